This design comes from an exercise in tuning for small area, a short achievable clock period and few clock cycles per item on the open sky130 flow, not from production work.
RTL that was checked went through simulation tests only; none was proved equivalent to the original.
The runs stand in the order in which they began. Some may have run side by side, so a run need not build on the results above it, and the first need not be the original design.
The series may have gaps, and a smaller design here may also do less where the tests do not look.
Function not checked in run 3: the RTL went through the layout flow alone.
Power is estimated from default activity; no workload was simulated.

--- flow/run.sh ---
#!/bin/bash
# synth_recipe.tcl (not shown) runs the flow's synth.tcl, then flattens the netlist and writes it again
# the make line also repeats each setting of config.mk as NAME=value (left out here)
make -C /OpenROAD-flow-scripts/flow DESIGN_CONFIG=/design/flow/config.mk WORK_HOME=/design/flow/orfs CLKGATE_MAP_FILE= SYNTH_SCRIPT=/design/flow/synth_recipe.tcl finish
--- flow/config.mk ---
export PLATFORM = sky130hd
export DESIGN_NAME = signed_int_to_radix_digits
export DESIGN_NICKNAME = signed_int_to_radix_digits
export VERILOG_FILES = /design/flow/design.v
export SDC_FILE = /design/flow/constraint.sdc
export NUM_CORES = 4
export LEC_CHECK = 0
export CAP_MARGIN = 20
export CORE_MARGIN = 2
export CORE_UTILIZATION = 40
export SLEW_MARGIN = 20
--- flow/constraint.sdc ---
create_clock -name core_clock -period 8.0 [get_ports {clk}]
set_input_delay 1.6000 -clock core_clock [delete_from_list [all_inputs] [get_ports {clk}]]
set_output_delay 1.6000 -clock core_clock [all_outputs]
set_load 0.01 [all_outputs]
--- flow/design.v ---
`timescale 1ns / 1ps
`default_nettype none
package sirdig_pkg;
  localparam int VAL_W        = 32;
  localparam int CHAR_W       = 8;
  localparam int LEN_W        = 5;
  localparam int CFG_DATA_W   = 64;
  localparam int CFG_ADDR_W   = 5;
  localparam int ALPH_BYTES   = 16;
  localparam int MAX_BASE_DEF = 16;
  localparam int MAX_DIGITS   = 32;
  localparam int DIG_IDX_W    = 5;
  localparam int DIG_CNT_W    = 6;
  localparam int DIV_STEP     = 4;
  localparam logic [CHAR_W-1:0] MINUS_CHAR = 8'h2D;
  localparam logic [CHAR_W-1:0] PLUS_CHAR  = 8'h2B;
  localparam logic [1:0] REG_BASE_LEN  = 2'd0;
  localparam logic [1:0] REG_ALPH_LOW  = 2'd1;
  localparam logic [1:0] REG_ALPH_HIGH = 2'd2;
  typedef struct packed {
    logic done;
    logic ok;
  } chk_stat_t;
endpackage
`default_nettype wire
`timescale 1ns / 1ps
`default_nettype none
module sirdig_div #(
  parameter int MAX_BASE = sirdig_pkg::MAX_BASE_DEF
) (
  input  logic                                 clk,
  input  logic                                 rst_n,
  input  logic                                 go,
  input  logic [sirdig_pkg::VAL_W-1:0]         dividend,
  input  logic [$clog2(2*MAX_BASE)-1:0]        divisor,
  output logic                                 done,
  output logic [sirdig_pkg::VAL_W-1:0]         quotient,
  output logic [$clog2(MAX_BASE)-1:0]          remainder
);
  localparam int REM_W = $clog2(2*MAX_BASE);
  localparam int DIG_W = $clog2(MAX_BASE);
  localparam int NCYC  = sirdig_pkg::VAL_W / sirdig_pkg::DIV_STEP;
  localparam int CNT_W = $clog2(NCYC);
  logic [sirdig_pkg::VAL_W-1:0] q_r, q_nxt;
  logic [REM_W-1:0] r_r, r_nxt;
  logic [CNT_W-1:0] cnt_r;
  logic             running_r;
  logic             done_r;
  always_comb begin
    q_nxt = q_r;
    r_nxt = r_r;
    for (int i = 0; i < sirdig_pkg::DIV_STEP; i++) begin
      r_nxt = {r_nxt[REM_W-2:0], q_nxt[sirdig_pkg::VAL_W-1]};
      q_nxt = {q_nxt[sirdig_pkg::VAL_W-2:0], 1'b0};
      if (r_nxt >= divisor) begin
        r_nxt    = r_nxt - divisor;
        q_nxt[0] = 1'b1;
      end
    end
  end
  always_ff @(posedge clk) begin
    if (!rst_n) begin
      running_r <= 1'b0;
      done_r    <= 1'b0;
      cnt_r     <= '0;
    end else begin
      done_r <= 1'b0;
      if (go) begin
        running_r <= 1'b1;
        cnt_r     <= '0;
      end else if (running_r) begin
        cnt_r <= cnt_r + CNT_W'(1);
        if (cnt_r == CNT_W'(NCYC - 1)) begin
          running_r <= 1'b0;
          done_r    <= 1'b1;
        end
      end
    end
  end
  always_ff @(posedge clk) begin
    if (go) begin
      q_r <= dividend;
      r_r <= '0;
    end else if (running_r) begin
      q_r <= q_nxt;
      r_r <= r_nxt;
    end
  end
  assign done      = done_r;
  assign quotient  = q_r;
  assign remainder = r_r[DIG_W-1:0];
endmodule
`default_nettype wire
`timescale 1ns / 1ps
`default_nettype none
module sirdig_achk #(
  parameter int MAX_BASE = sirdig_pkg::MAX_BASE_DEF
) (
  input  logic                                   clk,
  input  logic                                   rst_n,
  input  logic                                   go,
  input  logic [sirdig_pkg::LEN_W-1:0]           len,
  input  logic [MAX_BASE-1:0][sirdig_pkg::CHAR_W-1:0] alph,
  output sirdig_pkg::chk_stat_t                  stat
);
  localparam int DIG_W = $clog2(MAX_BASE);
  logic [DIG_W-1:0]  row_r;
  logic              running_r;
  logic              done_r;
  logic              ok_r;
  logic [sirdig_pkg::CHAR_W-1:0] row_char;
  logic              row_bad;
  logic              last_row;
  always_comb begin
    row_char = alph[row_r];
    row_bad  = (row_char == sirdig_pkg::PLUS_CHAR) || (row_char == sirdig_pkg::MINUS_CHAR);
    for (int b = 0; b < MAX_BASE; b++) begin
      if ((sirdig_pkg::LEN_W'(b) < len) && (DIG_W'(b) > row_r) && (alph[b] == row_char)) begin
        row_bad = 1'b1;
      end
    end
    last_row = ({{(sirdig_pkg::LEN_W-DIG_W){1'b0}}, row_r} == (len - sirdig_pkg::LEN_W'(1)));
  end
  always_ff @(posedge clk) begin
    if (!rst_n) begin
      running_r <= 1'b0;
      done_r    <= 1'b0;
      ok_r      <= 1'b0;
      row_r     <= '0;
    end else begin
      done_r <= 1'b0;
      if (go) begin
        running_r <= 1'b1;
        row_r     <= '0;
      end else if (running_r) begin
        if (row_bad) begin
          done_r    <= 1'b1;
          ok_r      <= 1'b0;
          running_r <= 1'b0;
        end else if (last_row) begin
          done_r    <= 1'b1;
          ok_r      <= 1'b1;
          running_r <= 1'b0;
        end else begin
          row_r <= row_r + DIG_W'(1);
        end
      end
    end
  end
  assign stat.done = done_r;
  assign stat.ok   = ok_r;
endmodule
`default_nettype wire
`timescale 1ns / 1ps
`default_nettype none
module signed_int_to_radix_digits #(
  parameter int MAX_BASE = sirdig_pkg::MAX_BASE_DEF
) (
  input  logic                                  clk,
  input  logic                                  rst_n,
  input  logic                                  start,
  output logic                                  busy,
  input  logic signed [sirdig_pkg::VAL_W-1:0]   in_value,
  output logic                                  out_strobe,
  output logic [sirdig_pkg::CHAR_W-1:0]         out_character,
  output logic                                  out_last,
  input  logic                                  psel,
  input  logic                                  penable,
  input  logic                                  pwrite,
  input  logic [sirdig_pkg::CFG_ADDR_W-1:0]     paddr,
  input  logic [sirdig_pkg::CFG_DATA_W-1:0]     pwdata,
  output logic [sirdig_pkg::CFG_DATA_W-1:0]     prdata,
  output logic                                  pready
);
  localparam int DIG_W = $clog2(MAX_BASE);
  localparam int REM_W = $clog2(2*MAX_BASE);
  localparam logic [2:0] S_IDLE  = 3'd0;
  localparam logic [2:0] S_CHECK = 3'd1;
  localparam logic [2:0] S_DIV   = 3'd2;
  localparam logic [2:0] S_SIGN  = 3'd3;
  localparam logic [2:0] S_EMIT  = 3'd4;
  logic [sirdig_pkg::LEN_W-1:0]      len_r;
  logic [sirdig_pkg::CFG_DATA_W-1:0] alow_r;
  logic [sirdig_pkg::CFG_DATA_W-1:0] ahigh_r;
  logic [2:0]            state_r;
  logic                  neg_r;
  logic [sirdig_pkg::VAL_W-1:0]      mag_r;
  logic                  div_go_r;
  logic [sirdig_pkg::DIG_CNT_W-1:0]  nd_r;
  logic [sirdig_pkg::DIG_CNT_W-1:0]  nd_m1;
  logic [DIG_W-1:0]      stack_r [sirdig_pkg::MAX_DIGITS];
  logic                  out_strobe_r;
  logic [sirdig_pkg::CHAR_W-1:0]     out_character_r;
  logic                  out_last_r;
  logic [MAX_BASE-1:0][sirdig_pkg::CHAR_W-1:0] alph;
  logic [2*sirdig_pkg::CFG_DATA_W-1:0]         alph_all;
  logic                  cfg_wr;
  logic                  accept;
  logic                  len_ok;
  sirdig_pkg::chk_stat_t chk_stat;
  logic                  div_done;
  logic [sirdig_pkg::VAL_W-1:0]      div_q;
  logic [DIG_W-1:0]      div_rem;
  assign alph_all = {ahigh_r, alow_r};
  always_comb begin
    for (int k = 0; k < MAX_BASE; k++) begin
      alph[k] = alph_all[8*k +: 8];
    end
  end
  assign pready = 1'b1;
  assign cfg_wr = psel && penable && pwrite && pready;
  always_ff @(posedge clk) begin
    if (!rst_n) begin
      len_r   <= '0;
      alow_r  <= '0;
      ahigh_r <= '0;
    end else if (cfg_wr) begin
      case (paddr[4:3])
        sirdig_pkg::REG_BASE_LEN:  len_r   <= pwdata[sirdig_pkg::LEN_W-1:0];
        sirdig_pkg::REG_ALPH_LOW:  alow_r  <= pwdata;
        sirdig_pkg::REG_ALPH_HIGH: ahigh_r <= pwdata;
        default:       ;
      endcase
    end
  end
  always_comb begin
    case (paddr[4:3])
      sirdig_pkg::REG_BASE_LEN:  prdata = {{(sirdig_pkg::CFG_DATA_W-sirdig_pkg::LEN_W){1'b0}}, len_r};
      sirdig_pkg::REG_ALPH_LOW:  prdata = alow_r;
      sirdig_pkg::REG_ALPH_HIGH: prdata = ahigh_r;
      default:       prdata = '0;
    endcase
  end
  assign busy   = (state_r != S_IDLE);
  assign accept = start && !busy;
  assign len_ok = (len_r >= sirdig_pkg::LEN_W'(2)) && (len_r <= sirdig_pkg::LEN_W'(MAX_BASE));
  assign nd_m1  = nd_r - sirdig_pkg::DIG_CNT_W'(1);
  sirdig_achk #(.MAX_BASE(MAX_BASE)) u_achk (
    .clk   (clk),
    .rst_n (rst_n),
    .go    (accept && len_ok),
    .len   (len_r),
    .alph  (alph),
    .stat  (chk_stat)
  );
  sirdig_div #(.MAX_BASE(MAX_BASE)) u_div (
    .clk       (clk),
    .rst_n     (rst_n),
    .go        (div_go_r),
    .dividend  (mag_r),
    .divisor   (len_r[REM_W-1:0]),
    .done      (div_done),
    .quotient  (div_q),
    .remainder (div_rem)
  );
  always_ff @(posedge clk) begin
    if (!rst_n) begin
      state_r      <= S_IDLE;
      div_go_r     <= 1'b0;
      nd_r         <= '0;
      out_strobe_r <= 1'b0;
    end else begin
      div_go_r     <= 1'b0;
      out_strobe_r <= 1'b0;
      case (state_r)
        S_IDLE: begin
          if (accept && len_ok) begin
            state_r <= S_CHECK;
            nd_r    <= '0;
          end
        end
        S_CHECK: begin
          if (chk_stat.done) begin
            if (chk_stat.ok) begin
              state_r  <= S_DIV;
              div_go_r <= 1'b1;
            end else begin
              state_r <= S_IDLE;
            end
          end
        end
        S_DIV: begin
          if (div_done) begin
            nd_r <= nd_r + sirdig_pkg::DIG_CNT_W'(1);
            if (div_q != '0) begin
              div_go_r <= 1'b1;
            end else if (neg_r) begin
              state_r <= S_SIGN;
            end else begin
              state_r <= S_EMIT;
            end
          end
        end
        S_SIGN: begin
          out_strobe_r <= 1'b1;
          state_r      <= S_EMIT;
        end
        S_EMIT: begin
          out_strobe_r <= 1'b1;
          nd_r         <= nd_m1;
          if (nd_r == sirdig_pkg::DIG_CNT_W'(1)) begin
            state_r <= S_IDLE;
          end
        end
        default: state_r <= S_IDLE;
      endcase
    end
  end
  always_ff @(posedge clk) begin
    if (accept) begin
      neg_r <= in_value[sirdig_pkg::VAL_W-1];
      mag_r <= in_value[sirdig_pkg::VAL_W-1] ? (sirdig_pkg::VAL_W'(~in_value) + sirdig_pkg::VAL_W'(1)) : sirdig_pkg::VAL_W'(in_value);
    end else if ((state_r == S_DIV) && div_done) begin
      mag_r <= div_q;
    end
    if ((state_r == S_DIV) && div_done) begin
      stack_r[nd_r[sirdig_pkg::DIG_IDX_W-1:0]] <= div_rem;
    end
    if (state_r == S_SIGN) begin
      out_character_r <= sirdig_pkg::MINUS_CHAR;
      out_last_r      <= 1'b0;
    end else if (state_r == S_EMIT) begin
      out_character_r <= alph[stack_r[nd_m1[sirdig_pkg::DIG_IDX_W-1:0]]];
      out_last_r      <= (nd_r == sirdig_pkg::DIG_CNT_W'(1));
    end
  end
  assign out_strobe    = out_strobe_r;
  assign out_character = out_character_r;
  assign out_last      = out_last_r;
endmodule
`default_nettype wire
==> metrics.cfg, run 1 <==
[run_status]
status = complete, no violations

[yosys]
ys_ff_latch = 362
syn_area_per_cell_um2 = 10.26
ys_seq_area_frac = 0.4234
synth_top_area_share = 0.2673
ys_types = 83
synthTopCellsByArea = edfxtp_1 27%, dfxtp_1 16%, mux4_2 6.9%, nand2_1 5.4%, a21boi_0 4.7%
syn_inst = 2113
synth_warnings = 3
syn-num-nets = 2258
yosys.area.top_type = edfxtp_1
syn-cell-area_um2 = 21680
async_flop_share = 0
synthFlopType = edfxtp_1
synth-edff-count = 193

[setup_path]
r2r-start = len_r[1]
cp_common_cell = a21o_1
cp_slowest_cell = a21oi_1
worstPathMaxFanout = 7
rr_worst_depth = 34
slowest_delay_ps = 430
critPathLaunch = len_r[1]
critical_path_required_ps = 8440
reg2reg_to = u_div.r_r[1]
worst-setup-path-type = flip-flop to flip-flop
critPathCapture = u_div.r_r[1]
critPathLaunchType = flip-flop
worstPathArrival_ps = 7440
worst-r2r-setup-slack_ps = 1000
end_kind = flip-flop

[hold_path]
min_path_type = flip-flop to flip-flop

[sta]
setup_viol = 0
finalWorstPathRequiredPeriod_ps = 6998
fin_skew_ps = 16.62
worst_slew_pin_slew_ps = 1066
final_hold_viol_count = 0
rsz0062_at_grt = no
slew_viol_final = 0
fin_crit_sh = 0.8747
fmax_ghz = 0.1429
fin_setup_tns_ps = 0
slew_headroom = 0.2893

[cts]
post_cts_buffers = 0
htreeDepth = 2
cts_tree = built
insertion_delay_ps = 590
cts_hold_buf = 0
numCtsBuffers = 41
clk_pin_slew_worst_paths_ps = 60
clock_sinks = 362
root_buffer = clkbuf_16
cts_resized = 0
clockBufferDepth = 3

[grt]
track_usage = 0.2491
grt_overflow = 0
antenna_found_initial = 1
grt_max_degree = 86
grt_pass1_vias = 17260
grt_pass1_wl_um = 107500

[layout]
num_antenna_cells = 0
n_fill_cell = 4914
syn_to_final_growth_pct = 16.89
final_layout_size_suffix_gt1_frac = 0.1178
final_nets = 2362

[power]
ir_worst_vdd_v = 0.0002167
p_leak_nw = 8.657
power_mw = 5.922
p_per_area_nw_per_um2 = 233.7

[place]
place_congestion = 0.9682
dp_hpwl_um = 50830
numPortBuffers = 178

[drt]
drc = 0
wl_um = 70680
viasPerCell = 5.919
dr.pass1.iters = 6
drtIter0Drc = 1554
vias = 17440
final_antenna_net_count = 0
detail_route.wl_per_cell_um = 23.99

[floorplan]
io_pins = 183
core_area_um2 = 53710
rows = 85
die_width_um = 236.8
die_h_um = 236.8
die-area_um2 = 56070
initial_utilization = 0.4036

[job]
drv_cap = 0

==> layer usage <==
layer  global-route usage  vias to the layer above  share of wire
met2               0.4281                      629           0.50
met4               0.1074                        2          0.044
met1               0.3118                     8601           0.41
met3              0.03742                      168          0.052
met5                    0                        -        0.00014
li1                     -                     8037              -
==> cells in the mapped netlist (11+ instances only) <==
| master | instances |
|---|---|
| nand2_1 | 314 |
| edfxtp_1 | 193 |
| dfxtp_1 | 169 |
| a21boi_0 | 137 |
| nor2_1 | 120 |
| clkbuf_1 | 105 |
| mux2i_1 | 102 |
| xor2_1 | 82 |
| xnor2_1 | 73 |
| a22o_1 | 70 |
| o21ai_0 | 67 |
| mux4_2 | 66 |
| mux2_2 | 65 |
| a21oi_1 | 57 |
| ha_1 | 34 |
| nand3_1 | 34 |
| nor3_1 | 31 |
| inv_1 | 29 |
| nor4_1 | 29 |
| buf_1 | 20 |
| a22oi_1 | 19 |
| nor2b_1 | 18 |
| buf_2 | 16 |
| a21o_1 | 15 |
| a2111oi_0 | 14 |
| a221oi_1 | 14 |
| o211ai_1 | 12 |
| a31oi_1 | 11 |
| or4_1 | 11 |
==> cell type report <==
| class | count | area [um2] | area share |
|---|---|---|---|
| multi-input cells | 1566 | 11750 | 0.4637 |
| inverters | 32 | 120.1 | 0.004740 |
| repair buffers | 214 | 2049 | 0.08088 |
| flip-flops and latches | 362 | 9184 | 0.3624 |
| clock inverters | 15 | 181.4 | 0.007159 |
| clock buffers | 61 | 1184 | 0.04671 |
| well taps | 696 | 870.8 | 0.03437 |
==> worst max-delay path: cells and delay by family (launching register included) <==
family                   cells  cell delay [ps]
flip-flops                   1              330
multiplexers                 5             1530
buffers and inverters        3              190
AND/OR/NAND/NOR              8              870
AO/OA/AOI/OAI               14             2870
adder cells (fa/ha/maj)      4             1080
==> how the worst min path moves through the flow <==
stage	depth (start not counted)	to	start
final	2	out_character_r[6]	out_character_r[6]
after floorplan	1	u_achk.ok_r	u_achk.running_r
after global placement	2	out_character_r[1]	out_character_r[1]
after CTS	2	out_character_r[1]	out_character_r[1]
after global routing	2	out_character_r[1]	out_character_r[1]
after detailed placement	2	out_character_r[1]	out_character_r[1]
==> cell usage in the layout, fill, tap and decap left out, drive strengths merged, types with 7 or more instances in the layout <==
cell type / instances
nand2: 316
edfxtp: 193
clkdlybuf4s50: 177
dfxtp: 169
a21boi: 138
nor2: 123
mux2i: 106
xor2: 82
xnor2: 73
o21ai: 71
a22o: 70
mux4: 66
mux2: 65
clkbuf: 61
a21oi: 57
buf: 37
nand3: 34
ha: 34
nor3: 32
inv: 31
nor4: 29
a22oi: 19
nor2b: 18
a21o: 15
a221oi: 14
a2111oi: 14
o211ai: 12
or4: 12
o22ai: 12
a31oi: 11
nand4: 11
clkinv: 11
or3: 10
and3: 9
nand2b: 8
and2: 8
or2: 7
o31ai: 7
o211a: 7
o22a: 7
==> power by group <==
group,switching (mW),total (mW),internal (mW)
clock,0.794,1.92,1.13
combinational,1.04,1.83,0.790
sequential,0.0459,2.16,2.12
==> logic make-up after synthesis <==
kind of cell,after synthesis,share of synthesized area
other,1,0.0001730
adder cells (fa/ha/maj),38,0.02332
flip-flops,362,0.4234
AO/OA/AOI/OAI,496,0.1662
multiplexers,237,0.1532
AND/OR/NAND/NOR,639,0.1341
XOR/XNOR,155,0.06262
buffers and inverters,185,0.03705
==> state kept, by name, summed over array words and instances (netlist names), 3 cells and up <==
register	flops
ahigh_r	64
alow_r	64
len_r	5
mag_r	32
nd_r	6
out_character_r	8
stack_r	128
state_r	3
u_achk.row_r	4
u_div.cnt_r	3
u_div.q_r	32
u_div.r_r	4
==> stage by stage <==
stage / area [um2] / instances / worst slack (ps) / hold WS (ps) / util
after floorplan: 21680 / 2113 / 1110 / 448.4 / -
after global placement: 23970 / 2870 / 1136 / 447.5 / 0.4463
after detailed placement: 23970 / 2870 / 965.6 / 452.4 / 0.4463
after CTS: 25330 / 2946 / 939.3 / 466.1 / 0.4717
after global routing: 25340 / 2946 / 303.3 / 484.0 / 0.4718
final: 25340 / 2946 / 1002 / 460.2 / 0.4718
Testbench counts, summed over its fixed seeds: cycles 296,417, items 3,078.
==> inputs of run 2 (changes only) <==
==> flow/design.v (replaced) <==
`timescale 1ns / 1ps
`default_nettype none
package sirdig_pkg;
  localparam int VAL_W        = 32;
  localparam int CHAR_W       = 8;
  localparam int LEN_W        = 5;
  localparam int CFG_DATA_W   = 64;
  localparam int CFG_ADDR_W   = 5;
  localparam int ALPH_BYTES   = 16;
  localparam int MAX_BASE_DEF = 16;
  localparam int NSTAGE       = 8;    
  localparam int CHUNK        = 4;    
  localparam int NSLOT        = 32;   
  localparam int SLOT_W       = 5;
  localparam logic [CHAR_W-1:0] MINUS_CHAR = 8'h2D;
  localparam logic [CHAR_W-1:0] PLUS_CHAR  = 8'h2B;
  localparam logic [1:0] REG_BASE_LEN  = 2'd0;
  localparam logic [1:0] REG_ALPH_LOW  = 2'd1;
  localparam logic [1:0] REG_ALPH_HIGH = 2'd2;
  function automatic logic [5:0] nd_est(input logic [4:0] b, input logic [5:0] bl);
    logic [5:0] k;
    k = 6'd1;
    case (b)
      5'd2: case (bl)
          6'd5: k = 6'd2;
          6'd6: k = 6'd2;
          6'd7: k = 6'd2;
          6'd8: k = 6'd2;
          6'd9: k = 6'd3;
          6'd10: k = 6'd3;
          6'd11: k = 6'd3;
          6'd12: k = 6'd3;
          6'd13: k = 6'd4;
          6'd14: k = 6'd4;
          6'd15: k = 6'd4;
          6'd16: k = 6'd4;
          6'd17: k = 6'd5;
          6'd18: k = 6'd5;
          6'd19: k = 6'd5;
          6'd20: k = 6'd5;
          6'd21: k = 6'd6;
          6'd22: k = 6'd6;
          6'd23: k = 6'd6;
          6'd24: k = 6'd6;
          6'd25: k = 6'd7;
          6'd26: k = 6'd7;
          6'd27: k = 6'd7;
          6'd28: k = 6'd7;
          6'd29: k = 6'd8;
          6'd30: k = 6'd8;
          6'd31: k = 6'd8;
          6'd32: k = 6'd8;
          default: k = 6'd1;
        endcase
      5'd3: case (bl)
          6'd2: k = 6'd2;
          6'd3: k = 6'd2;
          6'd4: k = 6'd3;
          6'd5: k = 6'd4;
          6'd6: k = 6'd4;
          6'd7: k = 6'd5;
          6'd8: k = 6'd6;
          6'd9: k = 6'd6;
          6'd10: k = 6'd7;
          6'd11: k = 6'd7;
          6'd12: k = 6'd8;
          6'd13: k = 6'd9;
          6'd14: k = 6'd9;
          6'd15: k = 6'd10;
          6'd16: k = 6'd11;
          6'd17: k = 6'd11;
          6'd18: k = 6'd12;
          6'd19: k = 6'd12;
          6'd20: k = 6'd13;
          6'd21: k = 6'd14;
          6'd22: k = 6'd14;
          6'd23: k = 6'd15;
          6'd24: k = 6'd16;
          6'd25: k = 6'd16;
          6'd26: k = 6'd17;
          6'd27: k = 6'd18;
          6'd28: k = 6'd18;
          6'd29: k = 6'd19;
          6'd30: k = 6'd19;
          6'd31: k = 6'd20;
          6'd32: k = 6'd21;
          default: k = 6'd1;
        endcase
      5'd4: case (bl)
          6'd5: k = 6'd2;
          6'd6: k = 6'd2;
          6'd7: k = 6'd2;
          6'd8: k = 6'd2;
          6'd9: k = 6'd3;
          6'd10: k = 6'd3;
          6'd11: k = 6'd3;
          6'd12: k = 6'd3;
          6'd13: k = 6'd4;
          6'd14: k = 6'd4;
          6'd15: k = 6'd4;
          6'd16: k = 6'd4;
          6'd17: k = 6'd5;
          6'd18: k = 6'd5;
          6'd19: k = 6'd5;
          6'd20: k = 6'd5;
          6'd21: k = 6'd6;
          6'd22: k = 6'd6;
          6'd23: k = 6'd6;
          6'd24: k = 6'd6;
          6'd25: k = 6'd7;
          6'd26: k = 6'd7;
          6'd27: k = 6'd7;
          6'd28: k = 6'd7;
          6'd29: k = 6'd8;
          6'd30: k = 6'd8;
          6'd31: k = 6'd8;
          6'd32: k = 6'd8;
          default: k = 6'd1;
        endcase
      5'd5: case (bl)
          6'd3: k = 6'd2;
          6'd4: k = 6'd2;
          6'd5: k = 6'd3;
          6'd6: k = 6'd3;
          6'd7: k = 6'd4;
          6'd8: k = 6'd4;
          6'd9: k = 6'd4;
          6'd10: k = 6'd5;
          6'd11: k = 6'd5;
          6'd12: k = 6'd6;
          6'd13: k = 6'd6;
          6'd14: k = 6'd7;
          6'd15: k = 6'd7;
          6'd16: k = 6'd7;
          6'd17: k = 6'd8;
          6'd18: k = 6'd8;
          6'd19: k = 6'd9;
          6'd20: k = 6'd9;
          6'd21: k = 6'd10;
          6'd22: k = 6'd10;
          6'd23: k = 6'd10;
          6'd24: k = 6'd11;
          6'd25: k = 6'd11;
          6'd26: k = 6'd12;
          6'd27: k = 6'd12;
          6'd28: k = 6'd13;
          6'd29: k = 6'd13;
          6'd30: k = 6'd13;
          6'd31: k = 6'd14;
          6'd32: k = 6'd14;
          default: k = 6'd1;
        endcase
      5'd6: case (bl)
          6'd3: k = 6'd2;
          6'd4: k = 6'd2;
          6'd5: k = 6'd2;
          6'd6: k = 6'd3;
          6'd7: k = 6'd3;
          6'd8: k = 6'd4;
          6'd9: k = 6'd4;
          6'd10: k = 6'd4;
          6'd11: k = 6'd5;
          6'd12: k = 6'd5;
          6'd13: k = 6'd6;
          6'd14: k = 6'd6;
          6'd15: k = 6'd6;
          6'd16: k = 6'd7;
          6'd17: k = 6'd7;
          6'd18: k = 6'd7;
          6'd19: k = 6'd8;
          6'd20: k = 6'd8;
          6'd21: k = 6'd9;
          6'd22: k = 6'd9;
          6'd23: k = 6'd9;
          6'd24: k = 6'd10;
          6'd25: k = 6'd10;
          6'd26: k = 6'd11;
          6'd27: k = 6'd11;
          6'd28: k = 6'd11;
          6'd29: k = 6'd12;
          6'd30: k = 6'd12;
          6'd31: k = 6'd12;
          6'd32: k = 6'd13;
          default: k = 6'd1;
        endcase
      5'd7: case (bl)
          6'd3: k = 6'd2;
          6'd4: k = 6'd2;
          6'd5: k = 6'd2;
          6'd6: k = 6'd3;
          6'd7: k = 6'd3;
          6'd8: k = 6'd3;
          6'd9: k = 6'd4;
          6'd10: k = 6'd4;
          6'd11: k = 6'd4;
          6'd12: k = 6'd5;
          6'd13: k = 6'd5;
          6'd14: k = 6'd5;
          6'd15: k = 6'd6;
          6'd16: k = 6'd6;
          6'd17: k = 6'd7;
          6'd18: k = 6'd7;
          6'd19: k = 6'd7;
          6'd20: k = 6'd8;
          6'd21: k = 6'd8;
          6'd22: k = 6'd8;
          6'd23: k = 6'd9;
          6'd24: k = 6'd9;
          6'd25: k = 6'd9;
          6'd26: k = 6'd10;
          6'd27: k = 6'd10;
          6'd28: k = 6'd10;
          6'd29: k = 6'd11;
          6'd30: k = 6'd11;
          6'd31: k = 6'd12;
          6'd32: k = 6'd12;
          default: k = 6'd1;
        endcase
      5'd8: case (bl)
          6'd4: k = 6'd2;
          6'd5: k = 6'd2;
          6'd6: k = 6'd2;
          6'd7: k = 6'd3;
          6'd8: k = 6'd3;
          6'd9: k = 6'd3;
          6'd10: k = 6'd4;
          6'd11: k = 6'd4;
          6'd12: k = 6'd4;
          6'd13: k = 6'd5;
          6'd14: k = 6'd5;
          6'd15: k = 6'd5;
          6'd16: k = 6'd6;
          6'd17: k = 6'd6;
          6'd18: k = 6'd6;
          6'd19: k = 6'd7;
          6'd20: k = 6'd7;
          6'd21: k = 6'd7;
          6'd22: k = 6'd8;
          6'd23: k = 6'd8;
          6'd24: k = 6'd8;
          6'd25: k = 6'd9;
          6'd26: k = 6'd9;
          6'd27: k = 6'd9;
          6'd28: k = 6'd10;
          6'd29: k = 6'd10;
          6'd30: k = 6'd10;
          6'd31: k = 6'd11;
          6'd32: k = 6'd11;
          default: k = 6'd1;
        endcase
      5'd9: case (bl)
          6'd4: k = 6'd2;
          6'd5: k = 6'd2;
          6'd6: k = 6'd2;
          6'd7: k = 6'd3;
          6'd8: k = 6'd3;
          6'd9: k = 6'd3;
          6'd10: k = 6'd4;
          6'd11: k = 6'd4;
          6'd12: k = 6'd4;
          6'd13: k = 6'd5;
          6'd14: k = 6'd5;
          6'd15: k = 6'd5;
          6'd16: k = 6'd6;
          6'd17: k = 6'd6;
          6'd18: k = 6'd6;
          6'd19: k = 6'd6;
          6'd20: k = 6'd7;
          6'd21: k = 6'd7;
          6'd22: k = 6'd7;
          6'd23: k = 6'd8;
          6'd24: k = 6'd8;
          6'd25: k = 6'd8;
          6'd26: k = 6'd9;
          6'd27: k = 6'd9;
          6'd28: k = 6'd9;
          6'd29: k = 6'd10;
          6'd30: k = 6'd10;
          6'd31: k = 6'd10;
          6'd32: k = 6'd11;
          default: k = 6'd1;
        endcase
      5'd10: case (bl)
          6'd4: k = 6'd2;
          6'd5: k = 6'd2;
          6'd6: k = 6'd2;
          6'd7: k = 6'd3;
          6'd8: k = 6'd3;
          6'd9: k = 6'd3;
          6'd10: k = 6'd4;
          6'd11: k = 6'd4;
          6'd12: k = 6'd4;
          6'd13: k = 6'd4;
          6'd14: k = 6'd5;
          6'd15: k = 6'd5;
          6'd16: k = 6'd5;
          6'd17: k = 6'd6;
          6'd18: k = 6'd6;
          6'd19: k = 6'd6;
          6'd20: k = 6'd7;
          6'd21: k = 6'd7;
          6'd22: k = 6'd7;
          6'd23: k = 6'd7;
          6'd24: k = 6'd8;
          6'd25: k = 6'd8;
          6'd26: k = 6'd8;
          6'd27: k = 6'd9;
          6'd28: k = 6'd9;
          6'd29: k = 6'd9;
          6'd30: k = 6'd10;
          6'd31: k = 6'd10;
          6'd32: k = 6'd10;
          default: k = 6'd1;
        endcase
      5'd11: case (bl)
          6'd4: k = 6'd2;
          6'd5: k = 6'd2;
          6'd6: k = 6'd2;
          6'd7: k = 6'd3;
          6'd8: k = 6'd3;
          6'd9: k = 6'd3;
          6'd10: k = 6'd3;
          6'd11: k = 6'd4;
          6'd12: k = 6'd4;
          6'd13: k = 6'd4;
          6'd14: k = 6'd5;
          6'd15: k = 6'd5;
          6'd16: k = 6'd5;
          6'd17: k = 6'd5;
          6'd18: k = 6'd6;
          6'd19: k = 6'd6;
          6'd20: k = 6'd6;
          6'd21: k = 6'd7;
          6'd22: k = 6'd7;
          6'd23: k = 6'd7;
          6'd24: k = 6'd7;
          6'd25: k = 6'd8;
          6'd26: k = 6'd8;
          6'd27: k = 6'd8;
          6'd28: k = 6'd9;
          6'd29: k = 6'd9;
          6'd30: k = 6'd9;
          6'd31: k = 6'd9;
          6'd32: k = 6'd10;
          default: k = 6'd1;
        endcase
      5'd12: case (bl)
          6'd4: k = 6'd2;
          6'd5: k = 6'd2;
          6'd6: k = 6'd2;
          6'd7: k = 6'd2;
          6'd8: k = 6'd3;
          6'd9: k = 6'd3;
          6'd10: k = 6'd3;
          6'd11: k = 6'd4;
          6'd12: k = 6'd4;
          6'd13: k = 6'd4;
          6'd14: k = 6'd4;
          6'd15: k = 6'd5;
          6'd16: k = 6'd5;
          6'd17: k = 6'd5;
          6'd18: k = 6'd6;
          6'd19: k = 6'd6;
          6'd20: k = 6'd6;
          6'd21: k = 6'd6;
          6'd22: k = 6'd7;
          6'd23: k = 6'd7;
          6'd24: k = 6'd7;
          6'd25: k = 6'd7;
          6'd26: k = 6'd8;
          6'd27: k = 6'd8;
          6'd28: k = 6'd8;
          6'd29: k = 6'd9;
          6'd30: k = 6'd9;
          6'd31: k = 6'd9;
          6'd32: k = 6'd9;
          default: k = 6'd1;
        endcase
      5'd13: case (bl)
          6'd4: k = 6'd2;
          6'd5: k = 6'd2;
          6'd6: k = 6'd2;
          6'd7: k = 6'd2;
          6'd8: k = 6'd3;
          6'd9: k = 6'd3;
          6'd10: k = 6'd3;
          6'd11: k = 6'd3;
          6'd12: k = 6'd4;
          6'd13: k = 6'd4;
          6'd14: k = 6'd4;
          6'd15: k = 6'd5;
          6'd16: k = 6'd5;
          6'd17: k = 6'd5;
          6'd18: k = 6'd5;
          6'd19: k = 6'd6;
          6'd20: k = 6'd6;
          6'd21: k = 6'd6;
          6'd22: k = 6'd6;
          6'd23: k = 6'd7;
          6'd24: k = 6'd7;
          6'd25: k = 6'd7;
          6'd26: k = 6'd8;
          6'd27: k = 6'd8;
          6'd28: k = 6'd8;
          6'd29: k = 6'd8;
          6'd30: k = 6'd9;
          6'd31: k = 6'd9;
          6'd32: k = 6'd9;
          default: k = 6'd1;
        endcase
      5'd14: case (bl)
          6'd4: k = 6'd2;
          6'd5: k = 6'd2;
          6'd6: k = 6'd2;
          6'd7: k = 6'd2;
          6'd8: k = 6'd3;
          6'd9: k = 6'd3;
          6'd10: k = 6'd3;
          6'd11: k = 6'd3;
          6'd12: k = 6'd4;
          6'd13: k = 6'd4;
          6'd14: k = 6'd4;
          6'd15: k = 6'd4;
          6'd16: k = 6'd5;
          6'd17: k = 6'd5;
          6'd18: k = 6'd5;
          6'd19: k = 6'd5;
          6'd20: k = 6'd6;
          6'd21: k = 6'd6;
          6'd22: k = 6'd6;
          6'd23: k = 6'd7;
          6'd24: k = 6'd7;
          6'd25: k = 6'd7;
          6'd26: k = 6'd7;
          6'd27: k = 6'd8;
          6'd28: k = 6'd8;
          6'd29: k = 6'd8;
          6'd30: k = 6'd8;
          6'd31: k = 6'd9;
          6'd32: k = 6'd9;
          default: k = 6'd1;
        endcase
      5'd15: case (bl)
          6'd4: k = 6'd2;
          6'd5: k = 6'd2;
          6'd6: k = 6'd2;
          6'd7: k = 6'd2;
          6'd8: k = 6'd3;
          6'd9: k = 6'd3;
          6'd10: k = 6'd3;
          6'd11: k = 6'd3;
          6'd12: k = 6'd4;
          6'd13: k = 6'd4;
          6'd14: k = 6'd4;
          6'd15: k = 6'd4;
          6'd16: k = 6'd5;
          6'd17: k = 6'd5;
          6'd18: k = 6'd5;
          6'd19: k = 6'd5;
          6'd20: k = 6'd6;
          6'd21: k = 6'd6;
          6'd22: k = 6'd6;
          6'd23: k = 6'd6;
          6'd24: k = 6'd7;
          6'd25: k = 6'd7;
          6'd26: k = 6'd7;
          6'd27: k = 6'd7;
          6'd28: k = 6'd8;
          6'd29: k = 6'd8;
          6'd30: k = 6'd8;
          6'd31: k = 6'd8;
          6'd32: k = 6'd9;
          default: k = 6'd1;
        endcase
      5'd16: case (bl)
          6'd5: k = 6'd2;
          6'd6: k = 6'd2;
          6'd7: k = 6'd2;
          6'd8: k = 6'd2;
          6'd9: k = 6'd3;
          6'd10: k = 6'd3;
          6'd11: k = 6'd3;
          6'd12: k = 6'd3;
          6'd13: k = 6'd4;
          6'd14: k = 6'd4;
          6'd15: k = 6'd4;
          6'd16: k = 6'd4;
          6'd17: k = 6'd5;
          6'd18: k = 6'd5;
          6'd19: k = 6'd5;
          6'd20: k = 6'd5;
          6'd21: k = 6'd6;
          6'd22: k = 6'd6;
          6'd23: k = 6'd6;
          6'd24: k = 6'd6;
          6'd25: k = 6'd7;
          6'd26: k = 6'd7;
          6'd27: k = 6'd7;
          6'd28: k = 6'd7;
          6'd29: k = 6'd8;
          6'd30: k = 6'd8;
          6'd31: k = 6'd8;
          6'd32: k = 6'd8;
          default: k = 6'd1;
        endcase
      default: k = 6'd1;
    endcase
    nd_est = k;
  endfunction
endpackage
`default_nettype wire
`timescale 1ns / 1ps
`default_nettype none
module sirdig_div #(
  parameter int STAGE = 0
) (
  input  logic                          clk,
  input  logic                          rst_n,
  input  logic                          v_in,
  input  logic                          first_in,    
  input  logic                          sel_x,       
  input  logic                          tag_in,      
  input  logic                          last_in,     
  input  logic [3:0]                    u_in,
  input  logic [sirdig_pkg::CHUNK-1:0]  xa,          
  input  logic [sirdig_pkg::CHUNK-1:0]  xb,          
  input  logic [3:0]                    k0,
  input  logic [3:0]                    k1,
  input  logic [3:0]                    k0p,         
  input  logic [3:0]                    k1p,         
  input  logic                          odd,
  output logic                          v_out,
  output logic                          first_out,
  output logic                          tag_out,
  output logic                          last_out,
  output logic [3:0]                    u_out
);
  logic [sirdig_pkg::CHUNK-1:0] q_r;    
  logic [sirdig_pkg::CHUNK-1:0] dvd;
  logic [sirdig_pkg::CHUNK-1:0] q_nxt;
  logic [3:0]                   u_nxt;
  function automatic logic [3:0] add2v(input logic [2:0] v, input logic [3:0] kk);
    logic c2, c3;
    c2 = v[0] & kk[1];
    c3 = (v[1] & kk[2]) | (v[1] & c2) | (kk[2] & c2);
    add2v = {v[2] ^ kk[3] ^ c3, v[1] ^ kk[2] ^ c2, v[0] ^ kk[1], kk[0]};
  endfunction
  always_comb begin
    logic [3:0] u;
    logic       c;
    logic       x;
    logic [3:0] kk0, kk1;
    dvd = sel_x ? (tag_in ? xb : xa) : q_r;
    u   = u_in;
    for (int i = sirdig_pkg::CHUNK - 1; i >= 0; i--) begin
      x        = dvd[i];
      kk0      = x ? k0p : k0;
      kk1      = x ? k1p : k1;
      c        = u[3] | (odd & x & u[2] & u[1] & u[0]);
      q_nxt[i] = c;
      u        = c ? add2v(u[2:0], kk1) : add2v(u[2:0], kk0);
    end
    u_nxt = u;
  end
  always_ff @(posedge clk) begin
    if (!rst_n) begin
      v_out <= 1'b0;
    end else begin
      v_out <= v_in;
    end
  end
  always_ff @(posedge clk) begin
    if (v_in) begin
      q_r       <= q_nxt;
      u_out     <= u_nxt;
      first_out <= first_in;
      tag_out   <= tag_in;
      last_out  <= last_in;
    end
  end
endmodule
`default_nettype wire
`timescale 1ns / 1ps
`default_nettype none
module sirdig_achk #(
  parameter int MAX_BASE = sirdig_pkg::MAX_BASE_DEF
) (
  input  logic                                        clk,
  input  logic                                        rst_n,
  input  logic                                        restart,
  input  logic [sirdig_pkg::LEN_W-1:0]                len,
  input  logic [MAX_BASE-1:0][sirdig_pkg::CHAR_W-1:0] alph,
  input  logic [sirdig_pkg::CHAR_W-1:0]               row_char,
  output logic [$clog2(MAX_BASE)-1:0]                 row,
  output logic                                        done,
  output logic                                        ok
);
  localparam int DIG_W = $clog2(MAX_BASE);
  logic             row_bad;
  logic             last_row;
  logic             len_ok;
  assign len_ok = (len >= sirdig_pkg::LEN_W'(2)) && (len <= sirdig_pkg::LEN_W'(MAX_BASE));
  always_comb begin
    row_bad = (row_char == sirdig_pkg::PLUS_CHAR) || (row_char == sirdig_pkg::MINUS_CHAR);
    for (int b = 1; b < MAX_BASE; b++) begin
      if ((sirdig_pkg::LEN_W'(b) < len) && (DIG_W'(b) > row) && (alph[b] == row_char)) begin
        row_bad = 1'b1;
      end
    end
    last_row = ({{(sirdig_pkg::LEN_W-DIG_W){1'b0}}, row} == (len - sirdig_pkg::LEN_W'(1)));
  end
  always_ff @(posedge clk) begin
    if (!rst_n || restart) begin
      done <= 1'b0;
      ok   <= 1'b0;
      row  <= '0;
    end else if (!done) begin
      if (!len_ok || row_bad) begin
        done <= 1'b1;
        ok   <= 1'b0;
      end else if (last_row) begin
        done <= 1'b1;
        ok   <= 1'b1;
      end else begin
        row <= row + DIG_W'(1);
      end
    end
  end
endmodule
`default_nettype wire
`timescale 1ns / 1ps
`default_nettype none
module signed_int_to_radix_digits #(
  parameter int MAX_BASE = sirdig_pkg::MAX_BASE_DEF
) (
  input  logic                                  clk,
  input  logic                                  rst_n,
  input  logic                                  start,
  output logic                                  busy,
  input  logic signed [sirdig_pkg::VAL_W-1:0]   in_value,
  output logic                                  out_strobe,
  output logic [sirdig_pkg::CHAR_W-1:0]         out_character,
  output logic                                  out_last,
  input  logic                                  psel,
  input  logic                                  penable,
  input  logic                                  pwrite,
  input  logic [sirdig_pkg::CFG_ADDR_W-1:0]     paddr,
  input  logic [sirdig_pkg::CFG_DATA_W-1:0]     pwdata,
  output logic [sirdig_pkg::CFG_DATA_W-1:0]     prdata,
  output logic                                  pready
);
  localparam int NS    = sirdig_pkg::NSTAGE;
  localparam int CW    = sirdig_pkg::CHUNK;
  localparam int SW    = sirdig_pkg::SLOT_W;
  localparam int NSLOT = sirdig_pkg::NSLOT;
  localparam int DIG_W = $clog2(MAX_BASE);
  logic [sirdig_pkg::LEN_W-1:0]      len_r;
  logic [sirdig_pkg::CFG_DATA_W-1:0] alow_r;
  logic [sirdig_pkg::CFG_DATA_W-1:0] ahigh_r;
  logic [MAX_BASE-1:0][sirdig_pkg::CHAR_W-1:0] alph;
  logic                  cfg_wr;
  logic                  flush_n;
  assign alph   = {ahigh_r, alow_r};
  assign pready = 1'b1;
  assign cfg_wr = psel && penable && pwrite;
  always_ff @(posedge clk) begin
    if (!rst_n) begin
      len_r   <= '0;
      alow_r  <= '0;
      ahigh_r <= '0;
    end else if (cfg_wr) begin
      case (paddr[4:3])
        sirdig_pkg::REG_BASE_LEN:  len_r   <= pwdata[sirdig_pkg::LEN_W-1:0];
        sirdig_pkg::REG_ALPH_LOW:  alow_r  <= pwdata;
        sirdig_pkg::REG_ALPH_HIGH: ahigh_r <= pwdata;
        default:       ;
      endcase
    end
  end
  always_comb begin
    case (paddr[4:3])
      sirdig_pkg::REG_BASE_LEN:  prdata = {{(sirdig_pkg::CFG_DATA_W-sirdig_pkg::LEN_W){1'b0}}, len_r};
      sirdig_pkg::REG_ALPH_LOW:  prdata = alow_r;
      sirdig_pkg::REG_ALPH_HIGH: prdata = ahigh_r;
      default:       prdata = '0;
    endcase
  end
  logic [3:0] k0_r, k1_r, k0p_r, k1p_r, dlt_r;
  logic       odd_r, m2_r, m4_r;
  always_ff @(posedge clk) begin
    logic [4:0] beff;
    logic [4:0] dl;
    beff  = ((len_r == 5'd2) || (len_r == 5'd4)) ? 5'd16 : len_r;
    dl    = (5'd16 - beff) >> 1;
    dlt_r <= dl[3:0];
    k0_r  <= 4'(5'd0 - dl);
    k1_r  <= 4'(5'd0 - dl - beff);
    k0p_r <= 4'(5'd1 - dl);
    k1p_r <= 4'(5'd1 - dl - beff);
    odd_r <= beff[0];
    m2_r  <= (len_r == 5'd2);
    m4_r  <= (len_r == 5'd4);
  end
  logic             chk_done, chk_ok;
  logic [DIG_W-1:0] chk_row;
  logic [3:0]       alph_sel;
  logic [sirdig_pkg::CHAR_W-1:0] alph_char;
  assign alph_char = alph[alph_sel];
  sirdig_achk #(.MAX_BASE(MAX_BASE)) u_achk (
    .clk      (clk),
    .rst_n    (rst_n),
    .restart  (cfg_wr),
    .len      (len_r),
    .alph     (alph),
    .row_char (alph_char),
    .row      (chk_row),
    .done     (chk_done),
    .ok       (chk_ok)
  );
  logic [1:0][sirdig_pkg::VAL_W-1:0] xm_r;    
  logic [1:0]            xn_r;      
  logic [1:0]            xf_r;      
  logic [1:0]            xs_r;      
  logic                  wr_p, rd_p;
  logic [1:0]            x_free;    
  logic                  accept;
  assign busy   = xf_r[wr_p] && !x_free[wr_p];
  assign accept = start && !busy;
  always_ff @(posedge clk) begin
    if (accept) begin
      xn_r[wr_p] <= in_value[sirdig_pkg::VAL_W-1];
      xm_r[wr_p] <= in_value[sirdig_pkg::VAL_W-1] ? (sirdig_pkg::VAL_W'(~in_value) + sirdig_pkg::VAL_W'(1))
                                                  : sirdig_pkg::VAL_W'(in_value);
    end
  end
  logic [5:0]  icnt_r;        
  logic [5:0]  occ_r;         
  logic [2:0]  push_p, cmp_p, pop_p;    
  logic        issue, istart;
  logic        i_last;
  logic [5:0]  nde;
  logic [5:0]  bl;
  logic [sirdig_pkg::VAL_W-1:0] xsel;
  always_comb begin
    xsel = xm_r[rd_p];
    bl   = '0;
    for (int i = 0; i < sirdig_pkg::VAL_W; i++) begin
      if (xsel[i]) bl = 6'(i + 1);
    end
    nde = sirdig_pkg::nd_est(len_r, bl);
  end
  always_comb begin
    logic room;
    room   = (occ_r < 6'(NSLOT));
    issue  = 1'b0;
    istart = 1'b0;
    i_last = 1'b0;
    if (icnt_r != '0) begin
      issue  = room;
      i_last = (icnt_r == 6'd1);
    end else if (xf_r[rd_p] && !xs_r[rd_p] && ((push_p - pop_p) != 3'd4) && room) begin
      issue  = 1'b1;
      istart = 1'b1;
      i_last = (nde == 6'd1);
    end
  end
  logic [NS-1:0]      sv, sf, st, sl;
  logic [NS-1:0][3:0] su;
  for (genvar s = 0; s < NS; s++) begin : g_stage
    sirdig_div #(.STAGE(s)) u_stage (
      .clk       (clk),
      .rst_n     (flush_n),
      .v_in      ((s == 0) ? issue  : sv[(s == 0) ? 0 : s-1]),
      .first_in  ((s == 0) ? istart : sf[(s == 0) ? 0 : s-1]),
      .sel_x     ((s == 0) ? (icnt_r == '0) : sf[(s == 0) ? 0 : s-1]),
      .tag_in    ((s == 0) ? rd_p   : st[(s == 0) ? 0 : s-1]),
      .last_in   ((s == 0) ? i_last : sl[(s == 0) ? 0 : s-1]),
      .u_in      ((s == 0) ? dlt_r  : su[(s == 0) ? 0 : s-1]),
      .xa        (xm_r[0][sirdig_pkg::VAL_W-1-CW*s -: CW]),
      .xb        (xm_r[1][sirdig_pkg::VAL_W-1-CW*s -: CW]),
      .k0        (k0_r),
      .k1        (k1_r),
      .k0p       (k0p_r),
      .k1p       (k1p_r),
      .odd       (odd_r),
      .v_out     (sv[s]),
      .first_out (sf[s]),
      .tag_out   (st[s]),
      .last_out  (sl[s]),
      .u_out     (su[s])
    );
  end
  assign x_free[0] = sv[NS-2] && sf[NS-2] && !st[NS-2];
  assign x_free[1] = sv[NS-2] && sf[NS-2] &&  st[NS-2];
  logic [3:0]       d_neg, d_multi, d_done;
  logic [3:0][SW-1:0] d_top;
  logic [3:0][1:0]    d_sub;     
  logic [3:0]    slot_r [NSLOT];
  logic [SW-1:0] wp_r;
  logic [3:0]    wdig;
  logic          wspur;
  assign wdig  = su[NS-1] - dlt_r;
  assign wspur = sl[NS-1] && d_multi[cmp_p[1:0]] && (wdig == 4'd0);
  always_ff @(posedge clk) begin
    if (sv[NS-1] && !wspur) begin
      slot_r[wp_r] <= wdig;
    end
  end
  logic          act_r, sgn_r;
  logic [SW-1:0] rp_r, bp_r, nbase_r;
  logic [1:0]    sub_r;
  logic [SW-1:0] curn_r;
  logic [3:0]    rdig, idx;
  logic          r_lastbeat, item_end, ready, load;
  logic [SW-1:0] ltop, lcnt;
  logic [1:0]    wsub;
  logic [5:0]    freed;
  assign rdig       = slot_r[rp_r];
  assign r_lastbeat = (rp_r == bp_r) && (sub_r == 2'd0);
  assign item_end   = act_r && !sgn_r && r_lastbeat;
  assign ready      = (push_p != pop_p) && d_done[pop_p[1:0]] && chk_done;
  assign load       = ready && (!act_r || item_end);
  assign ltop       = d_top[pop_p[1:0]];
  assign lcnt       = ltop - nbase_r + SW'(1);
  always_comb begin
    if (m2_r)      idx = {3'b0, rdig[sub_r]};
    else if (m4_r) idx = {2'b0, sub_r[0] ? rdig[3:2] : rdig[1:0]};
    else           idx = rdig;
    if (m2_r)      wsub = wdig[3] ? 2'd3 : wdig[2] ? 2'd2 : wdig[1] ? 2'd1 : 2'd0;
    else if (m4_r) wsub = (wdig[3:2] != 2'd0) ? 2'd1 : 2'd0;
    else           wsub = 2'd0;
    alph_sel = chk_done ? idx : chk_row;
    freed = '0;
    if (item_end) freed = freed + 6'(curn_r);
    if (load && !chk_ok) freed = freed + 6'(lcnt);
  end
  logic                  out_strobe_r;
  logic [sirdig_pkg::CHAR_W-1:0] out_character_r;
  logic                  out_last_r;
  assign flush_n = rst_n && !cfg_wr;
  always_ff @(posedge clk) begin
    if (!flush_n) begin
      xf_r    <= '0;
      xs_r    <= '0;
      wr_p    <= 1'b0;
      rd_p    <= 1'b0;
      icnt_r  <= '0;
      occ_r   <= '0;
      push_p  <= '0;
      cmp_p   <= '0;
      pop_p   <= '0;
      d_done  <= '0;
      wp_r    <= '0;
      act_r   <= 1'b0;
      sgn_r   <= 1'b0;
      nbase_r <= '0;
      out_strobe_r <= 1'b0;
    end else begin
      for (int k = 0; k < 2; k++) begin
        if (x_free[k]) xf_r[k] <= 1'b0;
      end
      if (accept) begin
        xf_r[wr_p] <= 1'b1;
        xs_r[wr_p] <= 1'b0;
        wr_p       <= !wr_p;
      end
      if (istart) begin
        xs_r[rd_p]               <= 1'b1;
        rd_p                     <= !rd_p;
        icnt_r                   <= nde - 6'd1;
        d_neg[push_p[1:0]]       <= xn_r[rd_p];
        d_multi[push_p[1:0]]     <= (nde != 6'd1);
        d_done[push_p[1:0]]      <= 1'b0;
        push_p                   <= push_p + 3'd1;
      end else if (issue) begin
        icnt_r <= icnt_r - 6'd1;
      end
      occ_r <= occ_r + 6'(issue) - 6'(sv[NS-1] && wspur) - freed;
      if (sv[NS-1]) begin
        if (!wspur) wp_r <= wp_r + SW'(1);
        if (sl[NS-1]) begin
          d_top[cmp_p[1:0]]  <= wspur ? (wp_r - SW'(1)) : wp_r;
          d_sub[cmp_p[1:0]]  <= wsub;
          d_done[cmp_p[1:0]] <= 1'b1;
          cmp_p              <= cmp_p + 3'd1;
        end
      end
      out_strobe_r <= act_r;
      if (act_r) begin
        if (sgn_r) begin
          sgn_r <= 1'b0;
        end else if (!r_lastbeat) begin
          if (sub_r != 2'd0) begin
            sub_r <= sub_r - 2'd1;
          end else begin
            rp_r  <= rp_r - SW'(1);
            sub_r <= m2_r ? 2'd3 : (m4_r ? 2'd1 : 2'd0);
          end
        end
      end
      if (item_end) act_r <= 1'b0;
      if (load) begin
        pop_p   <= pop_p + 3'd1;
        nbase_r <= ltop + SW'(1);
        if (chk_ok) begin
          act_r  <= 1'b1;
          sgn_r  <= d_neg[pop_p[1:0]];
          rp_r   <= ltop;
          bp_r   <= nbase_r;
          sub_r  <= d_sub[pop_p[1:0]];
          curn_r <= lcnt;
        end
      end
    end
  end
  always_ff @(posedge clk) begin
    out_character_r <= sgn_r ? sirdig_pkg::MINUS_CHAR : alph_char;
    out_last_r      <= !sgn_r && r_lastbeat;
  end
  assign out_strobe    = out_strobe_r;
  assign out_character = out_character_r;
  assign out_last      = out_last_r;
endmodule
`default_nettype wire
==> run 2 against run 1 <==
- sequential share of layout area down 4.2 points
- die area up 83%
- via count up 96%
- total power up 86%
- register-to-register slack worse by 150 ps
- cell area up 79%
- combinational power up 130%
- final cell count up 92%
- critical path type unchanged
- largest power group is now combinational logic
==> metrics.cfg, run 2 <==
[grt]
grt_pass1_vias = 32170
grt_overflow = 0
antenna_found_initial = 2
grt_max_degree = 78
grt_pass1_wl_um = 203700
track_usage = 0.2571

[yosys]
ys_types = 109
syn-cell-area_um2 = 39960
synth_most_common_cell = nand2_1
async_flop_share = 0
syn_area_per_cell_um2 = 9.409
synthFlopType = edfxtp_1
ys_seq_area_frac = 0.3630
syn-num-nets = 4504
synth_commonest_cells = 553 x nand2_1, 333 x edfxtp_1, 304 x mux2i_1
ys_ff_latch = 558
synth_warnings = 10
synth-edff-count = 333
yosys.area.top_type = edfxtp_1
synth_top_area_share = 0.2502
syn_inst = 4247
synthTopCellsByArea = edfxtp_1 25%, dfxtp_1 11%, mux2i_1 7.6%, nand2_1 5.2%, xnor2_1 4.1%

[floorplan]
die_width_um = 320.1
rows = 115
core_area_um2 = 98710
initial_utilization = 0.4048
die_h_um = 320.1
die-area_um2 = 102400
io_pins = 183

[place]
dp.cells = 5517
numPortBuffers = 178
place_congestion = 0.9991
dp_hpwl_um = 95140

[sta]
slew_headroom = 0.2597
fmax_ghz = 0.1399
fin_setup_tns_ps = 0
worst_slew_pin_slew_ps = 1109
slew_viol_final = 0
rsz0062_at_grt = no
finalWorstPathRequiredPeriod_ps = 7146
setup_viol = 0
final_hold_viol_count = 0
fin_crit_sh = 0.8932
fin_skew_ps = 28.03

[power]
p_leak_nw = 16.31
ir_worst_vdd_v = 0.0002012
power_mw = 11.02
p_per_area_nw_per_um2 = 243.4

[layout]
final_layout_size_suffix_gt1_frac = 0.09460
n_fill_cell = 9414
final_common_cell = nand2_1
syn_to_final_growth_pct = 13.28
final_cell_mix = 552 x nand2_1, 333 x edfxtp_1, 304 x mux2i_1
fin_util = 0.4586
fin_cells = 5644
final_nets = 4557

[drt]
dr.pass1.iters = 6
detail_route.wl_per_cell_um = 23.95
wl_um = 135200
final_antenna_net_count = 0
vias = 34120
drtIter0Drc = 3389
drc = 0
viasPerCell = 6.045

[setup_path]
critPathLaunchType = flip-flop
critical_path_required_ps = 8590
worstPathArrival_ps = 7730
end_kind = flip-flop
worst-setup-path-type = flip-flop to flip-flop
worstPathMaxFanout = 21

[cts]
clk_pin_slew_worst_paths_ps = 60
cts_hold_buf = 0
htreeDepth = 3
clock_sinks = 558
numCtsBuffers = 68
post_cts_buffers = 0
root_buffer = clkbuf_16
cts_resized = 0
insertion_delay_ps = 660
clockBufferDepth = 3
cts_tree = built

[run_status]
status = complete, no violations

[job]
drv_cap = 0

[hold_path]
min_path_type = flip-flop to flip-flop

-- run 2: cell types whose count changed after synthesis, moves of 49 or more --
cell and change:
o21ai_0 +49, a211oi_1 +70, nor2_1 +116, fa_1 +66, inv_1 +166, edfxtp_1 +140
nand2_1 +239, clkbuf_1 +112, mux2i_1 +202, xnor2_1 +112, a21oi_1 +105, dfxtp_1 +56
-- run 2: area by class of cell --
class                      instances  area (um2)  share of cell area
antenna                            2       5.005           0.0001106
timing repair buffer             275        2532             0.05594
tap                             1287        1610             0.03557
sequential                       558       14510              0.3206
multi-input combinational       3199       23540              0.5200
clock buffer                      98        1914             0.04229
clock inverter                    27       412.9            0.009121
inverter                         198       743.2             0.01642
-- run 2: metal layers --
layer | vias to the layer above | routed length [um] | track usage
met5 | - | 15 | 0
met4 | 2 | 5538 | 0.09577
met3 | 314 | 9659 | 0.03939
met2 | 1454 | 63160 | 0.4258
met1 | 16550 | 56780 | 0.3387
li1 | 15800 | - | -
-- run 2: cells by family after synthesis --
kind of cell,count (synthesis),synth area share
AND/OR/NAND/NOR,1356,0.1644
buffers and inverters,490,0.05028
XOR/XNOR,238,0.05216
AO/OA/AOI/OAI,1049,0.1910
adder cells (fa/ha/maj),150,0.06012
flip-flops,558,0.3630
multiplexers,405,0.1190
other,1,0.00009384
-- run 2: critical path, stage by stage (launching register included) --
cell       delay, ps
dfxtp_1         1050
nor2_1           500
a22oi_1          300
a21oi_1          110
nor4_1           920
a221o_1          300
buf_4            400
mux4_2           570
o2bb2ai_2        320
nor3_4           670
xnor2_1          210
nor4_1           120
a311o_1          390
a211o_1          290
nor4_4           530
nand2b_1         130
a211oi_2         230
-- run 2: power by group --
group	internal [mW]	leakage, nW	switching, mW
Clock	1.92	1.12	1.33
Combinational	1.74	10.3	2.45
Sequential	3.38	4.87	0.203
Total	7.04	16.3	3.98
-- run 2: stage by stage --
step	worst slack [ps]	hold slack [ps]	instance area, um2
2_1_floorplan	1526	400.3	39960
3_3_place_gp	1019	408.0	42930
3_5_place_dp	965.5	413.3	42930
4_1_cts	938.0	419.5	45260
5_1_grt	594.4	426.3	45260
6_report	854.2	422.1	45270
-- run 2: final timing paths --
check	startpoint	end	slack (ps)	cells past startpoint
min reg2reg	g_stage[0].u_stage.last_out	g_stage[1].u_stage.last_out	420	0
max	flip-flop	u_achk.ok	850	16
min	g_stage[0].u_stage.last_out	g_stage[1].u_stage.last_out	420	0
max reg2reg	flip-flop	u_achk.ok	850	16
Testbench counts for the RTL of run 2, summed over its fixed seeds: cycles 30,059, items 3,078.
==> inputs of run 3 (changes only) <==
--- a/flow/design.v
+++ b/flow/design.v
@@ -599,2 +599,5 @@
   logic             row_bad;
+  logic [sirdig_pkg::CHAR_W-1:0] rc_r;     
+  logic [DIG_W-1:0] rowd_r;
+  logic             vld_r;
   logic             last_row;
@@ -603,5 +606,5 @@
   always_comb begin
-    row_bad = (row_char == sirdig_pkg::PLUS_CHAR) || (row_char == sirdig_pkg::MINUS_CHAR);
+    row_bad = (rc_r == sirdig_pkg::PLUS_CHAR) || (rc_r == sirdig_pkg::MINUS_CHAR);
     for (int b = 1; b < MAX_BASE; b++) begin
-      if ((sirdig_pkg::LEN_W'(b) < len) && (DIG_W'(b) > row) && (alph[b] == row_char)) begin
+      if ((sirdig_pkg::LEN_W'(b) < len) && (DIG_W'(b) > rowd_r) && (alph[b] == rc_r)) begin
         row_bad = 1'b1;
@@ -609,3 +612,7 @@
     end
-    last_row = ({{(sirdig_pkg::LEN_W-DIG_W){1'b0}}, row} == (len - sirdig_pkg::LEN_W'(1)));
+    last_row = ({{(sirdig_pkg::LEN_W-DIG_W){1'b0}}, rowd_r} == (len - sirdig_pkg::LEN_W'(1)));
+  end
+  always_ff @(posedge clk) begin
+    rc_r   <= row_char;
+    rowd_r <= row;
   end
@@ -613,14 +620,15 @@
     if (!rst_n || restart) begin
-      done <= 1'b0;
-      ok   <= 1'b0;
-      row  <= '0;
+      done  <= 1'b0;
+      ok    <= 1'b0;
+      row   <= '0;
+      vld_r <= 1'b0;
     end else if (!done) begin
-      if (!len_ok || row_bad) begin
+      vld_r <= 1'b1;
+      row   <= row + DIG_W'(1);
+      if (!len_ok || (vld_r && row_bad)) begin
         done <= 1'b1;
         ok   <= 1'b0;
-      end else if (last_row) begin
+      end else if (vld_r && last_row) begin
         done <= 1'b1;
         ok   <= 1'b1;
-      end else begin
-        row <= row + DIG_W'(1);
       end
@@ -794,3 +802,3 @@
   assign x_free[1] = sv[NS-2] && sf[NS-2] &&  st[NS-2];
-  logic [3:0]       d_neg, d_multi, d_done;
+  logic [3:0]       d_neg;
   logic [3:0][SW-1:0] d_top;
@@ -802,3 +810,3 @@
   assign wdig  = su[NS-1] - dlt_r;
-  assign wspur = sl[NS-1] && d_multi[cmp_p[1:0]] && (wdig == 4'd0);
+  assign wspur = sl[NS-1] && !sf[NS-1] && (wdig == 4'd0);
   always_ff @(posedge clk) begin
@@ -820,3 +828,3 @@
   assign item_end   = act_r && !sgn_r && r_lastbeat;
-  assign ready      = (push_p != pop_p) && d_done[pop_p[1:0]] && chk_done;
+  assign ready      = (cmp_p != pop_p) && chk_done;
   assign load       = ready && (!act_r || item_end);
@@ -851,3 +859,2 @@
       pop_p   <= '0;
-      d_done  <= '0;
       wp_r    <= '0;
@@ -871,4 +878,2 @@
         d_neg[push_p[1:0]]       <= xn_r[rd_p];
-        d_multi[push_p[1:0]]     <= (nde != 6'd1);
-        d_done[push_p[1:0]]      <= 1'b0;
         push_p                   <= push_p + 3'd1;
@@ -883,3 +888,2 @@
           d_sub[cmp_p[1:0]]  <= wsub;
-          d_done[cmp_p[1:0]] <= 1'b1;
           cmp_p              <= cmp_p + 3'd1;
--- a/flow/config.mk
+++ b/flow/config.mk
@@ -10,2 +10,3 @@
 export CORE_UTILIZATION = 40
+export SETUP_SLACK_MARGIN = 3.5
 export SLEW_MARGIN = 20
==> run 3 against run 2 <==
- still clean
- sequential cell count increased by 7
- worst hold slack got worse by 42 ps
- synthesized cell count decreased by 2.6%
- first-iteration DRC count increased by 2.7%
- critical path type unchanged
- highest routed layer unchanged
==> metrics.cfg, run 3 <==
[floorplan]
initial_utilization = 0.4021
core_area_um2 = 99860
die_h_um = 320.8
die_width_um = 320.8
io_pins = 183
die-area_um2 = 102900
rows = 116

[layout]
final_common_cell = nand2_1
final_cell_mix = 446 x nand2_1, 330 x edfxtp_1, 323 x buf_4
syn_to_final_growth_pct = 26.53
final_layout_size_suffix_gt1_frac = 0.2525
final_nets = 4747

[power]
switching_share = 0.3791
seqPwrFrac = 0.257
ir_worst_vdd_v = 0.0002172
clockPowerShare = 0.230
p_leak_nw = 19.12
p_int_mw = 8.889
p_sw_mw = 5.427
pwr-share-comb = 0.513
p_per_area_nw_per_um2 = 281.8

[grt]
track_usage = 0.2560
grt_pass1_wl_um = 205700
grt_max_degree = 81
grt_overflow = 0
antenna_found_initial = 3
grt_pass1_vias = 34000

[drt]
viasPerCell = 6.001
detail_route.wl_per_cell_um = 23.44
drtIter0Drc = 3482
final_antenna_net_count = 0
vias = 35060
drc = 0
wl_um = 136900
dr.pass1.iters = 7

[sta]
final_hold_viol_count = 0
finalWorstPathRequiredPeriod_ps = 5399
slew_headroom = 0.2298
rsz0062_at_grt = yes
fin_skew_ps = 23.93
fin_crit_sh = 0.6748
worst_slew_pin_slew_ps = 1154
hold_slack_ps = 379.7
slew_viol_final = 0
fmax_ghz = 0.1852
setup_viol = 0
fin_setup_tns_ps = 0

[yosys]
synth_warnings = 10
ys_types = 110
syn-cell-area_um2 = 40150
synth_commonest_cells = 469 x nand2_1, 330 x edfxtp_1, 259 x nor2_1
synth-edff-count = 330
syn_inst = 4135
synthTopCellsByArea = edfxtp_1 25%, dfxtp_1 12%, mux2i_1 6.1%, mux4_2 5.2%, nand2_1 4.4%
ys_seq_area_frac = 0.3640
syn_area_per_cell_um2 = 9.709
ys_ff_latch = 565
synthFlopType = edfxtp_1
synth_top_area_share = 0.2468
yosys.area.top_type = edfxtp_1
synth_most_common_cell = nand2_1
async_flop_share = 0
syn-num-nets = 4391

[setup_path]
cp_cell_sequence = buf_4, buf_4, mux2i_4, a21o_1, mux2_2, fa_1, xnor2_1, and2_1, o211a_1, a211oi_4, o31ai_4, mux4_2, nand2_2, fa_1, xnor2_2, xnor2_1, nand2_1, o221ai_1
worstPathMaxFanout = 13
slowest_delay_ps = 550
critPathLaunchType = flip-flop
reg2reg_to = g_stage[7].u_stage.u_out[3]
critical_path_required_ps = 8370
worst-setup-path-type = flip-flop to flip-flop
worstPathArrival_ps = 5770
cp_slowest_cell = a21o_1
critPathLaunch = g_stage[6].u_stage.tag_out
rr_worst_depth = 18
end_kind = flip-flop
critPathCapture = g_stage[7].u_stage.u_out[3]
worst-r2r-setup-slack_ps = 2600
r2r-start = g_stage[6].u_stage.tag_out

[cts]
clk_pin_slew_worst_paths_ps = 60
numCtsBuffers = 66
htreeDepth = 3
clock_sinks = 565
root_buffer = clkbuf_16
cts_tree = built
cts_hold_buf = 0
insertion_delay_ps = 640
clockBufferDepth = 3

[run_status]
status = complete, no violations

[hold_path]
min_path_type = flip-flop to flip-flop

[job]
drv_cap = 0

[place]
numPortBuffers = 178
place_congestion = 0.9441
dp_hpwl_um = 87930

-- run 3: cell types whose count changed after synthesis, moves of 24 or more --
cell     change
o41ai_1     -24
a22oi_1     -52
nand2_1     -84
a31oi_1     -24
mux4_2      +42
o31a_1      -45
nor4_1      -42
mux2i_1     -59
and2_1      +43
xor2_1      +55
-- run 3: cells by family (layout without fill, tap and decap cells) --
group / count (synthesis) / after routing / synth area share
adder cells (fa/ha/maj): 149 / 149 / 0.05971
AND/OR/NAND/NOR: 1287 / 1290 / 0.1558
other: 1 / 3 / 0.00009341
flip-flops: 565 / 565 / 0.3640
AO/OA/AOI/OAI: 967 / 967 / 0.1763
buffers and inverters: 454 / 856 / 0.04397
multiplexers: 405 / 406 / 0.1321
XOR/XNOR: 307 / 308 / 0.06803
-- run 3: how the worst min path moves through the flow --
| stage | start | end | slack (ps) | depth (start not counted) |
|---|---|---|---|---|
| floorplan | u_achk.row[2] | u_achk.rowd_r[2] | 360 | 0 |
| global route | u_achk.row[3] | u_achk.rowd_r[3] | 390 | 0 |
| global placement | u_achk.row[3] | u_achk.rowd_r[3] | 370 | 0 |
| detailed placement | u_achk.row[2] | u_achk.rowd_r[2] | 370 | 0 |
| CTS | u_achk.row[2] | u_achk.rowd_r[2] | 380 | 0 |
| finish | u_achk.row[2] | u_achk.rowd_r[2] | 380 | 0 |
-- run 3: critical path: cells and delay by family, from the launching register on --
family | cells | cell delay, ps
AO/OA/AOI/OAI | 5 | 1490
AND/OR/NAND/NOR | 3 | 310
XOR/XNOR | 3 | 490
multiplexers | 3 | 1290
flip-flops | 1 | 410
buffers and inverters | 2 | 320
adder cells (fa/ha/maj) | 2 | 820
-- run 3: metrics by stage --
step	setup slack [ps]	util	instances	power, mW	area, um2
floorplan	2945	-	4135	7.682	40630
global placement	1769	0.4351	5409	8.801	43440
detailed placement	1816	0.4351	5409	8.841	43440
CTS	2596	0.4887	5746	13.26	48800
global route	2412	0.5087	5842	15.00	50800
finish	2601	0.5087	5842	14.32	50800
-- run 3: routing by layer --
layer / GRT usage / up-vias / part of all wire
met4: 0.1072 / 2 / 0.044
met5: 0 / - / 0.000095
li1: - / 15950 / -
met3: 0.05132 / 397 / 0.083
met1: 0.3434 / 17180 / 0.42
met2: 0.4030 / 1525 / 0.46
-- run 3: area by class of cell --
cell class	count	area [um2]
Clock buffer	89	1929
Timing Repair inverter	1	5.005
Sequential cell	565	14650
Antenna cell	2	5.005
Clock inverter	30	474.2
Multi-Input combinational cell	3121	26520
Timing Repair Buffer	550	4848
Fill cell	9007	49060
Inverter	186	745.7
Tap cell	1298	1624
-- run 3: power by group through the flow --
stage                     sequential, mW  clock, mW  combinational (mW)
final                               3.69       3.29                7.34
after global routing                3.71       3.46                7.83
after CTS                           3.67       3.34                6.25
after detailed placement            3.75          0                5.09
after global placement              3.75          0                5.05
after floorplan                     3.62          0                4.07
-- run 3: repair_timing --
item | in CTS | in global routing
pin swaps | 135 | 175
gates cloned | 8 | 0
endpoints found under the setup margin | 164 | 68
gates resized for setup | 318 | 275
setup buffers | 210 | 94
==> inputs of run 4 (changes only) <==
--- a/flow/design.v
+++ b/flow/design.v
@@ -521,2 +521,4 @@
   input  logic                          sel_x,       
+  input  logic                          pre_first,   
+  input  logic                          pre_tag,     
   input  logic                          tag_in,      
@@ -552,3 +554,3 @@
     logic [3:0] kk0, kk1;
-    dvd = sel_x ? (tag_in ? xb : xa) : q_r;
+    dvd = (STAGE == 0 && sel_x) ? (tag_in ? xb : xa) : q_r;
     u   = u_in;
@@ -572,9 +574,11 @@
   always_ff @(posedge clk) begin
-    if (v_in) begin
-      q_r       <= q_nxt;
-      u_out     <= u_nxt;
-      first_out <= first_in;
-      tag_out   <= tag_in;
-      last_out  <= last_in;
+    if (STAGE != 0 && pre_first) begin
+      q_r <= pre_tag ? xb : xa;
+    end else if (v_in) begin
+      q_r <= q_nxt;
     end
+    u_out     <= u_nxt;
+    first_out <= first_in;
+    tag_out   <= tag_in;
+    last_out  <= last_in;
   end
@@ -751,4 +755,9 @@
   logic [sirdig_pkg::VAL_W-1:0] xsel;
+  logic [1:0][5:0] xd_r;      
+  logic [1:0]      xdv_r;     
+  logic            nw_r;      
+  logic            nwp_r;     
+  logic [5:0]      ndw;
   always_comb begin
-    xsel = xm_r[rd_p];
+    xsel = xm_r[nwp_r];
     bl   = '0;
@@ -757,3 +766,8 @@
     end
-    nde = sirdig_pkg::nd_est(len_r, bl);
+    ndw = sirdig_pkg::nd_est(len_r, bl);
+    nde = xd_r[rd_p];
+  end
+  always_ff @(posedge clk) begin
+    if (nw_r) xd_r[nwp_r] <= ndw;
+    nwp_r <= wr_p;
   end
@@ -768,3 +782,3 @@
       i_last = (icnt_r == 6'd1);
-    end else if (xf_r[rd_p] && !xs_r[rd_p] && ((push_p - pop_p) != 3'd4) && room) begin
+    end else if (xf_r[rd_p] && xdv_r[rd_p] && !xs_r[rd_p] && ((push_p - pop_p) != 3'd4) && room) begin
       issue  = 1'b1;
@@ -775,2 +789,3 @@
   logic [NS-1:0]      sv, sf, st, sl;
+  logic               sel0_r;      
   logic [NS-1:0][3:0] su;
@@ -782,3 +797,5 @@
       .first_in  ((s == 0) ? istart : sf[(s == 0) ? 0 : s-1]),
-      .sel_x     ((s == 0) ? (icnt_r == '0) : sf[(s == 0) ? 0 : s-1]),
+      .sel_x     (sel0_r),
+      .pre_first ((s == 0) ? 1'b0 : (s == 1) ? istart : (sv[(s < 2) ? 0 : s-2] && sf[(s < 2) ? 0 : s-2])),
+      .pre_tag   ((s <= 1) ? rd_p : st[(s < 2) ? 0 : s-2]),
       .tag_in    ((s == 0) ? rd_p   : st[(s == 0) ? 0 : s-1]),
@@ -855,2 +872,5 @@
       icnt_r  <= '0;
+      sel0_r  <= 1'b1;
+      nw_r    <= 1'b0;
+      xdv_r   <= '0;
       occ_r   <= '0;
@@ -868,6 +888,9 @@
       end
+      nw_r <= accept;
+      if (nw_r) xdv_r[nwp_r] <= 1'b1;
       if (accept) begin
-        xf_r[wr_p] <= 1'b1;
-        xs_r[wr_p] <= 1'b0;
-        wr_p       <= !wr_p;
+        xf_r[wr_p]  <= 1'b1;
+        xs_r[wr_p]  <= 1'b0;
+        xdv_r[wr_p] <= 1'b0;
+        wr_p        <= !wr_p;
       end
@@ -877,2 +900,3 @@
         icnt_r                   <= nde - 6'd1;
+        sel0_r                   <= (nde == 6'd1);
         d_neg[push_p[1:0]]       <= xn_r[rd_p];
@@ -881,2 +905,3 @@
         icnt_r <= icnt_r - 6'd1;
+        sel0_r <= (icnt_r == 6'd1);
       end
==> run 4 against run 3 <==
- sequential power rose by 5.7%
- clock power is essentially flat
- cell area down 2.4%
- die area shrank 2.1%
- worst hold slack worse by 55 ps
- maximum frequency rose by 4.3%
- sequential share of layout area rose by 0.56 points
- global-route usage is 0.66 points lower
- largest cell class unchanged
==> metrics.cfg, run 4 <==
[run_status]
status = complete, no violations

[sta]
fin_crit_sh = 0.6472
rsz0062_at_grt = yes
slew_headroom = 0.2491
fmax_ghz = 0.1931
hold_slack_ps = 324.5
setup_viol = 0
fin_skew_ps = 23.29
worst_slew_pin_slew_ps = 1118
slew_viol_final = 0
postLayoutSetupSlackWorst_ps = 2822
fin_setup_tns_ps = 0
final_hold_viol_count = 0
finalWorstPathRequiredPeriod_ps = 5178

[yosys]
synth_top_area_share = 0.2194
synthTopCellsByArea = edfxtp_1 22%, dfxtp_1 15%, mux2i_1 5.8%, mux4_2 5.7%, nand2_1 4.6%
syn_area_per_cell_um2 = 9.856
syn-cell-area_um2 = 39280
syn-num-nets = 4239
synth_most_common_cell = nand2_1
synth_commonest_cells = 484 x nand2_1, 295 x dfxtp_1, 287 x edfxtp_1
synthFlopType = dfxtp_1
synth_warnings = 10
ys_seq_area_frac = 0.3698
syn_inst = 3985
async_flop_share = 0
yosys.area.top_type = edfxtp_1
ys_ff_latch = 582
synth-edff-count = 287
ys_types = 121

[drt]
drc = 0
wl_um = 130400
detail_route.wl_per_cell_um = 23.06
vias = 33560
dr.pass1.iters = 6
final_antenna_net_count = 0
dr_wl_met3_um = 8738
drtIter0Drc = 3159
wl_met1_um = 54340
wl_met2_um = 61220
dr.max_layer_used = met5
viasPerCell = 5.934

[layout]
final_common_cell = nand2_1
syn_to_final_growth_pct = 26.20
fin_util = 0.5110
final_layout_size_suffix_gt1_frac = 0.2526
num_antenna_cells = 0
final_cell_mix = 476 x nand2_1, 290 x buf_4, 287 x edfxtp_1
n_fill_cell = 8632
final_nets = 4579
fin_area_um2 = 49570

[setup_path]
critical_path_required_ps = 8560
critPathLaunchType = flip-flop
end_kind = flip-flop
cp_slowest_cell = or4_1
worst-setup-path-type = flip-flop to flip-flop
cp_cell_sequence = mux2i_4, a21o_4, nand2_2, o21ai_1, nand2_1, fa_2, nor4bb_1, or4_1, nor4_2, o21ai_2, xnor2_2, or3_1, and3_1, a311o_2, mux4_2, nand2_1, fa_2, xnor2_2, xnor2_1, mux2i_1, nor3b_2
worstPathArrival_ps = 5740
worstPathMaxFanout = 7
slowest_delay_ps = 560

[floorplan]
io_pins = 183
core_area_um2 = 96990
die_width_um = 317.4
die-area_um2 = 100700
rows = 114
die_h_um = 317.4
initial_utilization = 0.4049

[grt]
grt_pass1_vias = 31940
track_usage = 0.2494
grt_overflow = 0
grt_pass1_wl_um = 194400
antenna_found_initial = 2
grt_max_degree = 109

[place]
numPortBuffers = 178
place_area_um2 = 42380
pre_cts_slack_ps = 1861
dp_hpwl_um = 83360
place_congestion = 0.9483

[cts]
clk_pin_slew_worst_paths_ps = 70
clockBufferDepth = 3
htreeDepth = 3
clock_sinks = 582
numCtsBuffers = 68
cts_tree = built
insertion_delay_ps = 630
root_buffer = clkbuf_16
cts_hold_buf = 0

[power]
p_leak_nw = 18.86
ir_worst_vdd_v = 0.0002137
p_per_area_nw_per_um2 = 305.2

[hold_path]
min_path_type = flip-flop to flip-flop

[job]
drv_cap = 0

run 4: changes by cell type after synthesis, sizes merged, moves of 25 or more:
cell	before	now
nand4	59	23
dfxtp	235	295
and2	58	33
o21ai	149	115
o211ai	71	22
inv	181	153
clkbuf	209	182
xor2	108	134
mux2	66	97
edfxtp	330	287
run 4: final cells by class:
cell class                      instances  area [um2]  share of cell area
Clock inverter                         38       457.9            0.009239
Sequential cell                       582       14570              0.2939
Multi-Input combinational cell       2990       25490              0.5142
Timing Repair Buffer                  528        4921             0.09928
Tap cell                             1276        1597             0.03221
Inverter                              155       615.6             0.01242
Clock buffer                           86        1922             0.03877
run 4: routing by layer:
| layer | vias up | global-route usage |
|---|---|---|
| li1 | 15230 | - |
| met1 | 16460 | 0.3349 |
| met2 | 1512 | 0.4027 |
| met3 | 362 | 0.03528 |
| met4 | 2 | 0.1056 |
| met5 | - | 0 |
run 4: cell families (layout without fill, tap and decap cells):
group	after synthesis	after routing	share of synthesized area
XOR/XNOR	324	324	0.07340
flip-flops	582	582	0.3698
adder cells (fa/ha/maj)	147	147	0.06040
multiplexers	428	428	0.1455
AND/OR/NAND/NOR	1221	1224	0.1480
AO/OA/AOI/OAI	866	866	0.1602
other	1	1	0.00009548
buffers and inverters	416	807	0.04259
run 4: path summary, 6_finish.rpt:
path | from | endpoint | slack [ps] | cells after the start
max | flip-flop | g_stage[0].u_stage.u_out[3] | 2820 | 21
min | g_stage[6].u_stage.last_out | g_stage[7].u_stage.last_out | 320 | 0
max reg2reg | flip-flop | g_stage[0].u_stage.u_out[3] | 2820 | 21
min reg2reg | g_stage[6].u_stage.last_out | g_stage[7].u_stage.last_out | 320 | 0
run 4: what timing repair did:
action / CTS / global route
gates cloned: 11 / 0
endpoints found under the setup margin: 137 / 69
resized for setup: 329 / 275
setup buffers: 138 / 142
pin swaps: 67 / 150
run 4: power by group:
group          switching [mW]  internal, mW  total [mW]  leakage (nW)
registers               0.343          3.56        3.90          5.02
clock network            1.34          1.98        3.31          1.16
logic                    3.99          3.92        7.91          12.7
run 4: worst max-delay path, delay by kind of cell (launching register included):
kind | cells | cell delay (ps)
compound gates | 4 | 810
xor+xnor | 3 | 520
fa+ha+maj | 2 | 710
flops | 1 | 450
mux | 3 | 770
simple gates | 9 | 1860
run 4: per-stage QoR:
step	cells	power [mW]
3_3_place_gp	5238	9.202
5_1_grt	5655	15.88
3_5_place_dp	5238	9.287
2_1_floorplan	3985	8.085
4_1_cts	5511	13.45
6_report	5655	15.13
Testbench counts for the RTL of run 4, summed over its fixed seeds: cycles 30,436, items 3,078.
==> inputs of run 5 (changes only) <==
--- a/flow/config.mk
+++ b/flow/config.mk
@@ -7,2 +7,3 @@
 export LEC_CHECK = 0
+export ABC_AREA = 1
 export CAP_MARGIN = 20
==> run 5 against run 4 <==
- die area fell by 6.0%
- combinational power rose by 16%
- maximum frequency rose by 16%
- area after synthesis fell by 6.1%
- worst setup slack improved by 710 ps
- cell area fell by 10%
- worst hold slack got worse by 11 ps
- critical path type is now input port to primary output
- clock skew rose by 17 ps
- critical endpoint is now prdata[0]
- sequential cell count did not move
==> metrics.cfg, run 5 <==
[layout]
final_layout_size_suffix_gt1_frac = 0.1299
final_common_cell = nand2_1
final_nets = 5182
final_cell_mix = 873 x nand2_1, 652 x o21ai_0, 448 x nor2_1
syn_to_final_growth_pct = 20.40
fin_cells = 6167
num_antenna_cells = 0
fin_util = 0.4851

[cts]
clock_sinks = 582
root_buffer = clkbuf_16
clk_pin_slew_worst_paths_ps = 60
insertion_delay_ps = 630
cts_tree = built
cts_hold_buf = 0
htreeDepth = 3
numCtsBuffers = 69
clockBufferDepth = 3

[floorplan]
core_area_um2 = 91520
io_pins = 183
rows = 111
die-area_um2 = 94640
die_h_um = 307.6
initial_utilization = 0.4029
die_width_um = 307.6

[yosys]
synth_warnings = 10
syn_inst = 4747
synthTopCellsByArea = edfxtp_1 23%, dfxtp_1 16%, o21ai_0 9.6%, nand2_1 9.0%, inv_1 4.9%
syn_area_per_cell_um2 = 7.769
synth-edff-count = 287
ys_ff_latch = 582
async_flop_share = 0
syn-num-nets = 5001
ys_types = 70
synth_most_common_cell = nand2_1
synth_top_area_share = 0.2337
syn-cell-area_um2 = 36880
ys_seq_area_frac = 0.3938
synth_commonest_cells = 887 x nand2_1, 704 x o21ai_0, 478 x inv_1
synthFlopType = dfxtp_1
yosys.area.top_type = edfxtp_1

[sta]
finalWorstPathRequiredPeriod_ps = 4471
fin_setup_tns_ps = 0
final_hold_viol_count = 0
rsz0062_at_grt = yes
setup_viol = 0
postLayoutSetupSlackWorst_ps = 3529
fmax_ghz = 0.2237
worst_slew_pin_slew_ps = 1233
fin_skew_ps = 39.99
slew_headroom = 0.1777
fin_crit_sh = 0.5589
slew_viol_final = 0

[drt]
vias = 34460
drtIter0Drc = 3409
drc = 0
final_antenna_net_count = 0
dr.pass1.iters = 6
detail_route.wl_per_cell_um = 20.66
wl_um = 127400
viasPerCell = 5.588

[place]
pre_cts_slack_ps = 2074
numPortBuffers = 178
dp.cells = 5895
dp_hpwl_um = 85480
place_congestion = 1.001

[hold_path]
worstHoldEndpoint = g_stage[3].u_stage.last_out
min_path_type = flip-flop to flip-flop
hold_path.startpoint = g_stage[2].u_stage.last_out
worstHoldPathCells = 0

[setup_path]
r2r-start = nwp_r
worstPathMaxFanout = 14
critical_path_required_ps = 6400
worst-setup-path-type = input port to primary output
worstPathArrival_ps = 2870
end_kind = primary output
rr_worst_depth = 19
worst-r2r-setup-slack_ps = 3550
critPathLaunchType = input port

[power]
p_per_area_nw_per_um2 = 372.6
p_leak_nw = 17.48
power_mw = 16.54
ir_worst_vdd_v = 0.0003009

[grt]
track_usage = 0.2599
grt_pass1_vias = 32230
grt_overflow = 0
grt_max_degree = 91
antenna_found_initial = 2
grt_pass1_wl_um = 191600

[job]
drv_cap = 0

[run_status]
status = complete, no violations

==> run 5: cell types whose count changed after synthesis, sizes merged, moves of 44 or more <==
cell,delta
a22o,-44
o21ai,+635
mux2,-94
mux2i,-172
a21boi,-131
nand2,+424
nor2b,-65
nand3,+59
inv,+335
xnor2,-92
a211oi,-59
a21oi,+84
nor2,+198
mux4,-100
==> run 5: worst max-delay path by stage <==
stage | start | endpoint | depth (start not counted)
floorplan | dlt_r[1] | occ_r[5] | 24
global placement | paddr[3] | prdata[45] | 8
detailed placement | paddr[3] | prdata[45] | 8
CTS | paddr[3] | prdata[45] | 9
global route | nwp_r | flip-flop | 46
finish | paddr[4] | prdata[0] | 8
==> run 5: what timing repair did <==
action	in CTS	in global routing
setup endpoints to repair	269	113
pin swaps	15	72
cloned	9	2
resized for setup	324	277
setup buffers	42	93
==> run 5: logic make-up (layout without fill, tap and decap cells) <==
logic type | count (synthesis) | in the layout | synth area share
buf+inv | 780 | 1013 | 0.08177
xor+xnor | 274 | 274 | 0.06548
other cells | 1 | 1 | 0.0001017
mux | 62 | 62 | 0.01693
compound gates | 1284 | 1284 | 0.1995
fa+ha+maj | 147 | 147 | 0.06433
flops | 582 | 582 | 0.3938
simple gates | 1617 | 1618 | 0.1781
==> run 5: layer usage <==
| layer | track usage | part of all wire |
|---|---|---|
| met5 | 0 | 0 |
| met3 | 0.03868 | 0.081 |
| met4 | 0.1095 | 0.044 |
| met2 | 0.4095 | 0.45 |
| met1 | 0.3555 | 0.42 |
==> run 5: metrics by stage <==
step / instance area [um2] / hold WS, ps
final: 44400 / 313.2
after detailed placement: 39490 / 312.1
after global placement: 39490 / 311.3
after CTS: 42890 / 318.7
after global routing: 44400 / 322.7
after floorplan: 36880 / 309.6
==> run 5: power breakdown <==
part | total [mW] | switching [mW] | internal (mW) | leakage [nW]
clock network | 3.26 | 1.35 | 1.91 | 1.13
logic | 9.17 | 5.44 | 3.73 | 11.3
registers | 4.11 | 0.318 | 3.80 | 5.03
==> run 5: cell type report <==
type	count	area [um2]
clock buffer	91	1881
clock inverter	33	451.7
fill	8757	47120
inverter	506	1997
multi-input combinational	3386	20650
sequential	582	14560
tap	1186	1484
timing repair buffer	379	3351
timing repair inverter	4	27.53
==> run 5: worst max-delay path, cell delays in order <==
cell	delay, ps
clkdlybuf4s15_2	220
inv_1	80
nor2_4	150
buf_4	160
buf_16	150
nand2_1	60
o211ai_1	150
clkdlybuf4s15_1	290
==> inputs of run 6 (changes only) <==
--- a/flow/design.v
+++ b/flow/design.v
@@ -520,3 +520,2 @@
   input  logic                          first_in,    
-  input  logic                          sel_x,       
   input  logic                          pre_first,   
@@ -554,3 +553,3 @@
     logic [3:0] kk0, kk1;
-    dvd = (STAGE == 0 && sel_x) ? (tag_in ? xb : xa) : q_r;
+    dvd = q_r;
     u   = u_in;
@@ -574,3 +573,3 @@
   always_ff @(posedge clk) begin
-    if (STAGE != 0 && pre_first) begin
+    if (pre_first) begin
       q_r <= pre_tag ? xb : xa;
@@ -789,3 +788,6 @@
   logic [NS-1:0]      sv, sf, st, sl;
-  logic               sel0_r;      
+  logic               pre0;        
+  logic               rd_nx;       
+  assign pre0  = istart ? (nde == 6'd1) : (issue ? (icnt_r == 6'd1) : (icnt_r == '0));
+  assign rd_nx = istart ? !rd_p : rd_p;
   logic [NS-1:0][3:0] su;
@@ -797,5 +799,4 @@
       .first_in  ((s == 0) ? istart : sf[(s == 0) ? 0 : s-1]),
-      .sel_x     (sel0_r),
-      .pre_first ((s == 0) ? 1'b0 : (s == 1) ? istart : (sv[(s < 2) ? 0 : s-2] && sf[(s < 2) ? 0 : s-2])),
-      .pre_tag   ((s <= 1) ? rd_p : st[(s < 2) ? 0 : s-2]),
+      .pre_first ((s == 0) ? pre0 : (s == 1) ? istart : (sv[(s < 2) ? 0 : s-2] && sf[(s < 2) ? 0 : s-2])),
+      .pre_tag   ((s == 0) ? rd_nx : (s == 1) ? rd_p : st[(s < 2) ? 0 : s-2]),
       .tag_in    ((s == 0) ? rd_p   : st[(s == 0) ? 0 : s-1]),
@@ -872,3 +873,2 @@
       icnt_r  <= '0;
-      sel0_r  <= 1'b1;
       nw_r    <= 1'b0;
@@ -900,3 +900,2 @@
         icnt_r                   <= nde - 6'd1;
-        sel0_r                   <= (nde == 6'd1);
         d_neg[push_p[1:0]]       <= xn_r[rd_p];
@@ -905,3 +904,2 @@
         icnt_r <= icnt_r - 6'd1;
-        sel0_r <= (icnt_r == 6'd1);
       end
==> run 6 against run 5 <==
- synthesized cell count is 0.82% lower
- cell area fell by 1.0%
- sequential cell count down 1
- first-iteration DRC count grew 3.3%
- largest power group unchanged
==> metrics.cfg, run 6 <==
[run_status]
status = complete, no violations

[drt]
detail_route.wl_per_cell_um = 20.65
viasPerCell = 5.557
dr.pass1.iters = 7
wl_um = 126100
drtIter0Drc = 3521
drc = 0
vias = 33940
final_antenna_net_count = 0

[setup_path]
r2r-start = nwp_r
rr_worst_depth = 24
worst-setup-path-type = flip-flop to flip-flop
critPathLaunchType = flip-flop
worstPathArrival_ps = 5000
worstPathMaxFanout = 20
critical_path_required_ps = 8360
end_kind = flip-flop
worst-r2r-setup-slack_ps = 3360

[yosys]
ys_seq_area_frac = 0.3938
synth_most_common_cell = nand2_1
synthFlopType = dfxtp_1
async_flop_share = 0
ys_ff_latch = 581
synth_top_area_share = 0.2340
synth_warnings = 10
syn-num-nets = 4962
syn_inst = 4708
synth-edff-count = 287
syn-cell-area_um2 = 36830
ys_types = 71
synthTopCellsByArea = edfxtp_1 23%, dfxtp_1 16%, nand2_1 9.0%, o21ai_0 9.0%, inv_1 4.8%
synth_commonest_cells = 887 x nand2_1, 662 x o21ai_0, 469 x inv_1
syn_area_per_cell_um2 = 7.823
yosys.area.top_type = edfxtp_1

[place]
dp_hpwl_um = 84760
place_congestion = 0.9788
pre_cts_slack_ps = 2202
numPortBuffers = 178

[grt]
track_usage = 0.2578
grt_max_degree = 70
antenna_found_initial = 1
grt_pass1_wl_um = 188700
grt_pass1_vias = 31050
grt_overflow = 0

[cts]
clockBufferDepth = 3
htreeDepth = 3
clk_pin_slew_worst_paths_ps = 60
cts_hold_buf = 0
cts_tree = built
clock_sinks = 581
insertion_delay_ps = 620
numCtsBuffers = 67
root_buffer = clkbuf_16

[sta]
fin_crit_sh = 0.5800
worst_slew_pin_slew_ps = 1088
slew_headroom = 0.2736
postLayoutSetupSlackWorst_ps = 3360
final_hold_viol_count = 0
setup_viol = 0
finalWorstPathRequiredPeriod_ps = 4640
fmax_ghz = 0.2155
hold_slack_ps = 310.3
fin_skew_ps = 48.14
fin_setup_tns_ps = 0
rsz0062_at_grt = yes
slew_viol_final = 0

[power]
ir_worst_vdd_v = 0.0003279
power_mw = 16.02
p_sw_mw = 7.031
pwr-share-comb = 0.548
p_leak_nw = 17.34
switching_share = 0.4390
clockPowerShare = 0.193
p_int_mw = 8.987
seqPwrFrac = 0.259
p_per_area_nw_per_um2 = 364.4

[floorplan]
rows = 111
initial_utilization = 0.4024
io_pins = 183
die_width_um = 307.4
core_area_um2 = 91520
die_h_um = 307.4
die-area_um2 = 94520

[hold_path]
worstHoldPathCells = 0
min_path_type = flip-flop to flip-flop
hold_path.startpoint = g_stage[1].u_stage.first_out
worstHoldEndpoint = g_stage[2].u_stage.first_out

[layout]
final_common_cell = nand2_1
final_cell_mix = 865 x nand2_1, 625 x o21ai_0, 439 x inv_1
final_nets = 5120
syn_to_final_growth_pct = 19.34
num_antenna_cells = 0
n_fill_cell = 8823
final_layout_size_suffix_gt1_frac = 0.1274

[job]
drv_cap = 0

==> run 6: routing by layer <==
layer  up-vias  wire length [um]  track usage
met5         -                 0            0
met4         0              4896      0.09552
met3       300              9462      0.03386
met2      1471             57050       0.4074
met1     16010             54730       0.3601
li1      16150                 -            -
==> run 6: cell families after synthesis <==
family          share of synthesized area
buf+inv                           0.08180
flops                              0.3938
mux                               0.01675
xor+xnor                          0.06957
other cells                     0.0001018
compound gates                     0.1967
fa+ha+maj                         0.06421
simple gates                       0.1771
==> run 6: timing repair <==
| action | 4_1_cts | 5_1_grt |
|---|---|---|
| setup buffers | 48 | 77 |
| cloned | 9 | 1 |
| setup endpoints to repair | 160 | 123 |
| resized for setup | 340 | 179 |
| pin swaps | 14 | 56 |
==> run 6: power by group through the flow <==
stage / clock (mW) / sequential, mW / combinational, mW
after floorplan: 0 / 3.97 / 5.78
after global placement: 0 / 4.20 / 7.37
after detailed placement: 0 / 4.21 / 7.45
after CTS: 3.15 / 4.14 / 7.80
after global routing: 3.27 / 4.18 / 9.58
final: 3.10 / 4.14 / 8.78
==> run 6: metrics by stage <==
stage                     cell area, um2    util  instances
after floorplan                    36840       -       4708
after global placement             39370  0.4301       5846
after detailed placement           39370  0.4301       5846
after CTS                          42580  0.4652       6027
after global routing               43950  0.4802       6107
final                              43950  0.4802       6107
==> run 6: how the worst max path moves through the flow <==
stage	to	slack [ps]	start	cells past startpoint
3_3_place_gp	prdata[54]	2170	paddr[4]	8
5_1_grt	flip-flop	2980	nwp_r	48
2_1_floorplan	occ_r[5]	3510	dlt_r[1]	23
4_1_cts	prdata[54]	3470	paddr[4]	9
6_report	flip-flop	3360	nwp_r	24
3_5_place_dp	prdata[54]	2200	paddr[4]	8
==> run 6: layout make-up <==
cell class,instances,area [um2],share of cell area
multi-input cells,3354,20450,0.4652
well taps,1186,1484,0.03376
clock inverters,38,412.9,0.009394
inverters,498,1961,0.04461
clock buffers,86,1828,0.04159
repair inverters,4,22.52,0.0005124
repair buffers,360,3257,0.07410
flip-flops and latches,581,14540,0.3308
==> run 6: worst max-delay path, stage by stage (launching register included) <==
cell,delay [ps]
dfxtp_4,440
buf_4,260
nand2_1,70
o21ai_1,180
nand2_1,150
nor2_1,140
a21boi_1,90
o31ai_1,290
nand2_1,90
nand2_1,140
inv_1,90
nor2_1,90
buf_4,270
clkinvlp_4,210
ha_1,260
nor2_2,180
inv_1,90
o211ai_1,230
a21oi_1,130
a2111oi_2,350
o221ai_1,190
nor2_1,130
o21ai_1,80
a21oi_2,150
a21oi_1,90
Testbench counts for the RTL of run 6, summed over its fixed seeds: cycles 30,436, items 3,078.
==> inputs of run 7 (changes only) <==
--- a/flow/design.v
+++ b/flow/design.v
@@ -10,4 +10,3 @@
   localparam int MAX_BASE_DEF = 16;
-  localparam int NSTAGE       = 8;    
-  localparam int CHUNK        = 4;    
+  localparam int NSTAGE       = 11;   
   localparam int NSLOT        = 32;   
@@ -514,3 +513,4 @@
 module sirdig_div #(
-  parameter int STAGE = 0
+  parameter int STAGE = 0,
+  parameter int CW    = 3
 ) (
@@ -520,9 +520,8 @@
   input  logic                          first_in,    
-  input  logic                          pre_first,   
-  input  logic                          pre_tag,     
-  input  logic                          tag_in,      
+  input  logic [1:0]                    tag_in,      
   input  logic                          last_in,     
   input  logic [3:0]                    u_in,
-  input  logic [sirdig_pkg::CHUNK-1:0]  xa,          
-  input  logic [sirdig_pkg::CHUNK-1:0]  xb,          
+  input  logic                          pre_first,   
+  input  logic [1:0]                    pre_tag,     
+  input  logic [2:0][CW-1:0]            xc,          
   input  logic [3:0]                    k0,
@@ -534,3 +533,3 @@
   output logic                          first_out,
-  output logic                          tag_out,
+  output logic [1:0]                    tag_out,
   output logic                          last_out,
@@ -538,6 +537,6 @@
 );
-  logic [sirdig_pkg::CHUNK-1:0] q_r;    
-  logic [sirdig_pkg::CHUNK-1:0] dvd;
-  logic [sirdig_pkg::CHUNK-1:0] q_nxt;
-  logic [3:0]                   u_nxt;
+  logic [CW-1:0] q_r;    
+  logic [CW-1:0] dvd;
+  logic [CW-1:0] q_nxt;
+  logic [3:0]    u_nxt;
   function automatic logic [3:0] add2v(input logic [2:0] v, input logic [3:0] kk);
@@ -555,3 +554,3 @@
     u   = u_in;
-    for (int i = sirdig_pkg::CHUNK - 1; i >= 0; i--) begin
+    for (int i = CW - 1; i >= 0; i--) begin
       x        = dvd[i];
@@ -574,3 +573,3 @@
     if (pre_first) begin
-      q_r <= pre_tag ? xb : xa;
+      q_r <= xc[pre_tag];
     end else if (v_in) begin
@@ -663,3 +662,2 @@
   localparam int NS    = sirdig_pkg::NSTAGE;
-  localparam int CW    = sirdig_pkg::CHUNK;
   localparam int SW    = sirdig_pkg::SLOT_W;
@@ -730,8 +728,8 @@
   );
-  logic [1:0][sirdig_pkg::VAL_W-1:0] xm_r;    
-  logic [1:0]            xn_r;      
-  logic [1:0]            xf_r;      
-  logic [1:0]            xs_r;      
-  logic                  wr_p, rd_p;
-  logic [1:0]            x_free;    
+  logic [2:0][sirdig_pkg::VAL_W-1:0] xm_r;    
+  logic [2:0]            xn_r;      
+  logic [2:0]            xf_r;      
+  logic [2:0]            xs_r;      
+  logic [1:0]            wr_p, rd_p;    
+  logic [2:0]            x_free;    
   logic                  accept;
@@ -754,6 +752,6 @@
   logic [sirdig_pkg::VAL_W-1:0] xsel;
-  logic [1:0][5:0] xd_r;      
-  logic [1:0]      xdv_r;     
+  logic [2:0][5:0] xd_r;      
+  logic [2:0]      xdv_r;     
   logic            nw_r;      
-  logic            nwp_r;     
+  logic [1:0]      nwp_r;     
   logic [5:0]      ndw;
@@ -787,10 +785,11 @@
   end
-  logic [NS-1:0]      sv, sf, st, sl;
+  logic [NS-1:0]      sv, sf, sl;
+  logic [NS-1:0][1:0] st;
   logic               pre0;        
-  logic               rd_nx;       
-  assign pre0  = istart ? (nde == 6'd1) : (issue ? (icnt_r == 6'd1) : (icnt_r == '0));
-  assign rd_nx = istart ? !rd_p : rd_p;
+  logic [1:0]         rd_nx;       
   logic [NS-1:0][3:0] su;
   for (genvar s = 0; s < NS; s++) begin : g_stage
-    sirdig_div #(.STAGE(s)) u_stage (
+    localparam int CWS = (s == 0) ? 2 : 3;
+    localparam int TOP = (s == 0) ? 31 : 32 - 3 * s;
+    sirdig_div #(.STAGE(s), .CW(CWS)) u_stage (
       .clk       (clk),
@@ -804,4 +803,3 @@
       .u_in      ((s == 0) ? dlt_r  : su[(s == 0) ? 0 : s-1]),
-      .xa        (xm_r[0][sirdig_pkg::VAL_W-1-CW*s -: CW]),
-      .xb        (xm_r[1][sirdig_pkg::VAL_W-1-CW*s -: CW]),
+      .xc        ({xm_r[2][TOP -: CWS], xm_r[1][TOP -: CWS], xm_r[0][TOP -: CWS]}),
       .k0        (k0_r),
@@ -818,4 +816,10 @@
   end
-  assign x_free[0] = sv[NS-2] && sf[NS-2] && !st[NS-2];
-  assign x_free[1] = sv[NS-2] && sf[NS-2] &&  st[NS-2];
+  for (genvar k = 0; k < 3; k++) begin : g_free
+    assign x_free[k] = sv[NS-3] && sf[NS-3] && (st[NS-3] == 2'(k));
+  end
+  function automatic logic [1:0] p3inc(input logic [1:0] p);
+    p3inc = (p == 2'd2) ? 2'd0 : p + 2'd1;
+  endfunction
+  assign pre0  = istart ? (nde == 6'd1) : (issue ? (icnt_r == 6'd1) : (icnt_r == '0));
+  assign rd_nx = istart ? p3inc(rd_p) : rd_p;
   logic [3:0]       d_neg;
@@ -870,4 +874,4 @@
       xs_r    <= '0;
-      wr_p    <= 1'b0;
-      rd_p    <= 1'b0;
+      wr_p    <= '0;
+      rd_p    <= '0;
       icnt_r  <= '0;
@@ -885,3 +889,3 @@
     end else begin
-      for (int k = 0; k < 2; k++) begin
+      for (int k = 0; k < 3; k++) begin
         if (x_free[k]) xf_r[k] <= 1'b0;
@@ -894,3 +898,3 @@
         xdv_r[wr_p] <= 1'b0;
-        wr_p        <= !wr_p;
+        wr_p        <= p3inc(wr_p);
       end
@@ -898,3 +902,3 @@
         xs_r[rd_p]               <= 1'b1;
-        rd_p                     <= !rd_p;
+        rd_p                     <= p3inc(rd_p);
         icnt_r                   <= nde - 6'd1;
==> run 7 against run 6 <==
- still clean on timing, DRC and antenna
- global-route usage is 0.36 points higher
- area after synthesis is 11% higher
- wire length up 12%
- die area increased by 11%
- utilization down 0.85 points
- non-clock buffer count fell by 63
- sequential cell count up 77
==> metrics.cfg, run 7 <==
[grt]
grt_pass1_wl_um = 212400
grt_pass1_vias = 35240
track_usage = 0.2614
grt_max_degree = 105
antenna_found_initial = 3
grt_overflow = 0

[sta]
fin_skew_ps = 33.60
rsz0062_at_grt = yes
worst_slew_pin_slew_ps = 1181
fin_crit_sh = 0.5691
slew_headroom = 0.2116
slew_viol_final = 0
fmax_ghz = 0.2197
final_hold_viol_count = 0
fin_setup_tns_ps = 0
setup_viol = 0
finalWorstPathRequiredPeriod_ps = 4553
hold_slack_ps = 325.7

[floorplan]
die_width_um = 324.2
die_h_um = 324.2
die-area_um2 = 105100
core_area_um2 = 101700
rows = 117
io_pins = 183
initial_utilization = 0.4031

[power]
p_leak_nw = 18.96
p_per_area_nw_per_um2 = 308.2
p_int_mw = 8.763
p_sw_mw = 6.026
switching_share = 0.4075
pwr-share-comb = 0.443
seqPwrFrac = 0.315
ir_worst_vdd_v = 0.0001961
power_mw = 14.79
clockPowerShare = 0.242

[drt]
wl_um = 141300
vias = 38110
final_antenna_net_count = 0
drc = 0
detail_route.wl_per_cell_um = 20.72
dr.pass1.iters = 7
drtIter0Drc = 3886
viasPerCell = 5.589

[setup_path]
rr_worst_depth = 50
cp_common_cell = nand2_1
cp_slowest_cell = dfxtp_4
r2r-start = nwp_r[0]
worstPathArrival_ps = 4940
cp.depth = 50
path_delay_family = simple AND/OR/NAND/NOR gates
worst-setup-path-type = flip-flop to flip-flop
end_kind = flip-flop
worstPathMaxFanout = 11
critical_path_required_ps = 8390
slowest_delay_ps = 400
critPathLaunch = nwp_r[0]
critPathLaunchType = flip-flop
critPathBufInv = 5

[cts]
clk_pin_slew_worst_paths_ps = 60
htreeDepth = 3
root_buffer = clkbuf_16
cts_tree = built
clock_sinks = 658
numCtsBuffers = 77
clockBufferDepth = 3
insertion_delay_ps = 650

[yosys]
syn_area_per_cell_um2 = 7.719
syn-num-nets = 5574
ys_types = 60
synth_top_area_share = 0.2387
synth_commonest_cells = 963 x nand2_1, 709 x o21ai_0, 610 x inv_1
ys_seq_area_frac = 0.4007
synth-edff-count = 326
syn-cell-area_um2 = 41010
syn_inst = 5313
async_flop_share = 0
ys_ff_latch = 658
synthTopCellsByArea = edfxtp_1 24%, dfxtp_1 16%, nand2_1 8.8%, o21ai_0 8.7%, inv_1 5.6%
yosys.area.top_type = edfxtp_1
synthFlopType = dfxtp_1
synth_most_common_cell = nand2_1
synth_warnings = 13

[layout]
syn_to_final_growth_pct = 17.01
final_nets = 5646
final_layout_size_suffix_gt1_frac = 0.09233
final_common_cell = nand2_1
final_cell_mix = 947 x nand2_1, 694 x o21ai_0, 587 x inv_1
largest_register_ffs = 128

[hold_path]
hold_path.startpoint = g_stage[4].u_stage.last_out
worstHoldPathCells = 0
min_path_type = flip-flop to flip-flop

[run_status]
status = complete, no violations

[job]
drv_cap = 0

[place]
dp_hpwl_um = 94070
numPortBuffers = 178
place_congestion = 0.9650

run 7: cell types whose count changed in the layout (fill, tap and decap cells not counted), sizes merged, moves of 39 or more:
| cell | delta |
|---|---|
| nand3 | +47 |
| inv | +141 |
| buf | -74 |
| edfxtp | +39 |
| o21ai | +49 |
| nand2 | +68 |
| o22ai | +93 |
| a21oi | +64 |
run 7: final timing paths:
kind                                       to  slack, ps
setup / recovery                     xd_r[16]       3450
setup reg to reg                     xd_r[16]       3450
hold reg to reg   g_stage[5].u_stage.last_out        330
hold / removal    g_stage[5].u_stage.last_out        330
run 7: timing repair:
| action | in CTS | in global routing |
|---|---|---|
| pin swaps | 17 | 42 |
| cloned | 10 | 4 |
| setup buffers | 33 | 21 |
| setup endpoints to repair | 147 | 99 |
| gates resized for setup | 350 | 105 |
| hold buffers | 0 | 0 |
run 7: final cells by class:
type,count,area [um2]
Tap cell,1368,1712
Clock inverter,34,361.6
Antenna cell,2,5.005
Inverter,637,2459
Timing Repair Buffer,297,2899
Fill cell,9962,53750
Timing Repair inverter,4,26.28
Sequential cell,658,16460
Clock buffer,108,2185
Multi-Input combinational cell,3710,21890
run 7: worst reg2reg max path, delay by kind of cell (launching register included):
family	cells	cell delay [ps]
simple gates	43	3080
buf+inv	5	540
flops	1	400
fa+ha+maj	1	160
compound gates	1	140
run 7: metrics by stage:
step | utilization | worst slack [ps] | instances | instance area [um2]
after detailed placement | 0.4292 | 2171 | 6605 | 43660
final | 0.4717 | 3447 | 6818 | 47990
after global placement | 0.4292 | 2202 | 6605 | 43660
after floorplan | - | 3526 | 5313 | 41020
after CTS | 0.4656 | 3486 | 6790 | 47370
after global routing | 0.4716 | 2854 | 6816 | 47990
run 7: power by group through the flow:
stage / registers [mW] / logic (mW) / clock network, mW
6_report: 4.66 / 6.55 / 3.58
5_1_grt: 4.70 / 7.21 / 3.76
2_1_floorplan: 4.51 / 4.70 / 0
3_5_place_dp: 4.71 / 6.16 / 0
4_1_cts: 4.64 / 6.37 / 3.62
3_3_place_gp: 4.70 / 6.08 / 0
run 7: logic make-up (layout without fill, tap and decap cells):
kind of cell	Yosys count	after routing	share of synthesized area
mux	51	51	0.01248
compound gates	1476	1476	0.2045
flops	658	658	0.4007
fa+ha+maj	154	154	0.05979
buf+inv	946	1080	0.08960
other cells	1	3	0.00009143
xor+xnor	279	279	0.05958
simple gates	1748	1749	0.1732
run 7: routing by layer:
layer / share of wire / global-route usage / vias to the layer above
met5: 0.000085 / 0 / -
met4: 0.036 / 0.08714 / 2
met3: 0.084 / 0.04464 / 350
met2: 0.45 / 0.4157 / 1689
met1: 0.43 / 0.3598 / 17950
li1: - / - / 18120
Testbench counts for the RTL of run 7, summed over its fixed seeds: cycles 31,167, items 3,078.
==> inputs of run 8 (changes only) <==
--- a/flow/design.v
+++ b/flow/design.v
@@ -10,3 +10,4 @@
   localparam int MAX_BASE_DEF = 16;
-  localparam int NSTAGE       = 11;   
+  localparam int NSTAGE       = 8;    
+  localparam int CHUNK        = 4;    
   localparam int NSLOT        = 32;   
@@ -513,4 +514,3 @@
 module sirdig_div #(
-  parameter int STAGE = 0,
-  parameter int CW    = 3
+  parameter int STAGE = 0
 ) (
@@ -520,8 +520,9 @@
   input  logic                          first_in,    
-  input  logic [1:0]                    tag_in,      
+  input  logic                          pre_first,   
+  input  logic                          pre_tag,     
+  input  logic                          tag_in,      
   input  logic                          last_in,     
   input  logic [3:0]                    u_in,
-  input  logic                          pre_first,   
-  input  logic [1:0]                    pre_tag,     
-  input  logic [2:0][CW-1:0]            xc,          
+  input  logic [sirdig_pkg::CHUNK-1:0]  xa,          
+  input  logic [sirdig_pkg::CHUNK-1:0]  xb,          
   input  logic [3:0]                    k0,
@@ -533,3 +534,3 @@
   output logic                          first_out,
-  output logic [1:0]                    tag_out,
+  output logic                          tag_out,
   output logic                          last_out,
@@ -537,6 +538,6 @@
 );
-  logic [CW-1:0] q_r;    
-  logic [CW-1:0] dvd;
-  logic [CW-1:0] q_nxt;
-  logic [3:0]    u_nxt;
+  logic [sirdig_pkg::CHUNK-1:0] q_r;    
+  logic [sirdig_pkg::CHUNK-1:0] dvd;
+  logic [sirdig_pkg::CHUNK-1:0] q_nxt;
+  logic [3:0]                   u_nxt;
   function automatic logic [3:0] add2v(input logic [2:0] v, input logic [3:0] kk);
@@ -554,3 +555,3 @@
     u   = u_in;
-    for (int i = CW - 1; i >= 0; i--) begin
+    for (int i = sirdig_pkg::CHUNK - 1; i >= 0; i--) begin
       x        = dvd[i];
@@ -573,3 +574,3 @@
     if (pre_first) begin
-      q_r <= xc[pre_tag];
+      q_r <= pre_tag ? xb : xa;
     end else if (v_in) begin
@@ -662,2 +663,3 @@
   localparam int NS    = sirdig_pkg::NSTAGE;
+  localparam int CW    = sirdig_pkg::CHUNK;
   localparam int SW    = sirdig_pkg::SLOT_W;
@@ -728,8 +730,8 @@
   );
-  logic [2:0][sirdig_pkg::VAL_W-1:0] xm_r;    
-  logic [2:0]            xn_r;      
-  logic [2:0]            xf_r;      
-  logic [2:0]            xs_r;      
-  logic [1:0]            wr_p, rd_p;    
-  logic [2:0]            x_free;    
+  logic [1:0][sirdig_pkg::VAL_W-1:0] xm_r;    
+  logic [1:0]            xn_r;      
+  logic [1:0]            xf_r;      
+  logic [1:0]            xs_r;      
+  logic                  wr_p, rd_p;
+  logic [1:0]            x_free;    
   logic                  accept;
@@ -750,16 +752,26 @@
   logic [5:0]  nde;
-  logic [5:0]  bl;
-  logic [sirdig_pkg::VAL_W-1:0] xsel;
-  logic [2:0][5:0] xd_r;      
-  logic [2:0]      xdv_r;     
+  logic [1:0][5:0] xd_r;      
+  logic [1:0]      xdv_r;     
   logic            nw_r;      
-  logic [1:0]      nwp_r;     
+  logic            nwp_r;     
+  logic [5:0]      bly_r;     
+  logic            pw_r;      
   logic [5:0]      ndw;
-  always_comb begin
-    xsel = xm_r[nwp_r];
-    bl   = '0;
+  always_ff @(posedge clk) begin
+    logic [sirdig_pkg::VAL_W-1:0] y, sm;
+    logic [5:0] b;
+    y = in_value[sirdig_pkg::VAL_W-1] ? sirdig_pkg::VAL_W'(~in_value) : sirdig_pkg::VAL_W'(in_value);
+    b = '0;
     for (int i = 0; i < sirdig_pkg::VAL_W; i++) begin
-      if (xsel[i]) bl = 6'(i + 1);
+      if (y[i]) b = 6'(i + 1);
+    end
+    sm[sirdig_pkg::VAL_W-1] = y[sirdig_pkg::VAL_W-1];
+    for (int i = sirdig_pkg::VAL_W - 2; i >= 0; i--) begin
+      sm[i] = sm[i+1] | y[i];
     end
-    ndw = sirdig_pkg::nd_est(len_r, bl);
+    bly_r <= b;
+    pw_r  <= in_value[sirdig_pkg::VAL_W-1] && (sm == y);
+  end
+  always_comb begin
+    ndw = sirdig_pkg::nd_est(len_r, bly_r + 6'(pw_r));
     nde = xd_r[rd_p];
@@ -785,11 +797,10 @@
   end
-  logic [NS-1:0]      sv, sf, sl;
-  logic [NS-1:0][1:0] st;
+  logic [NS-1:0]      sv, sf, st, sl;
   logic               pre0;        
-  logic [1:0]         rd_nx;       
+  logic               rd_nx;       
+  assign pre0  = istart ? (nde == 6'd1) : (issue ? (icnt_r == 6'd1) : (icnt_r == '0));
+  assign rd_nx = istart ? !rd_p : rd_p;
   logic [NS-1:0][3:0] su;
   for (genvar s = 0; s < NS; s++) begin : g_stage
-    localparam int CWS = (s == 0) ? 2 : 3;
-    localparam int TOP = (s == 0) ? 31 : 32 - 3 * s;
-    sirdig_div #(.STAGE(s), .CW(CWS)) u_stage (
+    sirdig_div #(.STAGE(s)) u_stage (
       .clk       (clk),
@@ -803,3 +814,4 @@
       .u_in      ((s == 0) ? dlt_r  : su[(s == 0) ? 0 : s-1]),
-      .xc        ({xm_r[2][TOP -: CWS], xm_r[1][TOP -: CWS], xm_r[0][TOP -: CWS]}),
+      .xa        (xm_r[0][sirdig_pkg::VAL_W-1-CW*s -: CW]),
+      .xb        (xm_r[1][sirdig_pkg::VAL_W-1-CW*s -: CW]),
       .k0        (k0_r),
@@ -816,10 +828,4 @@
   end
-  for (genvar k = 0; k < 3; k++) begin : g_free
-    assign x_free[k] = sv[NS-3] && sf[NS-3] && (st[NS-3] == 2'(k));
-  end
-  function automatic logic [1:0] p3inc(input logic [1:0] p);
-    p3inc = (p == 2'd2) ? 2'd0 : p + 2'd1;
-  endfunction
-  assign pre0  = istart ? (nde == 6'd1) : (issue ? (icnt_r == 6'd1) : (icnt_r == '0));
-  assign rd_nx = istart ? p3inc(rd_p) : rd_p;
+  assign x_free[0] = sv[NS-2] && sf[NS-2] && !st[NS-2];
+  assign x_free[1] = sv[NS-2] && sf[NS-2] &&  st[NS-2];
   logic [3:0]       d_neg;
@@ -874,4 +880,4 @@
       xs_r    <= '0;
-      wr_p    <= '0;
-      rd_p    <= '0;
+      wr_p    <= 1'b0;
+      rd_p    <= 1'b0;
       icnt_r  <= '0;
@@ -889,3 +895,3 @@
     end else begin
-      for (int k = 0; k < 3; k++) begin
+      for (int k = 0; k < 2; k++) begin
         if (x_free[k]) xf_r[k] <= 1'b0;
@@ -898,3 +904,3 @@
         xdv_r[wr_p] <= 1'b0;
-        wr_p        <= p3inc(wr_p);
+        wr_p        <= !wr_p;
       end
@@ -902,3 +908,3 @@
         xs_r[rd_p]               <= 1'b1;
-        rd_p                     <= p3inc(rd_p);
+        rd_p                     <= !rd_p;
         icnt_r                   <= nde - 6'd1;
==> run 8 against run 7 <==
- sequential power decreased by about 10%
- die area is 8.2% lower
- sequential cell count down 71
==> metrics.cfg, run 8 <==
[run_status]
status = complete, no violations

[floorplan]
initial_utilization = 0.4032
die_width_um = 310.7
die_h_um = 310.7
io_pins = 183
rows = 112
core_area_um2 = 93330
die-area_um2 = 96540

[job]
drv_cap = 0

[sta]
postLayoutSetupSlackWorst_ps = 3586
finalWorstPathRequiredPeriod_ps = 4414
setup_viol = 0
fin_setup_tns_ps = 0
slew_viol_final = 0
fmax_ghz = 0.2265
fin_crit_sh = 0.5518
slew_headroom = 0.2861
rsz0062_at_grt = yes
final_hold_viol_count = 0
fin_skew_ps = 45.37
worst_slew_pin_slew_ps = 1061

[place]
dp_hpwl_um = 83200
place_congestion = 0.9542
place_area_um2 = 40350
pre_cts_slack_ps = 1657
numPortBuffers = 178

[cts]
clockBufferDepth = 3
htreeDepth = 3
cts_hold_buf = 0
root_buffer = clkbuf_16
clk_pin_slew_worst_paths_ps = 60
insertion_delay_ps = 650
clock_sinks = 587
numCtsBuffers = 70
cts_tree = built

[grt]
grt_pass1_wl_um = 188700
grt_overflow = 0
grt_max_degree = 98
antenna_found_initial = 3
track_usage = 0.2478
grt_pass1_vias = 32260

[yosys]
ys_ff_latch = 587
syn_area_per_cell_um2 = 7.719
synth_commonest_cells = 896 x nand2_1, 646 x o21ai_0, 555 x inv_1
synthFlopType = dfxtp_1
yosys.area.top_type = edfxtp_1
synthTopCellsByArea = edfxtp_1 23%, dfxtp_1 16%, nand2_1 8.9%, o21ai_0 8.6%, inv_1 5.5%
ys_seq_area_frac = 0.3886
syn-cell-area_um2 = 37630
synth_comb_area_leader = simple AND/OR/NAND/NOR gates
synth_top_area_share = 0.2290
synth_xor_xnor_area_share = 0.07784
synthSimpleGateAreaFrac = 0.1911
synth-compound-area-share = 0.1880
synth_fa_ha_area_frac = 0.06404
synth_warnings = 10
ys_types = 62
syn-num-nets = 5132
synth-edff-count = 287
synth_mux_area_frac = 0.002860
synth_most_common_cell = nand2_1
async_flop_share = 0
syn_inst = 4875

[power]
ir_worst_vdd_v = 0.0003068
power_mw = 16.86
p_leak_nw = 17.51
p_per_area_nw_per_um2 = 377.2

[layout]
final_cell_mix = 888 x nand2_1, 615 x o21ai_0, 532 x inv_1
fin_area_um2 = 44710
syn_to_final_growth_pct = 18.83
n_fill_cell = 9178
final_nets = 5278
final_common_cell = nand2_1
largest_register_ffs = 128
final_layout_size_suffix_gt1_frac = 0.1211
num_antenna_cells = 0

[drt]
drtIter0Drc = 3075
detail_route.wl_per_cell_um = 19.71
drc = 0
wl_um = 124800
dr.pass1.iters = 6
vias = 34310
final_antenna_net_count = 0
viasPerCell = 5.419

[setup_path]
critPathBufInv = 7
r2r-start = k1_r[0]
worst-setup-path-type = input port to primary output
worstPathMaxFanout = 9
critPathLaunchType = input port
worstPathArrival_ps = 2810
critical_path_required_ps = 6400
path_delay_family = buffers and inverters
cp_slowest_cell = buf_6
cp_cell_sequence = buf_2, nor2_4, buf_6, clkinv_8, buf_4, buf_16, buf_12, o22ai_1, buf_2
cp_common_cell = buf_2
end_kind = primary output
slowest_delay_ps = 160
critPathLaunch = paddr[3]

[hold_path]
min_path_type = flip-flop to flip-flop
hold_path.startpoint = g_stage[1].u_stage.last_out

[run 8: cell count changes after synthesis, moves of 43 or more]
cell,previous run,this run
a21oi_1,294,224
clkbuf_1,253,210
inv_1,610,555
mux2i_1,50,4
nand2_1,963,896
o21ai_0,709,646
o22ai_1,185,96
[run 8: routing by layer]
metal  vias to the layer above  GRT usage  part of all wire
met2                      1402     0.3956              0.45
met1                     16030     0.3356              0.43
li1                      16550          -                 -
met3                       321    0.03739             0.078
met5                         -          0           0.00028
met4                         6     0.1022             0.042
[run 8: path summary, 6_finish.rpt]
check / cells past startpoint / slack (ps) / end
setup / recovery: 9 / 3590 / prdata[6]
hold / removal: 0 / 290 / g_stage[2].u_stage.last_out
hold reg to reg: 0 / 290 / g_stage[2].u_stage.last_out
setup reg to reg: 15 / 3610 / g_stage[0].u_stage.u_out[3]
[run 8: cells by family after synthesis]
group | after synthesis
multiplexers | 10
buffers and inverters | 856
AND/OR/NAND/NOR | 1722
adder cells (fa/ha/maj) | 150
XOR/XNOR | 315
other | 1
flip-flops | 587
AO/OA/AOI/OAI | 1234
[run 8: per-stage QoR]
step,utilization,instances,hold WS [ps]
6_report,0.4791,6331,294.2
3_3_place_gp,0.4320,6091,310.5
4_1_cts,0.4700,6271,291.9
5_1_grt,0.4791,6331,300.2
3_5_place_dp,0.4323,6092,312.1
2_1_floorplan,-,4875,309.6
[run 8: final cells by class]
type | instances | area, um2 | area share
clock buffers | 95 | 1917 | 0.04287
clock inverters | 33 | 501.7 | 0.01122
inverters | 588 | 2296 | 0.05135
multi-input cells | 3433 | 20570 | 0.4601
flip-flops and latches | 587 | 14650 | 0.3275
well taps | 1254 | 1569 | 0.03509
repair buffers | 337 | 3188 | 0.07130
repair inverters | 4 | 22.52 | 0.0005037
[run 8: repair_timing]
| item | 4_1_cts | 5_1_grt |
|---|---|---|
| pin swaps | 9 | 27 |
| cloned | 8 | 3 |
| setup buffers | 43 | 55 |
| setup endpoints to repair | 169 | 128 |
| gates resized for setup | 355 | 101 |
[run 8: power breakdown]
| part | switching [mW] | internal [mW] | leakage [nW] |
|---|---|---|---|
| Combinational | 5.83 | 3.50 | 11.3 |
| Sequential | 0.356 | 3.83 | 5.08 |
| Clock | 1.35 | 2.00 | 1.16 |
| Total | 7.54 | 9.33 | 17.5 |
Testbench counts for the RTL of run 8, summed over its fixed seeds: cycles 30,436, items 3,078.
==> inputs of run 9 (changes only) <==
--- a/flow/config.mk
+++ b/flow/config.mk
@@ -10,3 +10,4 @@
 export CORE_MARGIN = 2
-export CORE_UTILIZATION = 40
+export CORE_UTILIZATION = 55
+export PLACE_DENSITY = 0.7
 export SETUP_SLACK_MARGIN = 3.5
==> run 9 against run 8 <==
- still clean on timing, DRC and antenna
- clock-buffer cell count rose by 4
- die area fell by 27%
- utilization rose by 16 points
- via count rose by 0.27%
- total power fell by 1.9%
- area after synthesis did not move
- combinational power fell by 2%
- critical path type unchanged
- highest routed layer unchanged
==> metrics.cfg, run 9 <==
[sta]
rsz0062_at_grt = yes
fin_skew_ps = 41.33
final_hold_viol_count = 0
fmax_ghz = 0.2198
finalWorstPathRequiredPeriod_ps = 4550
setup_viol = 0
fin_setup_tns_ps = 0
slew_viol_final = 0
fin_crit_sh = 0.5688
slew_headroom = 0.2301
worst_slew_pin_slew_ps = 1153

[place]
dp.cells = 5706
place_congestion = 0.9840
dp_hpwl_um = 79300
numPortBuffers = 178

[floorplan]
initial_utilization = 0.5583
die_width_um = 265.6
die-area_um2 = 70520
rows = 95
die_h_um = 265.6
io_pins = 183
core_area_um2 = 67400

[power]
p_leak_nw = 17.14
p_sw_mw = 7.533
seqPwrFrac = 0.255
pwr-share-comb = 0.555
clockPowerShare = 0.190
p_int_mw = 9.009
ir_worst_vdd_v = 0.0003135
p_per_area_nw_per_um2 = 383.2
switching_share = 0.4554

[drt]
drc = 0
wl_met2_um = 52720
dr.max_layer_used = met5
drtIter0Drc = 3869
dr.pass1.iters = 8
vias = 34400
wl_met1_um = 48680
wl_um = 118000
viasPerCell = 5.835
dr_wl_met3_um = 11430
final_antenna_net_count = 0
detail_route.wl_per_cell_um = 20.01

[setup_path]
critPathBufInv = 6
worstPathMaxFanout = 13
end_kind = primary output
worstPathArrival_ps = 2950
r2r-start = pop_p[1]
reg2reg_to = occ_r[5]
critical_path_required_ps = 6400
worst-setup-path-type = input port to primary output
cp_slowest_cell = bufbuf_16
path_delay_family = buffers and inverters
rr_worst_depth = 24
slowest_delay_ps = 310
worst-r2r-setup-slack_ps = 3460
cp_cell_sequence = dlygate4sd2_1, inv_2, nor2_2, buf_6, clkinv_8, bufbuf_16, o22ai_4, buf_2
critPathLaunchType = input port

[run_status]
status = complete, no violations

[layout]
syn_to_final_growth_pct = 14.71
final_common_cell = nand2_1
fin_cells = 5896
final_layout_size_suffix_gt1_frac = 0.09914
n_fill_cell = 5795
largest_register_ffs = 128
final_nets = 5225
final_cell_mix = 891 x nand2_1, 623 x o21ai_0, 539 x inv_1
num_antenna_cells = 0

[hold_path]
hold_path.startpoint = g_stage[3].u_stage.last_out
worstHoldPathCells = 0
min_path_type = flip-flop to flip-flop
worstHoldEndpoint = g_stage[4].u_stage.last_out

[cts]
numCtsBuffers = 68
htreeDepth = 3
cts_tree = built
clk_pin_slew_worst_paths_ps = 60
insertion_delay_ps = 620
clockBufferDepth = 3
clock_sinks = 587
cts_hold_buf = 0
root_buffer = clkbuf_16

[grt]
antenna_found_initial = 2
grt_overflow = 0
grt_pass1_wl_um = 179100
track_usage = 0.3244
grt_max_degree = 85
grt_pass1_vias = 31750

[yosys]
synth-edff-count = 287
ys_ff_latch = 587
syn-cell-area_um2 = 37630
syn-num-nets = 5132
syn_area_per_cell_um2 = 7.719
synth_commonest_cells = 896 x nand2_1, 646 x o21ai_0, 555 x inv_1
ys_seq_area_frac = 0.3886
synthFlopType = dfxtp_1
ys_types = 62
synth_warnings = 10
synth_most_common_cell = nand2_1
yosys.area.top_type = edfxtp_1
syn_inst = 4875
async_flop_share = 0
synthTopCellsByArea = edfxtp_1 23%, dfxtp_1 16%, nand2_1 8.9%, o21ai_0 8.6%, inv_1 5.5%
synth_top_area_share = 0.2290

[job]
drv_cap = 0

-- run 9: cell count changes in the layout (fill, tap and decap cells not counted), sizes merged --
cell and delta:
bufinv -6, o211ai +1, inv +2, dlygate4sd2 -6
clkinvlp -3, buf -66, clkinv -1, clkdlybuf4s15 +2
clkdlybuf4s50 +1, clkbuf +22, nand2 +1, dlymetal6s2s -1
-- run 9: layer usage --
metal | vias up | track usage
li1 | 16440 | -
met2 | 1640 | 0.5079
met3 | 330 | 0.05536
met1 | 15990 | 0.4433
met5 | - | 0
met4 | 4 | 0.1409
-- run 9: cells by family (layout without fill, tap and decap cells) --
group,after synthesis,count (layout),share of synthesized area
other,1,1,0.00009966
xor gates and xnor gates,315,315,0.07784
adders and majority gates,150,150,0.06404
DFF,587,587,0.3886
and+or+nand+nor,1722,1724,0.1911
AOI/OAI and AO/OA,1234,1235,0.1880
muxes,10,10,0.002860
buffers and inverters,856,1001,0.08742
-- run 9: area by class of cell --
type / count / area [um2] / share of cell area
clock buffer: 99 / 1971 / 0.04565
clock inverter: 26 / 289.0 / 0.006696
inverter: 588 / 2280 / 0.05281
multi-input combinational: 3435 / 20230 / 0.4686
sequential: 587 / 14650 / 0.3394
tap: 873 / 1092 / 0.02531
timing repair buffer: 285 / 2640 / 0.06116
timing repair inverter: 3 / 17.52 / 0.0004058
-- run 9: power by group through the flow --
stage               combinational (mW)  sequential (mW)  clock [mW]
floorplan                         6.88             4.03           0
global placement                  8.50             4.27           0
CTS                               8.84             4.21        3.17
finish                            9.18             4.22        3.14
detailed placement                8.69             4.28           0
global route                      10.2             4.26        3.30
-- run 9: per-stage QoR --
stage,power [mW],hold WS [ps],instance area [um2],setup WS (ps),utilization
after global placement,12.78,310.4,39810,2424,0.5907
after detailed placement,12.97,313.2,39810,2407,0.5907
after CTS,16.22,300.9,42680,3497,0.6333
after floorplan,10.91,309.6,37630,3572,-
after global routing,17.78,307.9,43170,3116,0.6405
final,16.54,305.4,43170,3450,0.6405
-- run 9: worst register-to-register path, delay by kind of cell (launching register included) --
kind,cells,cell delay [ps]
adders and majority gates,7,2070
buffers and inverters,6,530
DFF,1,350
xor gates and xnor gates,4,660
AOI/OAI and AO/OA,4,530
and+or+nand+nor,3,220
-- run 9: how the worst max path moves through the flow --
stage | endpoint | slack, ps | startpoint | depth (start not counted)
2_1_floorplan | occ_r[5] | 3570 | pop_p[1] | 24
3_3_place_gp | ahigh_r[13] | 2420 | paddr[4] | 11
3_5_place_dp | ahigh_r[39] | 2410 | paddr[4] | 11
4_1_cts | prdata[8] | 3500 | paddr[4] | 8
5_1_grt | occ_r[5] | 3120 | rp_r[4] | 23
6_report | prdata[14] | 3450 | paddr[4] | 8
-- run 9: timing repair --
| action | CTS | global route |
|---|---|---|
| endpoints found under the hold margin | 0 | 0 |
| setup endpoints to repair | 168 | 157 |
| setup buffers | 24 | 28 |
| cloned | 6 | 4 |
| gates resized for setup | 231 | 115 |
| pin swaps | 3 | 9 |
==> inputs of run 10 (changes only) <==
--- a/flow/design.v
+++ b/flow/design.v
@@ -838,3 +838,3 @@
   assign wdig  = su[NS-1] - dlt_r;
-  assign wspur = sl[NS-1] && !sf[NS-1] && (wdig == 4'd0);
+  assign wspur = sl[NS-1] && !sf[NS-1] && (su[NS-1] == dlt_r);    
   always_ff @(posedge clk) begin
@@ -849,6 +849,8 @@
   logic [3:0]    rdig, idx;
-  logic          r_lastbeat, item_end, ready, load;
-  logic [SW-1:0] ltop, lcnt;
+  logic          r_lastbeat, item_end, ready, load, byp;
+  logic [SW-1:0] ltop, lcnt, wtop;
+  logic [1:0]    lsub;
   logic [1:0]    wsub;
   logic [5:0]    freed;
+  logic [SW-1:0] skipn_r;
   assign rdig       = slot_r[rp_r];
@@ -856,5 +858,8 @@
   assign item_end   = act_r && !sgn_r && r_lastbeat;
-  assign ready      = (cmp_p != pop_p) && chk_done;
+  assign wtop       = wspur ? (wp_r - SW'(1)) : wp_r;
+  assign byp        = (cmp_p == pop_p) && sv[NS-1] && sl[NS-1];
+  assign ready      = ((cmp_p != pop_p) || byp) && chk_done;
   assign load       = ready && (!act_r || item_end);
-  assign ltop       = d_top[pop_p[1:0]];
+  assign ltop       = byp ? wtop : d_top[pop_p[1:0]];
+  assign lsub       = byp ? wsub : d_sub[pop_p[1:0]];
   assign lcnt       = ltop - nbase_r + SW'(1);
@@ -868,5 +873,3 @@
     alph_sel = chk_done ? idx : chk_row;
-    freed = '0;
-    if (item_end) freed = freed + 6'(curn_r);
-    if (load && !chk_ok) freed = freed + 6'(lcnt);
+    freed = item_end ? 6'(curn_r) : 6'd0;
   end
@@ -886,2 +889,3 @@
       occ_r   <= '0;
+      skipn_r <= '0;
       push_p  <= '0;
@@ -915,3 +919,4 @@
       end
-      occ_r <= occ_r + 6'(issue) - 6'(sv[NS-1] && wspur) - freed;
+      occ_r   <= occ_r + 6'(issue) - 6'(sv[NS-1] && wspur) - freed - 6'(skipn_r);
+      skipn_r <= (load && !chk_ok) ? lcnt : '0;
       if (sv[NS-1]) begin
@@ -919,3 +924,3 @@
         if (sl[NS-1]) begin
-          d_top[cmp_p[1:0]]  <= wspur ? (wp_r - SW'(1)) : wp_r;
+          d_top[cmp_p[1:0]]  <= wtop;
           d_sub[cmp_p[1:0]]  <= wsub;
@@ -946,3 +951,3 @@
           bp_r   <= nbase_r;
-          sub_r  <= d_sub[pop_p[1:0]];
+          sub_r  <= lsub;
           curn_r <= lcnt;
--- a/flow/config.mk
+++ b/flow/config.mk
@@ -10,4 +10,3 @@
 export CORE_MARGIN = 2
-export CORE_UTILIZATION = 55
-export PLACE_DENSITY = 0.7
+export CORE_UTILIZATION = 40
 export SETUP_SLACK_MARGIN = 3.5
==> run 10 against run 9 <==
- area after synthesis is 0.44% higher
- wire length up 5.3%
- register-to-register slack improved by 240 ps
- non-clock buffer count up 26
- worst setup slack improved by 62 ps
- worst hold slack got worse by 6.0 ps
- maximum frequency grew 1.4%
- first-iteration DRC count fell by 5.0%
- via count is essentially flat
- critical path type unchanged
- sequential power about the same
- clock skew increased by 18 ps
- critical endpoint is now prdata[3]
==> metrics.cfg, run 10 <==
[power]
p_leak_nw = 17.35
p_per_area_nw_per_um2 = 380.5
ir_worst_vdd_v = 0.0003563

[cts]
cts_tree = built
clk_pin_slew_worst_paths_ps = 60
htreeDepth = 3
root_buffer = clkbuf_16
clockBufferDepth = 3
numCtsBuffers = 66
insertion_delay_ps = 640
clock_sinks = 592

[setup_path]
critical_path_required_ps = 6400
critPathLaunchType = input port
worstPathArrival_ps = 2890
worst-setup-path-type = input port to primary output
worstPathMaxFanout = 5
end_kind = primary output

[floorplan]
die_width_um = 311.4
initial_utilization = 0.4043
io_pins = 183
die-area_um2 = 96960
rows = 112
core_area_um2 = 93470
die_h_um = 311.4

[drt]
drtIter0Drc = 3675
wl_um = 124200
drc = 0
vias = 34380
dr.pass1.iters = 8
detail_route.wl_per_cell_um = 19.63
final_antenna_net_count = 0
viasPerCell = 5.436

[job]
drv_cap = 0

[place]
numPortBuffers = 178
place_congestion = 0.9654
dp.cells = 6119
dp_hpwl_um = 85610
pre_cts_slack_ps = 2002

[yosys]
yosys.area.top_type = edfxtp_1
synth_most_common_cell = nand2_1
syn-num-nets = 5164
synth_commonest_cells = 911 x nand2_1, 638 x o21ai_0, 566 x inv_1
synth_top_area_share = 0.2280
synthTopCellsByArea = edfxtp_1 23%, dfxtp_1 16%, nand2_1 9.0%, o21ai_0 8.4%, inv_1 5.6%
synth-edff-count = 287
syn-cell-area_um2 = 37790
syn_inst = 4908
syn_area_per_cell_um2 = 7.700
ys_ff_latch = 592
ys_seq_area_frac = 0.3896
async_flop_share = 0
synth_warnings = 10
synthFlopType = dfxtp_1
ys_types = 66

[layout]
final_layout_size_suffix_gt1_frac = 0.09509
fin_cells = 6324
largest_register_ffs = 128
final_common_cell = nand2_1
syn_to_final_growth_pct = 15.68
final_nets = 5275
final_cell_mix = 908 x nand2_1, 616 x o21ai_0, 551 x inv_1
fin_util = 0.4677

[run_status]
status = complete, no violations

[sta]
worst_slew_pin_slew_ps = 1115
fmax_ghz = 0.2228
fin_skew_ps = 59.26
rsz0062_at_grt = yes
slew_viol_final = 0
fin_setup_tns_ps = 0
final_hold_viol_count = 0
finalWorstPathRequiredPeriod_ps = 4488
slew_headroom = 0.2555
setup_viol = 0
fin_crit_sh = 0.5609
postLayoutSetupSlackWorst_ps = 3512

[grt]
met2_usage = 0.3833
track_usage = 0.2475
grt_pass1_vias = 32120
grt_pass1_wl_um = 189100
grt_use_met1 = 0.3452
grt_max_degree = 83
busiest_layer = met2
antenna_found_initial = 1
grt_overflow = 0
use_met3 = 0.03893

[hold_path]
min_path_type = flip-flop to flip-flop

## run 10: cell count changes after synthesis, moves of 5 or more
cell,before,now
inv_2,24,16
nand4_1,35,22
mux2_2,6,1
o221ai_1,34,29
o22ai_1,96,116
clkbuf_1,210,217
o2111ai_1,10,16
inv_1,555,566
xnor2_1,124,106
xor2_1,170,160
dfxtp_1,300,305
nand2_1,896,911
o21ai_0,646,638
## run 10: final timing paths
check	cells after the start	slack, ps	end	from
worst max-delay path	9	3510	prdata[3]	paddr[4]
worst min-delay path	0	300	g_stage[3].u_stage.last_out	g_stage[2].u_stage.last_out
worst max register to register	21	3700	g_stage[1].u_stage.q_r[0]	k0_r[2]
worst min register to register	0	300	g_stage[3].u_stage.last_out	g_stage[2].u_stage.last_out
## run 10: per-stage QoR
step           hold slack, ps  power (mW)  instance area, um2
6_report                299.4       16.63               43720
5_1_grt                 321.7       17.96               43720
4_1_cts                 298.9       16.15               43080
3_5_place_dp            312.1       13.09               40480
3_3_place_gp            310.1       12.97               40470
2_1_floorplan           309.6       10.87               37790
## run 10: area by class of cell
class	instances	area, um2
well taps	1254	1569
clock inverters	30	292.8
clock buffers	88	1805
flip-flops and latches	592	14730
repair buffers	311	2803
fillers	9273	49750
inverters	594	2296
repair inverters	6	40.04
diodes	1	2.502
multi-input cells	3448	20180
## run 10: metal layers
metal	vias to the layer above	wire length (um)
met5	-	0
met4	0	4743
met3	272	10450
met2	1461	54740
met1	16060	54230
li1	16590	-
## run 10: kinds of logic (layout without fill, tap and decap cells)
logic type | Yosys count | in the layout | synth area share
multiplexers | 9 | 9 | 0.002417
XOR/XNOR | 284 | 284 | 0.06969
flip-flops | 592 | 592 | 0.3896
other | 1 | 2 | 0.00009923
adder cells (fa/ha/maj) | 149 | 149 | 0.06383
AO/OA/AOI/OAI | 1260 | 1260 | 0.1925
buffers and inverters | 870 | 1029 | 0.08840
AND/OR/NAND/NOR | 1743 | 1745 | 0.1935
## run 10: repair_timing
item | in CTS | in global routing
setup buffers | 19 | 57
pin swaps | 4 | 13
setup endpoints to repair | 117 | 102
hold buffers | 0 | 0
gates cloned | 7 | 3
resized for setup | 224 | 87
## run 10: worst max-delay path: stages
cell and delay, ps:
buf_4 130, inv_1 90, nor2_4 50, buf_4 140, buf_12 140, buf_4 140
nand2_1 50, o211ai_1 190, dlygate4sd2_1 350
## run 10: report_power, final
| group | total [mW] | internal, mW | leakage (nW) | switching (mW) |
|---|---|---|---|---|
| sequential | 4.22 | 3.86 | 5.11 | 0.360 |
| clock | 2.98 | 1.65 | 1.01 | 1.33 |
| combinational | 9.43 | 3.37 | 11.2 | 6.06 |
| total | 16.6 | 8.88 | 17.4 | 7.75 |
Testbench counts for the RTL of run 10, summed over its fixed seeds: cycles 30,157, items 3,078.
==> inputs of run 11 (changes only) <==
--- a/flow/config.mk
+++ b/flow/config.mk
@@ -11,2 +11,3 @@
 export CORE_UTILIZATION = 40
+export CTS_BUF_LIST = sky130_fd_sc_hd__clkbuf_4 sky130_fd_sc_hd__clkbuf_8
 export SETUP_SLACK_MARGIN = 3.5
==> run 11 against run 10 <==
- clock skew up 5.3 ps
- still clean
- die area unchanged
- maximum frequency up 0.81%
- combinational power down 2%
- highest routed layer unchanged
- worst setup slack better by 36 ps
- cell area up 0.33%
- sequential power about the same
- total power down 0.39%
==> metrics.cfg, run 11 <==
[yosys]
ys_ff_latch = 592
synth_warnings = 10
ys_seq_area_frac = 0.3896
yosys.area.top_type = edfxtp_1
synth_top_area_share = 0.2280
syn_inst = 4908
synth_most_common_cell = nand2_1
synth_commonest_cells = 911 x nand2_1, 638 x o21ai_0, 566 x inv_1
synth-edff-count = 287
synthTopCellsByArea = edfxtp_1 23%, dfxtp_1 16%, nand2_1 9.0%, o21ai_0 8.4%, inv_1 5.6%
async_flop_share = 0
syn_area_per_cell_um2 = 7.700
synthFlopType = dfxtp_1
syn-num-nets = 5164
ys_types = 66
syn-cell-area_um2 = 37790

[power]
ir_worst_vdd_v = 0.0003529
p_int_mw = 8.859
switching_share = 0.4653
p_per_area_nw_per_um2 = 377.8
clockPowerShare = 0.185
p_leak_nw = 17.43
pwr-share-comb = 0.560
seqPwrFrac = 0.255
p_sw_mw = 7.710

[cts]
numCtsBuffers = 101
root_buffer = clkbuf_8
clk_pin_slew_worst_paths_ps = 60
insertion_delay_ps = 740
cts_tree = built
clockBufferDepth = 3
htreeDepth = 3
clock_sinks = 592

[setup_path]
worst-setup-path-type = input port to primary output
critPathLaunchType = input port
r2r-start = k0p_r[2]
worst-r2r-setup-slack_ps = 3650
reg2reg_to = g_stage[1].u_stage.u_out[3]
rr_worst_depth = 21
worstPathArrival_ps = 2850
worstPathMaxFanout = 6
end_kind = primary output
critical_path_required_ps = 6400

[sta]
setup_viol = 0
hold_slack_ps = 324.6
fin_setup_tns_ps = 0
final_hold_viol_count = 0
slew_headroom = 0.2370
fin_crit_sh = 0.5564
fin_skew_ps = 64.54
rsz0062_at_grt = yes
slew_viol_final = 0
finalWorstPathRequiredPeriod_ps = 4452
worst_slew_pin_slew_ps = 1143
fmax_ghz = 0.2246

[floorplan]
die-area_um2 = 96960
core_area_um2 = 93470
rows = 112
die_h_um = 311.4
die_width_um = 311.4
io_pins = 183
initial_utilization = 0.4043

[drt]
viasPerCell = 5.421
drtIter0Drc = 3506
vias = 34640
dr.pass1.iters = 6
drc = 0
final_antenna_net_count = 0
wl_um = 124400
detail_route.wl_per_cell_um = 19.47

[layout]
largest_register_ffs = 128
syn_to_final_growth_pct = 16.06
final_common_cell = nand2_1
final_nets = 5304
final_layout_size_suffix_gt1_frac = 0.1126
final_cell_mix = 908 x nand2_1, 616 x o21ai_0, 550 x inv_1

[hold_path]
worstHoldEndpoint = g_stage[7].u_stage.last_out
hold_path.startpoint = g_stage[6].u_stage.last_out
min_path_type = flip-flop to flip-flop
worstHoldPathCells = 0

[grt]
grt_pass1_vias = 32490
grt_overflow = 0
track_usage = 0.2476
grt_pass1_wl_um = 189400
grt_max_degree = 83
antenna_found_initial = 1

[run_status]
status = complete, no violations

[place]
numPortBuffers = 178
dp_hpwl_um = 85610
place_congestion = 0.9654

[job]
drv_cap = 0

[run 11: timing repair]
item                       4_1_cts  5_1_grt
cloned                           5        6
setup endpoints to repair      113      123
pin swaps                        4        9
hold buffers                     0        0
setup buffers                   20       49
resized for setup              262       82
[run 11: power by group through the flow]
stage / Clock [mW] / Sequential (mW) / Combinational (mW)
2_1_floorplan: 0 / 4.07 / 6.80
3_3_place_gp: 0 / 4.28 / 8.70
3_5_place_dp: 0 / 4.28 / 8.81
4_1_cts: 3.11 / 4.22 / 8.92
5_1_grt: 3.25 / 4.27 / 10.4
6_report: 3.07 / 4.22 / 9.28
[run 11: kinds of logic after synthesis]
kind of cell | after synthesis | share of synthesized area
multiplexers | 9 | 0.002417
other | 1 | 0.00009923
AO/OA/AOI/OAI | 1260 | 0.1925
adder cells (fa/ha/maj) | 149 | 0.06383
flip-flops | 592 | 0.3896
AND/OR/NAND/NOR | 1743 | 0.1935
XOR/XNOR | 284 | 0.06969
buffers and inverters | 870 | 0.08840
[run 11: layout make-up]
| class | instances | area (um2) |
|---|---|---|
| diodes | 1 | 2.502 |
| clock buffers | 146 | 1803 |
| clock inverters | 43 | 475.5 |
| fillers | 9249 | 49610 |
| inverters | 594 | 2296 |
| multi-input cells | 3448 | 20200 |
| flip-flops and latches | 592 | 14730 |
| well taps | 1254 | 1569 |
| repair buffers | 305 | 2739 |
| repair inverters | 6 | 40.04 |
[run 11: critical path, stage by stage]
cell and delay [ps]:
buf_2 130, inv_2 60, nor2_4 110, buf_12 120, clkinvlp_4 80, buf_12 150, buf_4 140, o221ai_4 190
clkdlybuf4s15_2 270
[run 11: layer usage]
layer / vias up / global-route usage / wire [um]
li1: 16690 / - / -
met1: 16140 / 0.3447 / 54040
met2: 1535 / 0.3846 / 55160
met3: 271 / 0.03694 / 10470
met4: 0 / 0.1005 / 4741
met5: - / 0 / 0
[run 11: metrics by stage]
stage / util / worst slack, ps / instance area [um2] / power (mW) / instances
global route: 0.4693 / 3328 / 43860 / 17.93 / 6389
detailed placement: 0.4331 / 2002 / 40480 / 13.09 / 6119
floorplan: - / 3713 / 37790 / 10.87 / 4908
global placement: 0.4330 / 2006 / 40470 / 12.97 / 6119
finish: 0.4693 / 3548 / 43860 / 16.57 / 6389
CTS: 0.4626 / 3370 / 43240 / 16.25 / 6333
[run 11: worst max path at each step]
stage,from,depth (start not counted),slack (ps),to
final,paddr[4],9,3550,prdata[4]
after global routing,dlt_r[1],23,3330,g_stage[0].u_stage.u_out[3]
after CTS,paddr[4],8,3370,prdata[42]
after detailed placement,paddr[4],7,2000,prdata[42]
after global placement,paddr[4],7,2010,prdata[42]
after floorplan,paddr[4],6,3710,prdata[10]
==> inputs of run 12 (changes only) <==
--- a/flow/design.v
+++ b/flow/design.v
@@ -854,2 +854,3 @@
   logic [5:0]    freed;
+  logic          esgn;      
   logic [SW-1:0] skipn_r;
@@ -863,2 +864,3 @@
   assign ltop       = byp ? wtop : d_top[pop_p[1:0]];
+  assign esgn       = !act_r && !load && (push_p != pop_p) && d_neg[pop_p[1:0]] && chk_done && chk_ok;
   assign lsub       = byp ? wsub : d_sub[pop_p[1:0]];
@@ -915,2 +917,7 @@
         d_neg[push_p[1:0]]       <= xn_r[rd_p];
+      end
+      if (esgn) begin
+        d_neg[pop_p[1:0]]        <= 1'b0;
+      end
+      if (istart) begin
         push_p                   <= push_p + 3'd1;
@@ -929,3 +936,3 @@
       end
-      out_strobe_r <= act_r;
+      out_strobe_r <= act_r || esgn;
       if (act_r) begin
@@ -958,4 +965,4 @@
   always_ff @(posedge clk) begin
-    out_character_r <= sgn_r ? sirdig_pkg::MINUS_CHAR : alph_char;
-    out_last_r      <= !sgn_r && r_lastbeat;
+    out_character_r <= (sgn_r || !act_r) ? sirdig_pkg::MINUS_CHAR : alph_char;
+    out_last_r      <= act_r && !sgn_r && r_lastbeat;
   end
==> run 12 against run 11 <==
- sequential power about the same
- still clean
- critical path type unchanged
- via count decreased by 1.3%
- register-to-register slack improved by 50 ps
- final cell count decreased by 1.0%
- first-iteration DRC count decreased by 4.8%
- total power decreased by 2.2%
==> metrics.cfg, run 12 <==
[run_status]
status = complete, no violations

[yosys]
synth_warnings = 10
synthTopCellsByArea = edfxtp_1 23%, dfxtp_1 16%, nand2_1 8.7%, o21ai_0 8.5%, inv_1 5.4%
synth-edff-count = 287
yosys.area.top_type = edfxtp_1
synth_top_area_share = 0.2296
syn-cell-area_um2 = 37530
synthFlopType = dfxtp_1
ys_seq_area_frac = 0.3923
synth_commonest_cells = 872 x nand2_1, 641 x o21ai_0, 542 x inv_1
syn-num-nets = 5096
ys_types = 65
ys_ff_latch = 592
synth_most_common_cell = nand2_1
async_flop_share = 0
syn_inst = 4835
syn_area_per_cell_um2 = 7.762

[sta]
finalWorstPathRequiredPeriod_ps = 4503
fin_crit_sh = 0.5628
fin_skew_ps = 51.35
rsz0062_at_grt = yes
final_hold_viol_count = 0
fin_setup_tns_ps = 0
worst_slew_pin_slew_ps = 1046
slew_viol_final = 0
slew_headroom = 0.3020
fmax_ghz = 0.2221
setup_viol = 0

[layout]
final_nets = 5241
final_common_cell = nand2_1
fin_area_um2 = 43660
largest_register_ffs = 128
final_layout_size_suffix_gt1_frac = 0.1107
syn_to_final_growth_pct = 16.33
final_cell_mix = 870 x nand2_1, 621 x o21ai_0, 529 x inv_1
fin_util = 0.4685

[floorplan]
die_h_um = 310.3
io_pins = 183
core_area_um2 = 93190
die-area_um2 = 96290
rows = 112
die_width_um = 310.3
initial_utilization = 0.4027

[drt]
detail_route.wl_per_cell_um = 19.67
drtIter0Drc = 3338
dr.pass1.iters = 6
vias = 34200
final_antenna_net_count = 0
wl_um = 124400
viasPerCell = 5.409
drc = 0

[grt]
track_usage = 0.2508
grt_max_degree = 76
grt_pass1_wl_um = 186600
antenna_found_initial = 4
grt_pass1_vias = 31540
grt_overflow = 0

[setup_path]
cp_cell_sequence = buf_2, inv_1, nor2_4, buf_4, buf_4, clkinvlp_4, o22ai_2, clkdlybuf4s15_2
worst-setup-path-type = input port to primary output
slowest_delay_ps = 240
cp_common_cell = buf_4
cp_slowest_cell = clkdlybuf4s15_2
critical_path_required_ps = 6400
critPathLaunchType = input port
reg2reg_to = g_stage[1].u_stage.u_out[3]
worstPathArrival_ps = 2900
worstPathMaxFanout = 6
end_kind = primary output
rr_worst_depth = 23
r2r-start = k0_r[2]
worst-r2r-setup-slack_ps = 3700

[hold_path]
worstHoldPathCells = 0
hold_path.startpoint = g_stage[2].u_stage.last_out
min_path_type = flip-flop to flip-flop
worstHoldEndpoint = g_stage[3].u_stage.last_out

[cts]
clockBufferDepth = 3
root_buffer = clkbuf_8
htreeDepth = 3
clock_sinks = 592
insertion_delay_ps = 750
clk_pin_slew_worst_paths_ps = 60
cts_hold_buf = 0
numCtsBuffers = 103
cts_tree = built

[place]
numPortBuffers = 178
dp_hpwl_um = 85080
place_congestion = 0.9616
place_area_um2 = 40280

[job]
drv_cap = 0

[power]
p_per_area_nw_per_um2 = 371.2
ir_worst_vdd_v = 0.0002688
p_leak_nw = 17.38

==> run 12: final cells by class <==
class                           count  area (um2)
Tap cell                         1254        1569
Fill cell                        9247       49530
Antenna cell                        2       5.005
Sequential cell                   592       14740
Timing Repair Buffer              302        2791
Multi-Input combinational cell   3406       20030
Clock inverter                     38       345.3
Inverter                          571        2208
Clock buffer                      154        1938
Timing Repair inverter              4       27.53
==> run 12: worst max-delay path by stage <==
stage	to	cells after the start	from	slack [ps]
after CTS	prdata[1]	8	paddr[4]	3380
after detailed placement	prdata[25]	7	paddr[4]	1870
after global placement	prdata[25]	7	paddr[4]	1890
after floorplan	prdata[30]	6	paddr[4]	3710
after global routing	prdata[44]	8	paddr[4]	3450
final	prdata[45]	8	paddr[4]	3500
==> run 12: kinds of logic after synthesis <==
| logic type | after synthesis | share of synthesized area |
|---|---|---|
| muxes | 13 | 0.003634 |
| AOI/OAI and AO/OA | 1248 | 0.1921 |
| other | 1 | 0.00009992 |
| buffers and inverters | 837 | 0.08552 |
| and+or+nand+nor | 1682 | 0.1857 |
| adders and majority gates | 154 | 0.06595 |
| xor gates and xnor gates | 308 | 0.07465 |
| DFF | 592 | 0.3923 |
==> run 12: worst max-delay path: cells and delay by family <==
kind | cells | cell delay, ps
buffers and inverters | 6 | 970
AO/OA/AOI/OAI | 1 | 190
AND/OR/NAND/NOR | 1 | 140
==> run 12: per-layer routing <==
layer,track usage,wire length (um),vias to the layer above
met5,0,28,-
met4,0.09628,4582,4
met3,0.03841,9547,288
met2,0.3960,55950,1424
met1,0.3457,54290,15980
li1,-,-,16510
==> run 12: what timing repair did <==
item	CTS	global route
pin swaps	3	17
setup buffers	14	56
endpoints found under the setup margin	120	119
cloned	3	3
hold endpoints to repair	0	0
resized for setup	223	115
==> run 12: power by group <==
part           switching, mW  internal (mW)  total [mW]  leakage [nW]
Combinational           5.63           3.32        8.95          11.1
Sequential             0.365           3.84        4.21          5.11
Clock                   1.33           1.72        3.05          1.20
Total                   7.33           8.88        16.2          17.4
==> run 12: stage by stage <==
step	cells	setup slack, ps	hold WS, ps	total power [mW]
after global placement	6051	1886	312.2	12.57
after CTS	6262	3380	316.4	15.89
final	6323	3497	312.0	16.21
after detailed placement	6053	1871	312.1	12.73
after global routing	6323	3455	323.3	17.49
after floorplan	4835	3710	309.6	10.74
Testbench counts for the RTL of run 12, summed over its fixed seeds: cycles 30,054, items 3,078.
==> inputs of run 13 (changes only) <==
--- a/flow/config.mk
+++ b/flow/config.mk
@@ -10,4 +10,5 @@
 export CORE_MARGIN = 2
-export CORE_UTILIZATION = 40
+export CORE_UTILIZATION = 55
 export CTS_BUF_LIST = sky130_fd_sc_hd__clkbuf_4 sky130_fd_sc_hd__clkbuf_8
+export PLACE_DENSITY = 0.7
 export SETUP_SLACK_MARGIN = 3.5
==> run 13 against run 12 <==
- combinational power increased by 2%
- first-iteration DRC count increased by 12%
- utilization increased by 17 points
- register-to-register slack about the same
- maximum frequency increased by 0.25%
- clock power about the same
- clock skew increased by 11 ps
- still clean
==> metrics.cfg, run 13 <==
[run_status]
status = complete, no violations

[drt]
drc = 0
drtIter0Drc = 3750
viasPerCell = 5.800
vias = 34370
final_antenna_net_count = 0
detail_route.wl_per_cell_um = 19.72
dr.pass1.iters = 6
wl_um = 116800

[layout]
multi_input_area_um2 = 20030
final_cell_mix = 869 x nand2_1, 612 x o21ai_0, 529 x inv_1
fin_area_um2 = 43080
largest_register_ffs = 128
fin_util = 0.6393
final-seq-area_um2 = 14740
fin_cells = 5926
final_layout_size_suffix_gt1_frac = 0.1079
final_nets = 5230
n_fill_cell = 5921
final_common_cell = nand2_1
syn_to_final_growth_pct = 14.80

[floorplan]
die-area_um2 = 70340
die_h_um = 265.2
rows = 95
core_area_um2 = 67400
io_pins = 183
initial_utilization = 0.5568
die_width_um = 265.2

[sta]
slew_viol_final = 0
fin_skew_ps = 62.67
finalWorstPathRequiredPeriod_ps = 4492
rsz0062_at_grt = yes
fin_crit_sh = 0.5614
final_hold_viol_count = 0
slew_headroom = 0.1878
worst_slew_pin_slew_ps = 1217
hold_slack_ps = 321.8
fmax_ghz = 0.2226
postLayoutSetupSlackWorst_ps = 3508
fin_setup_tns_ps = 0
setup_viol = 0

[yosys]
synthFlopType = dfxtp_1
async_flop_share = 0
ys_ff_latch = 592
synth_warnings = 10
synth_commonest_cells = 872 x nand2_1, 641 x o21ai_0, 542 x inv_1
yosys.area.top_type = edfxtp_1
syn-cell-area_um2 = 37530
synth-edff-count = 287
synth_most_common_cell = nand2_1
syn-num-nets = 5096
synthTopCellsByArea = edfxtp_1 23%, dfxtp_1 16%, nand2_1 8.7%, o21ai_0 8.5%, inv_1 5.4%
ys_types = 65
synth_top_area_share = 0.2296
syn_area_per_cell_um2 = 7.762
ys_seq_area_frac = 0.3923
syn_inst = 4835

[cts]
htreeDepth = 3
clk_pin_slew_worst_paths_ps = 60
clockBufferDepth = 3
clock_sinks = 592
insertion_delay_ps = 760
root_buffer = clkbuf_8
cts_tree = built
numCtsBuffers = 100

[grt]
grt_pass1_vias = 31360
grt_overflow = 0
grt_max_degree = 80
track_usage = 0.3236
grt_pass1_wl_um = 178800
antenna_found_initial = 3

[place]
pre_cts_slack_ps = 2225
dp.cells = 5663
numPortBuffers = 178
place_congestion = 1.002
dp_hpwl_um = 79050
place_area_um2 = 39700

[setup_path]
critPathLaunchType = input port
rr_worst_depth = 25
worstPathArrival_ps = 2890
end_kind = primary output
r2r-start = k1_r[1]
critPathLaunch = paddr[4]
critical_path_required_ps = 6400
worst-setup-path-type = input port to primary output
worst-r2r-setup-slack_ps = 3710
critPathCapture = prdata[24]
worstPathMaxFanout = 12
reg2reg_to = g_stage[6].u_stage.q_r[0]

[power]
power_mw = 16.42
p_per_area_nw_per_um2 = 381.2
ir_worst_vdd_v = 0.0002891
p_leak_nw = 17.29

[job]
drv_cap = 0

[hold_path]
min_path_type = flip-flop to flip-flop

[run 13: worst min path at each step]
stage                                      startpoint                           to  depth (start not counted)
after floorplan           g_stage[0].u_stage.last_out  g_stage[1].u_stage.last_out                          0
after global placement    g_stage[6].u_stage.last_out  g_stage[7].u_stage.last_out                          0
after detailed placement  g_stage[5].u_stage.last_out  g_stage[6].u_stage.last_out                          0
after CTS                 g_stage[1].u_stage.last_out  g_stage[2].u_stage.last_out                          0
after global routing      g_stage[2].u_stage.last_out  g_stage[3].u_stage.last_out                          0
final                     g_stage[1].u_stage.last_out  g_stage[2].u_stage.last_out                          0
[run 13: kinds of logic after synthesis]
logic type,share of synthesized area
AND/OR/NAND/NOR,0.1857
AO/OA/AOI/OAI,0.1921
flip-flops,0.3923
buffers and inverters,0.08552
multiplexers,0.003634
XOR/XNOR,0.07465
other,0.00009992
adder cells (fa/ha/maj),0.06595
[run 13: cell type report]
type / instances / share of cell area
Antenna cell: 1 / 0.00005808
Clock buffer: 136 / 0.03938
Clock inverter: 49 / 0.01202
Inverter: 571 / 0.05137
Multi-Input combinational cell: 3407 / 0.4649
Sequential cell: 592 / 0.3422
Tap cell: 873 / 0.02535
Timing Repair Buffer: 293 / 0.06415
Timing Repair inverter: 4 / 0.0005808
[run 13: power breakdown]
part           leakage (nW)  internal (mW)  switching, mW
registers              5.11           3.84          0.422
clock network          1.16           1.67           1.35
logic                  11.0           3.29           5.85
[run 13: what timing repair did]
item                                    in CTS  in global routing
gates cloned                                 6                  3
gates resized for setup                    277                 93
hold endpoints to repair                     0                  0
setup buffers                               23                 45
endpoints found under the setup margin     123                110
hold buffers                                 0                  0
pin swaps                                    6                 11
[run 13: layer usage]
| layer | share of wire | vias up | track usage |
|---|---|---|---|
| li1 | - | 16470 | - |
| met1 | 0.43 | 15810 | 0.4579 |
| met2 | 0.43 | 1750 | 0.4899 |
| met3 | 0.096 | 337 | 0.05480 |
| met4 | 0.044 | 4 | 0.1396 |
| met5 | 0.00020 | - | 0 |
[run 13: worst max-delay path, cell delays in order]
cell and delay, ps:
buf_6 100, nor2_4 130, buf_12 130, clkinvlp_4 140, buf_4 170, buf_6 160
o22ai_2 160, dlygate4sd2_1 290
==> inputs of run 14 (changes only) <==
--- a/flow/design.v
+++ b/flow/design.v
@@ -527,2 +527,4 @@
   input  logic [sirdig_pkg::CHUNK-1:0]  xb,          
+  input  logic                          pre_new,     
+  input  logic [sirdig_pkg::CHUNK-1:0]  xnew,        
   input  logic [3:0]                    k0,
@@ -574,3 +576,3 @@
     if (pre_first) begin
-      q_r <= pre_tag ? xb : xa;
+      q_r <= pre_new ? xnew : (pre_tag ? xb : xa);
     end else if (v_in) begin
@@ -739,2 +741,5 @@
   assign accept = start && !busy;
+  logic [sirdig_pkg::VAL_W-1:0] yin;    
+  assign yin = in_value[sirdig_pkg::VAL_W-1] ? (sirdig_pkg::VAL_W'(~in_value) + sirdig_pkg::VAL_W'(1))
+                                             : sirdig_pkg::VAL_W'(in_value);
   always_ff @(posedge clk) begin
@@ -742,4 +747,3 @@
       xn_r[wr_p] <= in_value[sirdig_pkg::VAL_W-1];
-      xm_r[wr_p] <= in_value[sirdig_pkg::VAL_W-1] ? (sirdig_pkg::VAL_W'(~in_value) + sirdig_pkg::VAL_W'(1))
-                                                  : sirdig_pkg::VAL_W'(in_value);
+      xm_r[wr_p] <= yin;
     end
@@ -776,3 +780,3 @@
     ndw = sirdig_pkg::nd_est(len_r, bly_r + 6'(pw_r));
-    nde = xd_r[rd_p];
+    nde = xdv_r[rd_p] ? xd_r[rd_p] : ndw;
   end
@@ -791,3 +795,4 @@
       i_last = (icnt_r == 6'd1);
-    end else if (xf_r[rd_p] && xdv_r[rd_p] && !xs_r[rd_p] && ((push_p - pop_p) != 3'd4) && room) begin
+    end else if (xf_r[rd_p] && (xdv_r[rd_p] || (nw_r && (nwp_r == rd_p))) && !xs_r[rd_p] &&
+                 ((push_p - pop_p) != 3'd4) && room) begin
       issue  = 1'b1;
@@ -811,2 +816,4 @@
       .pre_tag   ((s == 0) ? rd_nx : (s == 1) ? rd_p : st[(s < 2) ? 0 : s-2]),
+      .pre_new   ((s == 0) ? (accept && (wr_p == rd_nx)) : 1'b0),
+      .xnew      (yin[sirdig_pkg::VAL_W-1-CW*s -: CW]),
       .tag_in    ((s == 0) ? rd_p   : st[(s == 0) ? 0 : s-1]),
@@ -856,2 +863,5 @@
   logic [SW-1:0] skipn_r;
+  logic          fb;        
+  logic          fneg, fsingle;
+  logic [3:0]    idx0;
   assign rdig       = slot_r[rp_r];
@@ -867,2 +877,5 @@
   assign lcnt       = ltop - nbase_r + SW'(1);
+  assign fb         = load && byp && !act_r && !wspur && chk_ok;
+  assign fneg       = d_neg[pop_p[1:0]];
+  assign fsingle    = (wp_r == nbase_r) && (wsub == 2'd0);
   always_comb begin
@@ -874,3 +887,6 @@
     else           wsub = 2'd0;
-    alph_sel = chk_done ? idx : chk_row;
+    if (m2_r)      idx0 = {3'b0, wdig[wsub]};
+    else if (m4_r) idx0 = {2'b0, wsub[0] ? wdig[3:2] : wdig[1:0]};
+    else           idx0 = wdig;
+    alph_sel = !chk_done ? chk_row : (fb ? idx0 : idx);
     freed = item_end ? 6'(curn_r) : 6'd0;
@@ -927,3 +943,3 @@
       occ_r   <= occ_r + 6'(issue) - 6'(sv[NS-1] && wspur) - freed - 6'(skipn_r);
-      skipn_r <= (load && !chk_ok) ? lcnt : '0;
+      skipn_r <= ((load && !chk_ok) || (fb && !fneg && fsingle)) ? lcnt : '0;
       if (sv[NS-1]) begin
@@ -936,3 +952,3 @@
       end
-      out_strobe_r <= act_r || esgn;
+      out_strobe_r <= act_r || esgn || fb;
       if (act_r) begin
@@ -961,2 +977,15 @@
         end
+        if (fb) begin
+          sgn_r <= 1'b0;
+          if (!fneg) begin
+            if (fsingle) begin
+              act_r   <= 1'b0;
+            end else if (lsub != 2'd0) begin
+              sub_r <= lsub - 2'd1;
+            end else begin
+              rp_r  <= ltop - SW'(1);
+              sub_r <= m2_r ? 2'd3 : (m4_r ? 2'd1 : 2'd0);
+            end
+          end
+        end
       end
@@ -965,4 +994,4 @@
   always_ff @(posedge clk) begin
-    out_character_r <= (sgn_r || !act_r) ? sirdig_pkg::MINUS_CHAR : alph_char;
-    out_last_r      <= act_r && !sgn_r && r_lastbeat;
+    out_character_r <= (act_r ? sgn_r : (!fb || fneg)) ? sirdig_pkg::MINUS_CHAR : alph_char;
+    out_last_r      <= act_r ? (!sgn_r && r_lastbeat) : (fb && !fneg && fsingle);
   end
--- a/flow/config.mk
+++ b/flow/config.mk
@@ -10,5 +10,4 @@
 export CORE_MARGIN = 2
-export CORE_UTILIZATION = 55
+export CORE_UTILIZATION = 40
 export CTS_BUF_LIST = sky130_fd_sc_hd__clkbuf_4 sky130_fd_sc_hd__clkbuf_8
-export PLACE_DENSITY = 0.7
 export SETUP_SLACK_MARGIN = 3.5
==> run 14 against run 13 <==
- highest routed layer unchanged
- die area is 40% higher
- sequential share of layout area shrank 0.86 points
- still clean on timing, DRC and antenna
- largest cell class unchanged
- non-clock buffer count fell by 17
==> metrics.cfg, run 14 <==
[yosys]
syn-num-nets = 5275
ys_types = 70
async_flop_share = 0
synth_warnings = 10
syn_inst = 5010
synthFlopType = dfxtp_1
synth_commonest_cells = 952 x nand2_1, 659 x o21ai_0, 570 x inv_1
synth_top_area_share = 0.2246
ys_seq_area_frac = 0.3838
yosys.area.top_type = edfxtp_1
syn_area_per_cell_um2 = 7.658
syn-cell-area_um2 = 38360
synth_most_common_cell = nand2_1
ys_ff_latch = 592
synth-edff-count = 287
synthTopCellsByArea = edfxtp_1 22%, dfxtp_1 16%, nand2_1 9.3%, o21ai_0 8.6%, inv_1 5.6%

[setup_path]
cp_cell_sequence = clkdlybuf4s15_1, inv_1, nor2_4, buf_4, nand2_1, o221ai_4, dlygate4sd2_1
cp_slowest_cell = dlygate4sd2_1
slowest_delay_ps = 310
worst-setup-path-type = input port to primary output
critPathLaunchType = input port
critical_path_required_ps = 6400
worstPathMaxFanout = 4
worstPathArrival_ps = 2870
end_kind = primary output

[sta]
fmax_ghz = 0.2240
slew_viol_final = 0
setup_viol = 0
rsz0062_at_grt = yes
final_hold_viol_count = 0
fin_setup_tns_ps = 0
worst_slew_pin_slew_ps = 1208
slew_headroom = 0.1937
finalWorstPathRequiredPeriod_ps = 4465
fin_crit_sh = 0.5581
fin_skew_ps = 82.72

[grt]
grt_pass1_wl_um = 190300
antenna_found_initial = 3
grt_overflow = 0
track_usage = 0.2460
grt_max_degree = 73
grt_pass1_vias = 32920

[hold_path]
min_path_type = flip-flop to flip-flop

[run_status]
status = complete, no violations

[cts]
insertion_delay_ps = 770
htreeDepth = 3
cts_hold_buf = 0
clockBufferDepth = 3
numCtsBuffers = 100
clock_sinks = 592
cts_tree = built
clk_pin_slew_worst_paths_ps = 60
root_buffer = clkbuf_8

[drt]
dr.pass1.iters = 6
vias = 35370
drtIter0Drc = 3388
drc = 0
detail_route.wl_per_cell_um = 19.29
viasPerCell = 5.464
wl_um = 124800
final_antenna_net_count = 0

[place]
numPortBuffers = 178
place_congestion = 0.9372
place_area_um2 = 41020
dp_hpwl_um = 85330

[floorplan]
core_area_um2 = 95010
rows = 113
die_width_um = 313.7
die_h_um = 313.7
io_pins = 183
initial_utilization = 0.4038
die-area_um2 = 98400

[power]
ir_worst_vdd_v = 0.0002819
p_per_area_nw_per_um2 = 360.7
p_leak_nw = 17.49

[job]
drv_cap = 0

[layout]
final_nets = 5384
final_cell_mix = 946 x nand2_1, 641 x o21ai_0, 560 x inv_1
final_common_cell = nand2_1
syn_to_final_growth_pct = 15.24
fin_area_um2 = 44210
final_layout_size_suffix_gt1_frac = 0.1114
largest_register_ffs = 128

run 14: power by group:
| group | switching, mW | leakage (nW) | internal (mW) | total (mW) |
|---|---|---|---|---|
| registers | 0.382 | 5.12 | 3.84 | 4.22 |
| clock network | 1.34 | 1.19 | 1.69 | 3.03 |
| logic | 5.53 | 11.2 | 3.17 | 8.70 |
run 14: cell families (layout without fill, tap and decap cells):
family / Yosys count / after routing / synth area share
xor+xnor: 290 / 290 / 0.07009
compound gates: 1312 / 1312 / 0.1964
fa+ha+maj: 158 / 158 / 0.06562
simple gates: 1773 / 1775 / 0.1942
buf+inv: 879 / 1074 / 0.08845
flops: 592 / 592 / 0.3838
mux: 5 / 5 / 0.001370
other cells: 1 / 2 / 0.00009775
run 14: worst paths after layout:
| kind | end | startpoint | slack, ps | cells past startpoint |
|---|---|---|---|---|
| worst min-delay path | g_stage[1].u_stage.last_out | g_stage[0].u_stage.last_out | 290 | 0 |
| worst max-delay path | prdata[1] | paddr[4] | 3530 | 7 |
| worst max register to register | g_stage[0].u_stage.q_r[1] | len_r[0] | 3710 | 19 |
| worst min register to register | g_stage[1].u_stage.last_out | g_stage[0].u_stage.last_out | 290 | 0 |
run 14: per-layer routing:
| metal | vias to the layer above | part of all wire | GRT usage |
|---|---|---|---|
| met5 | - | 0.00010 | 0 |
| met4 | 2 | 0.038 | 0.1029 |
| met3 | 298 | 0.077 | 0.03464 |
| met2 | 1492 | 0.45 | 0.3864 |
| met1 | 16550 | 0.44 | 0.3397 |
| li1 | 17030 | - | - |
run 14: worst max-delay path, delay by kind of cell:
family	cells	cell delay [ps]
AO/OA/AOI/OAI	1	110
AND/OR/NAND/NOR	2	320
buffers and inverters	4	840
run 14: area by class of cell:
type,count,area (um2)
repair buffers,276,2454
repair inverters,2,11.26
multi-input cells,3541,20800
flip-flops and latches,592,14750
clock inverters,41,436.7
clock buffers,149,1826
fillers,9461,50800
inverters,606,2354
well taps,1265,1583
diodes,1,2.502
run 14: what timing repair did:
action	4_1_cts	5_1_grt
setup endpoints to repair	111	96
pin swaps	7	9
setup buffers	9	39
gates cloned	4	2
gates resized for setup	252	131
run 14: through the flow:
| step | setup slack, ps | hold slack (ps) | util | power, mW | std cells |
|---|---|---|---|---|---|
| after floorplan | 3704 | 309.6 | - | 10.60 | 5010 |
| after global placement | 2088 | 312.7 | 0.4315 | 12.41 | 6227 |
| after detailed placement | 2090 | 313.2 | 0.4318 | 12.54 | 6228 |
| after CTS | 3370 | 299.6 | 0.4605 | 15.70 | 6431 |
| after global routing | 3364 | 316.2 | 0.4653 | 17.20 | 6473 |
| final | 3535 | 290.7 | 0.4653 | 15.95 | 6473 |
Testbench counts for the RTL of run 14, summed over its fixed seeds: cycles 29,403, items 3,078.
==> inputs of run 15 (changes only) <==
--- a/flow/design.v
+++ b/flow/design.v
@@ -700,3 +700,3 @@
   end
-  logic [3:0] k0_r, k1_r, k0p_r, k1p_r, dlt_r;
+  logic [3:0] k0_r, k1_r, dlt_r;
   logic       odd_r, m2_r, m4_r;
@@ -710,4 +710,2 @@
     k1_r  <= 4'(5'd0 - dl - beff);
-    k0p_r <= 4'(5'd1 - dl);
-    k1p_r <= 4'(5'd1 - dl - beff);
     odd_r <= beff[0];
@@ -825,4 +823,4 @@
       .k1        (k1_r),
-      .k0p       (k0p_r),
-      .k1p       (k1p_r),
+      .k0p       (k0_r + 4'd1),
+      .k1p       (k1_r + 4'd1),
       .odd       (odd_r),
@@ -854,3 +852,2 @@
   logic [1:0]    sub_r;
-  logic [SW-1:0] curn_r;
   logic [3:0]    rdig, idx;
@@ -891,3 +888,3 @@
     alph_sel = !chk_done ? chk_row : (fb ? idx0 : idx);
-    freed = item_end ? 6'(curn_r) : 6'd0;
+    freed = item_end ? {1'b0, nbase_r - bp_r} : 6'd0;    
   end
@@ -975,3 +972,2 @@
           sub_r  <= lsub;
-          curn_r <= lcnt;
         end
==> run 15 against run 14 <==
- still clean on timing, DRC and antenna
- via count increased by 1.7%
- clock-buffer cell count decreased by 4
- worst setup slack improved by 18 ps
- first-iteration DRC count increased by 7.9%
- utilization increased by 0.90 points
- global-route usage increased by 0.37 points
- die area decreased by 0.13%
- synthesized cell count increased by 1.2%
- total power decreased by 1.4%
- critical path depth increased by 1
- combinational power decreased by 2%
- final cell count increased by 2.0%
- critical endpoint is now prdata[59]
==> metrics.cfg, run 15 <==
[drt]
vias = 35970
drc = 0
viasPerCell = 5.449
final_antenna_net_count = 0
dr.pass1.iters = 6
drtIter0Drc = 3655
detail_route.wl_per_cell_um = 19.35
wl_um = 127700

[cts]
clock_sinks = 580
insertion_delay_ps = 780
clockBufferDepth = 3
numCtsBuffers = 103
root_buffer = clkbuf_8
cts_hold_buf = 0
cts_tree = built
clk_pin_slew_worst_paths_ps = 50
htreeDepth = 3

[layout]
fin_cells = 6601
fin_area_um2 = 45060
final_nets = 5512
fin_util = 0.4743
final_cell_mix = 994 x nand2_1, 610 x o21ai_0, 564 x inv_1
largest_register_ffs = 128
final_common_cell = nand2_1
syn_to_final_growth_pct = 17.62
final_layout_size_suffix_gt1_frac = 0.1233

[place]
place_congestion = 0.9525
dp_hpwl_um = 84220
place_area_um2 = 41120
numPortBuffers = 178
dp.cells = 6318
pre_cts_slack_ps = 1961

[yosys]
synth_xor_xnor_area_share = 0.07361
syn_inst = 5071
synth_fa_ha_area_frac = 0.06655
ys_ff_latch = 580
synth-edff-count = 282
yosys.area.top_type = edfxtp_1
syn-cell-area_um2 = 38310
synthSimpleGateAreaFrac = 0.2091
synth_top_area_share = 0.2210
synth_most_common_cell = nand2_1
ys_types = 73
async_flop_share = 0
ys_seq_area_frac = 0.3767
synth_warnings = 10
synth_comb_area_leader = simple AND/OR/NAND/NOR gates
synth_mux_area_frac = 0.004539
syn-num-nets = 5338
synthTopCellsByArea = edfxtp_1 22%, dfxtp_1 16%, nand2_1 9.9%, o21ai_0 8.3%, inv_1 5.7%
synth_commonest_cells = 1008 x nand2_1, 632 x o21ai_0, 578 x inv_1
synth-compound-area-share = 0.1824
syn_area_per_cell_um2 = 7.556
synthFlopType = dfxtp_1

[sta]
hold_slack_ps = 325.3
final_hold_viol_count = 0
postLayoutSetupSlackWorst_ps = 3553
fin_setup_tns_ps = 0
worst_slew_pin_slew_ps = 1081
fin_crit_sh = 0.5559
fin_skew_ps = 69.51
slew_viol_final = 0
slew_headroom = 0.2729
finalWorstPathRequiredPeriod_ps = 4447
fmax_ghz = 0.2249
setup_viol = 0
rsz0062_at_grt = yes

[setup_path]
worstPathArrival_ps = 2850
slowest_delay_ps = 240
critPathLaunch = paddr[4]
cp_cell_sequence = clkdlybuf4s15_1, inv_2, nor2_4, clkinv_4, buf_4, buf_16, o22ai_1, clkbuf_2
critPathLaunchType = input port
end_kind = primary output
critical_path_required_ps = 6400
worstPathMaxFanout = 15
cp_slowest_cell = o22ai_1
worst-setup-path-type = input port to primary output
r2r-start = dlt_r[0]
worst-r2r-setup-slack_ps = 3700

[floorplan]
die_h_um = 313.5
rows = 113
die-area_um2 = 98280
io_pins = 183
die_width_um = 313.5
core_area_um2 = 95010
initial_utilization = 0.4033

[power]
p_per_area_nw_per_um2 = 348.9
power_mw = 15.72
p_leak_nw = 18.12
ir_worst_vdd_v = 0.0002378

[grt]
met2_usage = 0.3891
grt_overflow = 0
busiest_layer = met2
grt_max_degree = 106
track_usage = 0.2497
grt_pass1_wl_um = 193800
use_met3 = 0.04235
grt_pass1_vias = 33590
antenna_found_initial = 1
grt_use_met1 = 0.3432

[job]
drv_cap = 0

[hold_path]
hold_path.startpoint = g_stage[5].u_stage.last_out
min_path_type = flip-flop to flip-flop

[run_status]
status = complete, no violations

## run 15: metal layers
layer | up-vias | part of all wire
li1 | 17290 | -
met1 | 16790 | 0.43
met2 | 1535 | 0.44
met3 | 348 | 0.084
met4 | 0 | 0.044
met5 | - | 0
## run 15: kinds of logic after synthesis
kind of cell | count (synthesis)
XOR/XNOR | 310
multiplexers | 16
adder cells (fa/ha/maj) | 160
AO/OA/AOI/OAI | 1235
flip-flops | 580
AND/OR/NAND/NOR | 1904
other | 1
buffers and inverters | 865
## run 15: cell type report
cell class | instances | area [um2]
antenna | 1 | 2.502
clock buffer | 145 | 1814
clock inverter | 50 | 601.8
fill | 9429 | 49950
inverter | 616 | 2372
multi-input combinational | 3628 | 21340
sequential | 580 | 14450
tap | 1265 | 1583
timing repair buffer | 314 | 2888
timing repair inverter | 2 | 12.51
## run 15: critical path: cells and delay by family
family / cells / cell delay [ps]
buf+inv: 6 / 890
compound gates: 1 / 240
simple gates: 1 / 120
## run 15: worst paths after layout
kind,cells after the start,endpoint
setup / recovery,8,prdata[59]
hold / removal,0,g_stage[6].u_stage.last_out
setup reg to reg,21,g_stage[0].u_stage.u_out[3]
hold reg to reg,0,g_stage[6].u_stage.last_out
## run 15: what timing repair did
item,4_1_cts,5_1_grt
cloned,9,4
pin swaps,9,41
setup buffers,22,52
gates resized for setup,256,195
endpoints found under the setup margin,124,121
## run 15: report_power, final
part | switching (mW) | internal (mW) | leakage [nW]
registers | 0.237 | 3.73 | 5.01
clock network | 1.39 | 1.82 | 1.27
logic | 5.35 | 3.19 | 11.8
total | 6.98 | 8.75 | 18.1
Testbench counts for the RTL of run 15, summed over its fixed seeds: cycles 29,403, items 3,078.
==> inputs of run 16 (changes only) <==
--- a/flow/design.v
+++ b/flow/design.v
@@ -700,3 +700,3 @@
   end
-  logic [3:0] k0_r, k1_r, dlt_r;
+  logic [3:0] k0_r, k1_r, k0p_r, k1p_r, dlt_r;
   logic       odd_r, m2_r, m4_r;
@@ -710,2 +710,4 @@
     k1_r  <= 4'(5'd0 - dl - beff);
+    k0p_r <= 4'(5'd1 - dl);
+    k1p_r <= 4'(5'd1 - dl - beff);
     odd_r <= beff[0];
@@ -823,4 +825,4 @@
       .k1        (k1_r),
-      .k0p       (k0_r + 4'd1),
-      .k1p       (k1_r + 4'd1),
+      .k0p       (k0p_r),
+      .k1p       (k1p_r),
       .odd       (odd_r),
@@ -852,2 +854,3 @@
   logic [1:0]    sub_r;
+  logic [SW-1:0] curn_r;
   logic [3:0]    rdig, idx;
@@ -888,3 +891,3 @@
     alph_sel = !chk_done ? chk_row : (fb ? idx0 : idx);
-    freed = item_end ? {1'b0, nbase_r - bp_r} : 6'd0;    
+    freed = item_end ? 6'(curn_r) : 6'd0;
   end
@@ -972,2 +975,3 @@
           sub_r  <= lsub;
+          curn_r <= lcnt;
         end
--- a/flow/config.mk
+++ b/flow/config.mk
@@ -12,3 +12,3 @@
 export CTS_BUF_LIST = sky130_fd_sc_hd__clkbuf_4 sky130_fd_sc_hd__clkbuf_8
-export SETUP_SLACK_MARGIN = 3.5
+export SETUP_SLACK_MARGIN = 3.8
 export SLEW_MARGIN = 20
==> run 16 against run 15 <==
- sequential share of layout area decreased by 0.17 points
- via count grew 0.58%
- cell area rose by 2.7%
- critical path type unchanged
- still clean
==> metrics.cfg, run 16 <==
[run_status]
status = complete, no violations

[setup_path]
critical_path_required_ps = 6400
cp_cell_sequence = buf_8, nor2_4, buf_8, clkinv_8, buf_6, buf_16, o221ai_4, buf_2
worst-setup-path-type = input port to primary output
cp_common_cell = buf_8
slowest_delay_ps = 180
worstPathMaxFanout = 8
rr_worst_depth = 18
end_kind = primary output
worstPathArrival_ps = 2720
cp_slowest_cell = o221ai_4
critPathLaunchType = input port

[sta]
slew_headroom = 0.3825
fin_setup_tns_ps = 0
rsz0062_at_grt = yes
slew_viol_final = 0
setup_viol = 0
fmax_ghz = 0.2317
fin_skew_ps = 68.71
hold_slack_ps = 324.7
finalWorstPathRequiredPeriod_ps = 4316
postLayoutSetupSlackWorst_ps = 3684
fin_crit_sh = 0.5394
final_hold_viol_count = 0
worst_slew_pin_slew_ps = 922.9

[yosys]
synth_warnings = 10
synth-edff-count = 287
ys_seq_area_frac = 0.3838
syn_area_per_cell_um2 = 7.658
syn-num-nets = 5275
synthFlopType = dfxtp_1
syn-cell-area_um2 = 38360
synthTopCellsByArea = edfxtp_1 22%, dfxtp_1 16%, nand2_1 9.3%, o21ai_0 8.6%, inv_1 5.6%
synth_commonest_cells = 952 x nand2_1, 659 x o21ai_0, 570 x inv_1
yosys.area.top_type = edfxtp_1
ys_ff_latch = 592
ys_types = 70
async_flop_share = 0
syn_inst = 5010
synth_most_common_cell = nand2_1
synth_top_area_share = 0.2246

[floorplan]
die_h_um = 313.7
initial_utilization = 0.4038
io_pins = 183
rows = 113
core_area_um2 = 95010
die_width_um = 313.7
die-area_um2 = 98400

[place]
numPortBuffers = 178
pre_cts_slack_ps = 2096
place_congestion = 0.9723
place_area_um2 = 41050
dp_hpwl_um = 85840

[layout]
n_fill_cell = 9237
final_nets = 5505
final_cell_mix = 934 x nand2_1, 605 x o21ai_0, 547 x inv_1
final_layout_size_suffix_gt1_frac = 0.1590
multi_input_area_um2 = 21600
syn_to_final_growth_pct = 20.67
largest_register_ffs = 128
final-seq-area_um2 = 14770
final_common_cell = nand2_1
fin_area_um2 = 46290

[job]
drv_cap = 0

[grt]
antenna_found_initial = 5
track_usage = 0.2524
grt_pass1_wl_um = 194500
grt_pass1_vias = 33300
grt_overflow = 0
grt_max_degree = 87

[drt]
wl_um = 130200
detail_route.wl_per_cell_um = 19.76
drc = 0
vias = 36180
dr.pass1.iters = 7
drtIter0Drc = 3624
viasPerCell = 5.490
final_antenna_net_count = 0

[cts]
clockBufferDepth = 3
clk_pin_slew_worst_paths_ps = 50
root_buffer = clkbuf_8
numCtsBuffers = 100
htreeDepth = 3
clock_sinks = 592
insertion_delay_ps = 790
cts_hold_buf = 0
cts_tree = built

[hold_path]
worstHoldPathCells = 0
min_path_type = flip-flop to flip-flop

[power]
p_per_area_nw_per_um2 = 366.9
ir_worst_vdd_v = 0.0002983
p_leak_nw = 18.35

## run 16: cell families (layout without fill, tap and decap cells)
| logic type | after synthesis | after routing | synth area share |
|---|---|---|---|
| AND/OR/NAND/NOR | 1773 | 1777 | 0.1942 |
| flip-flops | 592 | 592 | 0.3838 |
| adder cells (fa/ha/maj) | 158 | 158 | 0.06562 |
| other | 1 | 3 | 0.00009775 |
| XOR/XNOR | 290 | 290 | 0.07009 |
| multiplexers | 5 | 5 | 0.001370 |
| AO/OA/AOI/OAI | 1312 | 1314 | 0.1964 |
| buffers and inverters | 879 | 1185 | 0.08845 |
## run 16: final timing paths
kind | slack, ps | end | start
max | 3680 | prdata[3] | paddr[3]
min | 320 | g_stage[5].u_stage.last_out | g_stage[4].u_stage.last_out
max reg2reg | 3960 | g_stage[1].u_stage.u_out[3] | g_stage[1].u_stage.q_r[3]
min reg2reg | 320 | g_stage[5].u_stage.last_out | g_stage[4].u_stage.last_out
## run 16: critical path, delay by kind of cell
family / cells / cell delay [ps]
buffers and inverters: 6 / 800
AO/OA/AOI/OAI: 1 / 180
AND/OR/NAND/NOR: 1 / 110
## run 16: layout make-up
type	instances	area share
diodes	2	0.0001081
clock buffers	155	0.04081
clock inverters	29	0.007568
inverters	606	0.05119
multi-input cells	3545	0.4666
flip-flops and latches	592	0.3190
well taps	1265	0.03419
repair buffers	389	0.07935
repair inverters	6	0.001243
## run 16: what timing repair did
item                                    in CTS  in global routing
endpoints found under the setup margin     206                136
pin swaps                                   22                 63
resized for setup                          465                261
gates cloned                                12                 10
setup buffers                               64                 85
## run 16: stage by stage
| step | total power [mW] | utilization | cells |
|---|---|---|---|
| 6_report | 16.98 | 0.4873 | 6589 |
| 5_1_grt | 18.29 | 0.4872 | 6588 |
| 4_1_cts | 16.01 | 0.4693 | 6491 |
| 3_5_place_dp | 12.56 | 0.4320 | 6231 |
| 3_3_place_gp | 12.43 | 0.4317 | 6230 |
| 2_1_floorplan | 10.60 | - | 5010 |
## run 16: per-layer routing
layer,vias to the layer above,GRT usage,part of all wire
met4,4,0.1115,0.042
li1,17260,-,-
met1,16910,0.3427,0.42
met3,355,0.04150,0.087
met2,1640,0.3960,0.45
met5,-,0,0.00023
## run 16: where the power goes
| group | leakage, nW | internal, mW | switching (mW) |
|---|---|---|---|
| sequential | 5.12 | 3.84 | 0.344 |
| clock | 1.19 | 1.71 | 1.33 |
| combinational | 12.0 | 3.78 | 5.97 |
Testbench counts for the RTL of run 16, summed over its fixed seeds: cycles 29,403, items 3,078.

-- re-timing with driven ports --
Ports are ideal in the flow. The routed layouts listed here were re-timed in OpenROAD. Step 1: set_driving_cell puts a clkbuf_16 on clk and a buf_2 on each other input, an assumption about the parent block. Step 2 also shifts input and output timing later by t, the mid clock arrival at the registers, as if the neighbouring blocks saw the same clock. a / b / c = ideal ports / drivers / drivers and shift; a / b = the first two.
run	t, ns	setup slack, ns	worst hold slack (ns)	clock arrival spread, ns	slew at the worst register clock pin (ns)
run 1	0.636	1.002 / 1.002 / 1.002	0.460 / 0.460 / 0.460	0.026 / 0.026	0.06 / 0.06
run 2	0.714	0.854 / 0.854 / 0.854	0.422 / 0.422 / 0.422	0.029 / 0.029	0.06 / 0.06
run 3	0.704	2.601 / 2.601 / 2.601	0.380 / 0.380 / 0.380	0.033 / 0.033	0.07 / 0.07
run 4	0.698	2.822 / 2.822 / 2.822	0.325 / 0.325 / 0.325	0.027 / 0.027	0.07 / 0.07
run 5	0.678	3.529 / 3.495 / 3.110	0.313 / 0.313 / 0.313	0.047 / 0.047	0.07 / 0.07
run 6	0.670	3.360 / 3.360 / 3.135	0.310 / 0.310 / 0.310	0.052 / 0.052	0.07 / 0.07
run 7	0.716	3.447 / 3.447 / 3.071	0.326 / 0.326 / 0.326	0.055 / 0.055	0.07 / 0.07
run 8	0.699	3.586 / 3.556 / 3.162	0.294 / 0.294 / 0.294	0.047 / 0.047	0.07 / 0.07
run 9	0.667	3.450 / 3.424 / 3.124	0.305 / 0.305 / 0.305	0.042 / 0.041	0.06 / 0.06
run 10	0.679	3.512 / 3.462 / 3.168	0.299 / 0.299 / 0.299	0.060 / 0.060	0.07 / 0.07
run 11	0.774	3.548 / 3.498 / 2.969	0.325 / 0.325 / 0.325	0.070 / 0.071	0.07 / 0.07
run 12	0.787	3.497 / 3.477 / 3.150	0.312 / 0.312 / 0.312	0.072 / 0.071	0.07 / 0.07
run 13	0.788	3.508 / 3.476 / 3.059	0.322 / 0.322 / 0.322	0.064 / 0.064	0.07 / 0.07
run 14	0.794	3.535 / 3.494 / 3.193	0.291 / 0.291 / 0.291	0.092 / 0.093	0.07 / 0.07
run 15	0.821	3.553 / 3.529 / 3.094	0.325 / 0.325 / 0.325	0.079 / 0.079	0.07 / 0.07
run 16	0.814	3.684 / 3.636 / 3.275	0.325 / 0.325 / 0.325	0.079 / 0.079	0.07 / 0.07
After both steps every run listed still meets setup and hold. The setup slack of run 11, which loses most, moves by -0.050 ns with the drivers and by -0.579 ns with both steps.
